Context: an optimization exercise on an open-source flow, tuned for a short achievable clock period and few clock cycles per item. The choices shown serve that exercise and are no tape-out recipe.
Where RTL was checked, it was by simulation tests only, not by an equivalence proof against the original.
The runs stand in the order in which they began. Some may have run side by side, so a run need not build on the results above it, and the first need not be the original design.
Not every run is shown, and edits may drop behaviour that the tests do not exercise.
No functional check of the RTL was part of runs 1 to 10, 12, 14 to 20, 23 and 24.
No driver is modelled on the clock port, so clocking that relies on it looks cheaper here than on a real chip.

$ cat design/flow/config.mk
export PLATFORM = sky130hd
export DESIGN_NAME = box_filter_top
export DESIGN_NICKNAME = box_filter_top
export VERILOG_FILES = /design/flow/design.v
export SDC_FILE = /design/flow/constraint.sdc
export NUM_CORES = 4
export LEC_CHECK = 0
export CAP_MARGIN = 20
export CORE_MARGIN = 2
export CORE_UTILIZATION = 40
export SLEW_MARGIN = 20
$ cat design/flow/run.sh
#!/bin/bash
# synth_recipe.tcl (not shown) runs the flow's synth.tcl, then flattens the netlist and writes it again
# the make line also repeats each setting of config.mk as NAME=value (left out here)
make -C /OpenROAD-flow-scripts/flow DESIGN_CONFIG=/design/flow/config.mk WORK_HOME=/design/flow/orfs CLKGATE_MAP_FILE= SYNTH_SCRIPT=/design/flow/synth_recipe.tcl finish
$ cat design/flow/constraint.sdc
create_clock -name core_clock -period 3.1 [get_ports {clk_i}]
set_input_delay 0.6200 -clock core_clock [delete_from_list [all_inputs] [get_ports {clk_i}]]
set_output_delay 0.6200 -clock core_clock [all_outputs]
set_load 0.01 [all_outputs]
$ cat design/flow/design.v
package box_pkg;
  localparam int PX_W         = 8;
  localparam int WIN          = 3;
  localparam int LINE_BUFS    = WIN + 1;                 
  localparam int MAX_LINE_LEN = 16;
  localparam int LINE_ADDR_W  = $clog2( MAX_LINE_LEN );
  localparam int BUF_IDX_W    = $clog2( LINE_BUFS );
  localparam int SUM_W        = PX_W + 4;                
  typedef logic [PX_W - 1 : 0] px_t;
  typedef struct packed {
    px_t  tdata;
    logic tvalid;
    logic tlast;                                         
    logic tuser;                                         
  } stream_word_t;
  typedef struct packed {
    px_t [WIN - 1 : 0][WIN - 1 : 0] px;
    logic                           tvalid;
    logic                           tlast;
    logic                           tuser;
  } window_t;
  typedef struct packed {
    logic [SUM_W - 1 : 0] tdata;
    logic                 tvalid;
    logic                 tlast;
    logic                 tuser;
  } sum_word_t;
endpackage
`timescale 1ns/1ps
module box_filter_top
(
  input  logic         clk_i,
  input  logic         rst_i,
  input  box_pkg::stream_word_t video_i,
  output logic         video_ready_o,
  output box_pkg::sum_word_t    sum_o,
  input  logic         sum_ready_i
);
localparam int PX_W   = box_pkg::PX_W;
localparam int SUM_W  = box_pkg::SUM_W;
localparam int COL_W  = box_pkg::LINE_ADDR_W;
localparam int NCOL   = box_pkg::MAX_LINE_LEN;
localparam int FIFO_D = 16;
localparam int FPTR_W = $clog2( FIFO_D );
logic              rdy_q;
logic              s0_v;
logic [PX_W - 1:0] s0_px;
logic              s0_last;
logic              s0_user;
assign video_ready_o = rdy_q;
always_ff @( posedge clk_i, posedge rst_i )
  if( rst_i )
    s0_v <= 1'b0;
  else
    s0_v <= video_i.tvalid && rdy_q;
always_ff @( posedge clk_i )
  begin
    s0_px   <= video_i.tdata;
    s0_last <= video_i.tlast;
    s0_user <= video_i.tuser;
  end
logic [COL_W - 1:0] col_q;                               
logic [1:0]         row_q;                               
logic [COL_W - 1:0] col_e;
logic [1:0]         row_e;
assign col_e = s0_user ? '0 : col_q;
assign row_e = s0_user ? '0 : row_q;
always_ff @( posedge clk_i, posedge rst_i )
  if( rst_i )
    begin
      col_q <= '0;
      row_q <= '0;
    end
  else
    if( s0_v )
      begin
        if( s0_last )
          begin
            col_q <= '0;
            row_q <= ( row_e == 2'd3 ) ? 2'd3 : row_e + 2'd1;
          end
        else
          begin
            col_q <= col_e + 1'b1;
            row_q <= row_e;
          end
      end
logic [PX_W - 1:0]  la [NCOL];
logic [PX_W - 1:0]  lb [NCOL];
logic               s1_v;
logic               s1_win;                              
logic               s1_last;
logic               s1_first;
logic [COL_W - 1:0] s1_col;
logic [PX_W - 1:0]  s1_px;
logic [PX_W - 1:0]  s1_a;
logic [PX_W - 1:0]  s1_b;
always_ff @( posedge clk_i, posedge rst_i )
  if( rst_i )
    begin
      s1_v   <= 1'b0;
      s1_win <= 1'b0;
    end
  else
    begin
      s1_v   <= s0_v;
      s1_win <= s0_v && row_e[1] && ( col_e >= COL_W'( 2 ) );
    end
always_ff @( posedge clk_i )
  begin
    s1_last  <= s0_last;
    s1_first <= ( row_e == 2'd2 ) && ( col_e == COL_W'( 2 ) );
    s1_col   <= col_e;
    s1_px    <= s0_px;
    s1_a     <= la[col_q];                               
    s1_b     <= lb[col_q];
  end
always_ff @( posedge clk_i )
  if( s1_v )
    begin
      la[s1_col] <= s1_px;
      lb[s1_col] <= s1_a;
    end
logic              s2_v;
logic              s2_win;
logic              s2_last;
logic              s2_first;
logic [PX_W:0]     s2_pa;
logic [PX_W - 1:0] s2_b;
always_ff @( posedge clk_i, posedge rst_i )
  if( rst_i )
    begin
      s2_v   <= 1'b0;
      s2_win <= 1'b0;
    end
  else
    begin
      s2_v   <= s1_v;
      s2_win <= s1_win;
    end
always_ff @( posedge clk_i )
  begin
    s2_last  <= s1_last;
    s2_first <= s1_first;
    s2_pa    <= { 1'b0, s1_px } + { 1'b0, s1_a };
    s2_b     <= s1_b;
  end
logic              s3_v;
logic              s3_win;
logic              s3_last;
logic              s3_first;
logic [PX_W + 1:0] s3_col;
always_ff @( posedge clk_i, posedge rst_i )
  if( rst_i )
    begin
      s3_v   <= 1'b0;
      s3_win <= 1'b0;
    end
  else
    begin
      s3_v   <= s2_v;
      s3_win <= s2_win;
    end
always_ff @( posedge clk_i )
  begin
    s3_last  <= s2_last;
    s3_first <= s2_first;
    s3_col   <= { 1'b0, s2_pa } + { 2'b0, s2_b };
  end
logic [PX_W + 1:0]  col_1;                               
logic [SUM_W - 2:0] pair;                                
logic               s4_win;
logic               s4_last;
logic               s4_first;
logic [SUM_W - 1:0] s4_sum;
always_ff @( posedge clk_i )
  if( s3_v )
    begin
      col_1 <= s3_col;
      pair  <= ( SUM_W - 1 )'( s3_col ) + ( SUM_W - 1 )'( col_1 );
    end
always_ff @( posedge clk_i, posedge rst_i )
  if( rst_i )
    s4_win <= 1'b0;
  else
    s4_win <= s3_win;
always_ff @( posedge clk_i )
  begin
    s4_last  <= s3_last;
    s4_first <= s3_first;
    s4_sum   <= SUM_W'( s3_col ) + SUM_W'( pair );
  end
logic [SUM_W + 1:0]  fifo [FIFO_D];
logic [FPTR_W - 1:0] wr_ptr;
logic [FPTR_W - 1:0] rd_ptr;
logic [FPTR_W:0]     cnt;
logic                fifo_ne;
logic                load;
logic                pop;
logic                out_v;
logic [SUM_W + 1:0]  out_d;
assign fifo_ne = ( cnt != '0 );
assign load    = !out_v || sum_ready_i;
assign pop     = load && fifo_ne;
always_ff @( posedge clk_i )
  if( s4_win )
    fifo[wr_ptr] <= { s4_sum, s4_last, s4_first };
always_ff @( posedge clk_i, posedge rst_i )
  if( rst_i )
    begin
      wr_ptr <= '0;
      rd_ptr <= '0;
      cnt    <= '0;
      out_v  <= 1'b0;
      rdy_q  <= 1'b0;
    end
  else
    begin
      if( s4_win )
        wr_ptr <= wr_ptr + 1'b1;
      if( pop )
        rd_ptr <= rd_ptr + 1'b1;
      cnt <= cnt + ( FPTR_W + 1 )'( s4_win ) - ( FPTR_W + 1 )'( pop );
      if( load )
        out_v <= fifo_ne;
      rdy_q <= ( cnt <= ( FPTR_W + 1 )'( FIFO_D - 8 ) );
    end
always_ff @( posedge clk_i )
  if( load )
    out_d <= fifo[rd_ptr];
assign sum_o = { out_d[SUM_W + 1:2], out_v, out_d[1], out_d[0] };
endmodule
==> out/qor.csv, run 1 <==
metric,value,unit
synth_top_area_cell,edfxtp_1,
yosys.area_share.simple,0.0264,
grt_pass1_wl,71000,µm
async_flop_share,0.0461,
synth_warnings,1,
reg2reg_setup_slack,0.57,ns
nNetsFinal,1322,
drt_iter0_markers,699,
via_per_inst,5.26,
totalWireLength,46600,µm
fin_ws,0.575,ns
critPathRequiredTime,3.47,ns
post-place-ws,0.318,ns
initial_utilization,0.405,
cts_buffers,60,
synth-edff-count,515,
dieHeight,248,µm
synth_seq_area_share,0.749,
synth-compound-area-share,0.0252,
synth_top_area_frac,0.647,
synth_cell_types,54,
cp_slowest_cell,a2111oi_1,
crit_top_cell,a21o_1,
syn_avg_cell_area,20.8,µm²
cts_tree,built,
grt.overflow.total,0,
vias,10900,
ios,30,
dp.cells,1963,
cts_resized,0,
crit_path_max_incr_delay,0.66,ns
syn_inst,1150,
status,finished clean,
fmax,396,MHz
layout-drive-gt1-share,0.247,
hpwl,26000,µm
synthFlopType,edfxtp_1,
r2r_cells,6,
fin_tns_setup,0,ns
synth.area.mux_share,0.142,
synth_fa_ha_area_frac,0.0309,
ant_nets,0,
ys_ff_latch,629,
grt_max_degree,60,
cp-end-kind,flop,
coreArea,59000,µm²
worstSetupPathType,flop to flop,
antenna_found_initial,0,
area_growth,15.4,%
slew_violations,0,
cts_root_buf,clkbuf_16,
fin_cells,2075,
path_max_fanout,3,
min_to,s1_px[4],
synth_area_leaders,"edfxtp_1 65%, mux4_2 14%, dfxtp_1 7.1%",
clockBufferDepth,3,
post-route-min-period,2.53,ns
cts_setup_buffers,0,
fin_crit_sh,0.815,
gp_congestion,0.740,
crit_chain,ha_1 -> fa_1 -> a21o_1 -> a2111oi_1 -> o21ai_0 -> a21o_1,
rsz0062_at_grt,false,
track_usage,0.156,
cp-start-kind,flop,
die_area,61700,µm²
cts.sinks,629,
clk_pin_slew_worst_paths,0.06,ns
postSynthNetCount,1220,
die_w,248,µm
insertion_delay,0.62,ns
hp-start,s0_px[4],
numPortBuffers,29,
fill_cells,4899,
reg2reg_to,pair[10],
synth_common_cells,"515 x edfxtp_1, 150 x mux4_2, 85 x dfxtp_1",
min_path_type,flop to flop,
synthXorXnorAreaFrac,0.0121,
rows,89,
synth_area,23900,µm²
yosysMostFrequentCell,edfxtp_1,
drc,0,
maxSlewHeadroom,0.333,
synth_comb_area_leader,multiplexers,
final_hold_viol_count,0,
rr_startpoint,col_1[0],
drt_first_pass_iters,5,
num_antenna_cells,0,
maxCapViolations,0,
first_global_vias,11300,
worstMarginPinSlew,1.00,ns
ctsHoldBuffers,0,
final-setup-viol-count,0,
worstPathArrival,2.90,ns
wl_per_cell,22.5,µm
skew,0.0129,ns
cts-htree-levels,2,
min_path_cells,0,
-- through the flow --
stage	utilization	area, µm²	hold slack [ns]
2_1_floorplan	-	23900	0.310
3_3_place_gp	0.431	25400	0.311
6_report	0.467	27600	0.326
5_1_grt	0.467	27600	0.331
4_1_cts	0.467	27600	0.326
3_5_place_dp	0.431	25400	0.312
-- flip-flops by register name, summed over array words and instances (netlist names), 2 cells and up --
name / count
s1_b: 8
col_1: 10
s2_pa: 9
s1_px: 8
s2_b: 8
s1_a: 8
cnt: 5
la: 128
s4_sum: 12
s1_col: 4
wr_ptr: 4
rd_ptr: 4
col_q: 4
s3_col: 10
row_q: 2
fifo: 224
s0_px: 8
out_d: 14
pair: 11
lb: 128
-- critical path: cells and delay by family (launching register included) --
kind	cells	cell delay [ns]
DFF	1	0.37
AOI/OAI and AO/OA	4	1.28
adders and majority gates	2	0.62
-- layout by cell type, fill, tap and decap left out, drive strengths merged, types with 26 or more instances in the layout --
master,count
nor2,36
a21oi,26
dfxtp,85
buf,50
edfxtp,515
ha,51
dfrtp,29
mux4,150
clkdlybuf4s50,29
inv,26
clkbuf,77
-- layer usage --
metal / global-route usage / up-vias / wire [µm]
li1: - / 4881 / -
met1: 0.204 / 5722 / 19700
met2: 0.266 / 225 / 23600
met3: 0.0249 / 86 / 1970
met4: 0.0539 / 0 / 1280
met5: 0 / - / 0
-- worst max path at each step --
stage,to,start,slack (ns)
finish,pair[10],col_1[0],0.57
global route,pair[10],col_1[0],0.42
CTS,pair[10],col_1[0],0.55
detailed placement,cnt[4],sum_ready_i,0.32
global placement,cnt[4],sum_ready_i,0.33
floorplan,cnt[4],sum_ready_i,0.39
-- final cells by class --
type / instances / area [µm²] / share of cell area
clock inverter: 35 / 497 / 0.0180
inverter: 24 / 90.1 / 0.00327
clock buffer: 77 / 1640 / 0.0594
sequential: 629 / 17900 / 0.649
multi-input combinational: 458 / 5710 / 0.207
timing repair buffer: 79 / 766 / 0.0278
tap: 773 / 967 / 0.0351
-- logic make-up (layout without fill, tap and decap cells) --
logic type	count (synthesis)	count (layout)
compound gates	91	91
flops	629	629
fa+ha+maj	56	56
simple gates	126	126
xor+xnor	33	33
buf+inv	63	215
mux	152	152
Power of run 1 is not shown: the default activity estimate is doubtful for this run.
==> run 2, diff against run 1 <==
--- a/design/flow/config.mk
+++ b/design/flow/config.mk
@@ -7,2 +7,3 @@
 export LEC_CHECK = 0
+export ABC_CLOCK_PERIOD_IN_PS = 1000
 export CAP_MARGIN = 20
@@ -10,2 +11,3 @@
 export CORE_UTILIZATION = 40
+export SETUP_SLACK_MARGIN = 2.0
 export SLEW_MARGIN = 20
==> out/qor.csv, run 2 <==
metric,value,unit
critPathRequiredTime,3.44,ns
track_usage,0.183,
hpwl,25900,µm
skew,0.0171,ns
fin_tns_setup,0,ns
numPortBuffers,29,
cts_root_buf,clkbuf_16,
ant_nets,0,
ys_ff_latch,629,
syn_inst,1150,
final_cell_mix,"515 x edfxtp_1, 150 x mux4_2, 75 x clkbuf_16, 72 x buf_6, 62 x buf_12",
slew_violations,0,
worstPathArrival,2.45,ns
wl_per_cell,25.3,µm
dp.cells,1928,
synth_top_area_frac,0.647,
cts_tree,built,
maxSlewHeadroom,0.541,
largest_register_ffs,224,
synth_top_area_cell,edfxtp_1,
synthFlopType,edfxtp_1,
initial_utilization,0.405,
ios,30,
rsz0062_at_grt,true,
synth_cell_types,54,
fin_cells,2247,
cts.sinks,629,
syn_avg_cell_area,20.8,µm²
coreArea,59000,µm²
final_common_cell,edfxtp_1,
drt_iter0_markers,899,
fill_cells,4461,
synth_warnings,1,
maxCapViolations,0,
clockBufferDepth,3,
registers.top_by_ff_count,fifo,
synth_common_cells,"515 x edfxtp_1, 150 x mux4_2, 85 x dfxtp_1",
cts-htree-levels,3,
layout-drive-gt1-share,0.448,
insertion_delay,0.61,ns
vias,12100,
fmax,473,MHz
final_util,0.532,
synth_area_leaders,"edfxtp_1 65%, mux4_2 14%, dfxtp_1 7.1%",
fin_crit_sh,0.682,
synth-edff-count,515,
cp-end-kind,flop,
dieHeight,248,µm
final-setup-viol-count,0,
totalWireLength,56900,µm
status,finished clean,
synth_area,23900,µm²
via_per_inst,5.39,
cts_buffers,66,
drc,0,
first_global_vias,12200,
min_path_type,flop to flop,
num_antenna_cells,0,
worstMarginPinSlew,0.687,ns
final_hold_viol_count,0,
cp-start-kind,flop,
grt.overflow.total,0,
drt_first_pass_iters,4,
die_area,61700,µm²
die_w,248,µm
grt_max_degree,31,
grt_pass1_wl,80500,µm
synth_seq_area_share,0.749,
area_growth,31.4,%
clk_pin_slew_worst_paths,0.06,ns
nNetsFinal,1492,
path_max_fanout,3,
postSynthNetCount,1220,
antenna_found_initial,0,
yosysMostFrequentCell,edfxtp_1,
async_flop_share,0.0461,
post-route-min-period,2.11,ns
top_regs,"fifo (224), la (128), lb (128)",
rows,89,
worstSetupPathType,flop to flop,
gp_congestion,0.746,
## run 2: cell counts after synthesis
No cell type changed its count.
## run 2: critical path, cell delays in order, from the launching register on
cell and delay (ns):
edfxtp_1 0.43, ha_4 0.20, fa_2 0.35, a21o_1 0.21, a2111oi_4 0.38, a21oi_1 0.14, xor2_1 0.16
## run 2: final cells by class
| class | instances | area [µm²] | area share |
|---|---|---|---|
| sequential | 629 | 18000 | 0.573 |
| multi-input combinational | 461 | 6760 | 0.215 |
| timing repair buffer | 240 | 3490 | 0.111 |
| clock buffer | 95 | 1830 | 0.0584 |
| tap | 773 | 967 | 0.0308 |
| clock inverter | 25 | 239 | 0.00762 |
| inverter | 24 | 109 | 0.00347 |
## run 2: kinds of logic after synthesis
family,count (synthesis),share of synthesized area
multiplexers,152,0.142
AND/OR/NAND/NOR,126,0.0264
AO/OA/AOI/OAI,91,0.0252
XOR/XNOR,33,0.0121
buffers and inverters,63,0.0141
flip-flops,629,0.749
adder cells (fa/ha/maj),56,0.0309
## run 2: stage by stage
| stage | hold WS [ns] | setup slack (ns) | instance area (µm²) |
|---|---|---|---|
| after detailed placement | 0.312 | 0.431 | 25800 |
| after global routing | 0.329 | 0.917 | 31400 |
| after floorplan | 0.309 | 0.820 | 24700 |
| after global placement | 0.310 | 0.442 | 25800 |
| after CTS | 0.325 | 1.03 | 30500 |
| final | 0.323 | 0.987 | 31400 |
## run 2: metal layers
metal | track usage | routed length, µm
met4 | 0.0681 | 1760
met5 | 0 | 0
met1 | 0.231 | 22400
met2 | 0.317 | 30100
met3 | 0.0315 | 2620
## run 2: path summary, 6_finish.rpt
| path | startpoint | end | slack (ns) | depth (start not counted) |
|---|---|---|---|---|
| worst max-delay path | col_1[0] | pair[8] | 0.99 | 6 |
| worst min-delay path | s2_first | s3_first | 0.32 | 0 |
| worst max register to register | col_1[0] | pair[8] | 0.99 | 6 |
| worst min register to register | s2_first | s3_first | 0.32 | 0 |
| max in group asynchronous | rst_i | s3_v | 2.19 | 2 |
| min in group asynchronous | rst_i | row_q[1] | 0.47 | 2 |
## run 2: what timing repair did
| item | CTS | global route |
|---|---|---|
| cloned | 21 | 7 |
| resized for setup | 216 | 79 |
| endpoints found under the setup margin | 618 | 602 |
| setup buffers | 138 | 33 |
| pin swaps | 58 | 49 |
| hold buffers | 0 | 0 |
Power of run 2 is not shown: the default activity estimate is doubtful for this run.
==> run 3, diff against run 2 <==
--- a/design/flow/config.mk
+++ b/design/flow/config.mk
@@ -7,3 +7,3 @@
 export LEC_CHECK = 0
-export ABC_CLOCK_PERIOD_IN_PS = 1000
+export ABC_CLOCK_PERIOD_IN_PS = 1500
 export CAP_MARGIN = 20
@@ -11,3 +11,3 @@
 export CORE_UTILIZATION = 40
-export SETUP_SLACK_MARGIN = 2.0
+export SETUP_SLACK_MARGIN = 1.6
 export SLEW_MARGIN = 20
==> out/qor.csv, run 3 <==
metric,value,unit
r2r_cells,4,
place_area,25500,µm²
fmax,475,MHz
die_area,61700,µm²
postSynthNetCount,1220,
fill_cells,4540,
largest_register_ffs,224,
ctsHoldBuffers,0,
min_path_type,flop to flop,
maxSlewHeadroom,0.367,
cts_root_buf,clkbuf_16,
synth_seq_area_share,0.749,
top_layer,met4,
initial_utilization,0.405,
layout-drive-gt1-share,0.421,
gp_congestion,0.740,
slew_violations,0,
post-route-min-period,2.10,ns
routed-wl-met3,2380,µm
fin_crit_sh,0.679,
synth_warnings,1,
ant_nets,0,
top_regs,"fifo (224), la (128), lb (128)",
synth_top_area_frac,0.647,
vias,11800,
final_common_cell,edfxtp_1,
min_path_cells,0,
final_cell_area,30600,µm²
numPortBuffers,29,
synth_area,23900,µm²
rows,89,
cts.sinks,629,
first_global_vias,12100,
cp-start-kind,flop,
hpwl,26100,µm
num_antenna_cells,0,
clockBufferDepth,3,
track_usage,0.172,
path_max_fanout,7,
fin_tns_setup,0,ns
cp_slowest_cell,dfrtp_4,
totalWireLength,53700,µm
crit_family,multiplexers,
fin_cells,2211,
area_growth,28.1,%
final-setup-viol-count,0,
worstPathArrival,2.44,ns
worstSetupPathType,flop to flop,
drc,0,
wl_met2,27800,µm
ys_ff_latch,629,
crit_chain,buf_6 -> clkbuf_16 -> mux4_2 -> mux4_2,
cts_tree,built,
nNetsFinal,1454,
yosysMostFrequentCell,edfxtp_1,
grt_max_degree,34,
worstMarginPinSlew,0.943,ns
drt_first_pass_iters,4,
async_flop_share,0.0461,
synthFlopType,edfxtp_1,
dieHeight,248,µm
cp-end-kind,flop,
rsz0062_at_grt,true,
post-place-ws,0.407,ns
wl_per_cell,24.3,µm
maxCapViolations,0,
final_hold_viol_count,0,
critPathRequiredTime,3.44,ns
synth-edff-count,515,
crit_top_cell,mux4_2,
drt_iter0_markers,859,
coreArea,59000,µm²
ios,30,
synth_cell_types,54,
crit_cells,4,
syn_inst,1150,
grt_pass1_wl,77000,µm
via_per_inst,5.35,
registers.top_by_ff_count,fifo,
grt.overflow.total,0,
fin_ws,0.995,ns
cts-htree-levels,3,
insertion_delay,0.60,ns
status,finished clean,
antenna_found_initial,0,
skew,0.0221,ns
final_cell_mix,"515 x edfxtp_1, 150 x mux4_2, 76 x clkbuf_16, 69 x buf_4, 59 x dfxtp_1",
synth_top_area_cell,edfxtp_1,
crit_path_max_incr_delay,0.53,ns
dp.cells,1932,
clk_pin_slew_worst_paths,0.06,ns
synth_area_leaders,"edfxtp_1 65%, mux4_2 14%, dfxtp_1 7.1%",
met1_length,22000,µm
cts_buffers,66,
crit_buf_inv,2,
synth_common_cells,"515 x edfxtp_1, 150 x mux4_2, 85 x dfxtp_1",
syn_avg_cell_area,20.8,µm²
die_w,248,µm
[run 3: worst paths after layout]
kind                            from  endpoint  slack [ns]
min in group asynchronous      rst_i  col_q[0]        0.42
hold reg to reg             s0_px[4]  s1_px[4]        0.32
max in group asynchronous      rst_i    s4_win        2.12
setup reg to reg           rd_ptr[0]  out_d[8]         1.0
setup / recovery           rd_ptr[0]  out_d[8]         1.0
hold / removal              s0_px[4]  s1_px[4]        0.32
[run 3: layout make-up]
class,count,area [µm²],share of cell area
clock inverters,25,359,0.0117
well taps,773,967,0.0316
clock buffers,97,1920,0.0626
multi-input cells,458,6610,0.216
repair buffers,205,2690,0.0877
flip-flops and latches,629,18000,0.587
inverters,24,95.1,0.00311
[run 3: metrics by stage]
stage	utilization	hold slack (ns)
5_1_grt	0.519	0.326
2_1_floorplan	-	0.309
6_report	0.519	0.323
4_1_cts	0.504	0.324
3_3_place_gp	0.432	0.311
3_5_place_dp	0.432	0.312
[run 3: cell families (layout without fill, tap and decap cells)]
kind of cell    Yosys count  after routing  share of synthesized area
buf+inv                  63            351                     0.0141
simple gates            126            126                     0.0264
mux                     152            152                      0.142
flops                   629            629                      0.749
xor+xnor                 33             33                     0.0121
compound gates           91             91                     0.0252
fa+ha+maj                56             56                     0.0309
[run 3: timing repair]
item                                    in CTS  in global routing
pin swaps                                   64                 45
endpoints found under the setup margin     559                391
gates cloned                                 9                  6
hold endpoints to repair                     0                  0
gates resized for setup                    196                 69
setup buffers                              107                 35
[run 3: routing by layer]
metal,global-route usage,up-vias
met3,0.0308,86
met5,0,-
li1,-,5171
met4,0.0585,0
met1,0.223,6278
met2,0.293,295
Power of run 3 is not shown: the default activity estimate is doubtful for this run.
==> run 4, diff against run 3 <==
--- a/design/flow/design.v
+++ b/design/flow/design.v
@@ -40,6 +40,5 @@
 localparam int SUM_W  = box_pkg::SUM_W;
-localparam int COL_W  = box_pkg::LINE_ADDR_W;
 localparam int NCOL   = box_pkg::MAX_LINE_LEN;
-localparam int FIFO_D = 16;
-localparam int FPTR_W = $clog2( FIFO_D );
+localparam int FIFO_D = 8;
+localparam int CNT_W  = $clog2( FIFO_D + 1 );
 logic              rdy_q;
@@ -61,13 +60,13 @@
   end
-logic [COL_W - 1:0] col_q;                               
-logic [1:0]         row_q;                               
-logic [COL_W - 1:0] col_e;
-logic [1:0]         row_e;
-assign col_e = s0_user ? '0 : col_q;
-assign row_e = s0_user ? '0 : row_q;
-always_ff @( posedge clk_i, posedge rst_i )
-  if( rst_i )
-    begin
-      col_q <= '0;
-      row_q <= '0;
+logic [NCOL - 1:0] col_q;                                
+logic [1:0]        row_q;                                
+logic [NCOL - 1:0] col_e;
+logic [1:0]        row_e;
+assign col_e = s0_user ? NCOL'( 1 ) : col_q;
+assign row_e = s0_user ? 2'd0 : row_q;
+always_ff @( posedge clk_i, posedge rst_i )
+  if( rst_i )
+    begin
+      col_q <= NCOL'( 1 );
+      row_q <= 2'd0;
     end
@@ -78,3 +77,3 @@
           begin
-            col_q <= '0;
+            col_q <= NCOL'( 1 );
             row_q <= ( row_e == 2'd3 ) ? 2'd3 : row_e + 2'd1;
@@ -83,3 +82,3 @@
           begin
-            col_q <= col_e + 1'b1;
+            col_q <= { col_e[NCOL - 2:0], 1'b0 };
             row_q <= row_e;
@@ -87,12 +86,24 @@
       end
-logic [PX_W - 1:0]  la [NCOL];
-logic [PX_W - 1:0]  lb [NCOL];
-logic               s1_v;
-logic               s1_win;                              
-logic               s1_last;
-logic               s1_first;
-logic [COL_W - 1:0] s1_col;
-logic [PX_W - 1:0]  s1_px;
-logic [PX_W - 1:0]  s1_a;
-logic [PX_W - 1:0]  s1_b;
+logic [PX_W - 1:0] la [NCOL];
+logic [PX_W - 1:0] lb [NCOL];
+logic [PX_W - 1:0] rd_a;
+logic [PX_W - 1:0] rd_b;
+always_comb
+  begin
+    rd_a = '0;
+    rd_b = '0;
+    for( int i = 0; i < NCOL; i++ )
+      begin
+        rd_a = rd_a | ( la[i] & { PX_W{ col_q[i] } } );
+        rd_b = rd_b | ( lb[i] & { PX_W{ col_q[i] } } );
+      end
+  end
+logic              s1_v;
+logic              s1_win;                               
+logic              s1_last;
+logic              s1_first;
+logic [NCOL - 1:0] s1_col;
+logic [PX_W - 1:0] s1_px;
+logic [PX_W - 1:0] s1_a;
+logic [PX_W - 1:0] s1_b;
 always_ff @( posedge clk_i, posedge rst_i )
@@ -106,3 +117,3 @@
       s1_v   <= s0_v;
-      s1_win <= s0_v && row_e[1] && ( col_e >= COL_W'( 2 ) );
+      s1_win <= s0_v && row_e[1] && !col_e[0] && !col_e[1];
     end
@@ -111,14 +122,17 @@
     s1_last  <= s0_last;
-    s1_first <= ( row_e == 2'd2 ) && ( col_e == COL_W'( 2 ) );
+    s1_first <= ( row_e == 2'd2 ) && col_e[2];
     s1_col   <= col_e;
     s1_px    <= s0_px;
-    s1_a     <= la[col_q];                               
-    s1_b     <= lb[col_q];
-  end
-always_ff @( posedge clk_i )
-  if( s1_v )
-    begin
-      la[s1_col] <= s1_px;
-      lb[s1_col] <= s1_a;
-    end
+    s1_a     <= rd_a;
+    s1_b     <= rd_b;
+  end
+for( genvar i = 0; i < NCOL; i++ )
+  begin : g_col
+    always_ff @( posedge clk_i )
+      if( s1_v && s1_col[i] )
+        begin
+          la[i] <= s1_px;
+          lb[i] <= s1_a;
+        end
+  end
 logic              s2_v;
@@ -193,5 +207,6 @@
 logic [SUM_W + 1:0]  fifo [FIFO_D];
-logic [FPTR_W - 1:0] wr_ptr;
-logic [FPTR_W - 1:0] rd_ptr;
-logic [FPTR_W:0]     cnt;
+logic [FIFO_D - 1:0] wr_ptr;                             
+logic [FIFO_D - 1:0] rd_ptr;                             
+logic [CNT_W - 1:0]  cnt;
+logic [SUM_W + 1:0]  head;
 logic                fifo_ne;
@@ -204,10 +219,19 @@
 assign pop     = load && fifo_ne;
-always_ff @( posedge clk_i )
-  if( s4_win )
-    fifo[wr_ptr] <= { s4_sum, s4_last, s4_first };
-always_ff @( posedge clk_i, posedge rst_i )
-  if( rst_i )
-    begin
-      wr_ptr <= '0;
-      rd_ptr <= '0;
+always_comb
+  begin
+    head = '0;
+    for( int i = 0; i < FIFO_D; i++ )
+      head = head | ( fifo[i] & { ( SUM_W + 2 ){ rd_ptr[i] } } );
+  end
+for( genvar i = 0; i < FIFO_D; i++ )
+  begin : g_fifo
+    always_ff @( posedge clk_i )
+      if( s4_win && wr_ptr[i] )
+        fifo[i] <= { s4_sum, s4_last, s4_first };
+  end
+always_ff @( posedge clk_i, posedge rst_i )
+  if( rst_i )
+    begin
+      wr_ptr <= FIFO_D'( 1 );
+      rd_ptr <= FIFO_D'( 1 );
       cnt    <= '0;
@@ -219,9 +243,9 @@
       if( s4_win )
-        wr_ptr <= wr_ptr + 1'b1;
+        wr_ptr <= { wr_ptr[FIFO_D - 2:0], wr_ptr[FIFO_D - 1] };
       if( pop )
-        rd_ptr <= rd_ptr + 1'b1;
-      cnt <= cnt + ( FPTR_W + 1 )'( s4_win ) - ( FPTR_W + 1 )'( pop );
+        rd_ptr <= { rd_ptr[FIFO_D - 2:0], rd_ptr[FIFO_D - 1] };
+      cnt <= cnt + CNT_W'( s4_win ) - CNT_W'( pop );
       if( load )
         out_v <= fifo_ne;
-      rdy_q <= ( cnt <= ( FPTR_W + 1 )'( FIFO_D - 8 ) );
+      rdy_q <= ( cnt <= CNT_W'( FIFO_D - 7 ) );
     end
@@ -229,3 +253,3 @@
   if( load )
-    out_d <= fifo[rd_ptr];
+    out_d <= head;
 assign sum_o = { out_d[SUM_W + 1:2], out_v, out_d[1], out_d[0] };
--- a/design/flow/config.mk
+++ b/design/flow/config.mk
@@ -7,3 +7,3 @@
 export LEC_CHECK = 0
-export ABC_CLOCK_PERIOD_IN_PS = 1500
+export ABC_CLOCK_PERIOD_IN_PS = 1400
 export CAP_MARGIN = 20
==> out/qor.csv, run 4 <==
metric,value,unit
status,finished clean,
nNetsFinal,1321,
grt_pass1_wl,66600,µm
synth_comb_area_leader,compound AO/OA/AOI/OAI gates,
syn_inst,1151,
wl_per_cell,23.8,µm
die_area,50600,µm²
yosysMostFrequentCell,edfxtp_1,
crit_top_cell,ha_4,
final-setup-viol-count,0,
grt_max_degree,30,
coreArea,47900,µm²
worstSetupPathType,flop to flop,
fin_tns_setup,0,ns
crit_chain,inv_2 -> ha_4 -> nor2b_4 -> a21boi_4 -> ha_4 -> inv_4 -> ha_4 -> inv_2 -> fa_2 -> inv_1,
post-route-min-period,1.95,ns
area_growth,19.7,%
cts-htree-levels,2,
synth_top_area_frac,0.620,
first_global_vias,10600,
track_usage,0.178,
rows,80,
fmax,513,MHz
crit_buf_inv,4,
clk_pin_slew_worst_paths,0.06,ns
path_max_fanout,2,
globalRouteMet1Util,0.232,
ctsHoldBuffers,0,
place_area,20800,µm²
ys_ff_latch,548,
worstMarginPinSlew,0.907,ns
final_common_cell,edfxtp_1,
numPortBuffers,29,
final_hold_viol_count,0,
grt.overflow.total,0,
layout-drive-gt1-share,0.256,
gp_congestion,0.747,
num_antenna_cells,0,
final_util,0.488,
cp-start-kind,flop,
maxSlewHeadroom,0.395,
via_per_inst,5.48,
antenna_found_initial,0,
synth_area_leaders,"edfxtp_1 62%, dfxtp_1 9.9%, dfrtp_1 5.8%",
fin_crit_sh,0.628,
yosys.area_share.simple,0.0364,
totalWireLength,45700,µm
maxCapViolations,0,
hpwl,23500,µm
final_cell_area,23400,µm²
crit_path_max_incr_delay,0.52,ns
drc,0,
synth_top_area_cell,edfxtp_1,
fill_cells,3936,
synthXorXnorAreaFrac,0.0135,
globalRouteMet2Util,0.306,
die_w,225,µm
cts.sinks,548,
postSynthNetCount,1211,
grt-busiest-layer,met2,
synth_common_cells,"403 x edfxtp_1, 97 x dfxtp_1, 65 x a22o_1",
top_regs,"la (128), lb (128), fifo (112)",
synth_warnings,4,
synth_area,19500,µm²
synth_cell_types,52,
dieHeight,225,µm
slew_violations,0,
cp_slowest_cell,fa_2,
cts_buffers,54,
cp-end-kind,flop,
met3_usage,0.0284,
ios,30,
skew,0.0207,ns
critPathRequiredTime,3.57,ns
async_flop_share,0.0876,
synthFlopType,edfxtp_1,
ant_nets,0,
drt_iter0_markers,1026,
final_cell_mix,"403 x edfxtp_1, 71 x dfxtp_1, 65 x a22o_1, 65 x buf_4, 56 x a22oi_1",
synth-compound-area-share,0.108,
clockBufferDepth,3,
syn_avg_cell_area,17.0,µm²
synth.area.mux_share,0.00980,
vias,10500,
initial_utilization,0.407,
cts_root_buf,clkbuf_16,
min_path_type,flop to flop,
synth-edff-count,403,
cts_tree,built,
drt_first_pass_iters,5,
rsz0062_at_grt,true,
worstPathArrival,2.42,ns
synth_seq_area_share,0.781,
synth_fa_ha_area_frac,0.0314,
insertion_delay,0.59,ns
crit_family,adder cells,
-- run 4: cell types whose count changed after synthesis, sizes merged, moves of 13 or more --
| cell | before | now |
|---|---|---|
| mux4 | 150 | 0 |
| edfxtp | 515 | 403 |
| a22o | 0 | 65 |
| a221oi | 1 | 64 |
| a22oi | 0 | 56 |
| clkbuf | 15 | 45 |
| nand4 | 3 | 32 |
| inv | 24 | 48 |
| dfrtp | 29 | 45 |
| mux2 | 2 | 17 |
| buf | 24 | 11 |
-- run 4: worst paths after layout --
path	start	endpoint	slack, ns	cells past startpoint
setup reg to reg	cnt[2]	cnt[1]	1.15	10
max in group asynchronous	rst_i	col_q[0]	2.00	3
setup / recovery	cnt[2]	cnt[1]	1.15	10
min in group asynchronous	rst_i	out_v	0.48	2
hold reg to reg	s0_px[0]	s1_px[0]	0.32	0
hold / removal	s0_px[0]	s1_px[0]	0.32	0
-- run 4: cells by family after synthesis --
| logic type | count (synthesis) |
|---|---|
| flip-flops | 548 |
| AO/OA/AOI/OAI | 270 |
| AND/OR/NAND/NOR | 136 |
| buffers and inverters | 104 |
| adder cells (fa/ha/maj) | 46 |
| XOR/XNOR | 30 |
| multiplexers | 17 |
-- run 4: worst register-to-register path, delay by kind of cell, from the launching register on --
family	cells	cell delay, ns
adders and majority gates	4	1.01
buffers and inverters	4	0.18
and+or+nand+nor	1	0.13
DFF	1	0.34
AOI/OAI and AO/OA	1	0.19
-- run 4: metal layers --
metal  vias up  share of wire  routed length, µm
met5         -              0                  0
met4         0          0.025               1130
met3        68          0.059               2690
met2       335           0.50              22900
met1      5376           0.42              19000
li1       4751              -                  -
-- run 4: repair_timing --
item                                    CTS  global route
setup buffers                            31            26
pin swaps                                41            26
endpoints found under the setup margin  449           156
resized for setup                       143            50
-- run 4: layout make-up --
class / instances / area (µm²) / share of cell area
tap: 615 / 769 / 0.0329
sequential: 548 / 15400 / 0.658
inverter: 48 / 186 / 0.00798
multi-input combinational: 499 / 4450 / 0.190
clock inverter: 40 / 259 / 0.0111
clock buffer: 62 / 1400 / 0.0600
timing repair buffer: 110 / 937 / 0.0401
-- run 4: through the flow --
| step | hold slack (ns) | cells | setup slack (ns) |
|---|---|---|---|
| 2_1_floorplan | 0.309 | 1151 | 0.813 |
| 3_3_place_gp | 0.310 | 1763 | 0.562 |
| 3_5_place_dp | 0.312 | 1763 | 0.536 |
| 4_1_cts | 0.320 | 1896 | 1.16 |
| 5_1_grt | 0.327 | 1922 | 1.09 |
| 6_report | 0.318 | 1922 | 1.15 |
Power of run 4 is not shown: the default activity estimate is doubtful for this run.
==> run 5, diff against run 4 <==
--- a/design/flow/config.mk
+++ b/design/flow/config.mk
@@ -10,3 +10,5 @@
 export CORE_MARGIN = 2
-export CORE_UTILIZATION = 40
+export CORE_UTILIZATION = 60
+export CTS_CLUSTER_DIAMETER = 60
+export CTS_CLUSTER_SIZE = 24
 export SETUP_SLACK_MARGIN = 1.6
==> out/qor.csv, run 5 <==
metric,value,unit
status,finished clean,
final-setup-viol-count,0,
totalWireLength,46300,µm
grt_pass1_wl,64900,µm
synth_area,19500,µm²
drt_first_pass_iters,5,
critPathRequiredTime,3.38,ns
die_w,184,µm
async_flop_share,0.0876,
ios,30,
layout-drive-gt1-share,0.272,
ys_ff_latch,548,
vias,10700,
dieHeight,184,µm
track_usage,0.266,
synthXorXnorAreaFrac,0.0135,
maxCapViolations,0,
antenna_found_initial,0,
fin_crit_sh,0.627,
final_cell_mix,"403 x edfxtp_1, 83 x buf_4, 72 x dfxtp_1, 65 x a22o_1, 56 x a22oi_1",
synth-edff-count,403,
synth.area.mux_share,0.00980,
grt_max_degree,49,
cts_tree,built,
worstPathArrival,2.22,ns
via_per_inst,6.17,
yosysMostFrequentCell,edfxtp_1,
wl_per_cell,26.6,µm
drc,0,
die_area,34000,µm²
gp_congestion,0.760,
worstMarginPinSlew,0.923,ns
first_global_vias,10600,
dp.cells,1590,
top_regs,"la (128), lb (128), fifo (112)",
cts_buffers,37,
post-route-min-period,1.94,ns
fmax,515,MHz
ant_nets,0,
synth_comb_area_leader,compound AO/OA/AOI/OAI gates,
fill_cells,2062,
hpwl,23900,µm
min_path_type,flop to flop,
cts-htree-levels,2,
final_hold_viol_count,0,
initial_utilization,0.605,
coreArea,32300,µm²
synth-compound-area-share,0.108,
synth_fa_ha_area_frac,0.0314,
synth_warnings,4,
slew_violations,0,
area_growth,17.7,%
postSynthNetCount,1211,
synth_seq_area_share,0.781,
syn_inst,1151,
maxSlewHeadroom,0.384,
synth_area_leaders,"edfxtp_1 62%, dfxtp_1 9.9%, dfrtp_1 5.8%",
worstSetupPathType,flop to flop,
final_util,0.712,
synth_top_area_frac,0.620,
crit_path_max_incr_delay,0.42,ns
clockBufferDepth,3,
crit_chain,ha_4 -> inv_2 -> fa_2 -> nor2b_2 -> o31a_1 -> nor2_2 -> o21ai_2 -> a31o_2,
synth_common_cells,"403 x edfxtp_1, 97 x dfxtp_1, 65 x a22o_1",
clk_pin_slew_worst_paths,0.08,ns
grt.overflow.total,0,
cp-end-kind,flop,
nNetsFinal,1331,
cp-start-kind,flop,
synth_top_area_cell,edfxtp_1,
synthFlopType,edfxtp_1,
rsz0062_at_grt,true,
cts_root_buf,clkbuf_16,
holdWs,0.330,ns
final_common_cell,edfxtp_1,
numPortBuffers,29,
rows,66,
cp_slowest_cell,edfxtp_1,
insertion_delay,0.55,ns
cts.sinks,548,
skew,0.0316,ns
fin_cells,1739,
yosys.area_share.simple,0.0364,
syn_avg_cell_area,17.0,µm²
ctsHoldBuffers,0,
synth_cell_types,52,
path_max_fanout,3,
fin_tns_setup,0,ns
num_antenna_cells,0,
drt_iter0_markers,989,
==> run 5: cell counts after synthesis <==
No cell type changed its count.
==> run 5: area by class of cell <==
class                      instances  area, µm²  area share
clock buffer                      42        966      0.0420
tap                              442        553      0.0241
sequential                       548      15400       0.668
timing repair buffer             137       1190      0.0519
inverter                          48        186     0.00811
multi-input combinational        499       4500       0.196
clock inverter                    23        236      0.0103
==> run 5: stage by stage <==
step / setup WS (ns) / cell area (µm²)
after detailed placement: 0.531 / 20600
after floorplan: 0.813 / 19800
after CTS: 1.19 / 22300
after global placement: 0.581 / 20600
after global routing: 1.10 / 23000
final: 1.16 / 23000
==> run 5: repair_timing <==
item / 4_1_cts / 5_1_grt
pin swaps: 36 / 31
endpoints found under the setup margin: 426 / 194
gates cloned: 0 / 0
gates resized for setup: 154 / 52
setup buffers: 40 / 43
==> run 5: kinds of logic after synthesis <==
| logic type | Yosys count |
|---|---|
| adders and majority gates | 46 |
| xor gates and xnor gates | 30 |
| muxes | 17 |
| and+or+nand+nor | 136 |
| DFF | 548 |
| buffers and inverters | 104 |
| AOI/OAI and AO/OA | 270 |
==> run 5: final timing paths <==
path / startpoint / to / slack, ns / depth (start not counted)
max in group asynchronous: rst_i / rd_ptr[0] / 2.11 / 3
worst max register to register: col_1[0] / pair[10] / 1.16 / 8
min in group asynchronous: rst_i / col_q[11] / 0.42 / 2
worst max-delay path: col_1[0] / pair[10] / 1.16 / 8
worst min register to register: s1_b[6] / s2_b[6] / 0.33 / 0
worst min-delay path: s1_b[6] / s2_b[6] / 0.33 / 0
==> run 5: metal layers <==
layer / global-route usage / part of all wire
met1: 0.335 / 0.39
met4: 0.0822 / 0.034
met5: 0 / 0
met3: 0.0454 / 0.064
met2: 0.471 / 0.52
==> run 5: worst max-delay path, delay by kind of cell, from the launching register on <==
family	cells	cell delay (ns)
AOI/OAI and AO/OA	3	0.60
DFF	1	0.42
adders and majority gates	2	0.39
and+or+nand+nor	2	0.24
buffers and inverters	1	0.05
Power of run 5 is not shown: the default activity estimate is doubtful for this run.
==> run 6, diff against run 5 <==
--- a/design/flow/config.mk
+++ b/design/flow/config.mk
@@ -11,4 +11,4 @@
 export CORE_UTILIZATION = 60
-export CTS_CLUSTER_DIAMETER = 60
-export CTS_CLUSTER_SIZE = 24
+export CTS_CLUSTER_DIAMETER = 100
+export CTS_CLUSTER_SIZE = 30
 export SETUP_SLACK_MARGIN = 1.6
==> out/qor.csv, run 6 <==
metric,value,unit
status,finished clean,
synth_cell_types,52,
min_path_type,flop to flop,
layout-drive-gt1-share,0.242,
post-route-min-period,1.93,ns
cts_root_buf,clkbuf_16,
worstSetupPathType,primary input to flop,
gp_congestion,0.760,
rsz0062_at_grt,true,
syn_avg_cell_area,17.0,µm²
synthXorXnorAreaFrac,0.0135,
insertion_delay,0.57,ns
hp-start,s0_px[2],
final_cell_mix,"403 x edfxtp_1, 78 x buf_4, 72 x dfxtp_1, 65 x a22o_1, 56 x a22oi_1",
final-setup-viol-count,0,
post-place-ws,0.531,ns
first_global_vias,10300,
drt_iter0_markers,929,
final_hold_viol_count,0,
drc,0,
r2r_cells,10,
fin_ws,1.17,ns
num_antenna_cells,0,
grt_max_degree,49,
coreArea,32300,µm²
drt_first_pass_iters,5,
fin_tns_setup,0,ns
synth_top_area_cell,edfxtp_1,
worstPathArrival,2.40,ns
yosysMostFrequentCell,edfxtp_1,
maxSlewHeadroom,0.375,
min_to,s1_px[2],
synth_fa_ha_area_frac,0.0314,
final_cell_area,22400,µm²
slew_violations,0,
dp.cells,1590,
rows,66,
ant_nets,0,
cp-start-kind,primary input,
synth_area_leaders,"edfxtp_1 62%, dfxtp_1 9.9%, dfrtp_1 5.8%",
hpwl,23900,µm
die_w,184,µm
yosys.area_share.simple,0.0364,
synth_comb_area_leader,compound AO/OA/AOI/OAI gates,
antenna_found_initial,0,
critPathRequiredTime,3.57,ns
dieHeight,184,µm
ctsHoldBuffers,0,
grt.overflow.total,0,
fin_cells,1712,
initial_utilization,0.605,
path_max_fanout,2,
final_common_cell,edfxtp_1,
numPortBuffers,29,
place_area,20600,µm²
cts.sinks,548,
cts_tree,built,
synthFlopType,edfxtp_1,
ys_ff_latch,548,
synth.area.mux_share,0.00980,
vias,10600,
skew,0.0342,ns
synth-compound-area-share,0.108,
min_path_cells,0,
track_usage,0.259,
fin_crit_sh,0.623,
async_flop_share,0.0876,
wl_per_cell,26.6,µm
nNetsFinal,1314,
rr_startpoint,cnt[2],
cts_buffers,22,
postSynthNetCount,1211,
maxCapViolations,0,
top_regs,"la (128), lb (128), fifo (112)",
ios,30,
totalWireLength,45600,µm
grt_pass1_wl,63600,µm
synth_area,19500,µm²
die_area,34000,µm²
syn_inst,1151,
synth_common_cells,"403 x edfxtp_1, 97 x dfxtp_1, 65 x a22o_1",
clk_pin_slew_worst_paths,0.11,ns
synth-edff-count,403,
fmax,518,MHz
synth_seq_area_share,0.781,
clockBufferDepth,3,
cts-htree-levels,1,
reg2reg_setup_slack,1.19,ns
worstMarginPinSlew,0.938,ns
reg2reg_to,cnt[1],
via_per_inst,6.19,
synth_top_area_frac,0.620,
synth_warnings,4,
area_growth,14.6,%
cp-end-kind,flop,
## run 6: cell counts after synthesis
No cell type changed its count.
## run 6: metal layers
metal,part of all wire,up-vias,track usage
met2,0.51,358,0.458
li1,-,4704,-
met5,0,-,0
met1,0.39,5480,0.335
met4,0.025,0,0.0688
met3,0.068,58,0.0427
## run 6: worst max-delay path by stage
stage	from	endpoint	slack, ns
after floorplan	sum_ready_i	cnt[2]	0.81
after global placement	sum_ready_i	cnt[1]	0.58
after detailed placement	sum_ready_i	cnt[2]	0.53
after CTS	cnt[2]	cnt[1]	1.20
after global routing	cnt[3]	cnt[1]	1.11
final	sum_ready_i	cnt[1]	1.17
## run 6: worst max-delay path, stage by stage
cell and delay (ns):
clkdlybuf4s50_1 0.47, nand2b_4 0.13, a21boi_4 0.21, ha_4 0.22, inv_2 0.06, ha_4 0.12, inv_2 0.03, fa_2 0.50
inv_1 0.04
## run 6: cell families after synthesis
group | Yosys count
AND/OR/NAND/NOR | 136
AO/OA/AOI/OAI | 270
adder cells (fa/ha/maj) | 46
flip-flops | 548
XOR/XNOR | 30
multiplexers | 17
buffers and inverters | 104
## run 6: final cells by class
type                            instances  area (µm²)
Sequential cell                       548       15400
Fill cell                            2128        9910
Multi-Input combinational cell        499        4440
Timing Repair Buffer                  135        1170
Clock buffer                           39         636
Tap cell                              442         553
Inverter                               48         184
Clock inverter                          1        30.0
## run 6: per-stage QoR
stage	utilization	hold WS, ns
detailed placement	0.638	0.312
global placement	0.638	0.310
global route	0.693	0.300
finish	0.693	0.297
floorplan	-	0.309
CTS	0.674	0.305
## run 6: repair_timing
item | in CTS | in global routing
gates resized for setup | 150 | 47
setup endpoints to repair | 435 | 139
setup buffers | 40 | 41
pin swaps | 32 | 14
Power of run 6 is not shown: the default activity estimate is doubtful for this run.
==> run 7, diff against run 6 <==
--- a/design/flow/design.v
+++ b/design/flow/design.v
@@ -38,7 +38,7 @@
 );
-localparam int PX_W   = box_pkg::PX_W;
-localparam int SUM_W  = box_pkg::SUM_W;
+localparam int PX_W   = box_pkg::PX_W;                   
+localparam int SUM_W  = box_pkg::SUM_W;                  
+localparam int COL_W  = PX_W + 2;                        
 localparam int NCOL   = box_pkg::MAX_LINE_LEN;
-localparam int FIFO_D = 8;
-localparam int CNT_W  = $clog2( FIFO_D + 1 );
+localparam int FIFO_D = 9;
 logic              rdy_q;
@@ -141,4 +141,4 @@
 logic              s2_first;
-logic [PX_W:0]     s2_pa;
-logic [PX_W - 1:0] s2_b;
+logic [PX_W - 1:0] s2_s;                                 
+logic [PX_W - 1:0] s2_c;
 always_ff @( posedge clk_i, posedge rst_i )
@@ -158,10 +158,13 @@
     s2_first <= s1_first;
-    s2_pa    <= { 1'b0, s1_px } + { 1'b0, s1_a };
-    s2_b     <= s1_b;
-  end
-logic              s3_v;
-logic              s3_win;
-logic              s3_last;
-logic              s3_first;
-logic [PX_W + 1:0] s3_col;
+    s2_s     <= s1_px ^ s1_a ^ s1_b;
+    s2_c     <= ( s1_px & s1_a ) | ( s1_px & s1_b ) | ( s1_a & s1_b );
+  end
+logic       s3_v;
+logic       s3_win;
+logic       s3_last;
+logic       s3_first;
+logic [4:0] s3_lo;
+logic       s3_k;                                        
+logic [4:0] s3_hi0;                                      
+logic [4:0] s3_hi1;                                      
 always_ff @( posedge clk_i, posedge rst_i )
@@ -179,8 +182,18 @@
   begin
-    s3_last  <= s2_last;
-    s3_first <= s2_first;
-    s3_col   <= { 1'b0, s2_pa } + { 2'b0, s2_b };
-  end
-logic [PX_W + 1:0]  col_1;                               
-logic [SUM_W - 2:0] pair;                                
+    s3_last       <= s2_last;
+    s3_first      <= s2_first;
+    { s3_k, s3_lo } <= { 1'b0, s2_s[4:0] } + { 1'b0, s2_c[3:0], 1'b0 };
+    s3_hi0        <= { 2'b0, s2_s[7:5] } + { 1'b0, s2_c[7:4] };
+    s3_hi1        <= { 2'b0, s2_s[7:5] } + { 1'b0, s2_c[7:4] } + 5'd1;
+  end
+logic [COL_W - 1:0] col_0;                               
+logic [COL_W - 1:0] col_1;                               
+logic [COL_W - 1:0] col_2;
+assign col_0 = { s3_k ? s3_hi1 : s3_hi0, s3_lo };
+always_ff @( posedge clk_i )
+  if( s3_v )
+    begin
+      col_1 <= col_0;
+      col_2 <= col_1;
+    end
 logic               s4_win;
@@ -188,9 +201,4 @@
 logic               s4_first;
-logic [SUM_W - 1:0] s4_sum;
-always_ff @( posedge clk_i )
-  if( s3_v )
-    begin
-      col_1 <= s3_col;
-      pair  <= ( SUM_W - 1 )'( s3_col ) + ( SUM_W - 1 )'( col_1 );
-    end
+logic [COL_W - 1:0] s4_s;                                
+logic [COL_W - 1:0] s4_c;
 always_ff @( posedge clk_i, posedge rst_i )
@@ -204,10 +212,34 @@
     s4_first <= s3_first;
-    s4_sum   <= SUM_W'( s3_col ) + SUM_W'( pair );
-  end
+    s4_s     <= col_0 ^ col_1 ^ col_2;
+    s4_c     <= ( col_0 & col_1 ) | ( col_0 & col_2 ) | ( col_1 & col_2 );
+  end
+logic       s5_win;
+logic       s5_last;
+logic       s5_first;
+logic [5:0] s5_lo;
+logic       s5_k;
+logic [5:0] s5_hi0;
+logic [5:0] s5_hi1;
+always_ff @( posedge clk_i, posedge rst_i )
+  if( rst_i )
+    s5_win <= 1'b0;
+  else
+    s5_win <= s4_win;
+always_ff @( posedge clk_i )
+  begin
+    s5_last       <= s4_last;
+    s5_first      <= s4_first;
+    { s5_k, s5_lo } <= { 1'b0, s4_s[5:0] } + { 1'b0, s4_c[4:0], 1'b0 };
+    s5_hi0        <= { 2'b0, s4_s[9:6] } + { 1'b0, s4_c[9:5] };
+    s5_hi1        <= { 2'b0, s4_s[9:6] } + { 1'b0, s4_c[9:5] } + 6'd1;
+  end
+logic [SUM_W - 1:0] s5_sum;
+assign s5_sum = { s5_k ? s5_hi1 : s5_hi0, s5_lo };
 logic [SUM_W + 1:0]  fifo [FIFO_D];
+logic [FIFO_D - 1:0] fifo_v;                             
 logic [FIFO_D - 1:0] wr_ptr;                             
 logic [FIFO_D - 1:0] rd_ptr;                             
-logic [CNT_W - 1:0]  cnt;
 logic [SUM_W + 1:0]  head;
 logic                fifo_ne;
+logic                fifo_low;                           
 logic                load;
@@ -216,11 +248,16 @@
 logic [SUM_W + 1:0]  out_d;
-assign fifo_ne = ( cnt != '0 );
+always_comb
+  begin
+    head     = '0;
+    fifo_low = 1'b1;
+    for( int i = 0; i < FIFO_D; i++ )
+      begin
+        head = head | ( fifo[i] & { ( SUM_W + 2 ){ rd_ptr[i] } } );
+        for( int j = i + 1; j < FIFO_D; j++ )
+          fifo_low = fifo_low && !( fifo_v[i] && fifo_v[j] );
+      end
+  end
+assign fifo_ne = |fifo_v;                                
 assign load    = !out_v || sum_ready_i;
 assign pop     = load && fifo_ne;
-always_comb
-  begin
-    head = '0;
-    for( int i = 0; i < FIFO_D; i++ )
-      head = head | ( fifo[i] & { ( SUM_W + 2 ){ rd_ptr[i] } } );
-  end
 for( genvar i = 0; i < FIFO_D; i++ )
@@ -228,4 +265,13 @@
     always_ff @( posedge clk_i )
-      if( s4_win && wr_ptr[i] )
-        fifo[i] <= { s4_sum, s4_last, s4_first };
+      if( s5_win && wr_ptr[i] )
+        fifo[i] <= { s5_sum, s5_last, s5_first };
+    always_ff @( posedge clk_i, posedge rst_i )
+      if( rst_i )
+        fifo_v[i] <= 1'b0;
+      else
+        if( s5_win && wr_ptr[i] )
+          fifo_v[i] <= 1'b1;
+        else
+          if( pop && rd_ptr[i] )
+            fifo_v[i] <= 1'b0;
   end
@@ -236,3 +282,2 @@
       rd_ptr <= FIFO_D'( 1 );
-      cnt    <= '0;
       out_v  <= 1'b0;
@@ -242,3 +287,3 @@
     begin
-      if( s4_win )
+      if( s5_win )
         wr_ptr <= { wr_ptr[FIFO_D - 2:0], wr_ptr[FIFO_D - 1] };
@@ -246,6 +291,5 @@
         rd_ptr <= { rd_ptr[FIFO_D - 2:0], rd_ptr[FIFO_D - 1] };
-      cnt <= cnt + CNT_W'( s4_win ) - CNT_W'( pop );
       if( load )
         out_v <= fifo_ne;
-      rdy_q <= ( cnt <= CNT_W'( FIFO_D - 7 ) );
+      rdy_q <= fifo_low;
     end
--- a/design/flow/config.mk
+++ b/design/flow/config.mk
@@ -7,3 +7,3 @@
 export LEC_CHECK = 0
-export ABC_CLOCK_PERIOD_IN_PS = 1400
+export ABC_CLOCK_PERIOD_IN_PS = 1300
 export CAP_MARGIN = 20
@@ -13,3 +13,3 @@
 export CTS_CLUSTER_SIZE = 30
-export SETUP_SLACK_MARGIN = 1.6
+export SETUP_SLACK_MARGIN = 1.7
 export SLEW_MARGIN = 20
==> out/qor.csv, run 7 <==
metric,value,unit
status,finished clean,
rsz0062_at_grt,true,
ant_nets,0,
worstMarginPinSlew,0.737,ns
synthFlopType,edfxtp_1,
coreArea,33600,µm²
cts.sinks,603,
cts_tree,built,
worstPathArrival,1.15,ns
place_area,21400,µm²
synth_top_area_cell,edfxtp_1,
final-setup-viol-count,0,
crit_buf_inv,1,
fill_cells,2096,
initial_utilization,0.612,
cts_buffers,24,
synth_cell_types,47,
track_usage,0.253,
rows,67,
slew_violations,0,
die_w,189,µm
ctsHoldBuffers,0,
cts_root_buf,clkbuf_16,
final_cell_area,24000,µm²
synth-edff-count,416,
syn_inst,1115,
grt_max_degree,32,
r2r_cells,3,
post-route-min-period,1.77,ns
cp_slowest_cell,edfxtp_1,
crit_family,flip-flops,
yosysMostFrequentCell,edfxtp_1,
rr_startpoint,fifo_v[1],
grt.overflow.total,0,
final_hold_viol_count,0,
hpwl,23200,µm
synth_area,20600,µm²
top_regs,"la (128), lb (128), fifo (126)",
crit_path_max_incr_delay,0.42,ns
via_per_inst,6.27,
synth_warnings,4,
synth_area_leaders,"edfxtp_1 61%, dfxtp_1 13%, dfrtp_1 6.4%",
min_path_type,flop to flop,
antenna_found_initial,0,
cts-htree-levels,1,
fin_tns_setup,0,ns
synth_common_cells,"416 x edfxtp_1, 131 x dfxtp_1, 93 x a22o_1",
postSynthNetCount,1169,
drt_iter0_markers,1123,
syn_avg_cell_area,18.5,µm²
grt_pass1_wl,65800,µm
die_area,35800,µm²
cp-start-kind,flop,
async_flop_share,0.0929,
ios,30,
critPathLaunch,out_d[7],
totalWireLength,46100,µm
fmax,566,MHz
final_util,0.714,
worstSetupPathType,flop to primary output,
reg2reg_to,rd_ptr[1],
synth_seq_area_share,0.803,
final_cell_mix,"416 x edfxtp_1, 113 x dfxtp_1, 93 x a22o_1, 65 x a221oi_2, 59 x buf_4",
maxSlewHeadroom,0.509,
maxCapViolations,0,
fin_crit_sh,0.570,
skew,0.0339,ns
layout-drive-gt1-share,0.293,
area_growth,16.7,%
gp_congestion,0.740,
ys_ff_latch,603,
nNetsFinal,1277,
vias,10600,
path_max_fanout,1,
reg2reg_setup_slack,1.35,ns
clockBufferDepth,3,
cp-end-kind,primary output,
clk_pin_slew_worst_paths,0.11,ns
drt_first_pass_iters,5,
crit_chain,buf_2,
wl_per_cell,27.3,µm
crit_cells,1,
synth_top_area_frac,0.607,
insertion_delay,0.57,ns
drc,0,
numPortBuffers,29,
critPathRequiredTime,2.48,ns
first_global_vias,10400,
endpoint,sum_o[8],
final_common_cell,edfxtp_1,
dieHeight,189,µm
[run 7: cells by family after synthesis]
kind of cell,Yosys count,share of synthesized area
XOR/XNOR,14,0.00596
adder cells (fa/ha/maj),40,0.0323
multiplexers,26,0.0146
AO/OA/AOI/OAI,242,0.0988
flip-flops,603,0.803
AND/OR/NAND/NOR,111,0.0308
buffers and inverters,79,0.0150
[run 7: worst min-delay path by stage]
stage / slack [ns] / endpoint / startpoint / cells past startpoint
finish: 0.33 / s1_px[4] / s0_px[4] / 0
global route: 0.34 / s1_px[2] / s0_px[2] / 0
CTS: 0.32 / s1_v / rst_i / 2
detailed placement: 0.31 / s3_last / s2_last / 0
global placement: 0.31 / s1_px[5] / s0_px[5] / 0
floorplan: 0.31 / s1_px[0] / s0_px[0] / 0
[run 7: cell type report]
class / count / area [µm²] / share of cell area
diodes: 1 / 2.50 / 0.000104
clock buffers: 43 / 693 / 0.0289
clock inverters: 1 / 30.0 / 0.00125
inverters: 18 / 71.3 / 0.00297
multi-input cells: 436 / 4570 / 0.190
flip-flops and latches: 603 / 16600 / 0.692
well taps: 448 / 561 / 0.0233
repair buffers: 140 / 1470 / 0.0613
[run 7: stage by stage]
stage / setup slack, ns / hold slack, ns / instances
detailed placement: 0.879 / 0.312 / 1543
CTS: 1.32 / 0.321 / 1652
global route: 1.30 / 0.341 / 1689
global placement: 0.901 / 0.310 / 1543
finish: 1.33 / 0.332 / 1690
floorplan: 1.36 / 0.310 / 1115
[run 7: worst reg2reg max path: stages, from the launching register on]
cell	delay [ns]
dfrtp_1	0.40
or3_4	0.41
o41a_4	0.51
mux2_4	0.32
[run 7: per-layer routing]
layer | share of wire | up-vias | wire length, µm | track usage
met1 | 0.39 | 5523 | 18100 | 0.335
met3 | 0.058 | 75 | 2660 | 0.0287
met5 | 0 | - | 0 | 0
met4 | 0.030 | 0 | 1380 | 0.0775
met2 | 0.52 | 351 | 23900 | 0.444
li1 | - | 4642 | - | -
[run 7: what timing repair did]
| action | CTS | global route |
|---|---|---|
| setup endpoints to repair | 478 | 228 |
| gates resized for setup | 219 | 92 |
| hold endpoints to repair | 0 | 0 |
| cloned | 1 | 4 |
| pin swaps | 30 | 38 |
| setup buffers | 64 | 33 |
Power of run 7 is not shown: the default activity estimate is doubtful for this run.
==> run 8, diff against run 7 <==
--- a/design/flow/design.v
+++ b/design/flow/design.v
@@ -296,4 +296,3 @@
 always_ff @( posedge clk_i )
-  if( load )
-    out_d <= head;
+  out_d <= ( head & { ( SUM_W + 2 ){ load } } ) | ( out_d & { ( SUM_W + 2 ){ !load } } );
 assign sum_o = { out_d[SUM_W + 1:2], out_v, out_d[1], out_d[0] };
==> design/flow/flow/run.sh (new file) <==
#!/bin/bash
# The standard layout (standard.sh, the standard flow's own ORFS run with the standard
# synthesis), with two ORFS settings passed through the environment:
#  - port buffers are buf_4 instead of the default pick, a slow delay cell
#  - clock tree synthesis arguments (sink clustering) for a shallower,
#    still balanced, clock tree
# make's full output goes to flow.log in the work folder.
set -euo pipefail
export BUFFER_PORTS_ARGS="-buffer_cell sky130_fd_sc_hd__buf_4"
export CTS_ARGS="-sink_clustering_enable -repair_clock_nets -sink_clustering_size 30 -sink_clustering_max_diameter 100"
bash standard.sh > flow.log 2>&1
==> design/flow/standard.sh (new file) <==
#!/bin/bash
# synth_recipe.tcl (not shown) runs the flow's synth.tcl, then flattens the netlist and writes it again
# the make line also repeats each setting of config.mk as NAME=value (left out here)
make -C /OpenROAD-flow-scripts/flow DESIGN_CONFIG=/design/flow/config.mk WORK_HOME=/design/flow/orfs CLKGATE_MAP_FILE= SYNTH_SCRIPT=/design/flow/synth_recipe.tcl "${@:-finish}"
--- a/design/flow/config.mk
+++ b/design/flow/config.mk
@@ -11,4 +11,2 @@
 export CORE_UTILIZATION = 60
-export CTS_CLUSTER_DIAMETER = 100
-export CTS_CLUSTER_SIZE = 30
 export SETUP_SLACK_MARGIN = 1.7
removed: design/flow/run.sh
==> out/qor.csv, run 8 <==
metric,value,unit
cp_slowest_cell,edfxtp_1,
vias,10500,
fmax,571,MHz
maxCapViolations,0,
skew,0.0368,ns
cp-end-kind,primary output,
via_per_inst,6.17,
layout-drive-gt1-share,0.299,
grt_pass1_wl,66300,µm
reg2reg_setup_slack,1.49,ns
final-setup-viol-count,0,
slew_violations,0,
ys_ff_latch,603,
drc,0,
cts-htree-levels,1,
top_regs,"la (128), lb (128), fifo (126)",
post-route-min-period,1.75,ns
postSynthNetCount,1192,
crit_chain,buf_6,
synth_warnings,4,
worstPathArrival,1.13,ns
async_flop_share,0.0929,
final_cell_area,24000,µm²
synth_area_leaders,"edfxtp_1 61%, dfxtp_1 13%, dfrtp_1 6.4%",
numPortBuffers,29,
first_global_vias,10400,
rr_startpoint,fifo_v[5],
synth_top_area_frac,0.606,
ios,30,
final_common_cell,edfxtp_1,
insertion_delay,0.59,ns
gp_congestion,0.771,
final_cell_mix,"416 x edfxtp_1, 110 x dfxtp_1, 76 x a22o_1, 69 x buf_4, 56 x a221oi_2",
crit_path_max_incr_delay,0.42,ns
endpoint,sum_o[8],
min_path_type,primary input to flop,
synth_seq_area_share,0.801,
crit_family,flip-flops,
crit_cells,1,
totalWireLength,45500,µm
fin_crit_sh,0.565,
yosysMostFrequentCell,edfxtp_1,
drt_iter0_markers,931,
status,finished clean,
crit_buf_inv,1,
path_max_fanout,1,
wl_per_cell,26.6,µm
syn_avg_cell_area,18.1,µm²
ant_nets,0,
worstSetupPathType,flop to primary output,
hpwl,24600,µm
r2r_cells,4,
dp.cells,1571,
synth_top_area_cell,edfxtp_1,
rsz0062_at_grt,true,
cts_root_buf,clkbuf_16,
cts_buffers,24,
grt_max_degree,32,
maxSlewHeadroom,0.588,
track_usage,0.253,
final_hold_viol_count,0,
die_w,189,µm
cts_tree,built,
reg2reg_to,rd_ptr[6],
num_antenna_cells,0,
synth_area,20600,µm²
worstMarginPinSlew,0.618,ns
synth_cell_types,45,
antenna_found_initial,0,
area_growth,16.3,%
dieHeight,189,µm
place_area,21300,µm²
synth-edff-count,416,
cp-start-kind,flop,
clk_pin_slew_worst_paths,0.12,ns
drt_first_pass_iters,6,
fin_cells,1707,
fin_tns_setup,0,ns
initial_utilization,0.612,
synth_common_cells,"416 x edfxtp_1, 131 x dfxtp_1, 78 x a221oi_1, 78 x a22o_1, 53 x dfrtp_1",
clockBufferDepth,3,
coreArea,33700,µm²
syn_inst,1138,
nNetsFinal,1295,
die_area,35900,µm²
rows,67,
grt.overflow.total,0,
critPathRequiredTime,2.48,ns
synthFlopType,edfxtp_1,
cts.sinks,603,
-- run 8: changes by cell type after synthesis, moves of 6 or more --
cell	previous run	this run
inv_1	17	34
nor2_1	5	21
a22o_1	93	78
nor2b_1	17	2
nand2_1	13	26
o21ai_0	7	20
clkbuf_1	52	42
buf_4	1	7
-- run 8: how the worst min path moves through the flow --
stage	endpoint	depth (start not counted)	startpoint
4_1_cts	s0_px[7]	1	video_i[10]
3_5_place_dp	s2_last	0	s1_last
5_1_grt	s0_px[7]	1	video_i[10]
2_1_floorplan	s1_px[0]	0	s0_px[0]
6_report	s0_px[0]	1	video_i[3]
3_3_place_gp	s1_px[7]	0	s0_px[7]
-- run 8: cell families (layout without fill, tap and decap cells) --
kind of cell	count (synthesis)	count (layout)	synth area share
XOR/XNOR	14	14	0.00594
AO/OA/AOI/OAI	239	240	0.0949
AND/OR/NAND/NOR	121	121	0.0311
multiplexers	27	27	0.0155
buffers and inverters	92	212	0.0185
flip-flops	603	603	0.801
adder cells (fa/ha/maj)	42	42	0.0332
-- run 8: what timing repair did --
action | in CTS | in global routing
setup buffers | 65 | 23
gates cloned | 2 | 1
pin swaps | 31 | 37
resized for setup | 169 | 98
setup endpoints to repair | 487 | 250
endpoints found under the hold margin | 10 | 0
hold buffers | 1 | 0
-- run 8: through the flow --
| step | hold WS, ns | util | setup WS [ns] |
|---|---|---|---|
| floorplan | 0.310 | - | 1.56 |
| global placement | 0.310 | 0.633 | 1.23 |
| detailed placement | 0.312 | 0.633 | 1.23 |
| CTS | 0.108 | 0.694 | 1.33 |
| global route | 0.0995 | 0.712 | 1.31 |
| finish | 0.119 | 0.712 | 1.35 |
-- run 8: final cells by class --
type	instances	area, µm²
tap	448	561
sequential	603	16600
multi-input combinational	444	4550
clock buffer	42	668
timing repair buffer	134	1420
fill	2100	9700
clock inverter	2	46.3
inverter	34	131
-- run 8: per-layer routing --
metal | track usage | part of all wire | up-vias
met2 | 0.442 | 0.52 | 381
met3 | 0.0265 | 0.057 | 64
met4 | 0.0683 | 0.025 | 0
li1 | - | - | 4652
met1 | 0.343 | 0.40 | 5442
met5 | 0 | 0 | -
Power of run 8 is not shown: the default activity estimate is doubtful for this run.
==> run 9, diff against run 8 <==
--- a/design/flow/design.v
+++ b/design/flow/design.v
@@ -241,12 +241,23 @@
 logic [FIFO_D - 1:0] rd_ptr;                             
-logic [SUM_W + 1:0]  head;
-logic                fifo_ne;
-logic                fifo_low;                           
-logic                load;
+logic [FIFO_D - 1:0] rd_nx;                              
+logic [SUM_W + 1:0]  wr_d;
+logic                push;
 logic                pop;
+logic                fifo_low;                           
+logic [SUM_W + 1:0]  keep_d;                             
+logic [SUM_W + 1:0]  next_d;                             
+logic                keep_v;
+logic                next_v;
 logic                out_v;
 logic [SUM_W + 1:0]  out_d;
+assign push  = s5_win;
+assign wr_d  = { s5_sum, s5_last, s5_first };
+assign rd_nx = { rd_ptr[FIFO_D - 2:0], rd_ptr[FIFO_D - 1] };
+assign pop   = out_v && sum_ready_i;
 always_comb
   begin
-    head     = '0;
+    keep_d   = '0;
+    next_d   = '0;
+    keep_v   = 1'b0;
+    next_v   = 1'b0;
     fifo_low = 1'b1;
@@ -254,3 +265,6 @@
       begin
-        head = head | ( fifo[i] & { ( SUM_W + 2 ){ rd_ptr[i] } } );
+        keep_d = keep_d | ( ( ( push && wr_ptr[i] ) ? wr_d : fifo[i] ) & { ( SUM_W + 2 ){ rd_ptr[i] } } );
+        next_d = next_d | ( ( ( push && wr_ptr[i] ) ? wr_d : fifo[i] ) & { ( SUM_W + 2 ){ rd_nx[i] } } );
+        keep_v = keep_v | ( rd_ptr[i] && ( fifo_v[i] || ( push && wr_ptr[i] ) ) );
+        next_v = next_v | ( rd_nx[i] && ( fifo_v[i] || ( push && wr_ptr[i] ) ) );
         for( int j = i + 1; j < FIFO_D; j++ )
@@ -259,5 +273,2 @@
   end
-assign fifo_ne = |fifo_v;                                
-assign load    = !out_v || sum_ready_i;
-assign pop     = load && fifo_ne;
 for( genvar i = 0; i < FIFO_D; i++ )
@@ -265,4 +276,4 @@
     always_ff @( posedge clk_i )
-      if( s5_win && wr_ptr[i] )
-        fifo[i] <= { s5_sum, s5_last, s5_first };
+      if( push && wr_ptr[i] )
+        fifo[i] <= wr_d;
     always_ff @( posedge clk_i, posedge rst_i )
@@ -271,3 +282,3 @@
       else
-        if( s5_win && wr_ptr[i] )
+        if( push && wr_ptr[i] )
           fifo_v[i] <= 1'b1;
@@ -287,8 +298,7 @@
     begin
-      if( s5_win )
+      if( push )
         wr_ptr <= { wr_ptr[FIFO_D - 2:0], wr_ptr[FIFO_D - 1] };
       if( pop )
-        rd_ptr <= { rd_ptr[FIFO_D - 2:0], rd_ptr[FIFO_D - 1] };
-      if( load )
-        out_v <= fifo_ne;
+        rd_ptr <= rd_nx;
+      out_v <= pop ? next_v : keep_v;
       rdy_q <= fifo_low;
@@ -296,3 +306,3 @@
 always_ff @( posedge clk_i )
-  out_d <= ( head & { ( SUM_W + 2 ){ load } } ) | ( out_d & { ( SUM_W + 2 ){ !load } } );
+  out_d <= pop ? next_d : keep_d;
 assign sum_o = { out_d[SUM_W + 1:2], out_v, out_d[1], out_d[0] };
==> out/qor.csv, run 9 <==
metric,value,unit
fill_cells,2312,
ant_nets,0,
synth-edff-count,276,
crit_chain,buf_12 -> nand2_8 -> buf_12 -> mux2_4 -> a22oi_2 -> and3_1 -> a22oi_2,
worstMarginPinSlew,0.589,ns
yosysMostFrequentCell,edfxtp_1,
synth_top_area_frac,0.383,
grt.overflow.total,0,
cts_buffers,24,
fin_ws,1.18,ns
synth_cell_types,51,
skew,0.0289,ns
grt_max_degree,45,
synth_area,21600,µm²
fmax,521,MHz
multi_input_area,7290,µm²
num_antenna_cells,0,
syn_inst,1513,
post-place-ws,0.578,ns
final_common_cell,edfxtp_1,
cp_slowest_cell,dfrtp_4,
antenna_found_initial,0,
gp_congestion,0.883,
fin_cells,2127,
cts.sinks,603,
critPathRequiredTime,3.57,ns
nNetsFinal,1702,
crit_family,flip-flops,
rows,69,
post-route-min-period,1.92,ns
clk_pin_slew_worst_paths,0.12,ns
worstPathArrival,2.39,ns
layout-drive-gt1-share,0.348,
final_hold_viol_count,0,
initial_utilization,0.608,
via_per_inst,6.54,
drt_first_pass_iters,8,
crit_buf_inv,2,
drc,0,
rsz0062_at_grt,true,
track_usage,0.308,
dp.cells,1932,
cp-end-kind,flop,
postSynthNetCount,1567,
slew_violations,0,
ctsHoldBuffers,0,
hpwl,30800,µm
synth_seq_area_share,0.699,
synthFlopType,edfxtp_1,
cts_root_buf,clkbuf_16,
area.sequential,15300,µm²
drt_iter0_markers,1362,
min_path_type,primary input to asynchronous set/reset pin,
maxCapViolations,0,
synth_common_cells,"276 x edfxtp_1, 271 x dfxtp_1, 130 x a21oi_1",
syn_avg_cell_area,14.3,µm²
crit_path_max_incr_delay,0.52,ns
insertion_delay,0.59,ns
die_area,37600,µm²
area_growth,21.0,%
synth_top_area_cell,edfxtp_1,
totalWireLength,60100,µm
wl_per_cell,28.3,µm
cts-htree-levels,1,
fin_crit_sh,0.619,
ys_ff_latch,603,
synth_area_leaders,"edfxtp_1 38%, dfxtp_1 25%, dfrtp_1 6.1%",
async_flop_share,0.0929,
coreArea,35600,µm²
clockBufferDepth,3,
cp-start-kind,flop,
top_regs,"la (128), lb (128), fifo (126)",
final-setup-viol-count,0,
die_w,194,µm
first_global_vias,13500,
cts_tree,built,
final_cell_mix,"276 x edfxtp_1, 229 x dfxtp_1, 120 x buf_4, 95 x a21oi_1, 80 x a22o_1",
maxSlewHeadroom,0.607,
status,finished clean,
numPortBuffers,29,
worstSetupPathType,flop to flop,
dieHeight,194,µm
fin_tns_setup,0,ns
ios,30,
synth_warnings,4,
path_max_fanout,8,
vias,13900,
grt_pass1_wl,86000,µm
-- run 9: layer usage --
layer	share of wire	vias up	track usage	routed length, µm
met5	0	-	0	0
met4	0.050	0	0.132	3020
met3	0.065	190	0.0301	3930
met2	0.51	664	0.543	30700
met1	0.37	6992	0.389	22400
li1	-	6065	-	-
-- run 9: metrics by stage --
step | hold WS (ns) | util | instance area, µm²
6_report | 0.0689 | 0.736 | 26200
3_5_place_dp | 0.312 | 0.629 | 22400
3_3_place_gp | 0.310 | 0.629 | 22400
5_1_grt | 0.0940 | 0.736 | 26200
4_1_cts | 0.114 | 0.706 | 25100
2_1_floorplan | 0.310 | - | 21800
-- run 9: final timing paths --
kind,slack (ns),endpoint,start,cells past startpoint
worst max-delay path,1.18,out_d[4],s5_win,7
min in group core_clock,0.12,s0_px[7],video_i[10],1
worst max register to register,1.18,out_d[4],s5_win,7
worst min register to register,0.33,s1_px[0],s0_px[0],0
worst min-delay path,0.07,wr_ptr[8],rst_i,2
max in group asynchronous,2.40,col_q[14],rst_i,3
-- run 9: cells by family after synthesis --
group | after synthesis | synth area share
buffers and inverters | 145 | 0.0291
AOI/OAI and AO/OA | 452 | 0.148
xor gates and xnor gates | 15 | 0.00607
DFF | 603 | 0.699
muxes | 82 | 0.0440
and+or+nand+nor | 175 | 0.0427
adders and majority gates | 41 | 0.0312
-- run 9: layout make-up --
type,count,area share
inverter,45,0.00660
timing repair buffer,201,0.0813
sequential,603,0.584
tap,461,0.0220
multi-input combinational,773,0.279
clock inverter,2,0.00177
clock buffer,42,0.0255
-- run 9: timing repair --
action | 4_1_cts | 5_1_grt
setup buffers | 105 | 34
pin swaps | 41 | 71
resized for setup | 244 | 154
gates cloned | 8 | 3
endpoints found under the setup margin | 488 | 188
-- run 9: worst reg2reg max path, stage by stage (launching register included) --
cell and delay [ns]:
dfrtp_4 0.52, buf_12 0.24, nand2_8 0.14, buf_12 0.16, mux2_4 0.31, a22oi_2 0.16, and3_1 0.19, a22oi_2 0.07
Power of run 9 is not shown: the default activity estimate is doubtful for this run.
==> run 10, diff against run 9 <==
==> design/flow/run.sh (new file) <==
#!/bin/bash
# synth_recipe.tcl (not shown) runs the flow's synth.tcl, then flattens the netlist and writes it again
# the make line also repeats each setting of config.mk as NAME=value (left out here)
make -C /OpenROAD-flow-scripts/flow DESIGN_CONFIG=/design/flow/config.mk WORK_HOME=/design/flow/orfs CLKGATE_MAP_FILE= SYNTH_SCRIPT=/design/flow/synth_recipe.tcl finish
--- a/design/flow/config.mk
+++ b/design/flow/config.mk
@@ -11,2 +11,4 @@
 export CORE_UTILIZATION = 60
+export CTS_CLUSTER_DIAMETER = 100
+export CTS_CLUSTER_SIZE = 30
 export SETUP_SLACK_MARGIN = 1.7
removed: design/flow/flow/run.sh
removed: design/flow/standard.sh
==> out/qor.csv, run 10 <==
metric,value,unit
vias,13700,
fill_cells,2333,
antenna_found_initial,0,
synth.area.mux_share,0.0440,
syn_inst,1513,
synth_cell_types,51,
post-route-min-period,1.97,ns
final_cell_mix,"276 x edfxtp_1, 237 x dfxtp_1, 88 x buf_4, 80 x a22o_1, 78 x a21oi_1",
clk_pin_slew_worst_paths,0.12,ns
synthXorXnorAreaFrac,0.00607,
rows,69,
synth-compound-area-share,0.148,
area_growth,19.0,%
synth_area_leaders,"edfxtp_1 38%, dfxtp_1 25%, dfrtp_1 6.1%",
ant_nets,0,
worstPathArrival,2.43,ns
fmax,507,MHz
cp-end-kind,flop,
fin_tns_setup,0,ns
coreArea,35600,µm²
yosys.area_share.simple,0.0427,
status,finished clean,
synth_seq_area_share,0.699,
totalWireLength,57900,µm
initial_utilization,0.608,
final_hold_viol_count,0,
dieHeight,194,µm
track_usage,0.297,
numPortBuffers,29,
grt.overflow.total,0,
drc,0,
postSynthNetCount,1567,
slew_violations,0,
via_per_inst,6.51,
min_path_type,flop to flop,
die_area,37600,µm²
globalRouteMet1Util,0.396,
clockBufferDepth,3,
synth_top_area_cell,edfxtp_1,
fin_crit_sh,0.636,
die_w,194,µm
ctsHoldBuffers,0,
layout-drive-gt1-share,0.317,
cts.sinks,603,
num_antenna_cells,0,
synth_common_cells,"276 x edfxtp_1, 271 x dfxtp_1, 130 x a21oi_1",
cp-start-kind,flop,
cp_slowest_cell,dfrtp_2,
cts_buffers,24,
gp_congestion,0.920,
hpwl,30500,µm
final-setup-viol-count,0,
async_flop_share,0.0929,
maxCapViolations,0,
synth_fa_ha_area_frac,0.0312,
first_global_vias,13400,
synth_comb_area_leader,compound AO/OA/AOI/OAI gates,
synth-edff-count,276,
critPathRequiredTime,3.56,ns
final_common_cell,edfxtp_1,
met3_usage,0.0308,
synthFlopType,edfxtp_1,
path_max_fanout,10,
grt_pass1_wl,84300,µm
synth_warnings,4,
worstMarginPinSlew,0.575,ns
crit_chain,and2_2 -> a21oi_1 -> a222oi_1 -> and4_1 -> a31oi_1,
skew,0.0368,ns
drt_first_pass_iters,9,
insertion_delay,0.59,ns
ios,30,
drt_iter0_markers,1418,
ys_ff_latch,603,
cts_tree,built,
grt_max_degree,33,
maxSlewHeadroom,0.616,
syn_avg_cell_area,14.3,µm²
wl_per_cell,27.6,µm
nNetsFinal,1675,
top_regs,"la (128), lb (128), fifo (126)",
rsz0062_at_grt,true,
yosysMostFrequentCell,edfxtp_1,
worstSetupPathType,flop to flop,
globalRouteMet2Util,0.515,
crit_path_max_incr_delay,0.66,ns
synth_area,21600,µm²
cts_root_buf,clkbuf_16,
grt-busiest-layer,met2,
synth_top_area_frac,0.383,
cts-htree-levels,1,
run 10: layout make-up:
cell class | count | area [µm²] | area share
inverters | 45 | 173 | 0.00671
multi-input cells | 774 | 7100 | 0.276
repair buffers | 173 | 1910 | 0.0744
well taps | 461 | 577 | 0.0224
clock buffers | 42 | 668 | 0.0260
clock inverters | 2 | 46.3 | 0.00180
flip-flops and latches | 603 | 15300 | 0.593
run 10: routing by layer:
metal	share of wire	vias up
li1	-	5978
met1	0.38	6856
met2	0.50	683
met3	0.077	154
met4	0.041	0
met5	0	-
run 10: cells by family after synthesis:
logic type      Yosys count
compound gates          452
xor+xnor                 15
fa+ha+maj                41
buf+inv                 145
flops                   603
mux                      82
simple gates            175
run 10: through the flow:
step	instance area (µm²)	hold WS (ns)	setup WS [ns]	util	std cells
floorplan	21800	0.310	1.34	-	1513
global placement	22500	0.310	0.775	0.631	1935
detailed placement	22500	0.312	0.737	0.631	1935
CTS	24800	0.333	1.15	0.697	2062
global route	25700	0.343	1.09	0.724	2100
finish	25700	0.333	1.13	0.724	2100
run 10: timing repair:
item	in CTS	in global routing
setup buffers	77	32
endpoints found under the setup margin	482	213
resized for setup	263	133
cloned	6	6
pin swaps	29	45
run 10: worst paths after layout:
kind / from / to / slack [ns] / depth (start not counted)
worst min-delay path: s0_px[0] / s1_px[0] / 0.33 / 0
max in group asynchronous: rst_i / col_q[5] / 2.03 / 3
worst max-delay path: wr_ptr[2] / out_d[10] / 1.13 / 5
min in group asynchronous: rst_i / fifo_v[3] / 0.39 / 2
worst max register to register: wr_ptr[2] / out_d[10] / 1.13 / 5
worst min register to register: s0_px[0] / s1_px[0] / 0.33 / 0
run 10: worst max-delay path: cells and delay by family (launching register included):
family	cells	cell delay, ns
AOI/OAI and AO/OA	3	0.54
DFF	1	0.66
and+or+nand+nor	2	0.63
Power of run 10 is not shown: the default activity estimate is doubtful for this run.
==> run 11, diff against run 10 <==
--- a/design/flow/design.v
+++ b/design/flow/design.v
@@ -48,3 +48,2 @@
 logic              s0_user;
-assign video_ready_o = rdy_q;
 always_ff @( posedge clk_i, posedge rst_i )
@@ -104,3 +103,2 @@
 logic              s1_first;
-logic [NCOL - 1:0] s1_col;
 logic [PX_W - 1:0] s1_px;
@@ -123,3 +121,2 @@
     s1_first <= ( row_e == 2'd2 ) && col_e[2];
-    s1_col   <= col_e;
     s1_px    <= s0_px;
@@ -131,6 +128,6 @@
     always_ff @( posedge clk_i )
-      if( s1_v && s1_col[i] )
+      if( s0_v && col_e[i] )
         begin
-          la[i] <= s1_px;
-          lb[i] <= s1_a;
+          la[i] <= s0_px;
+          lb[i] <= la[i];
         end
@@ -238,3 +235,3 @@
 logic [SUM_W + 1:0]  fifo [FIFO_D];
-logic [FIFO_D - 1:0] fifo_v;                             
+logic [FIFO_D:0]     occ;                                
 logic [FIFO_D - 1:0] wr_ptr;                             
@@ -243,5 +240,6 @@
 logic [SUM_W + 1:0]  wr_d;
+logic [SUM_W + 1:0]  fifo_rd;
+logic [SUM_W + 1:0]  fifo_nx;
 logic                push;
 logic                pop;
-logic                fifo_low;                           
 logic [SUM_W + 1:0]  keep_d;                             
@@ -251,2 +249,3 @@
 logic                out_v;
+logic                rdy_o;
 logic [SUM_W + 1:0]  out_d;
@@ -255,20 +254,17 @@
 assign rd_nx = { rd_ptr[FIFO_D - 2:0], rd_ptr[FIFO_D - 1] };
-assign pop   = out_v && sum_ready_i;
+assign pop   = !occ[0] && sum_ready_i;                   
 always_comb
   begin
-    keep_d   = '0;
-    next_d   = '0;
-    keep_v   = 1'b0;
-    next_v   = 1'b0;
-    fifo_low = 1'b1;
+    fifo_rd = '0;
+    fifo_nx = '0;
     for( int i = 0; i < FIFO_D; i++ )
       begin
-        keep_d = keep_d | ( ( ( push && wr_ptr[i] ) ? wr_d : fifo[i] ) & { ( SUM_W + 2 ){ rd_ptr[i] } } );
-        next_d = next_d | ( ( ( push && wr_ptr[i] ) ? wr_d : fifo[i] ) & { ( SUM_W + 2 ){ rd_nx[i] } } );
-        keep_v = keep_v | ( rd_ptr[i] && ( fifo_v[i] || ( push && wr_ptr[i] ) ) );
-        next_v = next_v | ( rd_nx[i] && ( fifo_v[i] || ( push && wr_ptr[i] ) ) );
-        for( int j = i + 1; j < FIFO_D; j++ )
-          fifo_low = fifo_low && !( fifo_v[i] && fifo_v[j] );
+        fifo_rd = fifo_rd | ( fifo[i] & { ( SUM_W + 2 ){ rd_ptr[i] } } );
+        fifo_nx = fifo_nx | ( fifo[i] & { ( SUM_W + 2 ){ rd_nx[i] } } );
       end
   end
+assign keep_d = ( push && occ[0] ) ? wr_d : fifo_rd;
+assign next_d = ( push && occ[1] ) ? wr_d : fifo_nx;
+assign keep_v = !occ[0] || push;
+assign next_v = !( occ[0] || occ[1] ) || push;
 for( genvar i = 0; i < FIFO_D; i++ )
@@ -278,11 +274,2 @@
         fifo[i] <= wr_d;
-    always_ff @( posedge clk_i, posedge rst_i )
-      if( rst_i )
-        fifo_v[i] <= 1'b0;
-      else
-        if( push && wr_ptr[i] )
-          fifo_v[i] <= 1'b1;
-        else
-          if( pop && rd_ptr[i] )
-            fifo_v[i] <= 1'b0;
   end
@@ -291,2 +278,3 @@
     begin
+      occ    <= ( FIFO_D + 1 )'( 1 );
       wr_ptr <= FIFO_D'( 1 );
@@ -294,3 +282,3 @@
       out_v  <= 1'b0;
-      rdy_q  <= 1'b0;
+      rdy_q  <= 1'b1;                                    
     end
@@ -298,2 +286,7 @@
     begin
+      if( push && !pop )
+        occ <= { occ[FIFO_D - 1:0], 1'b0 };
+      else
+        if( pop && !push )
+          occ <= { 1'b0, occ[FIFO_D:1] };
       if( push )
@@ -303,5 +296,8 @@
       out_v <= pop ? next_v : keep_v;
-      rdy_q <= fifo_low;
+      rdy_q <= occ[0] || occ[1];
     end
 always_ff @( posedge clk_i )
+  rdy_o <= occ[0] || occ[1];
+assign video_ready_o = rdy_o;
+always_ff @( posedge clk_i )
   out_d <= pop ? next_d : keep_d;
==> design/flow/flow/run.sh (new file) <==
#!/bin/bash
# The standard layout (standard.sh, the standard flow's own ORFS run with the standard
# synthesis), with two ORFS settings passed through the environment:
#  - port buffers are buf_4 instead of the default pick, a slow delay cell
#  - clock tree synthesis arguments (sink clustering) for a shallower,
#    still balanced, clock tree
# make's full output goes to flow.log in the work folder.
set -euo pipefail
export BUFFER_PORTS_ARGS="-buffer_cell sky130_fd_sc_hd__buf_4"
export CTS_ARGS="-sink_clustering_enable -repair_clock_nets -sink_clustering_size 30 -sink_clustering_max_diameter 100"
bash standard.sh > flow.log 2>&1
==> design/flow/standard.sh (new file) <==
#!/bin/bash
# synth_recipe.tcl (not shown) runs the flow's synth.tcl, then flattens the netlist and writes it again
# the make line also repeats each setting of config.mk as NAME=value (left out here)
make -C /OpenROAD-flow-scripts/flow DESIGN_CONFIG=/design/flow/config.mk WORK_HOME=/design/flow/orfs CLKGATE_MAP_FILE= SYNTH_SCRIPT=/design/flow/synth_recipe.tcl "${@:-finish}"
--- a/design/flow/config.mk
+++ b/design/flow/config.mk
@@ -11,4 +11,2 @@
 export CORE_UTILIZATION = 60
-export CTS_CLUSTER_DIAMETER = 100
-export CTS_CLUSTER_SIZE = 30
 export SETUP_SLACK_MARGIN = 1.7
removed: design/flow/run.sh
==> out/qor.csv, run 11 <==
metric,value,unit
die_w,192,µm
synth_area_leaders,"edfxtp_1 57%, dfxtp_1 12%, dfrtp_1 6.2%",
path_max_fanout,1,
clk_pin_slew_worst_paths,0.11,ns
dieHeight,192,µm
gp_congestion,0.819,
rows,68,
grt.overflow.total,0,
insertion_delay,0.58,ns
ios,30,
post-route-min-period,1.71,ns
numPortBuffers,29,
reg2reg_setup_slack,1.45,ns
cts_buffers,23,
maxSlewHeadroom,0.427,
rsz0062_at_grt,true,
totalWireLength,54900,µm
synth_warnings,4,
critPathLaunch,out_v,
fmax,586,MHz
vias,12700,
status,finished clean,
skew,0.0188,ns
synth_cell_types,51,
clockBufferDepth,3,
final_cell_mix,"402 x edfxtp_1, 110 x buf_4, 102 x dfxtp_1, 99 x a22o_1, 77 x a22oi_1",
yosysMostFrequentCell,edfxtp_1,
ant_nets,0,
coreArea,34600,µm²
cp_slowest_cell,dfrtp_1,
cts-htree-levels,1,
synth_seq_area_share,0.762,
wl_per_cell,28.8,µm
fin_crit_sh,0.551,
syn_inst,1256,
slew_violations,0,
cp-end-kind,primary output,
synthFlopType,edfxtp_1,
syn_avg_cell_area,16.8,µm²
postSynthNetCount,1311,
worstSetupPathType,flop to primary output,
synth-edff-count,402,
fill_cells,2055,
hpwl,27400,µm
final_hold_viol_count,0,
critPathRequiredTime,2.48,ns
crit_chain,buf_6,
num_antenna_cells,0,
crit_family,flip-flops,
drt_first_pass_iters,8,
crit_buf_inv,1,
grt_pass1_wl,80000,µm
ys_ff_latch,589,
first_global_vias,12500,
crit_path_max_incr_delay,0.39,ns
maxCapViolations,0,
area_growth,21.3,%
nNetsFinal,1491,
top_regs,"la (128), lb (128), fifo (126)",
via_per_inst,6.65,
antenna_found_initial,0,
track_usage,0.301,
ctsHoldBuffers,0,
hp-start,video_i[1],
rr_startpoint,s4_s[6],
synth_area,21100,µm²
final_common_cell,edfxtp_1,
async_flop_share,0.0968,
final-setup-viol-count,0,
multi_input_area,5410,µm²
cts_tree,built,
drc,0,
initial_utilization,0.610,
synth_top_area_cell,edfxtp_1,
cp-start-kind,flop,
layout-drive-gt1-share,0.327,
drt_iter0_markers,1342,
fin_tns_setup,0,ns
synth_top_area_frac,0.571,
grt_max_degree,58,
die_area,36700,µm²
cts_root_buf,clkbuf_16,
min_path_type,primary input to flop,
worstMarginPinSlew,0.859,ns
worstPathArrival,1.09,ns
area.sequential,16200,µm²
cts.sinks,589,
synth_common_cells,"402 x edfxtp_1, 130 x dfxtp_1, 99 x a22o_1",
-- run 11: cell types whose count changed after synthesis, sizes merged, moves of 12 or more --
cell,delta
a21oi,-100
a221oi,-20
a22o,+19
a22oi,+20
buf,+12
clkbuf,-37
dfxtp,-141
edfxtp,+126
inv,-24
mux2,-59
nand2,-18
o21ai,-36
-- run 11: logic make-up (layout without fill, tap and decap cells) --
kind of cell / Yosys count / count (layout) / share of synthesized area
fa+ha+maj: 41 / 41 / 0.0321
mux: 30 / 30 / 0.0151
xor+xnor: 14 / 14 / 0.00580
compound gates: 335 / 335 / 0.127
simple gates: 151 / 154 / 0.0378
flops: 589 / 589 / 0.762
buf+inv: 96 / 290 / 0.0204
-- run 11: per-layer routing --
metal  GRT usage  vias up  routed length, µm  part of all wire
li1            -     5355                  -                 -
met1       0.390     6483              20500              0.37
met2       0.513      695              27500              0.50
met3      0.0356      152               4440             0.081
met4       0.138        0               2490             0.045
met5           0        -                  0                 0
-- run 11: area by class of cell --
class | count | area share
clock buffer | 40 | 0.0249
timing repair buffer | 227 | 0.105
inverter | 21 | 0.00332
tap | 455 | 0.0222
clock inverter | 2 | 0.000976
multi-input combinational | 574 | 0.211
sequential | 589 | 0.633
-- run 11: through the flow --
stage	utilization	setup WS (ns)	cells	instance area, µm²	hold slack (ns)
final	0.741	1.39	1908	25600	0.135
after global routing	0.741	1.34	1908	25600	0.107
after CTS	0.728	1.37	1883	25200	0.108
after detailed placement	0.631	0.870	1684	21900	0.312
after global placement	0.631	0.883	1684	21900	0.310
after floorplan	-	1.41	1256	21300	0.310
-- run 11: worst paths after layout --
kind                       cells past startpoint         to
max                                            1   sum_o[2]
max reg2reg                                    6  s5_hi1[4]
min                                            1    s0_last
min in group asynchronous                      3  col_q[15]
max in group asynchronous                      3  rd_ptr[4]
min reg2reg                                    0    s5_last
-- run 11: repair_timing --
action                                  CTS  global route
gates resized for setup                 210            47
endpoints found under the setup margin  526           399
cloned                                    4             2
pin swaps                                54            47
setup buffers                           153            23
Testbench counts for the RTL of run 11, summed over its fixed seeds: cycles 7,433, items 5,195.
Power of run 11 is not shown: the default activity estimate is doubtful for this run.
==> run 12, diff against run 11 <==
--- a/design/flow/design.v
+++ b/design/flow/design.v
@@ -163,5 +163,5 @@
 logic [4:0] s3_lo;
-logic       s3_k;                                        
-logic [4:0] s3_hi0;                                      
-logic [4:0] s3_hi1;                                      
+logic [4:0] s3_mid0;
+logic [4:0] s3_mid1;
+logic       s3_top;
 always_ff @( posedge clk_i, posedge rst_i )
@@ -179,8 +179,10 @@
   begin
-    s3_last       <= s2_last;
-    s3_first      <= s2_first;
-    { s3_k, s3_lo } <= { 1'b0, s2_s[4:0] } + { 1'b0, s2_c[3:0], 1'b0 };
-    s3_hi0        <= { 2'b0, s2_s[7:5] } + { 1'b0, s2_c[7:4] };
-    s3_hi1        <= { 2'b0, s2_s[7:5] } + { 1'b0, s2_c[7:4] } + 5'd1;
+    s3_last  <= s2_last;
+    s3_first <= s2_first;
+    s3_lo    <= { 1'b0, s2_s[3:0] } + { 1'b0, s2_c[2:0], 1'b0 };
+    s3_mid0  <= { 1'b0, s2_s[7:4] } + { 1'b0, s2_c[6:3] };
+    s3_mid1  <= { 1'b0, s2_s[7:4] } + { 1'b0, s2_c[6:3] } + 5'd1;
+    s3_top   <= s2_c[7];
   end
+logic [4:0]         col_mid;
 logic [COL_W - 1:0] col_0;                               
@@ -188,3 +190,4 @@
 logic [COL_W - 1:0] col_2;
-assign col_0 = { s3_k ? s3_hi1 : s3_hi0, s3_lo };
+assign col_mid = s3_lo[4] ? s3_mid1 : s3_mid0;
+assign col_0   = { s3_top && col_mid[4], s3_top ^ col_mid[4], col_mid[3:0], s3_lo[3:0] };
 always_ff @( posedge clk_i )
@@ -215,6 +218,7 @@
 logic       s5_first;
-logic [5:0] s5_lo;
-logic       s5_k;
-logic [5:0] s5_hi0;
-logic [5:0] s5_hi1;
+logic [4:0] s5_lo;
+logic [4:0] s5_mid0;
+logic [4:0] s5_mid1;
+logic [3:0] s5_hi0;
+logic [3:0] s5_hi1;
 always_ff @( posedge clk_i, posedge rst_i )
@@ -226,10 +230,14 @@
   begin
-    s5_last       <= s4_last;
-    s5_first      <= s4_first;
-    { s5_k, s5_lo } <= { 1'b0, s4_s[5:0] } + { 1'b0, s4_c[4:0], 1'b0 };
-    s5_hi0        <= { 2'b0, s4_s[9:6] } + { 1'b0, s4_c[9:5] };
-    s5_hi1        <= { 2'b0, s4_s[9:6] } + { 1'b0, s4_c[9:5] } + 6'd1;
+    s5_last  <= s4_last;
+    s5_first <= s4_first;
+    s5_lo    <= { 1'b0, s4_s[3:0] } + { 1'b0, s4_c[2:0], 1'b0 };
+    s5_mid0  <= { 1'b0, s4_s[7:4] } + { 1'b0, s4_c[6:3] };
+    s5_mid1  <= { 1'b0, s4_s[7:4] } + { 1'b0, s4_c[6:3] } + 5'd1;
+    s5_hi0   <= { 2'b0, s4_s[9:8] } + { 1'b0, s4_c[9:7] };
+    s5_hi1   <= { 2'b0, s4_s[9:8] } + { 1'b0, s4_c[9:7] } + 4'd1;
   end
+logic [4:0]         s5_mid;
 logic [SUM_W - 1:0] s5_sum;
-assign s5_sum = { s5_k ? s5_hi1 : s5_hi0, s5_lo };
+assign s5_mid = s5_lo[4] ? s5_mid1 : s5_mid0;
+assign s5_sum = { s5_mid[4] ? s5_hi1 : s5_hi0, s5_mid[3:0], s5_lo[3:0] };
 logic [SUM_W + 1:0]  fifo [FIFO_D];
@@ -243,3 +251,2 @@
 logic                push;
-logic                pop;
 logic [SUM_W + 1:0]  keep_d;                             
@@ -254,3 +261,2 @@
 assign rd_nx = { rd_ptr[FIFO_D - 2:0], rd_ptr[FIFO_D - 1] };
-assign pop   = !occ[0] && sum_ready_i;                   
 always_comb
@@ -269,2 +275,16 @@
 assign next_v = !( occ[0] || occ[1] ) || push;
+logic [FIFO_D:0]     occ_up;
+logic [FIFO_D:0]     occ_dn;
+logic [FIFO_D:0]     occ_rdy;
+logic [FIFO_D:0]     occ_wait;
+logic [FIFO_D - 1:0] rd_rdy;
+logic [SUM_W + 1:0]  d_rdy;
+logic                v_rdy;
+assign occ_up   = { occ[FIFO_D - 1:0], 1'b0 };
+assign occ_dn   = { 1'b0, occ[FIFO_D:1] };
+assign occ_wait = push ? occ_up : occ;
+assign occ_rdy  = occ[0] ? occ_wait : ( push ? occ : occ_dn );
+assign rd_rdy   = occ[0] ? rd_ptr : rd_nx;
+assign d_rdy    = occ[0] ? keep_d : next_d;
+assign v_rdy    = occ[0] ? keep_v : next_v;
 for( genvar i = 0; i < FIFO_D; i++ )
@@ -286,12 +306,7 @@
     begin
-      if( push && !pop )
-        occ <= { occ[FIFO_D - 1:0], 1'b0 };
-      else
-        if( pop && !push )
-          occ <= { 1'b0, occ[FIFO_D:1] };
+      occ <= sum_ready_i ? occ_rdy : occ_wait;
       if( push )
         wr_ptr <= { wr_ptr[FIFO_D - 2:0], wr_ptr[FIFO_D - 1] };
-      if( pop )
-        rd_ptr <= rd_nx;
-      out_v <= pop ? next_v : keep_v;
+      rd_ptr <= sum_ready_i ? rd_rdy : rd_ptr;
+      out_v  <= sum_ready_i ? v_rdy : keep_v;
       rdy_q <= occ[0] || occ[1];
@@ -302,3 +317,3 @@
 always_ff @( posedge clk_i )
-  out_d <= pop ? next_d : keep_d;
+  out_d <= sum_ready_i ? d_rdy : keep_d;
 assign sum_o = { out_d[SUM_W + 1:2], out_v, out_d[1], out_d[0] };
==> design/flow/flow/run.sh (replaced) <==
#!/bin/bash
# The standard layout (standard.sh: the standard flow's own ORFS run, with the standard
# synthesis) with these changes, passed to ORFS through its environment:
#  - port buffers are buf_4 instead of the default pick, a slow delay cell
#  - clock tree synthesis clusters about 30 flip-flops per leaf buffer
set -euo pipefail
here=$(cd "$(dirname "$0")" && pwd)
export BUFFER_PORTS_ARGS="-buffer_cell sky130_fd_sc_hd__buf_4"
export CTS_ARGS="-sink_clustering_enable -repair_clock_nets -sink_clustering_size 30 -sink_clustering_max_diameter 100"
export POST_CTS_TCL="$here/post_cts.tcl"
bash standard.sh > flow.log 2>&1
==> design/flow/flow/clock_top.tcl (new file) <==
# Rebuild the top of the clock tree: the clock port drives NTOP buffers
# directly, each at the centre of the leaf buffers it drives. The leaf level
# (buffers and the flip-flops under them) is kept as clock tree synthesis made it.
proc rebuild_clock_top { ntop } {
  set block [ord::get_db_block]
  set portnet [$block findNet clk_i]
  # everything between the port and the leaf buffers
  set leaves {}
  set upper {}
  set front [list $portnet]
  set upper_nets {}
  while {[llength $front]} {
    set next {}
    foreach net $front {
      foreach it [$net getITerms] {
        if {![$it isInputSignal]} continue
        set inst [$it getInst]
        set name [$inst getName]
        if {[string match "clkbuf_leaf_*" $name]} {
          lappend leaves $inst
        } else {
          lappend upper $inst
          foreach ot [$inst getITerms] {
            if {[$ot isOutputSignal] && [$ot getNet] ne "NULL"} { lappend next [$ot getNet]; lappend upper_nets [$ot getNet] }
          }
        }
      }
    }
    set front $next
  }
  foreach leaf $leaves { [$leaf findITerm A] disconnect }
  foreach inst $upper { odb::dbInst_destroy $inst }
  foreach net $upper_nets { odb::dbNet_destroy $net }
  # split the leaves into ntop groups: halves by x, then by y within each half
  set groups [list $leaves]
  set byx 1
  while {[llength $groups] < $ntop} {
    set ng {}
    foreach g $groups {
      set keyed {}
      foreach l $g {
        set b [$l getBBox]
        set k [expr {$byx ? [$b xMin] : [$b yMin]}]
        lappend keyed [list $k $l]
      }
      set keyed [lsort -integer -index 0 $keyed]
      set h [expr {[llength $keyed] / 2}]
      set a {}; set c {}
      foreach p [lrange $keyed 0 [expr {$h - 1}]] { lappend a [lindex $p 1] }
      foreach p [lrange $keyed $h end] { lappend c [lindex $p 1] }
      lappend ng $a $c
    }
    set groups $ng
    set byx [expr {!$byx}]
  }
  set master [[ord::get_db] findMaster sky130_fd_sc_hd__clkbuf_16]
  set i 0
  foreach g $groups {
    set sx 0; set sy 0
    foreach l $g { set b [$l getBBox]; incr sx [$b xMin]; incr sy [$b yMin] }
    set x [expr {$sx / [llength $g]}]
    set y [expr {$sy / [llength $g]}]
    set inst [odb::dbInst_create $block $master clkbuf_top_${i}_clk_i]
    set net [odb::dbNet_create $block clknet_top_${i}_clk_i]
    $net setSigType CLOCK
    [$inst findITerm A] connect $portnet
    [$inst findITerm X] connect $net
    foreach l $g { [$l findITerm A] connect $net }
    $inst setLocation $x $y
    $inst setPlacementStatus PLACED
    incr i
  }
  puts "clock port drives $i buffers over [llength $leaves] leaf buffers; removed [llength $upper] cells"
}
==> design/flow/flow/post_cts.tcl (new file) <==
# Sourced by ORFS's cts step (POST_CTS_TCL) before it writes its result.
source [file join [file dirname [info script]] clock_top.tcl]
rebuild_clock_top 4
detailed_placement
check_placement -verbose
--- a/design/flow/config.mk
+++ b/design/flow/config.mk
@@ -7,3 +7,3 @@
 export LEC_CHECK = 0
-export ABC_CLOCK_PERIOD_IN_PS = 1300
+export ABC_CLOCK_PERIOD_IN_PS = 1200
 export CAP_MARGIN = 20
@@ -11,3 +11,3 @@
 export CORE_UTILIZATION = 60
-export SETUP_SLACK_MARGIN = 1.7
+export SETUP_SLACK_MARGIN = 1.75
 export SLEW_MARGIN = 20
==> out/qor.csv, run 12 <==
metric,value,unit
status,finished clean,
grt_max_degree,32,
synth_common_cells,"402 x edfxtp_1, 134 x dfxtp_1, 103 x a22o_1",
initial_utilization,0.606,
wl_per_cell,28.9,µm
fin_crit_sh,0.587,
holdWs,0.266,ns
min_path_type,primary input to asynchronous set/reset pin,
r2r_cells,6,
area_growth,23.9,%
post-place-ws,1.16,ns
synth_cell_types,51,
final_common_cell,edfxtp_1,
drt_iter0_markers,1389,
grt_pass1_wl,79400,µm
cts.sinks,593,
maxCapViolations,0,
antenna_found_initial,0,
synth-edff-count,402,
rr_startpoint,s4_c[3],
synth_area_leaders,"edfxtp_1 56%, dfxtp_1 13%, dfrtp_1 6.1%",
die_area,37200,µm²
maxSlewHeadroom,0.555,
critPathRequiredTime,3.35,ns
path_max_fanout,3,
yosysMostFrequentCell,edfxtp_1,
globalRouteMet2Util,0.508,
rows,69,
postSynthNetCount,1297,
final-setup-viol-count,0,
layout-drive-gt1-share,0.376,
syn_inst,1240,
synth_area,21400,µm²
fmax,549,MHz
via_per_inst,6.55,
ios,30,
reg2reg_setup_slack,1.28,ns
async_flop_share,0.0961,
fin_ws,1.28,ns
insertion_delay,0.36,ns
synth_seq_area_share,0.756,
coreArea,35300,µm²
die_w,193,µm
rsz0062_at_grt,true,
globalRouteMet1Util,0.378,
synth_top_area_frac,0.564,
worstSetupPathType,flop to flop,
skew,0.0251,ns
track_usage,0.295,
place_area,22300,µm²
grt.overflow.total,0,
syn_avg_cell_area,17.3,µm²
gp_congestion,0.813,
top_regs,"la (128), lb (128), fifo (126)",
final_cell_area,26500,µm²
vias,12600,
ys_ff_latch,593,
dieHeight,193,µm
hpwl,27800,µm
reg2reg_to,s5_mid1[4],
post-route-min-period,1.82,ns
fin_tns_setup,0,ns
totalWireLength,55600,µm
synth_top_area_cell,edfxtp_1,
synth_warnings,4,
met3_usage,0.0460,
worstMarginPinSlew,0.666,ns
clk_pin_slew_worst_paths,0.12,ns
ant_nets,0,
final_hold_viol_count,0,
grt-busiest-layer,met2,
slew_violations,0,
first_global_vias,12600,
synthFlopType,edfxtp_1,
cp-start-kind,flop,
cts_tree,built,
drc,0,
worstPathArrival,2.07,ns
cp-end-kind,flop,
numPortBuffers,29,
num_antenna_cells,0,
final_cell_mix,"402 x edfxtp_1, 109 x dfxtp_1, 102 x a22o_1, 102 x buf_4, 68 x buf_6",
drt_first_pass_iters,6,
nNetsFinal,1501,
## run 12: cell types whose count changed in the layout (fill, tap and decap cells not counted), moves of 11 or more
| cell | delta |
|---|---|
| nand2_1 | -50 |
| a22oi_1 | -24 |
| mux2_4 | +22 |
| a21oi_1 | -16 |
| buf_6 | +15 |
| nand3_1 | +14 |
| a22oi_2 | +11 |
## run 12: layer usage
metal / routed length [µm] / part of all wire
met1: 20700 / 0.37
met2: 28300 / 0.51
met5: 0 / 0
met4: 2450 / 0.044
met3: 4140 / 0.075
## run 12: critical path, stage by stage (launching register included)
cell,delay [ns]
dfxtp_2,0.35
ha_4,0.16
fa_2,0.56
ha_4,0.15
nand3b_1,0.09
mux2_4,0.29
xnor2_1,0.13
## run 12: per-stage QoR
stage,instances,util
after floorplan,1240,-
after global placement,1679,0.630
after detailed placement,1680,0.630
after global routing,1921,0.751
final,1921,0.751
## run 12: kinds of logic after synthesis
group | count (synthesis) | share of synthesized area
muxes | 51 | 0.0269
adders and majority gates | 43 | 0.0332
xor gates and xnor gates | 15 | 0.00684
and+or+nand+nor | 119 | 0.0322
DFF | 593 | 0.756
AOI/OAI and AO/OA | 317 | 0.122
buffers and inverters | 102 | 0.0226
## run 12: how the worst max path moves through the flow
| stage | end | cells past startpoint | from |
|---|---|---|---|
| after floorplan | s3_mid1[4] | 6 | s2_s[4] |
| after global placement | out_d[0] | 4 | rd_ptr[3] |
| after detailed placement | out_d[0] | 4 | rd_ptr[5] |
| after global routing | s5_mid1[4] | 6 | s4_c[3] |
| final | s5_mid1[4] | 6 | s4_c[3] |
## run 12: final cells by class, clock buffers not listed
cell class | count | area, µm²
flip-flops and latches | 593 | 16300
fillers | 2022 | 8780
repair buffers | 240 | 2960
clock inverters | 1 | 6.26
plain buffers | 4 | 100
multi-input cells | 556 | 5890
inverters | 29 | 118
well taps | 461 | 577
Power of run 12 is not shown: the default activity estimate is doubtful for this run.
==> run 13, diff against run 12 <==
==> design/flow/design.v: back to that of run 11 <==
--- a/design/flow/config.mk
+++ b/design/flow/config.mk
@@ -7,3 +7,3 @@
 export LEC_CHECK = 0
-export ABC_CLOCK_PERIOD_IN_PS = 1200
+export ABC_CLOCK_PERIOD_IN_PS = 1300
 export CAP_MARGIN = 20
@@ -11,3 +11,3 @@
 export CORE_UTILIZATION = 60
-export SETUP_SLACK_MARGIN = 1.75
+export SETUP_SLACK_MARGIN = 1.7
 export SLEW_MARGIN = 20
==> out/qor.csv, run 13 <==
metric,value,unit
status,finished clean,
cp-end-kind,flop,
ys_ff_latch,589,
cts.sinks,589,
worstPathArrival,1.94,ns
slew_violations,0,
antenna_found_initial,0,
wl_per_cell,29.3,µm
postSynthNetCount,1311,
die_w,192,µm
maxSlewHeadroom,0.434,
ant_nets,0,
syn_inst,1256,
final_hold_viol_count,0,
via_per_inst,6.65,
clk_pin_slew_worst_paths,0.11,ns
final_cell_mix,"402 x edfxtp_1, 103 x dfxtp_1, 101 x buf_4, 99 x a22o_1, 77 x a22oi_1",
grt_pass1_wl,80000,µm
holdWs,0.338,ns
min_path_type,flop to flop,
cp-start-kind,flop,
syn_avg_cell_area,16.8,µm²
synthFlopType,edfxtp_1,
final-setup-viol-count,0,
num_antenna_cells,0,
place_area,21900,µm²
post-route-min-period,1.65,ns
maxCapViolations,0,
die_area,36700,µm²
final_common_cell,edfxtp_1,
drt_iter0_markers,1414,
synth_top_area_cell,edfxtp_1,
gp_congestion,0.819,
yosysMostFrequentCell,edfxtp_1,
synth_area_leaders,"edfxtp_1 57%, dfxtp_1 12%, dfrtp_1 6.2%",
drc,0,
fin_crit_sh,0.533,
top_regs,"la (128), lb (128), fifo (126)",
final_util,0.744,
fmax,606,MHz
nNetsFinal,1495,
fill_cells,2029,
cts_tree,built,
first_global_vias,12600,
ios,30,
synth_area,21100,µm²
grt_max_degree,58,
dieHeight,192,µm
skew,0.0228,ns
synth_seq_area_share,0.762,
path_max_fanout,2,
track_usage,0.302,
numPortBuffers,29,
rows,68,
fin_tns_setup,0,ns
initial_utilization,0.610,
synth_top_area_frac,0.571,
synth_common_cells,"402 x edfxtp_1, 130 x dfxtp_1, 99 x a22o_1",
layout-drive-gt1-share,0.328,
vias,12700,
synth_cell_types,51,
worstMarginPinSlew,0.848,ns
worstSetupPathType,flop to flop,
synth_warnings,4,
rsz0062_at_grt,true,
coreArea,34600,µm²
area_growth,21.9,%
insertion_delay,0.37,ns
grt.overflow.total,0,
critPathRequiredTime,3.38,ns
synth-edff-count,402,
drt_first_pass_iters,8,
hpwl,27400,µm
async_flop_share,0.0968,
totalWireLength,56100,µm
final_cell_area,25800,µm²
-- run 13: changes by cell type after synthesis, moves of 9 or more --
cell     before  now
nand2_1       8   56
a22oi_1      65   81
nand4_1      20   30
mux2_2       26   15
a21oi_1      15   29
and3_1       23   14
nand3_1      17    3
-- run 13: kinds of logic after synthesis --
kind of cell	after synthesis	synth area share
buffers and inverters	96	0.0204
muxes	30	0.0151
AOI/OAI and AO/OA	335	0.127
xor gates and xnor gates	14	0.00580
and+or+nand+nor	151	0.0378
adders and majority gates	41	0.0321
DFF	589	0.762
-- run 13: worst paths after layout --
kind	start	to	slack (ns)	cells after the start
worst max-delay path	s4_s[6]	s5_hi1[4]	1.45	6
worst min-delay path	s3_first	s4_first	0.34	0
worst max register to register	s4_s[6]	s5_hi1[4]	1.45	6
worst min register to register	s3_first	s4_first	0.34	0
max in group asynchronous	rst_i	rd_ptr[4]	2.02	3
min in group asynchronous	rst_i	col_q[1]	0.49	3
-- run 13: per-stage QoR --
stage               cells  worst slack (ns)
finish               1911              1.45
global placement     1684             0.883
global route         1911              1.39
detailed placement   1684             0.870
floorplan            1256              1.41
-- run 13: metal layers --
layer,global-route usage,share of wire,vias to the layer above
met5,0,0,-
met4,0.142,0.053,0
met3,0.0333,0.080,187
met2,0.516,0.50,730
met1,0.391,0.37,6433
li1,-,-,5353
-- run 13: final cells by class, clock buffers not listed --
class / count / area (µm²) / share of cell area
flip-flops and latches: 589 / 16200 / 0.630
multi-input cells: 574 / 5420 / 0.210
repair buffers: 230 / 2780 / 0.108
well taps: 455 / 569 / 0.0221
plain buffers: 4 / 100 / 0.00388
inverters: 21 / 87.6 / 0.00340
clock inverters: 1 / 16.3 / 0.000631
-- run 13: worst max-delay path: stages (launching register included) --
cell and delay (ns):
dfxtp_2 0.34, ha_4 0.16, fa_2 0.57, ha_4 0.14
nand2_1 0.06, nor3_2 0.17, xor2_1 0.15
Testbench counts for the RTL of run 13, summed over its fixed seeds: cycles 7,433, items 5,195.
Power of run 13 is not shown: the default activity estimate is doubtful for this run.
==> run 14, diff against run 13 <==
==> design/flow/design.v: back to that of run 12 <==
--- a/design/flow/flow/run.sh
+++ b/design/flow/flow/run.sh
@@ -9,2 +9,5 @@
 export CTS_ARGS="-sink_clustering_enable -repair_clock_nets -sink_clustering_size 30 -sink_clustering_max_diameter 100"
+# no adder cells: the adder step (extract_fa) maps sums to full-adder cells,
+# whose sum output is slow; without it abc maps the adders from plain gates
+export ADDER_MAP_FILE=
 export POST_CTS_TCL="$here/post_cts.tcl"
--- a/design/flow/config.mk
+++ b/design/flow/config.mk
@@ -7,3 +7,3 @@
 export LEC_CHECK = 0
-export ABC_CLOCK_PERIOD_IN_PS = 1300
+export ABC_CLOCK_PERIOD_IN_PS = 1200
 export CAP_MARGIN = 20
@@ -11,3 +11,3 @@
 export CORE_UTILIZATION = 60
-export SETUP_SLACK_MARGIN = 1.7
+export SETUP_SLACK_MARGIN = 1.75
 export SLEW_MARGIN = 20
==> out/qor.csv, run 14 <==
metric,value,unit
final_cell_area,26200,µm²
drc,0,
async_flop_share,0.0961,
synth_top_area_frac,0.566,
synth_area,21300,µm²
first_global_vias,12600,
fin_crit_sh,0.516,
post-place-ws,1.08,ns
ios,30,
crit_path_max_incr_delay,0.59,ns
ant_nets,0,
path_max_fanout,8,
skew,0.0246,ns
synth_seq_area_share,0.760,
syn_inst,1318,
worstPathArrival,1.83,ns
cts.sinks,593,
worstSetupPathType,flop to flop,
insertion_delay,0.35,ns
synth_top_area_cell,edfxtp_1,
final_util,0.742,
fmax,625,MHz
min_path_type,primary input to asynchronous set/reset pin,
final_hold_viol_count,0,
synth_warnings,4,
die_area,37000,µm²
antenna_found_initial,0,
drt_iter0_markers,1658,
gp_congestion,0.776,
nNetsFinal,1518,
cts_tree,built,
cp_slowest_cell,dfrtp_4,
place_area,22000,µm²
synth_common_cells,"402 x edfxtp_1, 134 x dfxtp_1, 99 x a22oi_1",
synthFlopType,edfxtp_1,
dieHeight,192,µm
wl_per_cell,28.2,µm
layout-drive-gt1-share,0.325,
via_per_inst,6.60,
coreArea,35300,µm²
die_w,192,µm
maxSlewHeadroom,0.576,
clk_pin_slew_worst_paths,0.12,ns
track_usage,0.296,
num_antenna_cells,0,
fin_ws,1.50,ns
crit_cells,5,
r2r_cells,5,
worstMarginPinSlew,0.635,ns
ys_ff_latch,593,
area_growth,23.0,%
numPortBuffers,29,
synth_area_leaders,"edfxtp_1 57%, dfxtp_1 13%, dfrtp_1 6.1%",
crit_family,compound AO/OA/AOI/OAI gates,
area.sequential,16300,µm²
status,finished clean,
final-setup-viol-count,0,
slew_violations,0,
crit_buf_inv,1,
postSynthNetCount,1332,
final_common_cell,edfxtp_1,
hpwl,26900,µm
maxCapViolations,0,
synth_cell_types,49,
yosysMostFrequentCell,edfxtp_1,
vias,13100,
grt_max_degree,49,
drt_first_pass_iters,7,
initial_utilization,0.604,
syn_avg_cell_area,16.2,µm²
fin_tns_setup,0,ns
synth-edff-count,402,
final_cell_mix,"402 x edfxtp_1, 107 x dfxtp_1, 97 x buf_4, 85 x a22o_1, 74 x a22oi_1",
crit_chain,buf_4 -> a22oi_2 -> nand3_2 -> a2111oi_4 -> a211oi_1,
fill_cells,2027,
top_regs,"la (128), lb (128), fifo (126)",
grt_pass1_wl,79400,µm
cp-end-kind,flop,
critPathRequiredTime,3.33,ns
rsz0062_at_grt,true,
rows,69,
cp-start-kind,flop,
totalWireLength,55900,µm
post-route-min-period,1.60,ns
grt.overflow.total,0,
multi_input_area,5670,µm²
run 14: cell types whose count changed in the layout (fill, tap and decap cells not counted), sizes merged, moves of 13 or more:
| cell | previous run | this run |
|---|---|---|
| nand4 | 30 | 16 |
| and3 | 14 | 1 |
| a22oi | 81 | 99 |
| ha | 19 | 0 |
| nor2 | 7 | 20 |
| inv | 20 | 7 |
| fa | 22 | 0 |
| a21oi | 30 | 8 |
| a22o | 99 | 85 |
| xnor2 | 9 | 58 |
| nand3 | 3 | 45 |
| maj3 | 0 | 22 |
run 14: final timing paths:
check                      startpoint  endpoint  slack, ns
max                         rd_ptr[7]  out_d[0]       1.50
min                             rst_i  col_q[5]       0.30
max reg2reg                 rd_ptr[7]  out_d[0]       1.50
min reg2reg                   s4_last   s5_last       0.34
max in group asynchronous       rst_i    occ[0]       2.23
min in group core_clock       s4_last   s5_last       0.34
run 14: layout make-up, clock buffers not listed:
type,instances,area share
Clock inverter,1,0.000334
Inverter,7,0.00143
Tap cell,461,0.0220
Timing Repair Buffer,232,0.112
Multi-Input combinational cell,646,0.216
Buffer,4,0.00382
Sequential cell,593,0.623
run 14: metal layers:
layer / vias to the layer above / track usage / part of all wire / wire (µm)
met2: 795 / 0.501 / 0.49 / 27400
met3: 207 / 0.0404 / 0.083 / 4660
li1: 5575 / - / - / -
met4: 0 / 0.136 / 0.053 / 2990
met5: - / 0 / 0 / 0
met1: 6499 / 0.383 / 0.37 / 20900
run 14: logic make-up after synthesis:
family / after synthesis / share of synthesized area
buf+inv: 84 / 0.0172
mux: 40 / 0.0201
simple gates: 192 / 0.0439
xor+xnor: 72 / 0.0296
compound gates: 315 / 0.119
flops: 593 / 0.760
fa+ha+maj: 22 / 0.0103
run 14: stage by stage:
step	hold WS, ns	cells
after floorplan	0.310	1318
after global placement	0.313	1742
after detailed placement	0.312	1742
after global routing	0.327	1981
final	0.296	1981
Power of run 14 is not shown: the default activity estimate is doubtful for this run.
==> run 15, diff against run 14 <==
--- a/design/flow/design.v
+++ b/design/flow/design.v
@@ -42,3 +42,3 @@
 localparam int NCOL   = box_pkg::MAX_LINE_LEN;
-localparam int FIFO_D = 9;
+localparam int FIFO_D = 10;
 logic              rdy_q;
@@ -65,2 +65,5 @@
 assign row_e = s0_user ? 2'd0 : row_q;
+logic [NCOL - 1:0] col_nx;                               
+logic [NCOL - 1:0] wr_q;                                 
+assign col_nx = !s0_v ? col_q : s0_last ? NCOL'( 1 ) : { col_e[NCOL - 2:0], 1'b0 };
 always_ff @( posedge clk_i, posedge rst_i )
@@ -70,17 +73,11 @@
       row_q <= 2'd0;
+      wr_q  <= '0;
     end
   else
-    if( s0_v )
-      begin
-        if( s0_last )
-          begin
-            col_q <= NCOL'( 1 );
-            row_q <= ( row_e == 2'd3 ) ? 2'd3 : row_e + 2'd1;
-          end
-        else
-          begin
-            col_q <= { col_e[NCOL - 2:0], 1'b0 };
-            row_q <= row_e;
-          end
-      end
+    begin
+      col_q <= col_nx;
+      if( s0_v )
+        row_q <= !s0_last ? row_e : ( row_e == 2'd3 ) ? 2'd3 : row_e + 2'd1;
+      wr_q <= ( video_i.tvalid && rdy_q ) ? ( video_i.tuser ? NCOL'( 1 ) : col_nx ) : '0;
+    end
 logic [PX_W - 1:0] la [NCOL];
@@ -128,3 +125,3 @@
     always_ff @( posedge clk_i )
-      if( s0_v && col_e[i] )
+      if( wr_q[i] )
         begin
@@ -242,2 +239,11 @@
 assign s5_sum = { s5_mid[4] ? s5_hi1 : s5_hi0, s5_mid[3:0], s5_lo[3:0] };
+logic               s6_win;
+logic [SUM_W + 1:0] s6_d;
+always_ff @( posedge clk_i, posedge rst_i )
+  if( rst_i )
+    s6_win <= 1'b0;
+  else
+    s6_win <= s5_win;
+always_ff @( posedge clk_i )
+  s6_d <= { s5_sum, s5_last, s5_first };
 logic [SUM_W + 1:0]  fifo [FIFO_D];
@@ -258,5 +264,4 @@
 logic [SUM_W + 1:0]  out_d;
-assign push  = s5_win;
-assign wr_d  = { s5_sum, s5_last, s5_first };
-assign rd_nx = { rd_ptr[FIFO_D - 2:0], rd_ptr[FIFO_D - 1] };
+assign push  = s6_win;
+assign wr_d  = s6_d;
 always_comb
@@ -280,2 +285,3 @@
 logic [FIFO_D - 1:0] rd_rdy;
+logic [FIFO_D - 1:0] rd_nx_rdy;
 logic [SUM_W + 1:0]  d_rdy;
@@ -287,2 +293,3 @@
 assign rd_rdy   = occ[0] ? rd_ptr : rd_nx;
+assign rd_nx_rdy = occ[0] ? rd_nx : { rd_nx[FIFO_D - 2:0], rd_nx[FIFO_D - 1] };
 assign d_rdy    = occ[0] ? keep_d : next_d;
@@ -301,2 +308,3 @@
       rd_ptr <= FIFO_D'( 1 );
+      rd_nx  <= FIFO_D'( 2 );
       out_v  <= 1'b0;
@@ -310,2 +318,3 @@
       rd_ptr <= sum_ready_i ? rd_rdy : rd_ptr;
+      rd_nx  <= sum_ready_i ? rd_nx_rdy : rd_nx;
       out_v  <= sum_ready_i ? v_rdy : keep_v;
==> out/qor.csv, run 15 <==
metric,value,unit
status,finished clean,
maxSlewHeadroom,0.401,
crit_buf_inv,1,
syn_inst,1380,
critPathRequiredTime,3.36,ns
synth_cell_types,43,
holdWs,0.336,ns
postSynthNetCount,1394,
maxCapViolations,0,
final_cell_mix,"416 x edfxtp_1, 126 x dfxtp_1, 91 x a22o_1, 83 x a22oi_1, 78 x buf_4",
fin_cells,2028,
drt_first_pass_iters,5,
cts_tree,built,
cp-start-kind,flop,
drc,0,
top_regs,"fifo (140), la (128), lb (128)",
area.sequential,17500,µm²
synth-edff-count,416,
wl_per_cell,27.8,µm
path_max_fanout,8,
synthFlopType,edfxtp_1,
totalWireLength,56300,µm
async_flop_share,0.120,
fin_tns_setup,0,ns
worstPathArrival,1.80,ns
registers.top_by_ff_count,fifo,
hpwl,28500,µm
layout-drive-gt1-share,0.301,
rsz0062_at_grt,true,
cts.sinks,641,
largest_register_ffs,140,
worstSetupPathType,flop to flop,
grt_max_degree,39,
ios,30,
antenna_found_initial,0,
fin_crit_sh,0.496,
clk_pin_slew_worst_paths,0.12,ns
insertion_delay,0.37,ns
fill_cells,2325,
synth_top_area_frac,0.549,
final-setup-viol-count,0,
synth_area,22800,µm²
cp_slowest_cell,dfxtp_1,
gp_congestion,0.829,
cp-end-kind,flop,
drt_iter0_markers,1145,
num_antenna_cells,0,
grt_pass1_wl,80200,µm
die_area,39500,µm²
crit_chain,nor3b_4 -> buf_12 -> nand2_1 -> o21ai_2 -> nor2b_1,
synth_top_area_cell,edfxtp_1,
post-route-min-period,1.54,ns
via_per_inst,6.43,
syn_avg_cell_area,16.5,µm²
coreArea,37500,µm²
yosysMostFrequentCell,edfxtp_1,
initial_utilization,0.607,
min_path_type,flop to flop,
worstMarginPinSlew,0.893,ns
synth_warnings,4,
numPortBuffers,29,
first_global_vias,12700,
crit_path_max_incr_delay,0.46,ns
area_growth,18.6,%
final_common_cell,edfxtp_1,
rows,71,
nNetsFinal,1513,
synth_area_leaders,"edfxtp_1 55%, dfxtp_1 13%, dfrtp_1 7.9%",
ant_nets,0,
synth_common_cells,"416 x edfxtp_1, 148 x dfxtp_1, 92 x a221oi_1, 92 x a22o_1, 84 x a22oi_1",
dieHeight,199,µm
grt.overflow.total,0,
multi_input_area,5920,µm²
fmax,650,MHz
track_usage,0.283,
vias,13000,
final_hold_viol_count,0,
skew,0.0298,ns
die_w,199,µm
crit_family,simple AND/OR/NAND/NOR gates,
slew_violations,0,
dp.cells,1858,
synth_seq_area_share,0.764,
ys_ff_latch,641,
-- run 15: cell types whose count changed after synthesis, sizes merged, moves of 20 or more --
cell    delta
nor2      +22
nand3     -42
clkbuf    -21
nand2     -23
dfrtp     +20
buf       +24
a221oi    +28
-- run 15: logic make-up after synthesis --
logic type / synth area share
DFF: 0.764
and+or+nand+nor: 0.0389
AOI/OAI and AO/OA: 0.114
xor gates and xnor gates: 0.0281
adders and majority gates: 0.00973
buffers and inverters: 0.0186
muxes: 0.0261
-- run 15: final timing paths --
path / startpoint / end / slack, ns / cells past startpoint
worst max register to register: s0_last / wr_q[9] / 1.56 / 5
worst min-delay path: s5_lo[2] / s6_d[4] / 0.34 / 0
max in group asynchronous: rst_i / col_q[3] / 2.04 / 3
min in group asynchronous: rst_i / rd_ptr[1] / 0.35 / 2
worst min register to register: s5_lo[2] / s6_d[4] / 0.34 / 0
worst max-delay path: s0_last / wr_q[9] / 1.56 / 5
-- run 15: metal layers --
metal	global-route usage	routed length [µm]	vias to the layer above
li1	-	-	5645
met1	0.364	21400	6674
met2	0.495	28700	591
met3	0.0288	3620	138
met4	0.118	2620	0
met5	0	0	-
-- run 15: cell type report, clock buffers not listed --
class,count,share of cell area
Clock inverter,1,0.000742
Inverter,20,0.00292
Sequential cell,641,0.649
Timing Repair inverter,1,0.000185
Tap cell,511,0.0237
Buffer,4,0.00371
Multi-Input combinational cell,640,0.219
Timing Repair Buffer,169,0.0775
-- run 15: worst register-to-register path: cells and delay by family, from the launching register on --
kind                   cells  cell delay (ns)
DFF                        1             0.46
buffers and inverters      1             0.19
AOI/OAI and AO/OA          1             0.13
and+or+nand+nor            3             0.67
-- run 15: through the flow --
stage	worst slack [ns]	area (µm²)	utilization
detailed placement	1.21	23500	0.626
global route	1.51	27000	0.720
global placement	1.22	23500	0.626
floorplan	1.62	22800	-
finish	1.56	27000	0.720
Power of run 15 is not shown: the default activity estimate is doubtful for this run.
==> run 16, diff against run 15 <==
--- a/design/flow/config.mk
+++ b/design/flow/config.mk
@@ -7,3 +7,3 @@
 export LEC_CHECK = 0
-export ABC_CLOCK_PERIOD_IN_PS = 1200
+export ABC_CLOCK_PERIOD_IN_PS = 1100
 export CAP_MARGIN = 20
@@ -11,3 +11,3 @@
 export CORE_UTILIZATION = 60
-export SETUP_SLACK_MARGIN = 1.75
+export SETUP_SLACK_MARGIN = 1.8
 export SLEW_MARGIN = 20
==> out/qor.csv, run 16 <==
metric,value,unit
status,finished clean,
synth_seq_area_share,0.764,
top_regs,"fifo (140), la (128), lb (128)",
grt_max_degree,52,
synth_common_cells,"416 x edfxtp_1, 148 x dfxtp_1, 92 x a221oi_1, 92 x a22o_1, 84 x a22oi_1",
synth_top_area_cell,edfxtp_1,
cts_tree,built,
totalWireLength,58700,µm
via_per_inst,6.47,
worstMarginPinSlew,0.667,ns
worstPathArrival,1.87,ns
maxSlewHeadroom,0.555,
async_flop_share,0.120,
grt.overflow.total,0,
track_usage,0.294,
drt_iter0_markers,1318,
critPathRequiredTime,3.35,ns
crit_path_max_incr_delay,0.57,ns
clk_pin_slew_worst_paths,0.12,ns
dieHeight,199,µm
synth-edff-count,416,
first_global_vias,13200,
postSynthNetCount,1394,
final_hold_viol_count,0,
num_antenna_cells,0,
final-setup-viol-count,0,
hpwl,28600,µm
die_area,39500,µm²
rsz0062_at_grt,true,
ys_ff_latch,641,
coreArea,37500,µm²
fin_tns_setup,0,ns
grt_pass1_wl,83900,µm
wl_per_cell,28.5,µm
die_w,199,µm
cp_slowest_cell,dfstp_2,
synth_area_leaders,"edfxtp_1 55%, dfxtp_1 13%, dfrtp_1 7.9%",
drt_first_pass_iters,5,
cts.sinks,641,
cp-end-kind,flop,
skew,0.0299,ns
antenna_found_initial,0,
fin_ws,1.47,ns
final_cell_mix,"416 x edfxtp_1, 125 x dfxtp_1, 103 x buf_4, 92 x a22o_1, 84 x a22oi_1",
min_path_type,flop to flop,
final_common_cell,edfxtp_1,
cp-start-kind,flop,
worstSetupPathType,flop to flop,
fill_cells,2327,
numPortBuffers,29,
ios,30,
syn_avg_cell_area,16.5,µm²
synth_cell_types,43,
largest_register_ffs,140,
rows,71,
fin_crit_sh,0.525,
synth_area,22800,µm²
insertion_delay,0.37,ns
synth_warnings,4,
post-route-min-period,1.63,ns
layout-drive-gt1-share,0.319,
area_growth,20.3,%
vias,13300,
synthFlopType,edfxtp_1,
syn_inst,1380,
post-place-ws,1.08,ns
fmax,614,MHz
registers.top_by_ff_count,fifo,
maxCapViolations,0,
crit_chain,buf_6 -> mux2i_4 -> buf_12 -> buf_16 -> nand4_1 -> nor2_1 -> a211oi_2,
initial_utilization,0.607,
crit_family,flip-flops,
path_max_fanout,7,
drc,0,
slew_violations,0,
ant_nets,0,
nNetsFinal,1546,
crit_buf_inv,3,
synth_top_area_frac,0.549,
gp_congestion,0.917,
yosysMostFrequentCell,edfxtp_1,
[run 16: cell counts after synthesis]
No cell type changed its count.
[run 16: cells by family after synthesis]
logic type,Yosys count,share of synthesized area
XOR/XNOR,73,0.0281
buffers and inverters,100,0.0186
multiplexers,55,0.0261
AO/OA/AOI/OAI,321,0.114
adder cells (fa/ha/maj),22,0.00973
AND/OR/NAND/NOR,168,0.0389
flip-flops,641,0.764
[run 16: layer usage]
layer,vias to the layer above,part of all wire,track usage
met3,180,0.071,0.0437
li1,5720,-,-
met1,6736,0.38,0.373
met2,691,0.50,0.508
met4,0,0.049,0.126
met5,-,0,0
[run 16: cell type report, clock buffers not listed]
cell class,instances,area (µm²),area share
sequential,641,17500,0.641
multi-input combinational,645,6060,0.221
timing repair buffer,198,2320,0.0847
inverter,20,78.8,0.00288
buffer,4,100,0.00366
clock inverter,1,20.0,0.000731
tap,511,639,0.0233
[run 16: final timing paths]
kind	endpoint	slack, ns	start	depth (start not counted)
worst min register to register	s6_d[5]	0.33	s5_lo[3]	0
worst max-delay path	out_d[3]	1.47	occ[0]	7
max in group asynchronous	occ[0]	2.03	rst_i	3
worst max register to register	out_d[3]	1.47	occ[0]	7
worst min-delay path	s6_d[5]	0.33	s5_lo[3]	0
min in group asynchronous	col_q[4]	0.35	rst_i	2
[run 16: through the flow]
step                      cells  utilization  instance area, µm²  hold WS (ns)
after global routing       2061        0.730               27400         0.334
after detailed placement   1858        0.627               23500         0.313
after global placement     1858        0.627               23500         0.311
final                      2061        0.730               27400         0.334
after floorplan            1380            -               22900         0.310
[run 16: worst register-to-register path: stages (launching register included)]
cell	delay [ns]
dfstp_2	0.57
buf_6	0.11
mux2i_4	0.23
buf_12	0.15
buf_16	0.14
nand4_1	0.09
nor2_1	0.17
a211oi_2	0.05
Power of run 16 is not shown: the default activity estimate is doubtful for this run.
==> run 17, diff against run 16 <==
--- a/design/flow/design.v
+++ b/design/flow/design.v
@@ -43,27 +43,24 @@
 localparam int FIFO_D = 10;
-logic              rdy_q;
-logic              s0_v;
-logic [PX_W - 1:0] s0_px;
-logic              s0_last;
-logic              s0_user;
-always_ff @( posedge clk_i, posedge rst_i )
-  if( rst_i )
-    s0_v <= 1'b0;
-  else
-    s0_v <= video_i.tvalid && rdy_q;
-always_ff @( posedge clk_i )
-  begin
-    s0_px   <= video_i.tdata;
-    s0_last <= video_i.tlast;
-    s0_user <= video_i.tuser;
-  end
+logic              busy_q;                               
+logic              take;                                 
 logic [NCOL - 1:0] col_q;                                
 logic [1:0]        row_q;                                
-logic [NCOL - 1:0] col_e;
-logic [1:0]        row_e;
-assign col_e = s0_user ? NCOL'( 1 ) : col_q;
-assign row_e = s0_user ? 2'd0 : row_q;
-logic [NCOL - 1:0] col_nx;                               
+logic [NCOL - 1:0] col_in;                               
+logic [1:0]        row_in;
+assign take   = video_i.tvalid && !busy_q;
+assign col_in = video_i.tuser ? NCOL'( 1 ) : col_q;
+assign row_in = video_i.tuser ? 2'd0 : row_q;
+always_ff @( posedge clk_i )
+  if( take )
+    begin
+      col_q <= video_i.tlast ? NCOL'( 1 ) : { col_in[NCOL - 2:0], 1'b0 };
+      row_q <= !video_i.tlast ? row_in : ( row_in == 2'd3 ) ? 2'd3 : row_in + 2'd1;
+    end
+logic              s0_v;
+logic              s0_win;                               
+logic              s0_first;                             
+logic              s0_last;
+logic [PX_W - 1:0] s0_px;
 logic [NCOL - 1:0] wr_q;                                 
-assign col_nx = !s0_v ? col_q : s0_last ? NCOL'( 1 ) : { col_e[NCOL - 2:0], 1'b0 };
+logic [NCOL - 1:0] rd_q;                                 
 always_ff @( posedge clk_i, posedge rst_i )
@@ -71,5 +68,4 @@
     begin
-      col_q <= NCOL'( 1 );
-      row_q <= 2'd0;
-      wr_q  <= '0;
+      s0_v   <= 1'b0;
+      s0_win <= 1'b0;
     end
@@ -77,7 +73,13 @@
     begin
-      col_q <= col_nx;
-      if( s0_v )
-        row_q <= !s0_last ? row_e : ( row_e == 2'd3 ) ? 2'd3 : row_e + 2'd1;
-      wr_q <= ( video_i.tvalid && rdy_q ) ? ( video_i.tuser ? NCOL'( 1 ) : col_nx ) : '0;
+      s0_v   <= take;
+      s0_win <= take && row_in[1] && !col_in[0] && !col_in[1];
     end
+always_ff @( posedge clk_i )
+  begin
+    s0_first <= ( row_in == 2'd2 ) && col_in[2];
+    s0_last  <= video_i.tlast;
+    s0_px    <= video_i.tdata;
+    wr_q     <= take ? col_in : '0;
+    rd_q     <= col_in;
+  end
 logic [PX_W - 1:0] la [NCOL];
@@ -92,4 +94,4 @@
       begin
-        rd_a = rd_a | ( la[i] & { PX_W{ col_q[i] } } );
-        rd_b = rd_b | ( lb[i] & { PX_W{ col_q[i] } } );
+        rd_a = rd_a | ( la[i] & { PX_W{ rd_q[i] } } );
+        rd_b = rd_b | ( lb[i] & { PX_W{ rd_q[i] } } );
       end
@@ -97,3 +99,3 @@
 logic              s1_v;
-logic              s1_win;                               
+logic              s1_win;
 logic              s1_last;
@@ -112,3 +114,3 @@
       s1_v   <= s0_v;
-      s1_win <= s0_v && row_e[1] && !col_e[0] && !col_e[1];
+      s1_win <= s0_win;
     end
@@ -117,3 +119,3 @@
     s1_last  <= s0_last;
-    s1_first <= ( row_e == 2'd2 ) && col_e[2];
+    s1_first <= s0_first;
     s1_px    <= s0_px;
@@ -302,2 +304,13 @@
   end
+localparam logic [FIFO_D:0]     OCC_INIT = ( FIFO_D + 1 )'( 1 );
+localparam logic [FIFO_D - 1:0] RD_INIT  = FIFO_D'( 1 );
+localparam logic [FIFO_D - 1:0] NX_INIT  = FIFO_D'( 2 );
+logic [FIFO_D:0]     occ_x;
+logic [FIFO_D - 1:0] wr_x;
+logic [FIFO_D - 1:0] rd_x;
+logic [FIFO_D - 1:0] nx_x;
+assign occ    = occ_x ^ OCC_INIT;
+assign wr_ptr = wr_x ^ RD_INIT;
+assign rd_ptr = rd_x ^ RD_INIT;
+assign rd_nx  = nx_x ^ NX_INIT;
 always_ff @( posedge clk_i, posedge rst_i )
@@ -305,8 +318,8 @@
     begin
-      occ    <= ( FIFO_D + 1 )'( 1 );
-      wr_ptr <= FIFO_D'( 1 );
-      rd_ptr <= FIFO_D'( 1 );
-      rd_nx  <= FIFO_D'( 2 );
+      occ_x  <= '0;
+      wr_x   <= '0;
+      rd_x   <= '0;
+      nx_x   <= '0;
       out_v  <= 1'b0;
-      rdy_q  <= 1'b1;                                    
+      busy_q <= 1'b0;
     end
@@ -314,9 +327,9 @@
     begin
-      occ <= sum_ready_i ? occ_rdy : occ_wait;
+      occ_x <= ( sum_ready_i ? occ_rdy : occ_wait ) ^ OCC_INIT;
       if( push )
-        wr_ptr <= { wr_ptr[FIFO_D - 2:0], wr_ptr[FIFO_D - 1] };
-      rd_ptr <= sum_ready_i ? rd_rdy : rd_ptr;
-      rd_nx  <= sum_ready_i ? rd_nx_rdy : rd_nx;
-      out_v  <= sum_ready_i ? v_rdy : keep_v;
-      rdy_q <= occ[0] || occ[1];
+        wr_x <= { wr_ptr[FIFO_D - 2:0], wr_ptr[FIFO_D - 1] } ^ RD_INIT;
+      rd_x  <= ( sum_ready_i ? rd_rdy : rd_ptr ) ^ RD_INIT;
+      nx_x  <= ( sum_ready_i ? rd_nx_rdy : rd_nx ) ^ NX_INIT;
+      out_v <= sum_ready_i ? v_rdy : keep_v;
+      busy_q <= !( occ[0] || occ[1] );
     end
==> out/qor.csv, run 17 <==
metric,value,unit
status,finished clean,
clk_pin_slew_worst_paths,0.11,ns
crit_chain,buf_4 -> buf_6 -> a22o_1 -> a221oi_2 -> nand3_1 -> o211a_1,
vias,12800,
cts.sinks,658,
area_growth,14.0,%
multi_input_area,5510,µm²
num_antenna_cells,0,
rsz0062_at_grt,true,
synth_area,23000,µm²
via_per_inst,6.46,
endpoint,out_d[8],
final_common_cell,edfxtp_1,
fin_ws,1.52,ns
fmax,634,MHz
slew_violations,0,
totalWireLength,53400,µm
synth_top_area_cell,edfxtp_1,
grt_max_degree,45,
crit_cells,6,
rows,71,
cp-end-kind,flop,
ys_ff_latch,658,
die_area,39800,µm²
first_global_vias,12400,
synth_warnings,4,
crit_buf_inv,2,
drt_first_pass_iters,5,
fin_crit_sh,0.509,
coreArea,37700,µm²
ios,30,
initial_utilization,0.609,
grt.overflow.total,0,
dieHeight,200,µm
grt_pass1_wl,77100,µm
post-place-ws,1.06,ns
antenna_found_initial,0,
synthFlopType,edfxtp_1,
insertion_delay,0.37,ns
synth_area_leaders,"edfxtp_1 57%, dfxtp_1 16%, a221oi_1 5.0%",
final_cell_mix,"434 x edfxtp_1, 120 x dfxtp_1, 119 x a22o_1, 76 x a221oi_1, 56 x xnor2_1",
hpwl,27700,µm
reg2reg_to,out_d[8],
r2r_cells,6,
die_w,200,µm
synth-edff-count,434,
final_hold_viol_count,0,
synth_top_area_frac,0.568,
post-route-min-period,1.58,ns
postSynthNetCount,1408,
rr_startpoint,rd_x[3],
top_regs,"fifo (140), la (128), lb (128)",
critPathRequiredTime,3.36,ns
track_usage,0.266,
worstPathArrival,1.84,ns
syn_avg_cell_area,16.5,µm²
maxCapViolations,0,
registers.top_by_ff_count,fifo,
layout-drive-gt1-share,0.225,
path_max_fanout,6,
maxSlewHeadroom,0.570,
final-setup-viol-count,0,
min_path_type,primary input to asynchronous set/reset pin,
synth_cell_types,47,
critPathLaunch,rd_x[3],
skew,0.0289,ns
largest_register_ffs,140,
place_area,23600,µm²
wl_per_cell,26.9,µm
yosysMostFrequentCell,edfxtp_1,
worstMarginPinSlew,0.645,ns
final_util,0.694,
drc,0,
ant_nets,0,
async_flop_share,0.0669,
fin_tns_setup,0,ns
drt_iter0_markers,1308,
area.sequential,17900,µm²
numPortBuffers,29,
fill_cells,2502,
crit_path_max_incr_delay,0.55,ns
nNetsFinal,1469,
final_cell_area,26200,µm²
cts_tree,built,
gp_congestion,0.814,
synth_seq_area_share,0.773,
cp-start-kind,flop,
cp_slowest_cell,dfrtp_4,
reg2reg_setup_slack,1.52,ns
syn_inst,1394,
worstSetupPathType,flop to flop,
synth_common_cells,"434 x edfxtp_1, 180 x dfxtp_1, 131 x a221oi_1",
crit_family,flip-flops,
## run 17: cell types whose count changed in the layout (fill, tap and decap cells not counted), sizes merged, moves of 15 or more
| cell | previous run | this run |
|---|---|---|
| dfrtp | 72 | 44 |
| a221oi | 92 | 133 |
| nand3 | 3 | 30 |
| buf | 196 | 100 |
| dfxtp | 148 | 180 |
| mux2 | 34 | 14 |
| edfxtp | 416 | 434 |
| and4 | 15 | 0 |
| a22o | 92 | 119 |
| nand2 | 41 | 62 |
| a22oi | 84 | 17 |
## run 17: kinds of logic (layout without fill, tap and decap cells)
kind of cell	Yosys count	after routing	synth area share
AOI/OAI and AO/OA	318	318	0.119
muxes	30	31	0.0140
xor gates and xnor gates	71	71	0.0271
DFF	658	658	0.773
adders and majority gates	22	22	0.00959
and+or+nand+nor	191	198	0.0392
buffers and inverters	104	175	0.0180
## run 17: per-layer routing
layer  part of all wire  global-route usage  vias to the layer above
met3              0.077              0.0366                      131
met2               0.48               0.433                      612
met1               0.40               0.374                     6467
li1                   -                   -                     5604
met4              0.036              0.0867                        0
met5                  0                   0                        -
## run 17: final cells by class, clock buffers not listed
| class | instances | share of cell area |
|---|---|---|
| sequential | 658 | 0.684 |
| timing repair buffer | 104 | 0.0486 |
| buffer | 4 | 0.00383 |
| multi-input combinational | 640 | 0.210 |
| inverter | 25 | 0.00426 |
| tap | 511 | 0.0244 |
## run 17: worst reg2reg max path, stage by stage, from the launching register on
cell and delay, ns:
dfrtp_4 0.55, buf_4 0.17, buf_6 0.13, a22o_1 0.21
a221oi_2 0.17, nand3_1 0.11, o211a_1 0.14
## run 17: stage by stage
step           hold slack [ns]  instances
2_1_floorplan            0.310       1394
3_3_place_gp             0.312       1867
3_5_place_dp             0.312       1867
5_1_grt                  0.210       1984
6_report                 0.201       1984
## run 17: worst min-delay path by stage
stage	startpoint	end	slack (ns)	cells after the start
finish	rst_i	s5_win	0.20	2
global route	rst_i	s5_win	0.21	2
detailed placement	s2_c[7]	s3_top	0.31	0
global placement	s4_last	s5_last	0.31	0
floorplan	s0_first	s1_first	0.31	0
Power of run 17 is not shown: the default activity estimate is doubtful for this run.
==> run 18, diff against run 17 <==
--- a/design/flow/config.mk
+++ b/design/flow/config.mk
@@ -7,3 +7,3 @@
 export LEC_CHECK = 0
-export ABC_CLOCK_PERIOD_IN_PS = 1100
+export ABC_CLOCK_PERIOD_IN_PS = 1200
 export CAP_MARGIN = 20
@@ -11,3 +11,3 @@
 export CORE_UTILIZATION = 60
-export SETUP_SLACK_MARGIN = 1.8
+export SETUP_SLACK_MARGIN = 1.75
 export SLEW_MARGIN = 20
==> out/qor.csv, run 18 <==
metric,value,unit
numPortBuffers,29,
top_layer,met4,
cp-start-kind,flop,
crit_chain,buf_6 -> mux2_4 -> a221oi_2 -> nand3_1 -> o221a_2,
coreArea,37700,µm²
synth_top_area_cell,edfxtp_1,
synth_area_leaders,"edfxtp_1 57%, dfxtp_1 16%, a221oi_1 5.0%",
die_w,200,µm
registers.top_by_ff_count,fifo,
syn_inst,1394,
rsz0062_at_grt,true,
cp-end-kind,flop,
top_regs,"fifo (140), la (128), lb (128)",
grt_pass1_wl,75800,µm
min_path_type,primary input to asynchronous set/reset pin,
maxSlewHeadroom,0.395,
grt_max_degree,45,
fin_tns_setup,0,ns
fin_crit_sh,0.504,
fmax,639,MHz
final_cell_mix,"434 x edfxtp_1, 120 x dfxtp_1, 119 x a22o_1, 76 x a221oi_1",
routed-wl-met3,3670,µm
met1_length,20300,µm
drt_first_pass_iters,5,
grt.overflow.total,0,
nNetsFinal,1446,
postSynthNetCount,1408,
totalWireLength,51200,µm
final-setup-viol-count,0,
worstMarginPinSlew,0.907,ns
skew,0.0263,ns
critPathRequiredTime,3.36,ns
antenna_found_initial,0,
maxCapViolations,0,
wl_per_cell,26.1,µm
yosysMostFrequentCell,edfxtp_1,
final_common_cell,edfxtp_1,
worstPathArrival,1.82,ns
ys_ff_latch,658,
async_flop_share,0.0669,
slew_violations,0,
track_usage,0.261,
largest_register_ffs,140,
dieHeight,200,µm
cts.sinks,658,
status,finished clean,
ant_nets,0,
critPathLaunch,s6_win,
cts_tree,built,
wl_met2,25200,µm
path_max_fanout,7,
insertion_delay,0.36,ns
ios,30,
clk_pin_slew_worst_paths,0.12,ns
synth-edff-count,434,
rows,71,
synth_common_cells,"434 x edfxtp_1, 180 x dfxtp_1, 131 x a221oi_1",
synth_top_area_frac,0.568,
crit_path_max_incr_delay,0.48,ns
gp_congestion,0.818,
syn_avg_cell_area,16.5,µm²
post-route-min-period,1.56,ns
first_global_vias,12400,
drt_iter0_markers,1068,
synthFlopType,edfxtp_1,
die_area,39800,µm²
synth_area,23000,µm²
area_growth,11.6,%
final_hold_viol_count,0,
synth_seq_area_share,0.773,
cp_slowest_cell,dfrtp_2,
synth_cell_types,47,
num_antenna_cells,0,
rr_startpoint,s6_win,
worstSetupPathType,flop to flop,
hpwl,28000,µm
drc,0,
initial_utilization,0.609,
layout-drive-gt1-share,0.200,
synth_warnings,4,
via_per_inst,6.38,
vias,12500,
run 18: cell counts after synthesis:
Identical to the previous run, type by type.
run 18: worst paths after layout:
check,endpoint,slack (ns),cells past startpoint
max,out_d[1],1.54,5
min,s3_win,0.21,2
max reg2reg,out_d[1],1.54,5
min reg2reg,s2_first,0.33,0
max in group asynchronous,rd_x[2],2.42,3
min in group core_clock,s2_first,0.33,0
run 18: cell families after synthesis:
kind of cell | synth area share
flip-flops | 0.773
AO/OA/AOI/OAI | 0.119
AND/OR/NAND/NOR | 0.0392
buffers and inverters | 0.0180
XOR/XNOR | 0.0271
multiplexers | 0.0140
adder cells (fa/ha/maj) | 0.00959
run 18: final cells by class, clock buffers not listed:
cell class                 instances  area [µm²]
multi-input combinational        636        5340
fill                            2554       12000
tap                              511         639
timing repair buffer              85         907
inverter                          25         108
sequential                       658       17900
buffer                             4         100
run 18: layer usage:
| metal | GRT usage | vias to the layer above |
|---|---|---|
| li1 | - | 5535 |
| met2 | 0.433 | 546 |
| met1 | 0.353 | 6294 |
| met5 | 0 | - |
| met3 | 0.0376 | 129 |
| met4 | 0.0999 | 0 |
run 18: through the flow:
| stage | hold WS (ns) | util | worst slack [ns] | cell area, µm² | instances |
|---|---|---|---|---|---|
| 6_report | 0.214 | 0.680 | 1.54 | 25600 | 1961 |
| 5_1_grt | 0.219 | 0.680 | 1.51 | 25600 | 1961 |
| 3_5_place_dp | 0.312 | 0.627 | 1.04 | 23600 | 1868 |
| 3_3_place_gp | 0.312 | 0.627 | 1.08 | 23600 | 1868 |
| 2_1_floorplan | 0.310 | - | 1.55 | 23000 | 1394 |
run 18: worst max-delay path, delay by kind of cell (launching register included):
kind | cells | cell delay, ns
AO/OA/AOI/OAI | 2 | 0.36
AND/OR/NAND/NOR | 1 | 0.11
multiplexers | 1 | 0.37
flip-flops | 1 | 0.48
buffers and inverters | 1 | 0.14
Power of run 18 is not shown: the default activity estimate is doubtful for this run.
==> run 19, diff against run 18 <==
--- a/design/flow/design.v
+++ b/design/flow/design.v
@@ -250,42 +250,25 @@
   s6_d <= { s5_sum, s5_last, s5_first };
-logic [SUM_W + 1:0]  fifo [FIFO_D];
-logic [FIFO_D:0]     occ;                                
-logic [FIFO_D - 1:0] wr_ptr;                             
-logic [FIFO_D - 1:0] rd_ptr;                             
-logic [FIFO_D - 1:0] rd_nx;                              
-logic [SUM_W + 1:0]  wr_d;
-logic [SUM_W + 1:0]  fifo_rd;
-logic [SUM_W + 1:0]  fifo_nx;
-logic                push;
-logic [SUM_W + 1:0]  keep_d;                             
-logic [SUM_W + 1:0]  next_d;                             
-logic                keep_v;
-logic                next_v;
-logic                out_v;
-logic                rdy_o;
-logic [SUM_W + 1:0]  out_d;
-assign push  = s6_win;
-assign wr_d  = s6_d;
-always_comb
-  begin
-    fifo_rd = '0;
-    fifo_nx = '0;
-    for( int i = 0; i < FIFO_D; i++ )
-      begin
-        fifo_rd = fifo_rd | ( fifo[i] & { ( SUM_W + 2 ){ rd_ptr[i] } } );
-        fifo_nx = fifo_nx | ( fifo[i] & { ( SUM_W + 2 ){ rd_nx[i] } } );
-      end
-  end
-assign keep_d = ( push && occ[0] ) ? wr_d : fifo_rd;
-assign next_d = ( push && occ[1] ) ? wr_d : fifo_nx;
+logic [SUM_W + 1:0] fifo [FIFO_D];
+logic [FIFO_D:0]    occ;                                 
+logic [SUM_W + 1:0] wr_d;
+logic               push;
+logic [SUM_W + 1:0] keep_d;                              
+logic [SUM_W + 1:0] next_d;                              
+logic               keep_v;
+logic               next_v;
+logic               out_v;
+logic               rdy_o;
+logic [SUM_W + 1:0] out_d;
+assign push = s6_win;
+assign wr_d = s6_d;
+assign keep_d = occ[0] ? wr_d : fifo[0];
+assign next_d = occ[1] ? wr_d : fifo[1];
 assign keep_v = !occ[0] || push;
 assign next_v = !( occ[0] || occ[1] ) || push;
-logic [FIFO_D:0]     occ_up;
-logic [FIFO_D:0]     occ_dn;
-logic [FIFO_D:0]     occ_rdy;
-logic [FIFO_D:0]     occ_wait;
-logic [FIFO_D - 1:0] rd_rdy;
-logic [FIFO_D - 1:0] rd_nx_rdy;
-logic [SUM_W + 1:0]  d_rdy;
-logic                v_rdy;
+logic [FIFO_D:0]    occ_up;
+logic [FIFO_D:0]    occ_dn;
+logic [FIFO_D:0]    occ_rdy;
+logic [FIFO_D:0]    occ_wait;
+logic [SUM_W + 1:0] d_rdy;
+logic               v_rdy;
 assign occ_up   = { occ[FIFO_D - 1:0], 1'b0 };
@@ -294,4 +277,2 @@
 assign occ_rdy  = occ[0] ? occ_wait : ( push ? occ : occ_dn );
-assign rd_rdy   = occ[0] ? rd_ptr : rd_nx;
-assign rd_nx_rdy = occ[0] ? rd_nx : { rd_nx[FIFO_D - 2:0], rd_nx[FIFO_D - 1] };
 assign d_rdy    = occ[0] ? keep_d : next_d;
@@ -300,17 +281,19 @@
   begin : g_fifo
+    logic [SUM_W + 1:0] stay;                            
+    logic [SUM_W + 1:0] move;                            
+    assign stay = ( push && occ[i] ) ? wr_d : fifo[i];
+    if( i < FIFO_D - 1 )
+      begin : g_move
+        assign move = ( push && occ[i + 1] ) ? wr_d : fifo[i + 1];
+      end
+    else
+      begin : g_last
+        assign move = fifo[i];                           
+      end
     always_ff @( posedge clk_i )
-      if( push && wr_ptr[i] )
-        fifo[i] <= wr_d;
+      fifo[i] <= ( sum_ready_i && !occ[0] ) ? move : stay;
   end
-localparam logic [FIFO_D:0]     OCC_INIT = ( FIFO_D + 1 )'( 1 );
-localparam logic [FIFO_D - 1:0] RD_INIT  = FIFO_D'( 1 );
-localparam logic [FIFO_D - 1:0] NX_INIT  = FIFO_D'( 2 );
-logic [FIFO_D:0]     occ_x;
-logic [FIFO_D - 1:0] wr_x;
-logic [FIFO_D - 1:0] rd_x;
-logic [FIFO_D - 1:0] nx_x;
-assign occ    = occ_x ^ OCC_INIT;
-assign wr_ptr = wr_x ^ RD_INIT;
-assign rd_ptr = rd_x ^ RD_INIT;
-assign rd_nx  = nx_x ^ NX_INIT;
+localparam logic [FIFO_D:0] OCC_INIT = ( FIFO_D + 1 )'( 1 );
+logic [FIFO_D:0] occ_x;
+assign occ = occ_x ^ OCC_INIT;
 always_ff @( posedge clk_i, posedge rst_i )
@@ -319,5 +302,2 @@
       occ_x  <= '0;
-      wr_x   <= '0;
-      rd_x   <= '0;
-      nx_x   <= '0;
       out_v  <= 1'b0;
@@ -328,6 +308,2 @@
       occ_x <= ( sum_ready_i ? occ_rdy : occ_wait ) ^ OCC_INIT;
-      if( push )
-        wr_x <= { wr_ptr[FIFO_D - 2:0], wr_ptr[FIFO_D - 1] } ^ RD_INIT;
-      rd_x  <= ( sum_ready_i ? rd_rdy : rd_ptr ) ^ RD_INIT;
-      nx_x  <= ( sum_ready_i ? rd_nx_rdy : rd_nx ) ^ NX_INIT;
       out_v <= sum_ready_i ? v_rdy : keep_v;
==> out/qor.csv, run 19 <==
metric,value,unit
grt_max_degree,32,
final_hold_viol_count,0,
cp-end-kind,flop,
cp-start-kind,primary input,
synth_top_area_frac,0.445,
antenna_found_initial,0,
synthFlopType,edfxtp_1,
largest_register_ffs,140,
post-route-min-period,1.59,ns
insertion_delay,0.37,ns
numPortBuffers,29,
synth_cell_types,51,
registers.top_by_ff_count,fifo,
synth_common_cells,"322 x edfxtp_1, 292 x dfxtp_1, 118 x o22ai_1",
reg2reg_setup_slack,1.52,ns
cts.sinks,638,
final-setup-viol-count,0,
hpwl,27800,µm
ios,30,
fmax,628,MHz
maxSlewHeadroom,0.388,
syn_avg_cell_area,14.4,µm²
status,finished clean,
clk_pin_slew_worst_paths,0.11,ns
fin_tns_setup,0,ns
layout-drive-gt1-share,0.265,
dp.cells,1930,
initial_utilization,0.610,
drc,0,
syn_inst,1515,
critPathRequiredTime,3.35,ns
skew,0.0498,ns
worstMarginPinSlew,0.917,ns
place_area,22200,µm²
nNetsFinal,1565,
rows,69,
synth-edff-count,322,
gp_congestion,0.783,
wl_per_cell,23.7,µm
vias,12600,
postSynthNetCount,1529,
die_w,194,µm
totalWireLength,48100,µm
yosysMostFrequentCell,edfxtp_1,
synth_area,21800,µm²
ant_nets,0,
via_per_inst,6.18,
area_growth,15.6,%
synth_warnings,4,
die_area,37800,µm²
worstSetupPathType,primary input to flop,
grt_pass1_wl,73500,µm
fin_crit_sh,0.514,
final_cell_mix,"322 x edfxtp_1, 239 x dfxtp_1, 106 x o22ai_1, 88 x a21oi_2, 70 x nor2_1",
path_max_fanout,21,
top_regs,"fifo (140), la (128), lb (128)",
first_global_vias,12500,
maxCapViolations,0,
synth_top_area_cell,edfxtp_1,
min_path_type,flop to flop,
coreArea,35700,µm²
synth_area_leaders,"edfxtp_1 44%, dfxtp_1 27%, o22ai_1 3.4%",
async_flop_share,0.0376,
final_cell_area,25100,µm²
cts_tree,built,
worstPathArrival,1.85,ns
grt.overflow.total,0,
ys_ff_latch,638,
final_common_cell,edfxtp_1,
rsz0062_at_grt,true,
dieHeight,194,µm
drt_iter0_markers,964,
fin_cells,2030,
final_util,0.705,
track_usage,0.255,
synth_seq_area_share,0.741,
drt_first_pass_iters,19,
num_antenna_cells,0,
slew_violations,0,
[run 19: per-layer routing]
| metal | wire (µm) | global-route usage | part of all wire | up-vias |
|---|---|---|---|---|
| met3 | 2630 | 0.0326 | 0.055 | 95 |
| met4 | 1710 | 0.0835 | 0.036 | 0 |
| met2 | 23900 | 0.434 | 0.50 | 397 |
| li1 | - | - | - | 5739 |
| met5 | 0 | 0 | 0 | - |
| met1 | 19900 | 0.344 | 0.41 | 6321 |
[run 19: layout make-up, clock buffers not listed]
cell class,instances,area [µm²]
flip-flops and latches,638,16200
plain buffers,4,100
well taps,461,577
clock inverters,1,30.0
repair buffers,82,1110
inverters,38,163
fillers,2375,10500
multi-input cells,765,6320
[run 19: final timing paths]
kind | cells past startpoint | end | startpoint
max | 8 | fifo[6][3] | sum_ready_i
min | 0 | s3_last | s2_last
max reg2reg | 7 | fifo[6][3] | occ_x[0]
min reg2reg | 0 | s3_last | s2_last
max in group asynchronous | 2 | s6_win | rst_i
min in group asynchronous | 2 | occ_x[1] | rst_i
[run 19: worst max-delay path, cell delays in order]
cell	delay [ns]
buf_12	0.15
and2_4	0.24
buf_12	0.14
buf_8	0.13
nand2_4	0.06
a21oi_4	0.23
clkbuf_16	0.21
a21oi_2	0.05
[run 19: cell families after synthesis]
group / after synthesis / synth area share
flops: 638 / 0.741
compound gates: 394 / 0.123
simple gates: 214 / 0.0432
buf+inv: 117 / 0.0239
xor+xnor: 73 / 0.0297
mux: 57 / 0.0288
fa+ha+maj: 22 / 0.0102
[run 19: metrics by stage]
step                      setup slack (ns)  hold slack, ns
final                                 1.51           0.315
after floorplan                       1.42           0.310
after detailed placement             0.748           0.312
after global routing                  1.49           0.337
after global placement               0.808           0.311
Power of run 19 is not shown: the default activity estimate is doubtful for this run.
==> run 20, diff against run 19 <==
--- a/design/flow/config.mk
+++ b/design/flow/config.mk
@@ -7,3 +7,3 @@
 export LEC_CHECK = 0
-export ABC_CLOCK_PERIOD_IN_PS = 1200
+export ABC_CLOCK_PERIOD_IN_PS = 1100
 export CAP_MARGIN = 20
@@ -11,3 +11,3 @@
 export CORE_UTILIZATION = 60
-export SETUP_SLACK_MARGIN = 1.75
+export SETUP_SLACK_MARGIN = 1.8
 export SLEW_MARGIN = 20
==> out/qor.csv, run 20 <==
metric,value,unit
status,finished clean,
synthFlopType,edfxtp_1,
final_hold_viol_count,0,
layout-drive-gt1-share,0.266,
synth_cell_types,51,
cp_slowest_cell,dfrtp_1,
worstSetupPathType,flop to flop,
fin_crit_sh,0.544,
rows,69,
initial_utilization,0.610,
first_global_vias,12900,
min_path_type,primary input to asynchronous set/reset pin,
grt_max_degree,32,
worstPathArrival,1.94,ns
yosysMostFrequentCell,edfxtp_1,
crit_path_max_incr_delay,0.42,ns
track_usage,0.265,
grt.overflow.total,0,
drc,0,
coreArea,35700,µm²
area_growth,17.4,%
totalWireLength,50500,µm
crit_chain,buf_6 -> and2_4 -> buf_12 -> inv_12 -> buf_12 -> nand2_8 -> a21oi_4 -> buf_6 -> buf_12 -> a21oi_2,
fin_tns_setup,0,ns
synth_area_leaders,"edfxtp_1 44%, dfxtp_1 27%, o22ai_1 3.4%",
largest_register_ffs,140,
numPortBuffers,29,
worstMarginPinSlew,0.668,ns
synth_top_area_cell,edfxtp_1,
synth-edff-count,322,
synth_seq_area_share,0.741,
drt_first_pass_iters,19,
rr_startpoint,occ_x[0],
ios,30,
num_antenna_cells,0,
cts_tree,built,
clk_pin_slew_worst_paths,0.12,ns
registers.top_by_ff_count,fifo,
top_regs,"fifo (140), la (128), lb (128)",
slew_violations,0,
grt_pass1_wl,76100,µm
dieHeight,194,µm
antenna_found_initial,2,
reg2reg_setup_slack,1.41,ns
ys_ff_latch,638,
rsz0062_at_grt,true,
die_area,37800,µm²
ant_nets,0,
crit_top_cell,buf_12,
fmax,592,MHz
cp-start-kind,flop,
critPathRequiredTime,3.35,ns
reg2reg_to,fifo[1][11],
synth_warnings,4,
final-setup-viol-count,0,
maxCapViolations,0,
skew,0.0423,ns
synth_area,21800,µm²
cts.sinks,638,
synth_fa_ha_area_frac,0.0102,
postSynthNetCount,1529,
final_common_cell,edfxtp_1,
synth-compound-area-share,0.123,
synth_comb_area_leader,compound AO/OA/AOI/OAI gates,
via_per_inst,6.27,
wl_per_cell,24.5,µm
maxSlewHeadroom,0.555,
post-route-min-period,1.69,ns
yosys.area_share.simple,0.0432,
nNetsFinal,1598,
die_w,194,µm
gp_congestion,0.797,
path_max_fanout,7,
hpwl,28200,µm
cp-end-kind,flop,
synth_common_cells,"322 x edfxtp_1, 292 x dfxtp_1, 118 x o22ai_1",
synth_top_area_frac,0.445,
syn_inst,1515,
final_cell_mix,"322 x edfxtp_1, 238 x dfxtp_1, 89 x nor2_1, 87 x o22ai_1, 65 x a21oi_1",
r2r_cells,10,
synth.area.mux_share,0.0288,
drt_iter0_markers,943,
insertion_delay,0.37,ns
syn_avg_cell_area,14.4,µm²
vias,12900,
async_flop_share,0.0376,
synthXorXnorAreaFrac,0.0297,
[run 20: critical path: cells and delay by family (launching register included)]
family	cells	cell delay, ns
compound gates	2	0.24
simple gates	2	0.21
flops	1	0.42
buf+inv	6	0.72
[run 20: how the worst max path moves through the flow]
| stage | start | end | slack [ns] | cells after the start |
|---|---|---|---|---|
| after floorplan | sum_ready_i | fifo[0][10] | 1.42 | 5 |
| after detailed placement | sum_ready_i | fifo[6][4] | 0.65 | 6 |
| final | occ_x[0] | fifo[1][11] | 1.41 | 10 |
| after global routing | occ_x[0] | fifo[1][13] | 1.38 | 10 |
| after global placement | sum_ready_i | fifo[6][1] | 0.71 | 6 |
[run 20: kinds of logic (layout without fill, tap and decap cells)]
family	count (synthesis)	after routing
AND/OR/NAND/NOR	214	218
XOR/XNOR	73	73
flip-flops	638	638
adder cells (fa/ha/maj)	22	22
AO/OA/AOI/OAI	394	394
buffers and inverters	117	199
multiplexers	57	58
[run 20: per-layer routing]
layer / part of all wire / global-route usage / routed length, µm / vias to the layer above
met5: 0 / 0 / 0 / -
met4: 0.031 / 0.0806 / 1570 / 0
met3: 0.061 / 0.0357 / 3090 / 95
met2: 0.51 / 0.461 / 25700 / 470
met1: 0.40 / 0.351 / 20200 / 6552
li1: - / - / - / 5821
[run 20: area by class of cell, clock buffers not listed]
class / count / area (µm²)
sequential: 638 / 16200
fill: 2344 / 10100
multi-input combinational: 765 / 6300
timing repair buffer: 114 / 1490
tap: 461 / 577
inverter: 38 / 166
buffer: 4 / 100
clock inverter: 1 / 30.0
timing repair inverter: 1 / 16.3
[run 20: per-stage QoR]
step / utilization / hold slack (ns) / setup slack, ns / cell area [µm²] / cells
2_1_floorplan: - / 0.310 / 1.42 / 21900 / 1515
3_3_place_gp: 0.624 / 0.311 / 0.714 / 22200 / 1930
3_5_place_dp: 0.624 / 0.312 / 0.654 / 22200 / 1930
5_1_grt: 0.716 / 0.329 / 1.38 / 25500 / 2063
6_report: 0.716 / 0.293 / 1.41 / 25500 / 2063
Power of run 20 is not shown: the default activity estimate is doubtful for this run.
==> run 21, diff against run 20 <==
--- a/design/flow/design.v
+++ b/design/flow/design.v
@@ -65,3 +65,3 @@
 logic [NCOL - 1:0] rd_q;                                 
-always_ff @( posedge clk_i, posedge rst_i )
+always_ff @( posedge clk_i )                             
   if( rst_i )
@@ -105,3 +105,3 @@
 logic [PX_W - 1:0] s1_b;
-always_ff @( posedge clk_i, posedge rst_i )
+always_ff @( posedge clk_i )                             
   if( rst_i )
@@ -139,3 +139,3 @@
 logic [PX_W - 1:0] s2_c;
-always_ff @( posedge clk_i, posedge rst_i )
+always_ff @( posedge clk_i )                             
   if( rst_i )
@@ -165,3 +165,3 @@
 logic       s3_top;
-always_ff @( posedge clk_i, posedge rst_i )
+always_ff @( posedge clk_i )                             
   if( rst_i )
@@ -202,3 +202,3 @@
 logic [COL_W - 1:0] s4_c;
-always_ff @( posedge clk_i, posedge rst_i )
+always_ff @( posedge clk_i )                             
   if( rst_i )
@@ -222,3 +222,3 @@
 logic [3:0] s5_hi1;
-always_ff @( posedge clk_i, posedge rst_i )
+always_ff @( posedge clk_i )                             
   if( rst_i )
@@ -243,3 +243,3 @@
 logic [SUM_W + 1:0] s6_d;
-always_ff @( posedge clk_i, posedge rst_i )
+always_ff @( posedge clk_i )                             
   if( rst_i )
@@ -250,25 +250,42 @@
   s6_d <= { s5_sum, s5_last, s5_first };
-logic [SUM_W + 1:0] fifo [FIFO_D];
-logic [FIFO_D:0]    occ;                                 
-logic [SUM_W + 1:0] wr_d;
-logic               push;
-logic [SUM_W + 1:0] keep_d;                              
-logic [SUM_W + 1:0] next_d;                              
-logic               keep_v;
-logic               next_v;
-logic               out_v;
-logic               rdy_o;
-logic [SUM_W + 1:0] out_d;
-assign push = s6_win;
-assign wr_d = s6_d;
-assign keep_d = occ[0] ? wr_d : fifo[0];
-assign next_d = occ[1] ? wr_d : fifo[1];
+logic [SUM_W + 1:0]  fifo [FIFO_D];
+logic [FIFO_D:0]     occ;                                
+logic [FIFO_D - 1:0] wr_ptr;                             
+logic [FIFO_D - 1:0] rd_ptr;                             
+logic [FIFO_D - 1:0] rd_nx;                              
+logic [SUM_W + 1:0]  wr_d;
+logic [SUM_W + 1:0]  fifo_rd;
+logic [SUM_W + 1:0]  fifo_nx;
+logic                push;
+logic [SUM_W + 1:0]  keep_d;                             
+logic [SUM_W + 1:0]  next_d;                             
+logic                keep_v;
+logic                next_v;
+logic                out_v;
+logic                rdy_o;
+logic [SUM_W + 1:0]  out_d;
+assign push  = s6_win;
+assign wr_d  = s6_d;
+always_comb
+  begin
+    fifo_rd = '0;
+    fifo_nx = '0;
+    for( int i = 0; i < FIFO_D; i++ )
+      begin
+        fifo_rd = fifo_rd | ( fifo[i] & { ( SUM_W + 2 ){ rd_ptr[i] } } );
+        fifo_nx = fifo_nx | ( fifo[i] & { ( SUM_W + 2 ){ rd_nx[i] } } );
+      end
+  end
+assign keep_d = ( push && occ[0] ) ? wr_d : fifo_rd;
+assign next_d = ( push && occ[1] ) ? wr_d : fifo_nx;
 assign keep_v = !occ[0] || push;
 assign next_v = !( occ[0] || occ[1] ) || push;
-logic [FIFO_D:0]    occ_up;
-logic [FIFO_D:0]    occ_dn;
-logic [FIFO_D:0]    occ_rdy;
-logic [FIFO_D:0]    occ_wait;
-logic [SUM_W + 1:0] d_rdy;
-logic               v_rdy;
+logic [FIFO_D:0]     occ_up;
+logic [FIFO_D:0]     occ_dn;
+logic [FIFO_D:0]     occ_rdy;
+logic [FIFO_D:0]     occ_wait;
+logic [FIFO_D - 1:0] rd_rdy;
+logic [FIFO_D - 1:0] rd_nx_rdy;
+logic [SUM_W + 1:0]  d_rdy;
+logic                v_rdy;
 assign occ_up   = { occ[FIFO_D - 1:0], 1'b0 };
@@ -277,2 +294,4 @@
 assign occ_rdy  = occ[0] ? occ_wait : ( push ? occ : occ_dn );
+assign rd_rdy   = occ[0] ? rd_ptr : rd_nx;
+assign rd_nx_rdy = occ[0] ? rd_nx : { rd_nx[FIFO_D - 2:0], rd_nx[FIFO_D - 1] };
 assign d_rdy    = occ[0] ? keep_d : next_d;
@@ -281,24 +300,18 @@
   begin : g_fifo
-    logic [SUM_W + 1:0] stay;                            
-    logic [SUM_W + 1:0] move;                            
-    assign stay = ( push && occ[i] ) ? wr_d : fifo[i];
-    if( i < FIFO_D - 1 )
-      begin : g_move
-        assign move = ( push && occ[i + 1] ) ? wr_d : fifo[i + 1];
-      end
-    else
-      begin : g_last
-        assign move = fifo[i];                           
-      end
     always_ff @( posedge clk_i )
-      fifo[i] <= ( sum_ready_i && !occ[0] ) ? move : stay;
+      if( push && wr_ptr[i] )
+        fifo[i] <= wr_d;
   end
-localparam logic [FIFO_D:0] OCC_INIT = ( FIFO_D + 1 )'( 1 );
-logic [FIFO_D:0] occ_x;
-assign occ = occ_x ^ OCC_INIT;
 always_ff @( posedge clk_i, posedge rst_i )
   if( rst_i )
+    out_v <= 1'b0;
+  else
+    out_v <= sum_ready_i ? v_rdy : keep_v;
+always_ff @( posedge clk_i )
+  if( rst_i )
     begin
-      occ_x  <= '0;
-      out_v  <= 1'b0;
+      occ    <= ( FIFO_D + 1 )'( 1 );
+      wr_ptr <= FIFO_D'( 1 );
+      rd_ptr <= FIFO_D'( 1 );
+      rd_nx  <= FIFO_D'( 2 );
       busy_q <= 1'b0;
@@ -307,4 +320,7 @@
     begin
-      occ_x <= ( sum_ready_i ? occ_rdy : occ_wait ) ^ OCC_INIT;
-      out_v <= sum_ready_i ? v_rdy : keep_v;
+      occ    <= sum_ready_i ? occ_rdy : occ_wait;
+      if( push )
+        wr_ptr <= { wr_ptr[FIFO_D - 2:0], wr_ptr[FIFO_D - 1] };
+      rd_ptr <= sum_ready_i ? rd_rdy : rd_ptr;
+      rd_nx  <= sum_ready_i ? rd_nx_rdy : rd_nx;
       busy_q <= !( occ[0] || occ[1] );
@@ -312,3 +328,3 @@
 always_ff @( posedge clk_i )
-  rdy_o <= occ[0] || occ[1];
+  rdy_o <= rst_i || occ[0] || occ[1];
 assign video_ready_o = rdy_o;
--- a/design/flow/config.mk
+++ b/design/flow/config.mk
@@ -10,3 +10,3 @@
 export CORE_MARGIN = 2
-export CORE_UTILIZATION = 60
+export CORE_UTILIZATION = 70
 export SETUP_SLACK_MARGIN = 1.8
==> out/qor.csv, run 21 <==
metric,value,unit
final_common_cell,edfxtp_1,
min_path_type,flop to flop,
antenna_found_initial,0,
path_max_fanout,1,
ant_nets,0,
synthFlopType,edfxtp_1,
grt_max_degree,42,
first_global_vias,13300,
coreArea,32400,µm²
track_usage,0.309,
fin_tns_setup,0,ns
numPortBuffers,29,
largest_register_ffs,140,
synth_cell_types,44,
via_per_inst,6.73,
clk_pin_slew_worst_paths,0.11,ns
cp_slowest_cell,dfrtp_1,
initial_utilization,0.706,
syn_inst,1458,
maxCapViolations,0,
fill_cells,1710,
die_area,34100,µm²
top_regs,"fifo (140), la (128), lb (128)",
hpwl,28500,µm
gp_congestion,0.832,
num_antenna_cells,0,
synth_top_area_cell,edfxtp_1,
maxSlewHeadroom,0.559,
insertion_delay,0.37,ns
worstMarginPinSlew,0.661,ns
worstPathArrival,0.87,ns
final_hold_viol_count,0,
totalWireLength,53400,µm
drt_first_pass_iters,7,
worstSetupPathType,flop to primary output,
area.sequential,17700,µm²
rsz0062_at_grt,true,
synth-edff-count,434,
die_w,185,µm
final-setup-viol-count,0,
cts_tree,built,
synth_area_leaders,"edfxtp_1 57%, dfxtp_1 20%, a221oi_1 3.5%",
layout-drive-gt1-share,0.226,
synth_seq_area_share,0.766,
crit_buf_inv,1,
registers.top_by_ff_count,fifo,
dieHeight,185,µm
cp-end-kind,primary output,
skew,0.0313,ns
crit_path_max_incr_delay,0.39,ns
vias,13400,
slew_violations,0,
synth_common_cells,"434 x edfxtp_1, 223 x dfxtp_1, 92 x a221oi_1, 92 x a22o_1, 84 x a22oi_1",
synth_top_area_frac,0.570,
post-route-min-period,1.49,ns
nNetsFinal,1552,
yosysMostFrequentCell,edfxtp_1,
synth_warnings,4,
fin_crit_sh,0.479,
grt_pass1_wl,77500,µm
rows,66,
cts.sinks,658,
wl_per_cell,26.7,µm
critPathRequiredTime,2.48,ns
final_cell_mix,"434 x edfxtp_1, 155 x dfxtp_1, 91 x a22o_1, 82 x a22oi_1, 81 x nor2_1",
syn_avg_cell_area,15.7,µm²
cp-start-kind,flop,
crit_family,flip-flops,
grt.overflow.total,0,
async_flop_share,0.00152,
status,finished clean,
postSynthNetCount,1472,
drt_iter0_markers,1637,
multi_input_area,5590,µm²
ios,30,
drc,0,
fmax,673,MHz
crit_chain,buf_6,
area_growth,14.2,%
ys_ff_latch,658,
synth_area,22900,µm²
-- run 21: cell count changes after synthesis, moves of 25 or more --
| cell | before | now |
|---|---|---|
| a21oi_1 | 105 | 27 |
| a221oi_1 | 65 | 92 |
| a22o_1 | 64 | 92 |
| a22oi_1 | 2 | 84 |
| clkbuf_1 | 39 | 64 |
| dfxtp_1 | 292 | 223 |
| edfxtp_1 | 322 | 434 |
| o22ai_1 | 118 | 0 |
-- run 21: layout make-up, clock buffers not listed --
cell class | count | share of cell area
repair buffers | 130 | 0.0556
multi-input cells | 698 | 0.214
plain buffers | 4 | 0.00383
inverters | 23 | 0.00374
well taps | 442 | 0.0212
repair inverters | 1 | 0.000287
flip-flops and latches | 658 | 0.677
-- run 21: cell families (layout without fill, tap and decap cells) --
| logic type | Yosys count | in the layout | synth area share |
|---|---|---|---|
| adders and majority gates | 22 | 22 | 0.00968 |
| buffers and inverters | 109 | 200 | 0.0192 |
| and+or+nand+nor | 249 | 256 | 0.0520 |
| muxes | 16 | 16 | 0.00772 |
| AOI/OAI and AO/OA | 331 | 331 | 0.117 |
| xor gates and xnor gates | 73 | 73 | 0.0283 |
| DFF | 658 | 658 | 0.766 |
-- run 21: final timing paths --
kind                       startpoint        end  slack (ns)  cells past startpoint
setup / recovery                out_v   sum_o[2]        1.61                      1
min in group asynchronous       rst_i      out_v        0.33                      2
setup reg to reg            rd_ptr[0]  out_d[12]        1.65                      5
hold reg to reg              s5_first    s6_d[0]        0.32                      0
max in group asynchronous       rst_i      out_v        2.65                      2
hold / removal               s5_first    s6_d[0]        0.32                      0
-- run 21: per-stage QoR --
step | worst slack [ns] | std cells | hold WS [ns] | instance area, µm² | utilization
2_1_floorplan | 1.56 | 1458 | 0.310 | 23000 | -
3_3_place_gp | 1.10 | 1858 | 0.310 | 23500 | 0.725
3_5_place_dp | 1.06 | 1858 | 0.312 | 23500 | 0.725
5_1_grt | 1.59 | 1998 | 0.339 | 26100 | 0.807
6_report | 1.61 | 1998 | 0.323 | 26100 | 0.807
-- run 21: layer usage --
| metal | part of all wire | track usage | up-vias |
|---|---|---|---|
| li1 | - | - | 5808 |
| met1 | 0.37 | 0.390 | 6663 |
| met2 | 0.50 | 0.532 | 804 |
| met3 | 0.086 | 0.0541 | 169 |
| met4 | 0.043 | 0.134 | 0 |
| met5 | 0 | 0 | - |
Testbench counts for the RTL of run 21, summed over its fixed seeds: cycles 7,441, items 5,195.
Power of run 21 is not shown: the default activity estimate is doubtful for this run.
==> run 22, diff against run 21 <==
--- a/design/flow/config.mk
+++ b/design/flow/config.mk
@@ -10,3 +10,3 @@
 export CORE_MARGIN = 2
-export CORE_UTILIZATION = 70
+export CORE_UTILIZATION = 60
 export SETUP_SLACK_MARGIN = 1.8
==> out/qor.csv, run 22 <==
metric,value,unit
crit_path_max_incr_delay,0.39,ns
via_per_inst,6.34,
crit_chain,buf_6,
synth_cell_types,44,
min_path_type,flop to flop,
fmax,675,MHz
drc,0,
rr_startpoint,occ[0],
antenna_found_initial,0,
cp-end-kind,primary output,
area_growth,12.9,%
rows,71,
ys_ff_latch,658,
wl_per_cell,25.8,µm
globalRouteMet1Util,0.354,
r2r_cells,5,
cp_slowest_cell,dfrtp_1,
die_area,39700,µm²
synth_warnings,4,
status,finished clean,
post-route-min-period,1.48,ns
synth_top_area_cell,edfxtp_1,
synth_area_leaders,"edfxtp_1 57%, dfxtp_1 20%, a221oi_1 3.5%",
path_max_fanout,1,
nNetsFinal,1520,
top_regs,"fifo (140), la (128), lb (128)",
vias,12900,
hp-start,s4_first,
min_to,s5_first,
layout-drive-gt1-share,0.202,
fin_cells,2035,
dp.cells,1927,
num_antenna_cells,0,
insertion_delay,0.37,ns
fin_tns_setup,0,ns
drt_iter0_markers,1241,
gp_congestion,0.802,
met3_usage,0.0353,
ios,30,
final_cell_mix,"434 x edfxtp_1, 158 x dfxtp_1, 92 x a22o_1, 82 x a22oi_1, 81 x nor2_1",
crit_family,flip-flops,
synth_seq_area_share,0.766,
globalRouteMet2Util,0.451,
grt-busiest-layer,met2,
registers.top_by_ff_count,fifo,
largest_register_ffs,140,
reg2reg_to,occ[7],
postSynthNetCount,1472,
grt.overflow.total,0,
yosysMostFrequentCell,edfxtp_1,
slew_violations,0,
rsz0062_at_grt,true,
track_usage,0.265,
cts_tree,built,
coreArea,37600,µm²
worstSetupPathType,flop to primary output,
ant_nets,0,
drt_first_pass_iters,5,
clk_pin_slew_worst_paths,0.11,ns
maxCapViolations,0,
critPathRequiredTime,2.48,ns
worstMarginPinSlew,0.639,ns
worstPathArrival,0.86,ns
synthFlopType,edfxtp_1,
reg2reg_setup_slack,1.68,ns
grt_pass1_wl,76800,µm
synth-edff-count,434,
crit_buf_inv,1,
fin_crit_sh,0.478,
maxSlewHeadroom,0.573,
die_w,199,µm
cts.sinks,658,
dieHeight,199,µm
final_common_cell,edfxtp_1,
numPortBuffers,29,
syn_avg_cell_area,15.7,µm²
final_hold_viol_count,0,
cp-start-kind,flop,
synth_top_area_frac,0.570,
synth_common_cells,"434 x edfxtp_1, 223 x dfxtp_1, 92 x a221oi_1, 92 x a22o_1, 84 x a22oi_1",
synth_area,22900,µm²
async_flop_share,0.00152,
initial_utilization,0.609,
final-setup-viol-count,0,
skew,0.0274,ns
grt_max_degree,42,
hpwl,28600,µm
min_path_cells,0,
totalWireLength,52500,µm
first_global_vias,12500,
syn_inst,1458,
==> run 22: layout make-up, clock buffers not listed <==
cell class | instances | area (µm²)
inverters | 23 | 97.6
well taps | 511 | 639
flip-flops and latches | 658 | 17700
multi-input cells | 697 | 5510
repair buffers | 99 | 1150
repair inverters | 1 | 7.51
plain buffers | 4 | 100
fillers | 2550 | 11800
==> run 22: stage by stage <==
stage	setup slack [ns]	util	hold slack, ns	area (µm²)
floorplan	1.56	-	0.310	23000
global placement	1.10	0.627	0.310	23600
detailed placement	1.03	0.627	0.315	23600
global route	1.57	0.687	0.325	25800
finish	1.62	0.687	0.323	25800
==> run 22: logic make-up (layout without fill, tap and decap cells) <==
logic type               count (synthesis)  in the layout  synth area share
multiplexers                            16             16           0.00772
XOR/XNOR                                73             73            0.0283
flip-flops                             658            658             0.766
AO/OA/AOI/OAI                          331            331             0.117
AND/OR/NAND/NOR                        249            255            0.0520
adder cells (fa/ha/maj)                 22             22           0.00968
buffers and inverters                  109            169            0.0192
==> run 22: worst reg2reg max path, stage by stage, from the launching register on <==
cell	delay, ns
dfxtp_4	0.39
buf_6	0.13
and2b_4	0.30
nand2_2	0.08
and3_4	0.17
a311oi_2	0.26
==> run 22: worst max-delay path by stage <==
stage | start | end | slack (ns) | depth (start not counted)
floorplan | video_i[2] | col_q[0] | 1.56 | 4
global route | out_v | sum_o[2] | 1.57 | 1
detailed placement | sum_ready_i | occ[3] | 1.03 | 5
global placement | s6_win | out_d[6] | 1.10 | 3
finish | out_v | sum_o[2] | 1.62 | 1
==> run 22: per-layer routing <==
metal / routed length, µm / share of wire
met1: 20800 / 0.40
met2: 25900 / 0.49
met3: 3860 / 0.074
met4: 1950 / 0.037
met5: 0 / 0
Power of run 22 is not shown: the default activity estimate is doubtful for this run.
==> run 23, diff against run 22 <==
--- a/design/flow/design.v
+++ b/design/flow/design.v
@@ -42,3 +42,3 @@
 localparam int NCOL   = box_pkg::MAX_LINE_LEN;
-localparam int FIFO_D = 10;
+localparam int FIFO_D = 8;
 logic              busy_q;                               
@@ -58,30 +58,4 @@
     end
-logic              s0_v;
-logic              s0_win;                               
-logic              s0_first;                             
-logic              s0_last;
-logic [PX_W - 1:0] s0_px;
-logic [NCOL - 1:0] wr_q;                                 
-logic [NCOL - 1:0] rd_q;                                 
-always_ff @( posedge clk_i )                             
-  if( rst_i )
-    begin
-      s0_v   <= 1'b0;
-      s0_win <= 1'b0;
-    end
-  else
-    begin
-      s0_v   <= take;
-      s0_win <= take && row_in[1] && !col_in[0] && !col_in[1];
-    end
-always_ff @( posedge clk_i )
-  begin
-    s0_first <= ( row_in == 2'd2 ) && col_in[2];
-    s0_last  <= video_i.tlast;
-    s0_px    <= video_i.tdata;
-    wr_q     <= take ? col_in : '0;
-    rd_q     <= col_in;
-  end
-logic [PX_W - 1:0] la [NCOL];
-logic [PX_W - 1:0] lb [NCOL];
+logic [PX_W - 1:0] la [NCOL];                            
+logic [PX_W - 1:0] lb [NCOL];                            
 logic [PX_W - 1:0] rd_a;
@@ -94,4 +68,4 @@
       begin
-        rd_a = rd_a | ( la[i] & { PX_W{ rd_q[i] } } );
-        rd_b = rd_b | ( lb[i] & { PX_W{ rd_q[i] } } );
+        rd_a = rd_a | ( la[i] & { PX_W{ col_in[i] } } );
+        rd_b = rd_b | ( lb[i] & { PX_W{ col_in[i] } } );
       end
@@ -99,5 +73,5 @@
 logic              s1_v;
-logic              s1_win;
+logic              s1_win;                               
+logic              s1_first;                             
 logic              s1_last;
-logic              s1_first;
 logic [PX_W - 1:0] s1_px;
@@ -105,2 +79,3 @@
 logic [PX_W - 1:0] s1_b;
+logic [NCOL - 1:0] wr_q;                                 
 always_ff @( posedge clk_i )                             
@@ -113,4 +88,4 @@
     begin
-      s1_v   <= s0_v;
-      s1_win <= s0_win;
+      s1_v   <= take;
+      s1_win <= take && row_in[1] && !col_in[0] && !col_in[1];
     end
@@ -118,7 +93,8 @@
   begin
-    s1_last  <= s0_last;
-    s1_first <= s0_first;
-    s1_px    <= s0_px;
+    s1_first <= ( row_in == 2'd2 ) && col_in[2];
+    s1_last  <= video_i.tlast;
+    s1_px    <= video_i.tdata;
     s1_a     <= rd_a;
     s1_b     <= rd_b;
+    wr_q     <= take ? col_in : '0;
   end
@@ -129,3 +105,3 @@
         begin
-          la[i] <= s0_px;
+          la[i] <= s1_px;
           lb[i] <= la[i];
@@ -241,11 +217,2 @@
 assign s5_sum = { s5_mid[4] ? s5_hi1 : s5_hi0, s5_mid[3:0], s5_lo[3:0] };
-logic               s6_win;
-logic [SUM_W + 1:0] s6_d;
-always_ff @( posedge clk_i )                             
-  if( rst_i )
-    s6_win <= 1'b0;
-  else
-    s6_win <= s5_win;
-always_ff @( posedge clk_i )
-  s6_d <= { s5_sum, s5_last, s5_first };
 logic [SUM_W + 1:0]  fifo [FIFO_D];
@@ -266,4 +233,4 @@
 logic [SUM_W + 1:0]  out_d;
-assign push  = s6_win;
-assign wr_d  = s6_d;
+assign push  = s5_win;
+assign wr_d  = { s5_sum, s5_last, s5_first };
 always_comb
==> out/qor.csv, run 23 <==
metric,value,unit
first_global_vias,12100,
synth_area,20700,µm²
fill_cells,2172,
maxSlewHeadroom,0.518,
grt_max_degree,33,
rsz0062_at_grt,true,
path_max_fanout,6,
reg2reg_to,s1_b[5],
gp_congestion,0.821,
cts.sinks,581,
ios,30,
layout-drive-gt1-share,0.253,
antenna_found_initial,0,
clk_pin_slew_worst_paths,0.11,ns
initial_utilization,0.613,
worstPathArrival,1.82,ns
coreArea,33700,µm²
rows,67,
worstSetupPathType,flop to flop,
skew,0.0248,ns
cp_slowest_cell,edfxtp_1,
met1_length,19100,µm
fin_tns_setup,0,ns
synth_top_area_cell,edfxtp_1,
dieHeight,190,µm
wl_met2,24800,µm
syn_inst,1328,
maxCapViolations,0,
rr_startpoint,col_q[12],
critPathLaunch,col_q[12],
vias,12300,
synth_cell_types,49,
worstMarginPinSlew,0.722,ns
final_common_cell,edfxtp_1,
async_flop_share,0.00172,
nNetsFinal,1447,
drt_first_pass_iters,7,
synth-edff-count,406,
crit_path_max_incr_delay,0.53,ns
grt_pass1_wl,74200,µm
r2r_cells,6,
synth_top_area_frac,0.590,
drt_iter0_markers,1295,
crit_buf_inv,2,
crit_family,flip-flops,
critPathRequiredTime,3.36,ns
postSynthNetCount,1342,
reg2reg_setup_slack,1.54,ns
syn_avg_cell_area,15.6,µm²
post-route-min-period,1.56,ns
top_layer,met4,
final-setup-viol-count,0,
routed-wl-met3,3560,µm
endpoint,s1_b[5],
grt.overflow.total,0,
ys_ff_latch,581,
area_growth,17.0,%
numPortBuffers,29,
cts_tree,built,
synth_warnings,4,
num_antenna_cells,0,
ant_nets,0,
yosysMostFrequentCell,edfxtp_1,
die_area,36000,µm²
min_path_type,primary input to asynchronous set/reset pin,
die_w,190,µm
cp-start-kind,flop,
hpwl,26800,µm
fmax,641,MHz
holdWs,0.297,ns
via_per_inst,6.46,
final_cell_mix,"406 x edfxtp_1, 129 x a22oi_1, 121 x dfxtp_1, 80 x nand2_1, 75 x buf_4",
synthFlopType,edfxtp_1,
crit_chain,buf_4 -> buf_6 -> a222oi_1 -> nand3_1 -> o21ai_2 -> nand2_1,
synth_common_cells,"406 x edfxtp_1, 174 x dfxtp_1, 166 x a22oi_1",
totalWireLength,49800,µm
drc,0,
synth_area_leaders,"edfxtp_1 59%, dfxtp_1 17%, a22oi_1 6.0%",
status,finished clean,
wl_per_cell,26.2,µm
fin_crit_sh,0.503,
synth_seq_area_share,0.759,
final_hold_viol_count,0,
track_usage,0.278,
top_regs,"la (128), lb (128), fifo (112)",
cp-end-kind,flop,
crit_cells,6,
slew_violations,0,
insertion_delay,0.36,ns
[run 23: cell count changes after synthesis, moves of 15 or more]
cell / delta
a22oi_1: +82
a22o_1: -79
a221oi_1: -63
nor2_1: -53
dfxtp_1: -49
clkbuf_1: -36
edfxtp_1: -28
and2_1: +27
buf_2: +20
o21ai_0: +20
nand3_1: +19
a222oi_1: +16
a31oi_1: +15
[run 23: routing by layer]
layer / track usage / up-vias
met1: 0.357 / 6111
met4: 0.115 / 0
met2: 0.479 / 637
li1: - / 5363
met5: 0 / -
met3: 0.0393 / 142
[run 23: kinds of logic after synthesis]
logic type	share of synthesized area
AO/OA/AOI/OAI	0.117
XOR/XNOR	0.0317
adder cells (fa/ha/maj)	0.0108
buffers and inverters	0.0200
flip-flops	0.759
multiplexers	0.00841
AND/OR/NAND/NOR	0.0523
[run 23: how the worst min path moves through the flow]
| stage | startpoint | end | depth (start not counted) |
|---|---|---|---|
| floorplan | s1_first | s2_first | 0 |
| global placement | s1_first | s2_first | 0 |
| detailed placement | s2_c[7] | s3_top | 0 |
| global route | rst_i | out_v | 2 |
| finish | rst_i | out_v | 2 |
[run 23: area by class of cell, clock buffers not listed]
| cell class | count | area [µm²] | area share |
|---|---|---|---|
| plain buffers | 4 | 100 | 0.00414 |
| well taps | 448 | 561 | 0.0232 |
| clock inverters | 1 | 20.0 | 0.000828 |
| multi-input cells | 664 | 5290 | 0.219 |
| inverters | 12 | 48.8 | 0.00202 |
| flip-flops and latches | 581 | 15800 | 0.654 |
| repair buffers | 150 | 1790 | 0.0739 |
[run 23: metrics by stage]
stage	worst slack [ns]	area, µm²	instances	util
final	1.54	24200	1897	0.718
after global routing	1.50	24200	1897	0.718
after detailed placement	1.12	21300	1744	0.631
after global placement	1.21	21300	1744	0.631
after floorplan	1.71	20800	1328	-
[run 23: worst reg2reg max path, delay by kind of cell, from the launching register on]
family / cells / cell delay [ns]
AO/OA/AOI/OAI: 2 / 0.41
buffers and inverters: 2 / 0.32
flip-flops: 1 / 0.53
AND/OR/NAND/NOR: 2 / 0.20
Power of run 23 is not shown: the default activity estimate is doubtful for this run.
==> run 24, diff against run 23 <==
--- a/design/flow/design.v
+++ b/design/flow/design.v
@@ -42,3 +42,3 @@
 localparam int NCOL   = box_pkg::MAX_LINE_LEN;
-localparam int FIFO_D = 8;
+localparam int FIFO_D = 9;
 logic              busy_q;                               
@@ -58,4 +58,30 @@
     end
-logic [PX_W - 1:0] la [NCOL];                            
-logic [PX_W - 1:0] lb [NCOL];                            
+logic              s0_v;
+logic              s0_win;                               
+logic              s0_first;                             
+logic              s0_last;
+logic [PX_W - 1:0] s0_px;
+logic [NCOL - 1:0] wr_q;                                 
+logic [NCOL - 1:0] rd_q;                                 
+always_ff @( posedge clk_i )                             
+  if( rst_i )
+    begin
+      s0_v   <= 1'b0;
+      s0_win <= 1'b0;
+    end
+  else
+    begin
+      s0_v   <= take;
+      s0_win <= take && row_in[1] && !col_in[0] && !col_in[1];
+    end
+always_ff @( posedge clk_i )
+  begin
+    s0_first <= ( row_in == 2'd2 ) && col_in[2];
+    s0_last  <= video_i.tlast;
+    s0_px    <= video_i.tdata;
+    wr_q     <= take ? col_in : '0;
+    rd_q     <= col_in;
+  end
+logic [PX_W - 1:0] la [NCOL];
+logic [PX_W - 1:0] lb [NCOL];
 logic [PX_W - 1:0] rd_a;
@@ -68,4 +94,4 @@
       begin
-        rd_a = rd_a | ( la[i] & { PX_W{ col_in[i] } } );
-        rd_b = rd_b | ( lb[i] & { PX_W{ col_in[i] } } );
+        rd_a = rd_a | ( la[i] & { PX_W{ rd_q[i] } } );
+        rd_b = rd_b | ( lb[i] & { PX_W{ rd_q[i] } } );
       end
@@ -73,5 +99,5 @@
 logic              s1_v;
-logic              s1_win;                               
-logic              s1_first;                             
+logic              s1_win;
 logic              s1_last;
+logic              s1_first;
 logic [PX_W - 1:0] s1_px;
@@ -79,3 +105,2 @@
 logic [PX_W - 1:0] s1_b;
-logic [NCOL - 1:0] wr_q;                                 
 always_ff @( posedge clk_i )                             
@@ -88,4 +113,4 @@
     begin
-      s1_v   <= take;
-      s1_win <= take && row_in[1] && !col_in[0] && !col_in[1];
+      s1_v   <= s0_v;
+      s1_win <= s0_win;
     end
@@ -93,8 +118,7 @@
   begin
-    s1_first <= ( row_in == 2'd2 ) && col_in[2];
-    s1_last  <= video_i.tlast;
-    s1_px    <= video_i.tdata;
+    s1_last  <= s0_last;
+    s1_first <= s0_first;
+    s1_px    <= s0_px;
     s1_a     <= rd_a;
     s1_b     <= rd_b;
-    wr_q     <= take ? col_in : '0;
   end
@@ -105,3 +129,3 @@
         begin
-          la[i] <= s1_px;
+          la[i] <= s0_px;
           lb[i] <= la[i];
==> out/qor.csv, run 24 <==
metric,value,unit
wl_per_cell,25.8,µm
cp-end-kind,flop,
status,finished clean,
nNetsFinal,1494,
die_area,38000,µm²
fin_crit_sh,0.537,
slew_violations,0,
vias,12500,
grt.overflow.total,0,
final_common_cell,edfxtp_1,
cts_tree,built,
synth_top_area_cell,edfxtp_1,
worstMarginPinSlew,0.660,ns
num_antenna_cells,0,
maxSlewHeadroom,0.560,
drt_first_pass_iters,8,
synthFlopType,edfxtp_1,
final_hold_viol_count,0,
synth-edff-count,420,
skew,0.0266,ns
ys_ff_latch,626,
critPathRequiredTime,3.21,ns
drc,0,
dieHeight,195,µm
rsz0062_at_grt,true,
worstPathArrival,1.77,ns
layout-drive-gt1-share,0.211,
cp-start-kind,flop,
synth_area,21900,µm²
insertion_delay,0.37,ns
final_cell_mix,"420 x edfxtp_1, 142 x dfxtp_1, 91 x a22oi_1, 78 x nand2_1, 71 x a22o_1",
synth_warnings,4,
synth_top_area_frac,0.576,
final-setup-viol-count,0,
synth_common_cells,"420 x edfxtp_1, 205 x dfxtp_1, 98 x a22oi_1",
antenna_found_initial,0,
ios,30,
via_per_inst,6.40,
ant_nets,0,
post-route-min-period,1.66,ns
synth_seq_area_share,0.764,
gp_congestion,0.787,
syn_inst,1413,
totalWireLength,50500,µm
first_global_vias,12200,
drt_iter0_markers,1232,
maxCapViolations,0,
rows,69,
top_regs,"la (128), lb (128), fifo (126)",
path_max_fanout,6,
die_w,195,µm
hpwl,27500,µm
grt_pass1_wl,74000,µm
clk_pin_slew_worst_paths,0.11,ns
async_flop_share,0.00160,
worstSetupPathType,flop to flop,
syn_avg_cell_area,15.5,µm²
grt_max_degree,38,
fmax,601,MHz
track_usage,0.261,
synth_area_leaders,"edfxtp_1 58%, dfxtp_1 19%, a22oi_1 3.4%",
fin_tns_setup,0,ns
numPortBuffers,29,
coreArea,35700,µm²
yosysMostFrequentCell,edfxtp_1,
cts.sinks,626,
postSynthNetCount,1427,
synth_cell_types,49,
area_growth,13.9,%
min_path_type,flop to flop,
initial_utilization,0.613,
==> run 24: cell types whose count changed in the layout (fill, tap and decap cells not counted), sizes merged, moves of 27 or more <==
cell	before	now
buf	147	111
nor2	30	60
a221oi	29	64
and2	38	11
dfxtp	174	205
a22oi	166	98
a22o	13	71
==> run 24: metal layers <==
metal / GRT usage / wire, µm / part of all wire / up-vias
met2: 0.449 / 25100 / 0.50 / 542
met3: 0.0230 / 3060 / 0.061 / 103
met4: 0.0950 / 1950 / 0.038 / 0
li1: - / - / - / 5601
met5: 0 / 0 / 0 / -
met1: 0.351 / 20400 / 0.40 / 6277
==> run 24: worst paths after layout <==
path                       slack [ns]  cells after the start          end      from
max                              1.44                      5  fifo[2][10]  s5_lo[4]
min                              0.33                      0      s4_last   s3_last
max reg2reg                      1.44                      5  fifo[2][10]  s5_lo[4]
min reg2reg                      0.33                      0      s4_last   s3_last
max in group asynchronous        2.62                      2        out_v     rst_i
min in group asynchronous        0.34                      2        out_v     rst_i
==> run 24: kinds of logic after synthesis <==
logic type | Yosys count | share of synthesized area
buffers and inverters | 106 | 0.0190
multiplexers | 15 | 0.00846
adder cells (fa/ha/maj) | 22 | 0.0102
AND/OR/NAND/NOR | 250 | 0.0519
XOR/XNOR | 73 | 0.0295
AO/OA/AOI/OAI | 321 | 0.116
flip-flops | 626 | 0.764
==> run 24: layout make-up, clock buffers not listed <==
class / count / area [µm²]
timing repair inverter: 1 / 7.51
tap: 461 / 577
inverter: 23 / 97.6
fill: 2389 / 10800
multi-input combinational: 689 / 5450
buffer: 4 / 100
timing repair buffer: 114 / 1200
sequential: 626 / 16900
==> run 24: worst max-delay path: stages, from the launching register on <==
cell     delay (ns)
dfxtp_4        0.40
mux2i_4        0.33
buf_4          0.17
buf_6          0.08
buf_6          0.10
mux2_4         0.33
==> run 24: stage by stage <==
step	setup slack (ns)	cells	hold WS, ns	instance area, µm²	utilization
2_1_floorplan	1.56	1413	0.310	22000	-
3_3_place_gp	1.21	1833	0.312	22500	0.631
3_5_place_dp	1.18	1833	0.313	22500	0.631
5_1_grt	1.39	1958	0.329	24900	0.698
6_report	1.44	1958	0.330	24900	0.698
Power of run 24 is not shown: the default activity estimate is doubtful for this run.
==> run 25, diff against run 24 <==
--- a/design/flow/design.v
+++ b/design/flow/design.v
@@ -42,3 +42,3 @@
 localparam int NCOL   = box_pkg::MAX_LINE_LEN;
-localparam int FIFO_D = 9;
+localparam int FIFO_D = 10;
 logic              busy_q;                               
@@ -241,2 +241,11 @@
 assign s5_sum = { s5_mid[4] ? s5_hi1 : s5_hi0, s5_mid[3:0], s5_lo[3:0] };
+logic               s6_win;
+logic [SUM_W + 1:0] s6_d;
+always_ff @( posedge clk_i )                             
+  if( rst_i )
+    s6_win <= 1'b0;
+  else
+    s6_win <= s5_win;
+always_ff @( posedge clk_i )
+  s6_d <= { s5_sum, s5_last, s5_first };
 logic [SUM_W + 1:0]  fifo [FIFO_D];
@@ -257,4 +266,4 @@
 logic [SUM_W + 1:0]  out_d;
-assign push  = s5_win;
-assign wr_d  = { s5_sum, s5_last, s5_first };
+assign push  = s6_win;
+assign wr_d  = s6_d;
 always_comb
--- a/design/flow/flow/run.sh
+++ b/design/flow/flow/run.sh
@@ -5,2 +5,4 @@
 #  - clock tree synthesis clusters about 30 flip-flops per leaf buffer
+#  - the ports of each side of the stream are placed as a group
+# make's full output goes to flow.log in the work folder.
 set -euo pipefail
@@ -12,2 +14,4 @@
 export ADDER_MAP_FILE=
+# the output side ports next to each other, and the input side ports too
+export PLACE_PINS_ARGS="-group_pins {sum_o[0] sum_o[1] sum_o[2] sum_o[3] sum_o[4] sum_o[5] sum_o[6] sum_o[7] sum_o[8] sum_o[9] sum_o[10] sum_o[11] sum_o[12] sum_o[13] sum_o[14] video_ready_o sum_ready_i} -group_pins {video_i[0] video_i[1] video_i[2] video_i[3] video_i[4] video_i[5] video_i[6] video_i[7] video_i[8] video_i[9] video_i[10]}"
 export POST_CTS_TCL="$here/post_cts.tcl"
==> out/qor.csv, run 25 <==
metric,value,unit
synth_cell_types,44,
maxSlewHeadroom,0.585,
async_flop_share,0.00152,
totalWireLength,52500,µm
antenna_found_initial,1,
reg2reg_setup_slack,1.70,ns
multi_input_area,5500,µm²
initial_utilization,0.609,
syn_inst,1458,
synth_top_area_cell,edfxtp_1,
cts_tree,built,
crit_chain,buf_6,
postSynthNetCount,1472,
drt_first_pass_iters,7,
via_per_inst,6.29,
synthXorXnorAreaFrac,0.0283,
cp_slowest_cell,dfrtp_1,
synth_seq_area_share,0.766,
gp_congestion,0.813,
fin_tns_setup,0,ns
syn_avg_cell_area,15.7,µm²
drt_iter0_markers,1276,
synth_area_leaders,"edfxtp_1 57%, dfxtp_1 20%, a221oi_1 3.5%",
dieHeight,199,µm
synth_comb_area_leader,compound AO/OA/AOI/OAI gates,
area_growth,12.8,%
synthFlopType,edfxtp_1,
track_usage,0.265,
cp-end-kind,primary output,
grt.overflow.total,0,
coreArea,37600,µm²
final_common_cell,edfxtp_1,
rows,71,
grt_max_degree,42,
synth.area.mux_share,0.00772,
die_area,39700,µm²
min_path_type,flop to flop,
yosys.area_share.simple,0.0520,
registers.top_by_ff_count,fifo,
synth_fa_ha_area_frac,0.00968,
worstPathArrival,0.87,ns
numPortBuffers,29,
num_antenna_cells,0,
synth_common_cells,"434 x edfxtp_1, 223 x dfxtp_1, 92 x a221oi_1, 92 x a22o_1, 84 x a22oi_1",
status,finished clean,
cts.sinks,658,
largest_register_ffs,140,
ys_ff_latch,658,
clk_pin_slew_worst_paths,0.12,ns
post-route-min-period,1.49,ns
rsz0062_at_grt,true,
vias,12800,
crit_family,flip-flops,
worstSetupPathType,flop to primary output,
synth_area,22900,µm²
fin_crit_sh,0.479,
worstMarginPinSlew,0.622,ns
insertion_delay,0.37,ns
final_hold_viol_count,0,
top_regs,"fifo (140), la (128), lb (128)",
grt_pass1_wl,77000,µm
rr_startpoint,s6_win,
nNetsFinal,1525,
first_global_vias,12600,
layout-drive-gt1-share,0.211,
fmax,673,MHz
ant_nets,0,
critPathRequiredTime,2.48,ns
critPathLaunch,out_v,
maxCapViolations,0,
yosysMostFrequentCell,edfxtp_1,
r2r_cells,3,
wl_per_cell,25.7,µm
drc,0,
ios,30,
cp-start-kind,flop,
holdWs,0.318,ns
crit_path_max_incr_delay,0.39,ns
reg2reg_to,fifo[0][3],
final_cell_mix,"434 x edfxtp_1, 153 x dfxtp_1, 92 x a22o_1, 83 x a22oi_1, 81 x nor2_1",
crit_cells,1,
die_w,199,µm
final-setup-viol-count,0,
synth_top_area_frac,0.570,
path_max_fanout,1,
area.sequential,17700,µm²
skew,0.0353,ns
hpwl,30000,µm
synth-compound-area-share,0.117,
crit_buf_inv,1,
synth-edff-count,434,
synth_warnings,4,
slew_violations,0,
endpoint,sum_o[2],
fill_cells,2512,
## run 25: changes by cell type after synthesis, sizes merged, moves of 15 or more
| cell | previous run | this run |
|---|---|---|
| nand3 | 45 | 2 |
| a221oi | 64 | 92 |
| nor2 | 60 | 83 |
| a22o | 71 | 92 |
| dfxtp | 205 | 223 |
| buf | 7 | 22 |
## run 25: per-layer routing
layer | routed length [µm] | up-vias | global-route usage
met2 | 26800 | 502 | 0.469
met3 | 3130 | 85 | 0.0272
met4 | 1330 | 0 | 0.0865
li1 | - | 5738 | -
met5 | 0 | - | 0
met1 | 21200 | 6511 | 0.347
## run 25: cells by family (layout without fill, tap and decap cells)
logic type	count (synthesis)	count (layout)
simple gates	249	253
mux	16	16
xor+xnor	73	73
compound gates	331	331
flops	658	658
buf+inv	109	176
fa+ha+maj	22	22
## run 25: worst min path at each step
| stage | startpoint | endpoint | cells after the start | slack (ns) |
|---|---|---|---|---|
| detailed placement | s4_last | s5_last | 0 | 0.31 |
| floorplan | s0_first | s1_first | 0 | 0.31 |
| global placement | s2_last | s3_last | 0 | 0.31 |
| global route | video_i[6] | s0_px[3] | 1 | 0.34 |
| finish | s5_first | s6_d[0] | 0 | 0.32 |
## run 25: metrics by stage
step | instances | setup WS, ns | utilization | cell area, µm²
2_1_floorplan | 1458 | 1.56 | - | 23000
3_3_place_gp | 1928 | 1.18 | 0.627 | 23600
3_5_place_dp | 1928 | 1.15 | 0.627 | 23600
5_1_grt | 2040 | 1.59 | 0.686 | 25800
6_report | 2040 | 1.61 | 0.686 | 25800
## run 25: layout make-up, clock buffers not listed
| type | count | share of cell area |
|---|---|---|
| Multi-Input combinational cell | 695 | 0.213 |
| Tap cell | 511 | 0.0248 |
| Inverter | 23 | 0.00378 |
| Timing Repair Buffer | 107 | 0.0446 |
| Clock inverter | 1 | 0.000146 |
| Sequential cell | 658 | 0.685 |
| Buffer | 4 | 0.00388 |
Testbench counts for the RTL of run 25, summed over its fixed seeds: cycles 7,441, items 5,195.
Power of run 25 is not shown: the default activity estimate is doubtful for this run.

## port drivers added, routing unchanged
Ports are ideal in the flow. The routed layouts listed here were re-timed in OpenROAD.
Step 1 sets driving cells, clkbuf_16 on the clock port and buf_2 on the other inputs (assumed; they add their load-dependent delay and slew).
Step 2 times the ports against the registers' clock, not the clock port: input delays grow and output delays shrink by t, the midpoint of the rising clock arrivals with the driver on.
Slacks: no drivers / after step 1 / after step 2; pairs: no drivers / after step 1.
run | shift t [ns] | setup WS [ns] | worst slew at a driven data input, ns
run 1 | 0.669 | 0.575 / 0.575 / 0.296 | 0.03
run 2 | 0.653 | 0.987 / 0.987 / 0.716 | 0.04
run 3 | 0.645 | 0.995 / 0.995 / 0.469 | 0.03
run 4 | 0.633 | 1.152 / 1.152 / 0.570 | 0.04
run 5 | 0.587 | 1.158 / 1.158 / 0.849 | 0.03
run 6 | 0.605 | 1.168 / 1.187 / 0.581 | 0.04
run 7 | 0.613 | 1.334 / 1.280 / 1.022 | 0.03
run 8 | 0.629 | 1.349 / 1.294 / 1.237 | 0.04
run 9 | 0.635 | 1.181 / 1.181 / 1.181 | 0.05
run 10 | 0.623 | 1.129 / 1.129 / 0.933 | 0.03
run 11 | 0.630 | 1.393 / 1.340 / 1.345 | 0.05
run 12 | 0.465 | 1.280 / 1.280 / 1.280 | 0.04
run 13 | 0.463 | 1.449 / 1.449 / 1.338 | 0.05
run 14 | 0.455 | 1.501 / 1.501 / 1.400 | 0.04
run 15 | 0.470 | 1.562 / 1.514 / 1.373 | 0.03
run 16 | 0.460 | 1.471 / 1.471 / 1.281 | 0.04
run 17 | 0.469 | 1.523 / 1.504 / 1.317 | 0.04
run 18 | 0.469 | 1.536 / 1.461 / 1.347 | 0.03
run 19 | 0.460 | 1.508 / 1.477 / 1.078 | 0.08
run 20 | 0.471 | 1.412 / 1.412 / 1.033 | 0.07
run 21 | 0.462 | 1.614 / 1.503 / 1.254 | 0.04
run 22 | 0.471 | 1.618 / 1.500 / 1.415 | 0.04
run 23 | 0.459 | 1.540 / 1.503 / 1.403 | 0.04
run 24 | 0.457 | 1.436 / 1.436 / 1.385 | 0.04
run 25 | 0.473 | 1.614 / 1.492 / 1.347 | 0.07
After both steps every run listed still meets setup and hold. The setup slack of run 6, which loses most, moves by +0.019 ns with the drivers and by -0.587 ns with both steps. Setup slack includes reset recovery checks.
